Background: an optimization exercise with open tools, aiming at small area and a short achievable clock period. Do not read the settings as production practice.
Where RTL was checked, it was by simulation tests only, not by an equivalence proof against the original.
Runs are listed by start time; runs that overlapped did not see each other's results, and the first one shown may already differ from the original design.
Not every run is shown, and edits may drop behaviour that the tests do not exercise.
No functional check of the RTL was part of runs 6, 15, 16, 19, 20, 22 and 24.
Power is estimated from default activity; no workload was simulated.

--- flow/config.mk ---
export PLATFORM = sky130hd
export DESIGN_NAME = yapp_rx_router
export DESIGN_NICKNAME = yapp_rx_router
export VERILOG_FILES = /design/flow/design.v
export SDC_FILE = /design/flow/constraint.sdc
export NUM_CORES = 4
export LEC_CHECK = 0
export CAP_MARGIN = 20
export CORE_MARGIN = 2
export CORE_UTILIZATION = 40
export PLACE_DENSITY = 0.6
export SLEW_MARGIN = 20
--- flow/constraint.sdc ---
create_clock -name core_clock -period 5.5 [get_ports {clock}]
set_input_delay 1.1000 -clock core_clock [delete_from_list [all_inputs] [get_ports {clock}]]
set_output_delay 1.1000 -clock core_clock [all_outputs]
set_load 0.01 [all_outputs]
--- flow/design.v ---
package yapp_rx_pkg;
    localparam int DEF_DATA_W     = 8;
    localparam int DEF_ADDR_W     = 2;
    localparam int DEF_NUM_CH     = 3;
    localparam int DEF_FIFO_DEPTH = 64;
    localparam int MAX_LEN        = 2**(DEF_DATA_W - DEF_ADDR_W) - 1;
    localparam int PTR_W          = $clog2(DEF_FIFO_DEPTH) + 1;
    localparam logic [1:0] ST_IDLE    = 2'd0;
    localparam logic [1:0] ST_PAYLOAD = 2'd1;
    localparam logic [1:0] ST_PARITY  = 2'd2;
    localparam logic [1:0] ST_DISCARD = 2'd3;
    function automatic logic [31:0] hdr_addr(input logic [31:0] hdr, input int unsigned aw);
        hdr_addr = hdr & ((32'd1 << aw) - 32'd1);
    endfunction
    function automatic logic [31:0] hdr_len(input logic [31:0] hdr, input int unsigned aw);
        hdr_len = hdr >> aw;
    endfunction
endpackage
module yapp_commit_fifo #(
    parameter int DATA_W = 8,
    parameter int DEPTH  = 64
) (
    input  logic                          clock,
    input  logic                          reset,
    input  logic                          wr_en,
    input  logic [DATA_W-1:0]             wr_data,
    input  logic                          commit,
    input  logic                          rewind,
    input  logic                          rd_en,
    output logic [DATA_W-1:0]             rd_data,
    output logic                          vld,
    output logic [$clog2(DEPTH):0]        free_nxt
);
    localparam int AW = $clog2(DEPTH);
    localparam int PW = AW + 1;
    logic [DATA_W-1:0] mem [DEPTH];
    logic [PW-1:0]     wr_ptr, cm_ptr, rd_ptr, wr_nxt, rd_nxt;
    logic              rd_fire;
    assign vld     = rd_ptr != cm_ptr;
    assign rd_fire = rd_en && vld;
    assign rd_data = vld ? mem[rd_ptr[AW-1:0]] : '0;
    assign wr_nxt  = rewind ? cm_ptr : wr_ptr + PW'(wr_en);
    assign rd_nxt  = rd_ptr + PW'(rd_fire);
    assign free_nxt = PW'(DEPTH) - (wr_nxt - rd_nxt);
    always_ff @(posedge clock or negedge reset) begin
        if (!reset) begin
            wr_ptr <= '0;
            cm_ptr <= '0;
            rd_ptr <= '0;
        end else begin
            wr_ptr <= wr_nxt;
            rd_ptr <= rd_nxt;
            if (commit) cm_ptr <= wr_ptr;
        end
    end
    always_ff @(posedge clock) begin
        if (wr_en) mem[wr_ptr[AW-1:0]] <= wr_data;
    end
endmodule
module yapp_rx_router #(
    parameter int DATA_W     = yapp_rx_pkg::DEF_DATA_W,
    parameter int NUM_CH     = yapp_rx_pkg::DEF_NUM_CH,
    parameter int ADDR_W     = yapp_rx_pkg::DEF_ADDR_W,
    parameter int FIFO_DEPTH = yapp_rx_pkg::DEF_FIFO_DEPTH
) (
    input  logic                       clock,
    input  logic                       reset,
    input  logic [DATA_W-1:0]          in_data,
    input  logic                       in_data_vld,
    output logic                       in_suspend,
    output logic                       error,
    output logic [NUM_CH*DATA_W-1:0]   ch_data,
    output logic [NUM_CH-1:0]          ch_vld,
    input  logic [NUM_CH-1:0]          ch_rd,
    output logic [15:0]                drop_cnt
);
    localparam int LEN_W = DATA_W - ADDR_W;
    localparam int PW    = $clog2(FIFO_DEPTH) + 1;
    localparam logic [LEN_W:0] REM_ONE = (LEN_W+1)'(1);
    logic [1:0]        state, state_d;
    logic [DATA_W-1:0] acc, acc_d;
    logic [LEN_W:0]    rem, rem_d;
    logic [ADDR_W-1:0] tgt, tgt_d, wch;
    logic [31:0]       h_addr, h_len;
    logic              hdr_bad, wr_en, commit, rewind, drop, sus_d;
    logic [NUM_CH-1:0][DATA_W-1:0] rd_data;
    logic [NUM_CH-1:0][PW-1:0]     free_nxt;
    logic [NUM_CH-1:0]             full_nxt;
    assign h_addr  = yapp_rx_pkg::hdr_addr(32'(in_data), ADDR_W);
    assign h_len   = yapp_rx_pkg::hdr_len(32'(in_data), ADDR_W);
    assign hdr_bad = (h_addr >= 32'(NUM_CH)) || (h_len == 32'd0);
    assign wch     = (state == yapp_rx_pkg::ST_IDLE) ? h_addr[ADDR_W-1:0] : tgt;
    assign ch_data = rd_data;
    always_comb begin
        state_d = state;
        acc_d   = acc;
        rem_d   = rem;
        tgt_d   = tgt;
        wr_en   = 1'b0;
        commit  = 1'b0;
        rewind  = 1'b0;
        drop    = 1'b0;
        if (in_data_vld) begin
            case (state)
                yapp_rx_pkg::ST_IDLE: begin
                    if (hdr_bad) begin
                        drop    = 1'b1;
                        rem_d   = {1'b0, h_len[LEN_W-1:0]} + REM_ONE;
                        state_d = yapp_rx_pkg::ST_DISCARD;
                    end else begin
                        wr_en   = 1'b1;
                        acc_d   = in_data;
                        rem_d   = {1'b0, h_len[LEN_W-1:0]};
                        tgt_d   = h_addr[ADDR_W-1:0];
                        state_d = yapp_rx_pkg::ST_PAYLOAD;
                    end
                end
                yapp_rx_pkg::ST_PAYLOAD: begin
                    wr_en = 1'b1;
                    acc_d = acc ^ in_data;
                    rem_d = rem - REM_ONE;
                    if (rem == REM_ONE) state_d = yapp_rx_pkg::ST_PARITY;
                end
                yapp_rx_pkg::ST_PARITY: begin
                    if (in_data == acc) begin
                        commit = 1'b1;
                    end else begin
                        rewind = 1'b1;
                        drop   = 1'b1;
                    end
                    state_d = yapp_rx_pkg::ST_IDLE;
                end
                default: begin
                    rem_d = rem - REM_ONE;
                    if (rem == REM_ONE) state_d = yapp_rx_pkg::ST_IDLE;
                end
            endcase
        end
    end
    always_comb begin
        sus_d = 1'b0;
        if (state_d == yapp_rx_pkg::ST_PAYLOAD)   sus_d = full_nxt[tgt_d];
        else if (state_d == yapp_rx_pkg::ST_IDLE) sus_d = |full_nxt;
    end
    always_ff @(posedge clock or negedge reset) begin
        if (!reset) begin
            state      <= yapp_rx_pkg::ST_IDLE;
            acc        <= '0;
            rem        <= '0;
            tgt        <= '0;
            in_suspend <= 1'b0;
            error      <= 1'b0;
            drop_cnt   <= '0;
        end else begin
            state      <= state_d;
            acc        <= acc_d;
            rem        <= rem_d;
            tgt        <= tgt_d;
            in_suspend <= sus_d;
            error      <= drop;
            if (drop && drop_cnt != 16'hFFFF) drop_cnt <= drop_cnt + 16'd1;
        end
    end
    for (genvar c = 0; c < NUM_CH; c++) begin : g_ch
        yapp_commit_fifo #(.DATA_W(DATA_W), .DEPTH(FIFO_DEPTH)) u_fifo (
            .clock    (clock),
            .reset    (reset),
            .wr_en    (wr_en && (wch == ADDR_W'(c))),
            .wr_data  (in_data),
            .commit   (commit && (tgt == ADDR_W'(c))),
            .rewind   (rewind && (tgt == ADDR_W'(c))),
            .rd_en    (ch_rd[c]),
            .rd_data  (rd_data[c]),
            .vld      (ch_vld[c]),
            .free_nxt (free_nxt[c])
        );
        assign full_nxt[c] = (free_nxt[c] == '0);
    end
endmodule
--- flow/run.sh ---
#!/bin/bash
# synth_recipe.tcl (not shown) runs the flow's synth.tcl, then flattens the netlist and writes it again
# the make line also repeats each setting of config.mk as NAME=value (left out here)
make -C /OpenROAD-flow-scripts/flow DESIGN_CONFIG=/design/flow/config.mk WORK_HOME=/design/flow/orfs CLKGATE_MAP_FILE= SYNTH_SCRIPT=/design/flow/synth_recipe.tcl finish
==> results.txt, run 1 <==
overflow left after global routing=0; worst-case clock buffer depth=3; min Tclk post-route=5.16 ns; vias per cell=5.52; first-pass GRT wire length=222 mm; Flop pwr share=39.9%; gpl congestion=0.830; worst vdd ir=0.370 mV; final slew viol count=0; Final TNS setup=0 ns; Post-Synthesis Cells=3,221; slowest stage delay, CP=0.61 ns; max cap viols=0; final core utilization=45.5%; skew final=0.0281 ns; largest cells by area after synthesis=edfxtp_1 (70%), mux4_2 (15%), dfrtp_1 (3.8%); Vias=31,357; Initial DRC Count=3,090; non-filler cells in the finished layout=5,677; # port buffers=58; I/O pin total=59; worst-path fanout max=33; final worst path period share=93.9%; clk root buf=clkbuf_16; H-tree Lvls=4; Yosys reg bits=1,636; Internal=25.2 mW; Post-Place Cells=5,378; post-synth top area cell=edfxtp_1; clock buffer count from CTS=164; actual slew at the worst max-slew pin=1.07 ns; TritonCTS clock tree=done; vias in the first global route=32,060; dominant synthesized flop cell=edfxtp_1; DRT Pass-1 Iters=5; full die area=167,000 sq um; worst setup path category=flip-flop to primary output; Synth top cells by count=edfxtp_1 (1,536), mux4_2 (423), nor2_1 (246); Die Ht=409 um; WL final=150 mm; Yosys top cell area share=70.3%; NetSw=11.0 mW; most used cell, CP=mux4_2; CTS Sinks=1,636; Netlist cell types=66; Slew headroom=28.4%; Setup Viol. Count Final=0; Netlist Area Pre-Place=65,600 sq um; nets@finish=3,438; post-DP HPWL=90.4 mm; Pleak=23.8 nW; initial antenna violation count=6; Final Power=36.2 mW; Mapped Nets=3,288; status=timing/DRC/antenna clean; reg-to-reg critical path startpoint=state[0]; ys async rst share=6.11%; PD cells=488 nW/um^2; synthesized area per cell=20.4 sq um; number of flops mapped to enable cells by yosys=1,536; FP Rows=148; Worst-path clk slew=0.06 ns; YS warnings=2; Clk Latency, worst-skew pair=0.81 ns; Avg WL per Cell=26.5 um; most frequent cell after synthesis=edfxtp_1; crit path cell chain=buf_12, mux4_2, mux4_2, a22oi_1, a21oi_1, clkdlybuf4s50_1; drt drc=0; launch point of the critical path=g_ch[2].u_fifo.rd_ptr[0]; Die Wd=409 um; Crit path required time=4.40 ns; crit path max-delay cell type=dfrtp_4; clock power share=29.4%; Syn-to-layout area delta=13.1%; Sw Share=30.4%; worst min-delay path class=input pin to asynchronous set/reset pin; crit path DAT=4.06 ns; Crit. End Element=primary output; ANT nets after route=0; RSZ-0062 raised after global routing=no; FMAX=0.194 GHz; combinational share of power=30.7%; largest net degree at the start of global routing=199; Global Route Usage Sum=18.0%; layout cell share with drive strength beyond 1=23.1%; post-synthesis sequential area ratio=74.1%; core area=163,000 sq um; initial core utilization=40.3%; Worst Setup Start Kind=flip-flop; Final Hold Fails=0
-- cell families (layout without fill, tap and decap cells) --
family                   count (synthesis)  after routing  share of synthesized area, %
buffers and inverters                  226            506                          1.54
XOR/XNOR                                91             91                          1.26
AO/OA/AOI/OAI                          213            213                          2.24
multiplexers                           547            547                          16.7
adder cells (fa/ha/maj)                 53             53                          1.04
flip-flops                            1636           1636                          74.1
AND/OR/NAND/NOR                        455            455                          3.15
other                                    0              1                             0
-- power groups by stage --
stage | Sequential (mW) | Clock, mW | Combinational [mW]
after floorplan | 14.3 | 0 | 7.84
after global placement | 14.7 | 0 | 11.2
after detailed placement | 14.7 | 0 | 11.2
after CTS | 14.5 | 10.9 | 11.3
after global routing | 14.5 | 11.3 | 11.9
final | 14.4 | 10.7 | 11.1
-- cell usage in the layout (no fill, tap or decap), types with 49 or more instances in the layout --
| cell type | count |
|---|---|
| edfxtp_1 | 1536 |
| mux4_2 | 423 |
| nor2_1 | 246 |
| clkbuf_16 | 168 |
| dfrtp_1 | 90 |
| mux2i_1 | 86 |
| buf_4 | 82 |
| nand2_1 | 70 |
| a21oi_1 | 67 |
| xnor2_1 | 54 |
| inv_1 | 52 |
| ha_1 | 50 |
| clkdlybuf4s50_1 | 49 |
-- per-layer routing --
layer	GRT usage (%)	vias up	routed length, um
li1	-	13501	-
met1	25.5	16698	65300
met4	5.15	0	3570
met2	28.7	939	73100
met3	3.07	219	8330
met5	0	-	0
-- path summary, 6_finish.rpt --
check / endpoint / slack, ns / depth (start not counted)
max: ch_data[19] / 0.34 / 6
max in group asynchronous: g_ch[2].u_fifo.rd_ptr[1] / 4.28 / 2
min in group core_clock: drop_cnt[6] / 0.50 / 1
min reg2reg: drop_cnt[6] / 0.50 / 1
max reg2reg: in_suspend / 0.83 / 16
min: drop_cnt[2] / 0.16 / 1
-- cell type report --
| class | count | area [sq um] |
|---|---|---|
| Timing Repair Buffer | 156 | 1540 |
| Tap cell | 2175 | 2720 |
| Sequential cell | 1636 | 48700 |
| Clock buffer | 218 | 4410 |
| Multi-Input combinational cell | 1359 | 16000 |
| Inverter | 54 | 203 |
| Fill cell | 13796 | 88700 |
| Antenna cell | 1 | 2.50 |
| Clock inverter | 78 | 677 |
-- through the flow --
step	area [sq um]	setup slack [ns]	hold WS, ns
floorplan	65600	0.405	0.470
global placement	69100	0.141	0.491
detailed placement	69100	0.113	0.484
CTS	74200	0.0359	0.116
global route	74200	0.166	0.135
finish	74200	0.338	0.162
-- sequential cells by signal, indices dropped and copies added, names as in the netlist, 2 cells and up --
register / count
state: 2
tgt: 2
g_ch.u_fifo.cm_ptr: 21
rem: 7
g_ch.u_fifo.mem: 1536
g_ch.u_fifo.rd_ptr: 21
g_ch.u_fifo.wr_ptr: 21
drop_cnt: 16
acc: 8
-- what timing repair did --
action                     in CTS  in global routing
gates resized for setup         1                  0
pin swaps                       0                  0
setup buffers                   0                  1
hold buffers                    0                  0
setup endpoints to repair       1                  2
-- critical path: cells and delay by family, from the launching register on --
family / cells / cell delay [ns]
buffers and inverters: 2 / 0.84
flip-flops: 1 / 0.61
multiplexers: 2 / 1.11
AO/OA/AOI/OAI: 2 / 0.68
==> run 2, diff against run 1 <==
==> flow/design.v (replaced) <==
package yapp_rx_pkg;
    localparam int DEF_DATA_W     = 8;
    localparam int DEF_ADDR_W     = 2;
    localparam int DEF_NUM_CH     = 3;
    localparam int DEF_FIFO_DEPTH = 64;
    localparam int MAX_LEN        = 2**(DEF_DATA_W - DEF_ADDR_W) - 1;
    localparam int PTR_W          = $clog2(DEF_FIFO_DEPTH) + 1;
    localparam logic [1:0] ST_IDLE    = 2'd0;
    localparam logic [1:0] ST_PAYLOAD = 2'd1;
    localparam logic [1:0] ST_PARITY  = 2'd2;
    localparam logic [1:0] ST_DISCARD = 2'd3;
    function automatic logic [31:0] hdr_addr(input logic [31:0] hdr, input int unsigned aw);
        hdr_addr = hdr & ((32'd1 << aw) - 32'd1);
    endfunction
    function automatic logic [31:0] hdr_len(input logic [31:0] hdr, input int unsigned aw);
        hdr_len = hdr >> aw;
    endfunction
endpackage
module yapp_commit_fifo #(
    parameter int DATA_W = 8,
    parameter int DEPTH  = 64
) (
    input  logic                    clock,
    input  logic                    reset,
    input  logic                    wr_en,
    input  logic [$clog2(DEPTH)-1:0] wr_addr,
    input  logic [DATA_W-1:0]       wr_data,
    input  logic                    push,
    input  logic                    commit,
    input  logic                    rewind,
    input  logic [$clog2(DEPTH)-1:0] commit_addr,
    input  logic                    rd_en,
    output logic [DATA_W-1:0]       rd_data,
    output logic                    vld,
    output logic                    full_nxt,
    output logic [$clog2(DEPTH)-1:0] cm_addr
);
    localparam int AW = $clog2(DEPTH);
    localparam int CW = AW + 1;
    logic [DATA_W-1:0] mem [DEPTH];
    logic [AW-1:0]     ra;           
    logic [AW-1:0]     cm;           
    logic [CW-1:0]     cu;           
    logic [CW-1:0]     occ;          
    logic [DATA_W-1:0] dout;
    logic              fire, vld_d, hold, ra_inc;
    logic              occ_full, occ_one_less, cu_full, cu_gt1;
    logic [CW-1:0]     occ_d, cu_d;
    logic [DATA_W-1:0] mem_q;
    assign fire         = rd_en && vld;
    assign hold         = vld && !rd_en;
    assign cu_gt1       = cu > CW'(1);
    assign occ_full     = occ == CW'(DEPTH);
    assign occ_one_less = occ == CW'(DEPTH - 1);
    assign cu_full      = cu == CW'(DEPTH);
    assign vld_d  = commit || cu_gt1 || hold;
    assign ra_inc = vld_d && (fire || !vld);
    assign occ_d  = rewind ? cu - CW'(fire) : occ + CW'(push) - CW'(fire);
    assign cu_d   = commit ? occ - CW'(fire) : cu - CW'(fire);
    assign full_nxt = rewind ? (cu_full && !fire)
                             : ((occ_full && (push == fire)) || (occ_one_less && push && !fire));
    assign mem_q   = mem[ra];
    assign rd_data = dout;
    assign cm_addr = cm;
    always_ff @(posedge clock or negedge reset) begin
        if (!reset) begin
            ra   <= '0;
            cm   <= '0;
            cu   <= '0;
            occ  <= '0;
            vld  <= 1'b0;
            dout <= '0;
        end else begin
            ra   <= ra + AW'(ra_inc);
            if (commit) cm <= commit_addr;
            cu   <= cu_d;
            occ  <= occ_d;
            vld  <= vld_d;
            if (!hold) dout <= vld_d ? mem_q : '0;
        end
    end
    always_ff @(posedge clock) begin
        if (wr_en) mem[wr_addr] <= wr_data;
    end
endmodule
module yapp_rx_router #(
    parameter int DATA_W     = yapp_rx_pkg::DEF_DATA_W,
    parameter int NUM_CH     = yapp_rx_pkg::DEF_NUM_CH,
    parameter int ADDR_W     = yapp_rx_pkg::DEF_ADDR_W,
    parameter int FIFO_DEPTH = yapp_rx_pkg::DEF_FIFO_DEPTH
) (
    input  logic                       clock,
    input  logic                       reset,
    input  logic [DATA_W-1:0]          in_data,
    input  logic                       in_data_vld,
    output logic                       in_suspend,
    output logic                       error,
    output logic [NUM_CH*DATA_W-1:0]   ch_data,
    output logic [NUM_CH-1:0]          ch_vld,
    input  logic [NUM_CH-1:0]          ch_rd,
    output logic [15:0]                drop_cnt
);
    localparam int LEN_W = DATA_W - ADDR_W;
    localparam int AW    = $clog2(FIFO_DEPTH);
    logic              s_idle, s_pay, s_par, s_dis;
    logic              s_idle_d, s_pay_d, s_par_d, s_dis_d;
    logic [DATA_W-1:0] acc, acc_d;
    logic [LEN_W-1:0]  rem, rem_d;
    logic [NUM_CH-1:0] tgt, tgt_d;           
    logic [ADDR_W-1:0] h_addr;
    logic [LEN_W-1:0]  h_len;
    logic              hdr_bad, hdr_ok, match, drop, sus_d;
    logic              rem_one, rem_zero;
    logic [DATA_W-1:0] wr_data_q;
    logic [AW-1:0]     wr_addr_q, wr_addr_d, hdr_addr_sel;
    logic [NUM_CH-1:0] wr_ch_q, push, commit, rewind;
    logic [NUM_CH-1:0][DATA_W-1:0] rd_data;
    logic [NUM_CH-1:0][AW-1:0]     cm_addr;
    logic [NUM_CH-1:0]             full_nxt;
    logic [NUM_CH-1:0]             h_sel;
    logic [AW-1:0]                 wr_addr_inc;
    assign h_addr   = in_data[ADDR_W-1:0];
    assign h_len    = in_data[DATA_W-1:ADDR_W];
    assign hdr_bad  = (h_addr >= ADDR_W'(NUM_CH)) || (h_len == '0);
    assign hdr_ok   = !hdr_bad;
    assign match    = in_data == acc;
    assign rem_one  = rem == LEN_W'(1);
    assign rem_zero = rem == '0;
    assign ch_data  = rd_data;
    assign wr_addr_inc = wr_addr_q + AW'(1);
    for (genvar c = 0; c < NUM_CH; c++) begin : g_sel
        assign h_sel[c] = h_addr == ADDR_W'(c);
    end
    always_comb begin
        hdr_addr_sel = '0;
        for (int c = 0; c < NUM_CH; c++)
            if (h_sel[c]) hdr_addr_sel = cm_addr[c];
    end
    always_comb begin
        s_idle_d  = s_idle;
        s_pay_d   = s_pay;
        s_par_d   = s_par;
        s_dis_d   = s_dis;
        acc_d     = acc;
        rem_d     = rem;
        tgt_d     = tgt;
        wr_addr_d = wr_addr_q;
        push      = '0;
        commit    = '0;
        rewind    = '0;
        drop      = 1'b0;
        if (in_data_vld) begin
            if (s_idle) begin
                rem_d = h_len;
                if (hdr_bad) begin
                    drop     = 1'b1;
                    s_idle_d = 1'b0;
                    s_dis_d  = 1'b1;
                end else begin
                    push      = h_sel;
                    acc_d     = in_data;
                    tgt_d     = h_sel;
                    wr_addr_d = hdr_addr_sel;
                    s_idle_d  = 1'b0;
                    s_pay_d   = 1'b1;
                end
            end
            if (s_pay) begin
                push      = tgt;
                acc_d     = acc ^ in_data;
                rem_d     = rem - LEN_W'(1);
                wr_addr_d = wr_addr_inc;
                if (rem_one) begin
                    s_pay_d = 1'b0;
                    s_par_d = 1'b1;
                end
            end
            if (s_par) begin
                if (match) commit = tgt;
                else begin
                    rewind = tgt;
                    drop   = 1'b1;
                end
                s_par_d  = 1'b0;
                s_idle_d = 1'b1;
            end
            if (s_dis) begin
                rem_d = rem - LEN_W'(1);
                if (rem_zero) begin
                    s_dis_d  = 1'b0;
                    s_idle_d = 1'b1;
                end
            end
        end
    end
    assign sus_d = (s_pay_d && |(full_nxt & tgt_d)) || (s_idle_d && |full_nxt);
    always_ff @(posedge clock or negedge reset) begin
        if (!reset) begin
            s_idle     <= 1'b1;
            s_pay      <= 1'b0;
            s_par      <= 1'b0;
            s_dis      <= 1'b0;
            acc        <= '0;
            rem        <= '0;
            tgt        <= '0;
            wr_addr_q  <= '0;
            wr_ch_q    <= '0;
            in_suspend <= 1'b0;
            error      <= 1'b0;
            drop_cnt   <= '0;
        end else begin
            s_idle     <= s_idle_d;
            s_pay      <= s_pay_d;
            s_par      <= s_par_d;
            s_dis      <= s_dis_d;
            acc        <= acc_d;
            rem        <= rem_d;
            tgt        <= tgt_d;
            wr_addr_q  <= wr_addr_d;
            wr_ch_q    <= push;
            in_suspend <= sus_d;
            error      <= drop;
            if (drop && drop_cnt != 16'hFFFF) drop_cnt <= drop_cnt + 16'd1;
        end
    end
    always_ff @(posedge clock) begin
        wr_data_q <= in_data;
    end
    for (genvar c = 0; c < NUM_CH; c++) begin : g_ch
        yapp_commit_fifo #(.DATA_W(DATA_W), .DEPTH(FIFO_DEPTH)) u_fifo (
            .clock       (clock),
            .reset       (reset),
            .wr_en       (wr_ch_q[c]),
            .wr_addr     (wr_addr_q),
            .wr_data     (wr_data_q),
            .push        (push[c]),
            .commit      (commit[c]),
            .rewind      (rewind[c]),
            .commit_addr (wr_addr_inc),
            .rd_en       (ch_rd[c]),
            .rd_data     (rd_data[c]),
            .vld         (ch_vld[c]),
            .full_nxt    (full_nxt[c]),
            .cm_addr     (cm_addr[c])
        );
    end
endmodule
==> results.txt, run 2 <==
I/O pin total=59; Netlist cell types=71; crit path max-delay cell type=nor3b_1; Final Power=37.1 mW; Worst Setup Start Kind=flip-flop; actual slew at the worst max-slew pin=1.13 ns; # port buffers=58; Global Route Usage Sum=17.6%; number of flops mapped to enable cells by yosys=1,536; R2R Setup Slk=1.81 ns; Avg WL per Cell=25.6 um; Syn-to-layout area delta=12.7%; reg-to-reg critical path startpoint=wr_addr_q[0]; Synth top cells by count=edfxtp_1 (1,536), mux4_2 (416), nor2_1 (267); crit path cell chain=nor3b_1, nand2_1, nor2_1; RSZ-0062 raised after global routing=no; drt drc=0; Final Hold Fails=0; cell family with most CP delay=simple AND/OR/NAND/NOR gates; Post-Place Cells=5,603; top flop regs=g_ch.u_fifo.mem x1536, g_ch.u_fifo.dout x24; Yosys reg bits=1,697; ANT nets after route=0; gpl congestion=0.831; R2R depth=3; post-synth top area cell=edfxtp_1; final critical-path setup slack=1.81 ns; Clk Latency, worst-skew pair=0.80 ns; YS warnings=2; Yosys top cell area share=68.2%; Pleak=24.4 nW; stages on the worst setup path=3; worst setup path category=flip-flop to flip-flop; Vias=32,716; DP Area=70,600 sq um; WL final=152 mm; crit path DAT=4.11 ns; non-filler cells in the finished layout=5,927; Worst-path clk slew=0.06 ns; synthesized area per cell=19.4 sq um; Final TNS setup=0 ns; vias per cell=5.52; FP Rows=150; Fillers=14,216; max cap viols=0; Netlist Area Pre-Place=67,600 sq um; commonest non-fill, non-tap cell in the layout=edfxtp_1; PD cells=487 nW/um^2; pre-CTS WS=1.11 ns; vias in the first global route=33,697; most frequent cells in the layout=edfxtp_1 (1,536), mux4_2 (416), nor2_1 (266); DRT Pass-1 Iters=5; Crit. End Element=flip-flop; dominant synthesized flop cell=edfxtp_1; PostCTS Resize Cnt=0; TritonCTS clock tree=done; post-DP HPWL=90.2 mm; full die area=172,000 sq um; final instance area=76,200 sq um; worst-case clock buffer depth=3; Die Ht=415 um; status=timing/DRC/antenna clean; clk root buf=clkbuf_16; core area=167,000 sq um; largest net degree at the start of global routing=193; worst vdd ir=0.393 mV; initial antenna violation count=0; first-pass GRT wire length=227 mm; final slew viol count=0; nets@finish=3,650; largest cells by area after synthesis=edfxtp_1 (68%), mux4_2 (14%), dfrtp_1 (5.6%); Worst Setup EP=g_ch[0].u_fifo.mem[33][1]; min Tclk post-route=3.69 ns; most frequent cell after synthesis=edfxtp_1; clock buffer count from CTS=173; Setup Viol. Count Final=0; post-synthesis sequential area ratio=74.1%; FMAX=0.271 GHz; hold_ws=0.154 ns; launch point of the critical path=wr_addr_q[0]; Crit path required time=5.92 ns; worst min-delay path class=input pin to asynchronous set/reset pin; Post-CTS Setup Bufs=0; final worst path period share=67.1%; Initial DRC Count=3,046; worst r2r dst=g_ch[0].u_fifo.mem[33][1]; initial core utilization=40.4%; layout cell share with drive strength beyond 1=20.4%; Largest register FFs=1,536; slowest stage delay, CP=0.91 ns; final core utilization=45.5%; Slew headroom=23.9%; skew final=0.0303 ns; CTS Sinks=1,697; overflow left after global routing=0; Die Wd=415 um; ys async rst share=9.02%; hold_buf cts=0; crit path buf inv count=0; H-tree Lvls=4; Mapped Nets=3,553; Post-Synthesis Cells=3,478; worst-path fanout max=22
## run 2: cell count changes after synthesis, sizes merged, moves of 11 or more
cell    before  now
nand3       37   48
a22oi       35   82
a221oi       1   20
nor2       246  267
clkbuf      73   94
a21oi       67  100
mux2i       86   58
mux2        29    7
dfrtp      100  152
o221ai      32    1
mux4       432  416
nand2       70  128
o21ai       22   76
## run 2: final cells by class
class / instances / area [sq um] / share of cell area [%]
inverters: 52 / 195 / 0.256
clock buffers: 230 / 4720 / 6.19
multi-input cells: 1541 / 16400 / 21.5
repair buffers: 110 / 1170 / 1.54
diodes: 2 / 5.00 / 0.00657
well taps: 2204 / 2760 / 3.62
clock inverters: 91 / 806 / 1.06
flip-flops and latches: 1697 / 50200 / 65.8
## run 2: kinds of logic after synthesis
| kind of cell | share of synthesized area, % |
|---|---|
| AOI/OAI and AO/OA | 3.37 |
| muxes | 14.8 |
| xor gates and xnor gates | 1.13 |
| and+or+nand+nor | 3.72 |
| adders and majority gates | 1.16 |
| buffers and inverters | 1.64 |
| DFF | 74.1 |
## run 2: worst min path at each step
stage	depth (start not counted)	endpoint	startpoint	slack, ns
after global routing	1	g_ch[1].u_fifo.dout[2]	reset	0.13
after floorplan	2	g_ch[1].u_fifo.cm[1]	g_ch[1].u_fifo.cm[1]	0.44
after CTS	1	g_ch[1].u_fifo.dout[2]	reset	0.11
after global placement	2	g_ch[1].u_fifo.cm[4]	g_ch[1].u_fifo.cm[4]	0.46
final	1	g_ch[1].u_fifo.dout[2]	reset	0.15
after detailed placement	2	g_ch[0].u_fifo.cm[4]	g_ch[0].u_fifo.cm[4]	0.47
## run 2: power by group
part	switching, mW	total (mW)	internal, mW	leakage [nW]
logic	5.08	9.78	4.71	5.95
clock network	4.99	11.4	6.45	2.68
registers	1.26	15.9	14.7	15.7
## run 2: per-layer routing
| metal | GRT usage, % | vias up | part of all wire, % |
|---|---|---|---|
| met5 | 0 | - | 0 |
| met4 | 5.26 | 0 | 2.5 |
| met3 | 2.85 | 199 | 5.4 |
| met2 | 28.5 | 926 | 49 |
| met1 | 24.6 | 17337 | 43 |
| li1 | - | 14254 | - |
==> run 3, diff against run 2 <==
--- a/flow/config.mk
+++ b/flow/config.mk
@@ -5,8 +5,10 @@
 export SDC_FILE = /design/flow/constraint.sdc
 export NUM_CORES = 4
 export LEC_CHECK = 0
+export ABC_CLOCK_PERIOD_IN_PS = 2300
 export CAP_MARGIN = 20
 export CORE_MARGIN = 2
-export CORE_UTILIZATION = 40
-export PLACE_DENSITY = 0.6
+export CORE_UTILIZATION = 60
+export PLACE_DENSITY = 0.7
+export SETUP_SLACK_MARGIN = 3.2
 export SLEW_MARGIN = 20
==> results.txt, run 3 <==
status=timing/DRC/antenna clean; clk root buf=clkbuf_16; vias in the first global route=36,090; Setup Viol. Count Final=0; initial core utilization=60.3%; gpl congestion=0.833; H-tree Lvls=4; worst-case clock buffer depth=3; Syn-to-layout area delta=20.4%; final slew viol count=0; Die Ht=340 um; full die area=115,000 sq um; # port buffers=58; Pleak=26.8 nW; Crit path required time=6.13 ns; actual slew at the worst max-slew pin=1.07 ns; CTS Sinks=1,697; Yosys reg bits=1,697; max cap viols=0; most frequent cell after synthesis=edfxtp_1; R2R Setup Slk=2.75 ns; RSZ-0062 raised after global routing=yes; non-filler cells in the finished layout=5,493; TritonCTS clock tree=done; slowest stage delay, CP=0.34 ns; Sw Share=31.7%; clock power share=27.9%; ANT nets after route=0; post-synthesis sequential area ratio=74.1%; Die Wd=340 um; Synth top cells by count=edfxtp_1 (1,536), mux4_2 (416), nor2_1 (267); drt drc=0; R2R depth=12; min Tclk post-route=2.90 ns; launch point of the critical path=in_data[2]; skew final=0.0332 ns; NetSw=13.1 mW; ys async rst share=9.02%; hold_ws=0.361 ns; Flop pwr share=37.6%; Post-Place Cells=4,901; synthesized area per cell=19.4 sq um; Clk Latency, worst-skew pair=0.78 ns; final core utilization=72.6%; first-pass GRT wire length=237 mm; Crit. End Element=flip-flop; worst vdd ir=0.329 mV; worst-path fanout max=4; Slew headroom=28.7%; initial antenna violation count=3; core area=112,000 sq um; worst setup path category=input pin to flip-flop; Mapped Nets=3,553; I/O pin total=59; crit path DAT=3.52 ns; Netlist cell types=71; Final Hold Fails=0; largest net degree at the start of global routing=193; Global Route Usage Sum=28.0%; Worst Setup Start Kind=input pin; worst min-delay path class=input pin to asynchronous set/reset pin; Yosys top cell area share=68.2%; Final TNS setup=0 ns; WL final=165 mm; overflow left after global routing=0; worst r2r dst=g_ch[0].u_fifo.occ[6]; number of flops mapped to enable cells by yosys=1,536; most frequent cells in the layout=edfxtp_1 (1,536), mux4_2 (416), buf_4 (211); nets@finish=3,925; PD cells=509 nW/um^2; Final Power=41.4 mW; Initial DRC Count=4,225; Netlist Area Pre-Place=67,600 sq um; top flop regs=g_ch.u_fifo.mem x1536, g_ch.u_fifo.dout x24; dominant synthesized flop cell=edfxtp_1; hold_buf cts=0; reg-to-reg critical path startpoint=s_pay; FMAX=0.345 GHz; crit path cell chain=buf_12, nor4_4, buf_4, a21oi_4, a32oi_2, inv_2, ha_4, fa_2, nor2b_1, o21a_1, o21bai_1, a21oi_1, nor2_1, xnor2_1, mux2i_1; FP Rows=123; Vias=35,889; DRT Pass-1 Iters=6; vias per cell=6.53; Worst-path clk slew=0.06 ns; largest cells by area after synthesis=edfxtp_1 (68%), mux4_2 (14%), dfrtp_1 (5.6%); Post-Synthesis Cells=3,478; clock buffer count from CTS=167; Internal=28.3 mW; crit path max-delay cell type=fa_2; Fillers=6,436; post-synth top area cell=edfxtp_1; Avg WL per Cell=30.0 um; Largest register FFs=1,536; layout cell share with drive strength beyond 1=38.6%; YS warnings=2; final worst path period share=52.6%; commonest non-fill, non-tap cell in the layout=edfxtp_1; post-DP HPWL=88.6 mm; combinational share of power=34.5%
[run 3: cell counts after synthesis]
Identical to the previous run, type by type.
[run 3: worst max path at each step]
stage / endpoint / slack (ns) / cells after the start
2_1_floorplan: g_ch[0].u_fifo.occ[6] / 2.16 / 12
3_3_place_gp: g_ch[1].u_fifo.occ[6] / 1.27 / 14
3_5_place_dp: g_ch[1].u_fifo.occ[6] / 1.20 / 14
4_1_cts: g_ch[1].u_fifo.occ[6] / 2.63 / 15
5_1_grt: g_ch[1].u_fifo.occ[6] / 2.52 / 15
6_report: g_ch[1].u_fifo.occ[6] / 2.60 / 15
[run 3: area by class of cell]
type                    count  area (sq um)  area share, %
diodes                      1          2.50        0.00307
flip-flops and latches   1697         50200           61.7
well taps                1500          1880           2.31
clock inverters            89           912           1.12
multi-input cells        1550         19200           23.6
repair buffers            382          4320           5.31
clock buffers             222          4650           5.72
inverters                  52           204          0.251
[run 3: through the flow]
step	worst slack, ns	cell area [sq um]
floorplan	2.16	67900
global placement	1.27	69900
detailed placement	1.20	69900
CTS	2.63	79500
global route	2.52	81400
finish	2.60	81400
[run 3: cell families (layout without fill, tap and decap cells)]
logic type | Yosys count | count (layout) | synth area share (%)
AO/OA/AOI/OAI | 352 | 352 | 3.37
XOR/XNOR | 87 | 87 | 1.13
adder cells (fa/ha/maj) | 61 | 61 | 1.16
buffers and inverters | 240 | 745 | 1.64
flip-flops | 1697 | 1697 | 74.1
multiplexers | 481 | 481 | 14.8
other | 0 | 1 | 0
AND/OR/NAND/NOR | 560 | 569 | 3.72
[run 3: critical path: cells and delay by family]
| family | cells | cell delay, ns |
|---|---|---|
| buf+inv | 3 | 0.39 |
| simple gates | 3 | 0.61 |
| mux | 1 | 0.09 |
| compound gates | 5 | 0.69 |
| fa+ha+maj | 2 | 0.52 |
| xor+xnor | 1 | 0.13 |
[run 3: metal layers]
| metal | global-route usage (%) | vias to the layer above | share of wire (%) |
|---|---|---|---|
| met5 | 0 | - | 0.0049 |
| met4 | 8.47 | 2 | 2.7 |
| met3 | 4.31 | 271 | 8.6 |
| met2 | 45.3 | 1863 | 50 |
| met1 | 40.2 | 18849 | 39 |
| li1 | - | 14904 | - |
[run 3: power groups by stage]
stage	logic [mW]	registers, mW	clock network, mW
floorplan	7.63	15.4	0
global placement	9.63	16.2	0
detailed placement	9.80	16.3	0
CTS	12.9	15.5	11.7
global route	15.0	15.7	12.2
finish	14.3	15.6	11.6
[run 3: timing repair]
item / 4_1_cts / 5_1_grt
gates cloned: 23 / 10
pin swaps: 105 / 105
endpoints found under the hold margin: 0 / 0
resized for setup: 765 / 210
setup endpoints to repair: 1586 / 1113
setup buffers: 168 / 78
==> run 4, diff against run 3 <==
--- a/flow/config.mk
+++ b/flow/config.mk
@@ -8,7 +8,7 @@
 export ABC_CLOCK_PERIOD_IN_PS = 2300
 export CAP_MARGIN = 20
 export CORE_MARGIN = 2
-export CORE_UTILIZATION = 60
-export PLACE_DENSITY = 0.7
+export CORE_UTILIZATION = 40
+export PLACE_DENSITY = 0.6
 export SETUP_SLACK_MARGIN = 3.2
 export SLEW_MARGIN = 20
==> results.txt, run 4 <==
status=timing/DRC/antenna clean; Slew headroom=27.7%; top flop regs=g_ch.u_fifo.mem x1536, g_ch.u_fifo.dout x24; Mapped Nets=3,553; post-synth top area cell=edfxtp_1; I/O pin total=59; complex-gate fraction of the synthesized area=3.37%; H-tree Lvls=4; vias in the first global route=34,999; nets@finish=3,884; crit path cell chain=clkdlybuf4s50_1, nand2_2, inv_1, ha_1, inv_1, ha_4, fa_2, nor2b_4, o21a_1, o21bai_1, a21oi_1, nor2_1, xnor2_1, mux2i_1; layout cell share with drive strength beyond 1=37.5%; DRT Pass-1 Iters=6; worst vdd ir=0.321 mV; WL final=164 mm; largest net degree at the start of global routing=100; largest cells by area after synthesis=edfxtp_1 (68%), mux4_2 (14%), dfrtp_1 (5.6%); Avg WL per Cell=26.6 um; R2R depth=12; actual slew at the worst max-slew pin=1.08 ns; most frequent cells in the layout=edfxtp_1 (1,536), mux4_2 (416), clkbuf_16 (181); slowest stage delay, CP=0.44 ns; Final Hold Fails=0; clock power share=28.2%; Worst-path clk slew=0.06 ns; NetSw=12.8 mW; Yosys reg bits=1,697; Ant. Diodes=0; overflow left after global routing=0; R2R Setup Slk=2.87 ns; FMAX=0.358 GHz; worst r2r dst=g_ch[2].u_fifo.occ[6]; TritonCTS clock tree=done; Netlist cell types=71; # port buffers=58; initial antenna violation count=2; gpl congestion=0.834; Sw Share=31.4%; CTS Sinks=1,697; post-synthesis mux area share=14.8%; post-synthesis adder-cell area fraction=1.16%; Yosys top cell area share=68.2%; post-synthesis sequential area ratio=74.1%; skew final=0.0375 ns; Initial DRC Count=3,018; Pleak=26.6 nW; initial core utilization=40.4%; crit path max-delay cell type=clkdlybuf4s50_1; first-pass GRT wire length=240 mm; Largest register FFs=1,536; synthesized area per cell=19.4 sq um; Die Wd=415 um; number of flops mapped to enable cells by yosys=1,536; min Tclk post-route=2.79 ns; most used cell, CP=inv_1; worst setup path category=input pin to flip-flop; commonest non-fill, non-tap cell in the layout=edfxtp_1; Worst Setup Start Kind=input pin; Crit path required time=6.18 ns; Crit. End Element=flip-flop; core area=167,000 sq um; max cap viols=0; Post-Synthesis Cells=3,478; Internal=28.0 mW; drt drc=0; main combinational cell family by area after synthesis=multiplexers; FP Rows=150; PD cells=497 nW/um^2; ys async rst share=9.02%; Syn-to-layout area delta=21.4%; simple-gate portion of the synthesized area=3.72%; RSZ-0062 raised after global routing=yes; full die area=172,000 sq um; most frequent cell after synthesis=edfxtp_1; worst-case clock buffer depth=3; Clk Latency, worst-skew pair=0.81 ns; Netlist Area Pre-Place=67,600 sq um; ANT nets after route=0; Flop pwr share=38.3%; Global Route Usage Sum=18.8%; Setup Viol. Count Final=0; Final TNS setup=0 ns; final core utilization=49.0%; Synth top cells by count=edfxtp_1 (1,536), mux4_2 (416), nor2_1 (267); final worst path period share=50.8%; clock buffer count from CTS=173; vias per cell=5.59; Final Power=40.8 mW; combinational share of power=33.5%; worst-path fanout max=3; final slew viol count=0; Die Ht=415 um; Vias=34,384; xor and xnor fraction of the mapped netlist area=1.13%; dominant synthesized flop cell=edfxtp_1; reg-to-reg critical path startpoint=s_pay; crit path DAT=3.47 ns; clk root buf=clkbuf_16; YS warnings=2; post-DP HPWL=93.1 mm; worst min-delay path class=input pin to asynchronous set/reset pin
run 4: cell counts after synthesis:
Identical to the previous run, type by type.
run 4: worst max-delay path: cells and delay by family:
family	cells	cell delay (ns)
xor+xnor	1	0.12
mux	1	0.09
buf+inv	3	0.59
compound gates	3	0.40
simple gates	3	0.38
fa+ha+maj	3	0.79
run 4: power by group through the flow:
stage	Combinational, mW	Sequential (mW)	Clock [mW]
6_report	13.6	15.6	11.5
5_1_grt	14.5	15.7	12.2
4_1_cts	12.8	15.6	11.7
3_5_place_dp	9.83	16.3	0
3_3_place_gp	9.79	16.3	0
2_1_floorplan	7.63	15.4	0
run 4: worst max path at each step:
stage / from / end / slack [ns] / cells after the start
2_1_floorplan: in_data[5] / g_ch[0].u_fifo.occ[6] / 2.16 / 12
6_report: ch_rd[1] / g_ch[1].u_fifo.occ[6] / 2.71 / 14
3_3_place_gp: in_data_vld / g_ch[0].u_fifo.occ[6] / 1.20 / 13
3_5_place_dp: in_data_vld / g_ch[0].u_fifo.occ[6] / 1.22 / 13
4_1_cts: in_data[2] / g_ch[1].u_fifo.occ[6] / 2.72 / 15
5_1_grt: in_data[3] / g_ch[1].u_fifo.occ[6] / 2.63 / 15
run 4: kinds of logic after synthesis:
logic type	Yosys count
flip-flops	1697
AND/OR/NAND/NOR	560
multiplexers	481
AO/OA/AOI/OAI	352
buffers and inverters	240
XOR/XNOR	87
adder cells (fa/ha/maj)	61
run 4: what timing repair did:
action | 4_1_cts | 5_1_grt
hold endpoints to repair | 0 | 0
gates resized for setup | 800 | 184
hold buffers | 0 | 0
pin swaps | 102 | 123
gates cloned | 24 | 5
setup buffers | 133 | 69
setup endpoints to repair | 1644 | 1305
run 4: layer usage:
layer  up-vias  part of all wire (%)  track usage [%]
met3       231                   5.2             2.91
met4         0                   2.5             5.18
li1      14788                     -                -
met1     18306                    42             25.7
met2      1059                    50             31.5
met5         -                     0                0
run 4: final cells by class:
| type | instances | area [sq um] |
|---|---|---|
| timing repair buffer | 341 | 4360 |
| fill | 13468 | 85400 |
| clock inverter | 86 | 821 |
| sequential | 1697 | 50200 |
| tap | 2204 | 2760 |
| clock buffer | 231 | 4710 |
| inverter | 52 | 200 |
| multi-input combinational | 1544 | 19000 |
run 4: stage by stage:
step	setup WS [ns]	cell area (sq um)	hold slack, ns	std cells
final	2.71	82000	0.368	6155
after detailed placement	1.22	70800	0.469	5607
after floorplan	2.16	67900	0.444	3478
after global routing	2.63	82000	0.381	6155
after global placement	1.20	70800	0.458	5607
after CTS	2.72	80400	0.360	6081
==> run 5, diff against run 4 <==
--- a/flow/design.v
+++ b/flow/design.v
@@ -18,60 +18,94 @@
 endpackage
 module yapp_commit_fifo #(
     parameter int DATA_W = 8,
-    parameter int DEPTH  = 64
+    parameter int DEPTH  = 64,
+    parameter int LO     = 8             
 ) (
-    input  logic                    clock,
-    input  logic                    reset,
-    input  logic                    wr_en,
-    input  logic [$clog2(DEPTH)-1:0] wr_addr,
-    input  logic [DATA_W-1:0]       wr_data,
-    input  logic                    push,
-    input  logic                    commit,
-    input  logic                    rewind,
-    input  logic [$clog2(DEPTH)-1:0] commit_addr,
-    input  logic                    rd_en,
-    output logic [DATA_W-1:0]       rd_data,
-    output logic                    vld,
-    output logic                    full_nxt,
-    output logic [$clog2(DEPTH)-1:0] cm_addr
+    input  logic                      clock,
+    input  logic                      reset,
+    input  logic                      wr_en,
+    input  logic [LO-1:0]             wr_lo,
+    input  logic [DEPTH/LO-1:0]       wr_hi,
+    input  logic [DATA_W-1:0]         wr_data,
+    input  logic                      push,
+    input  logic                      commit,
+    input  logic                      rewind,
+    input  logic [$clog2(DEPTH)-1:0]  commit_addr,
+    input  logic                      rd_en,
+    output logic [DATA_W-1:0]         rd_data,
+    output logic                      vld,
+    output logic                      full_nxt,
+    output logic [$clog2(DEPTH)-1:0]  cm_addr
 );
     localparam int AW = $clog2(DEPTH);
     localparam int CW = AW + 1;
+    localparam int HI = DEPTH / LO;
+    localparam int HALF = DATA_W / 2;
     logic [DATA_W-1:0] mem [DEPTH];
-    logic [AW-1:0]     ra;           
+    logic [LO-1:0]     rd_lo_a, rd_lo_b;
+    logic [HI-1:0]     rd_hi;
     logic [AW-1:0]     cm;           
     logic [CW-1:0]     cu;           
     logic [CW-1:0]     occ;          
     logic [DATA_W-1:0] dout;
     logic              fire, vld_d, hold, ra_inc;
     logic              occ_full, occ_one_less, cu_full, cu_gt1;
-    logic [CW-1:0]     occ_d, cu_d;
+    logic [CW-1:0]     occ_inc, occ_dec, cu_dec, occ_d, cu_d;
     logic [DATA_W-1:0] mem_q;
+    logic [HI-1:0][DATA_W-1:0] row_q;
     assign fire         = rd_en && vld;
     assign hold         = vld && !rd_en;
     assign cu_gt1       = cu > CW'(1);
     assign occ_full     = occ == CW'(DEPTH);
     assign occ_one_less = occ == CW'(DEPTH - 1);
     assign cu_full      = cu == CW'(DEPTH);
+    assign occ_inc      = occ + CW'(1);
+    assign occ_dec      = occ - CW'(1);
+    assign cu_dec       = cu - CW'(1);
     assign vld_d  = commit || cu_gt1 || hold;
     assign ra_inc = vld_d && (fire || !vld);
-    assign occ_d  = rewind ? cu - CW'(fire) : occ + CW'(push) - CW'(fire);
-    assign cu_d   = commit ? occ - CW'(fire) : cu - CW'(fire);
+    always_comb begin
+        if (rewind)           occ_d = fire ? cu_dec : cu;
+        else if (push && !fire) occ_d = occ_inc;
+        else if (!push && fire) occ_d = occ_dec;
+        else                  occ_d = occ;
+        if (commit)           cu_d = fire ? occ_dec : occ;
+        else                  cu_d = fire ? cu_dec : cu;
+    end
     assign full_nxt = rewind ? (cu_full && !fire)
                              : ((occ_full && (push == fire)) || (occ_one_less && push && !fire));
-    assign mem_q   = mem[ra];
+    always_comb begin
+        for (int h = 0; h < HI; h++) begin
+            row_q[h] = '0;
+            for (int l = 0; l < LO; l++) begin
+                for (int b = 0; b < DATA_W; b++) begin
+                    if (b < HALF) row_q[h][b] = row_q[h][b] | (rd_lo_a[l] & mem[h*LO+l][b]);
+                    else          row_q[h][b] = row_q[h][b] | (rd_lo_b[l] & mem[h*LO+l][b]);
+                end
+            end
+        end
+        mem_q = '0;
+        for (int h = 0; h < HI; h++)
+            mem_q = mem_q | ({DATA_W{rd_hi[h]}} & row_q[h]);
+    end
     assign rd_data = dout;
     assign cm_addr = cm;
     always_ff @(posedge clock or negedge reset) begin
         if (!reset) begin
-            ra   <= '0;
-            cm   <= '0;
-            cu   <= '0;
-            occ  <= '0;
-            vld  <= 1'b0;
-            dout <= '0;
+            rd_lo_a <= LO'(1);
+            rd_lo_b <= LO'(1);
+            rd_hi   <= HI'(1);
+            cm      <= '0;
+            cu      <= '0;
+            occ     <= '0;
+            vld     <= 1'b0;
+            dout    <= '0;
         end else begin
-            ra   <= ra + AW'(ra_inc);
+            if (ra_inc) begin
+                rd_lo_a <= {rd_lo_a[LO-2:0], rd_lo_a[LO-1]};
+                rd_lo_b <= {rd_lo_b[LO-2:0], rd_lo_b[LO-1]};
+            end
+            if (ra_inc && rd_lo_a[LO-1]) rd_hi <= {rd_hi[HI-2:0], rd_hi[HI-1]};
             if (commit) cm <= commit_addr;
             cu   <= cu_d;
             occ  <= occ_d;
@@ -79,8 +113,12 @@
             if (!hold) dout <= vld_d ? mem_q : '0;
         end
     end
-    always_ff @(posedge clock) begin
-        if (wr_en) mem[wr_addr] <= wr_data;
+    for (genvar w = 0; w < DEPTH; w++) begin : g_word
+        logic [DATA_W-1:0] q;
+        always_ff @(posedge clock) begin
+            if (wr_en && wr_hi[w / LO] && wr_lo[w % LO]) q <= wr_data;
+        end
+        assign mem[w] = q;
     end
 endmodule
 module yapp_rx_router #(
@@ -102,6 +140,9 @@
 );
     localparam int LEN_W = DATA_W - ADDR_W;
     localparam int AW    = $clog2(FIFO_DEPTH);
+    localparam int LO    = 8;
+    localparam int LW    = $clog2(LO);
+    localparam int HI    = FIFO_DEPTH / LO;
     logic              s_idle, s_pay, s_par, s_dis;
     logic              s_idle_d, s_pay_d, s_par_d, s_dis_d;
     logic [DATA_W-1:0] acc, acc_d;
@@ -113,7 +154,12 @@
     logic              rem_one, rem_zero;
     logic [DATA_W-1:0] wr_data_q;
     logic [AW-1:0]     wr_addr_q, wr_addr_d, hdr_addr_sel;
-    logic [NUM_CH-1:0] wr_ch_q, push, commit, rewind;
+    logic [NUM_CH-1:0] push, commit, rewind;
+    logic [NUM_CH-1:0] wr_ch_q;
+    logic [LO-1:0]     wr_lo_q, wr_lo_d, inc_lo;
+    logic [HI-1:0]     wr_hi_q, wr_hi_d, inc_hi;
+    logic [NUM_CH-1:0][LO-1:0] cm_lo;
+    logic [NUM_CH-1:0][HI-1:0] cm_hi;
     logic [NUM_CH-1:0][DATA_W-1:0] rd_data;
     logic [NUM_CH-1:0][AW-1:0]     cm_addr;
     logic [NUM_CH-1:0]             full_nxt;
@@ -193,6 +239,29 @@
             end
         end
     end
+    always_comb begin
+        for (int c = 0; c < NUM_CH; c++)
+            for (int i = 0; i < LO; i++) begin
+                cm_lo[c][i] = cm_addr[c][LW-1:0] == LW'(i);
+                cm_hi[c][i] = cm_addr[c][AW-1:LW] == (AW-LW)'(i);
+            end
+        for (int i = 0; i < LO; i++) begin
+            inc_lo[i] = wr_addr_inc[LW-1:0] == LW'(i);
+            inc_hi[i] = wr_addr_inc[AW-1:LW] == (AW-LW)'(i);
+        end
+        wr_lo_d = '0;
+        wr_hi_d = '0;
+        if (s_idle) begin
+            for (int c = 0; c < NUM_CH; c++)
+                if (h_sel[c]) begin
+                    wr_lo_d = cm_lo[c];
+                    wr_hi_d = cm_hi[c];
+                end
+        end else begin
+            wr_lo_d = inc_lo;
+            wr_hi_d = inc_hi;
+        end
+    end
     assign sus_d = (s_pay_d && |(full_nxt & tgt_d)) || (s_idle_d && |full_nxt);
     always_ff @(posedge clock or negedge reset) begin
         if (!reset) begin
@@ -200,10 +269,6 @@
             s_pay      <= 1'b0;
             s_par      <= 1'b0;
             s_dis      <= 1'b0;
-            acc        <= '0;
-            rem        <= '0;
-            tgt        <= '0;
-            wr_addr_q  <= '0;
             wr_ch_q    <= '0;
             in_suspend <= 1'b0;
             error      <= 1'b0;
@@ -213,10 +278,6 @@
             s_pay      <= s_pay_d;
             s_par      <= s_par_d;
             s_dis      <= s_dis_d;
-            acc        <= acc_d;
-            rem        <= rem_d;
-            tgt        <= tgt_d;
-            wr_addr_q  <= wr_addr_d;
             wr_ch_q    <= push;
             in_suspend <= sus_d;
             error      <= drop;
@@ -224,14 +285,21 @@
         end
     end
     always_ff @(posedge clock) begin
+        acc       <= acc_d;
+        rem       <= rem_d;
+        tgt       <= tgt_d;
+        wr_addr_q <= wr_addr_d;
         wr_data_q <= in_data;
+        wr_lo_q   <= wr_lo_d;
+        wr_hi_q   <= wr_hi_d;
     end
     for (genvar c = 0; c < NUM_CH; c++) begin : g_ch
-        yapp_commit_fifo #(.DATA_W(DATA_W), .DEPTH(FIFO_DEPTH)) u_fifo (
+        yapp_commit_fifo #(.DATA_W(DATA_W), .DEPTH(FIFO_DEPTH), .LO(LO)) u_fifo (
             .clock       (clock),
             .reset       (reset),
             .wr_en       (wr_ch_q[c]),
-            .wr_addr     (wr_addr_q),
+            .wr_lo       (wr_lo_q),
+            .wr_hi       (wr_hi_q),
             .wr_data     (wr_data_q),
             .push        (push[c]),
             .commit      (commit[c]),
==> flow/config.mk (replaced) <==
export PLATFORM = sky130hd
export DESIGN_NAME = yapp_rx_router
export DESIGN_NICKNAME = yapp_rx_router
export VERILOG_FILES = /design/flow/design.v
export SDC_FILE = /design/flow/constraint.sdc
export NUM_CORES = 4
export LEC_CHECK = 0
export ABC_CLOCK_PERIOD_IN_PS = 2400
export CAP_MARGIN = 20
export CORE_MARGIN = 2
export CORE_UTILIZATION = 45
export CTS_CLUSTER_DIAMETER = 60
export CTS_CLUSTER_SIZE = 24
export PLACE_DENSITY = 0.62
export SETUP_SLACK_MARGIN = 3.1
export SLEW_MARGIN = 20
==> results.txt, run 5 <==
Post-Place Cells=5,934; drt drc=0; synthesized area per cell=16.1 sq um; min Tclk post-route=2.58 ns; TritonCTS clock tree=done; Global Route Usage Sum=23.5%; Slew headroom=15.7%; FMAX=0.387 GHz; DP Area=70,100 sq um; H-tree Lvls=3; DRT Pass-1 Iters=6; most frequent cell after synthesis=edfxtp_1; Pleak=24.7 nW; post-synthesis sequential area ratio=77.0%; WL final=182 mm; clk root buf=clkbuf_16; Post-Synthesis Cells=4,182; RSZ-0062 raised after global routing=yes; Vias=39,336; vias in the first global route=37,683; Final TNS setup=0 ns; Netlist Area Pre-Place=67,400 sq um; Avg WL per Cell=29.2 um; vias per cell=6.30; CTS Sinks=1,767; layout cell share with drive strength beyond 1=14.8%; Die Ht=391 um; gpl congestion=0.862; post-DP HPWL=105 mm; non-filler cells in the finished layout=6,241; overflow left after global routing=0; Final Hold Fails=0; Setup Viol. Count Final=0; I/O pin total=59; max cap viols=0; Initial DRC Count=5,216; worst-path fanout max=4; crit path DAT=3.23 ns; post-synth top area cell=edfxtp_1; hold_buf cts=0; crit path buf inv count=2; Final Power=28.8 mW; # port buffers=58; YS warnings=3; worst vdd ir=0.333 mV; nets@finish=4,238; Crit path required time=6.14 ns; largest cells by area after synthesis=edfxtp_1 (69%), a22oi_1 (9.6%), dfrtp_1 (6.5%); Reg area=52,000 sq um; FP Rows=142; Fillers=12,210; final worst path period share=47.0%; worst-case clock buffer depth=3; initial antenna violation count=10; final slew viol count=0; most frequent cells in the layout=edfxtp_1 (1,556), a22oi_1 (857), nand4_1 (231); worst setup path category=input pin to flip-flop; skew final=0.0262 ns; Worst-path clk slew=0.09 ns; Mapped Nets=4,223; Die Wd=391 um; Synth top cells by count=edfxtp_1 (1,556), a22oi_1 (866), clkbuf_1 (306); Netlist cell types=63; initial core utilization=45.2%; first-pass GRT wire length=263 mm; dominant synthesized flop cell=edfxtp_1; crit path max-delay cell type=nor4_4; Largest register FFs=1,536; core area=149,000 sq um; Clk Latency, worst-skew pair=0.77 ns; slowest stage delay, CP=0.39 ns; Crit. End Element=flip-flop; Yosys reg bits=1,767; clock buffer count from CTS=115; full die area=153,000 sq um; final instance area=75,300 sq um; worst min-delay path class=input pin to asynchronous set/reset pin; ANT nets after route=0; cell family with most CP delay=simple AND/OR/NAND/NOR gates; actual slew at the worst max-slew pin=1.26 ns; status=timing/DRC/antenna clean; commonest non-fill, non-tap cell in the layout=edfxtp_1; crit path cell chain=buf_12, nor4_4, a211oi_4, a22o_1, and2_4, inv_4, ha_4, nor2b_4, nand2_2, or3_1, o21ai_2, xnor2_1, o21ai_1; Yosys top cell area share=69.3%; PD cells=382 nW/um^2; Worst Setup Start Kind=input pin; largest net degree at the start of global routing=105; ys async rst share=10.4%; number of flops mapped to enable cells by yosys=1,556; Syn-to-layout area delta=11.7%; Multi-input gate area=14,800 sq um
run 5: changes by cell type after synthesis, moves of 22 or more:
| cell | previous run | this run |
|---|---|---|
| mux2i_1 | 58 | 8 |
| and3_1 | 11 | 197 |
| mux2_2 | 7 | 55 |
| mux4_2 | 416 | 0 |
| a22oi_1 | 82 | 866 |
| dfrtp_1 | 152 | 174 |
| a21oi_1 | 96 | 62 |
| ha_1 | 58 | 27 |
| nand4_1 | 15 | 231 |
| buf_2 | 39 | 0 |
| nand3_1 | 47 | 22 |
| nor2_1 | 267 | 96 |
| clkbuf_1 | 93 | 306 |
run 5: worst register-to-register path: cells and delay by family (launching register included):
kind	cells	cell delay, ns
buffers and inverters	3	0.43
DFF	1	0.48
and+or+nand+nor	4	0.94
xor gates and xnor gates	1	0.20
muxes	1	0.29
run 5: kinds of logic after synthesis:
group	Yosys count	share of synthesized area (%)
muxes	80	1.37
xor gates and xnor gates	94	1.22
adders and majority gates	27	0.501
buffers and inverters	358	2.08
DFF	1767	77.0
AOI/OAI and AO/OA	1055	11.3
and+or+nand+nor	801	6.59
run 5: layer usage:
| metal | part of all wire [%] | vias to the layer above | GRT usage, % | wire, um |
|---|---|---|---|---|
| li1 | - | 16886 | - | - |
| met1 | 42 | 20383 | 33.3 | 75900 |
| met2 | 48 | 1810 | 38.1 | 87500 |
| met3 | 7.8 | 257 | 3.06 | 14200 |
| met4 | 2.5 | 0 | 6.70 | 4610 |
| met5 | 0 | - | 0 | 0 |
run 5: report_power, final:
group | internal (mW) | total, mW | switching, mW
clock network | 4.40 | 9.33 | 4.92
logic | 1.13 | 3.19 | 2.05
registers | 15.1 | 16.3 | 1.19
run 5: layout make-up:
type / count / area share [%]
Sequential cell: 1767 / 69.1
Multi-Input combinational cell: 2061 / 19.7
Clock buffer: 122 / 3.86
Tap cell: 1944 / 3.23
Timing Repair Buffer: 218 / 2.51
Clock inverter: 93 / 1.47
Inverter: 34 / 0.183
Antenna cell: 2 / 0.00665
run 5: final timing paths:
| kind | start | end | slack (ns) | cells after the start |
|---|---|---|---|---|
| max in group asynchronous | reset | drop_cnt[2] | 3.97 | 2 |
| worst max-delay path | in_data[3] | g_ch[0].u_fifo.occ[5] | 2.92 | 13 |
| worst min register to register | g_ch[0].u_fifo.cm[5] | g_ch[0].u_fifo.cm[5] | 0.52 | 2 |
| worst max register to register | acc[6] | g_ch[2].u_fifo.rd_lo_a[5] | 3.05 | 9 |
| min in group core_clock | in_data[5] | wr_data_q[5] | 0.48 | 1 |
| worst min-delay path | reset | g_ch[1].u_fifo.rd_lo_a[7] | 0.33 | 1 |
run 5: what timing repair did:
item / CTS / global route
pin swaps: 20 / 30
gates cloned: 4 / 2
gates resized for setup: 333 / 61
setup buffers: 61 / 23
setup endpoints to repair: 241 / 165
hold endpoints to repair: 0 / 0
run 5: stage by stage:
stage	hold WS [ns]	setup slack, ns	util, %
final	0.326	2.92	50.4
after global routing	0.361	2.86	50.4
after CTS	0.319	2.96	50.1
after detailed placement	0.493	0.928	46.9
after global placement	0.491	0.966	46.9
after floorplan	0.461	2.41	-
==> run 6, diff against run 5 <==
--- a/flow/design.v
+++ b/flow/design.v
@@ -31,6 +31,7 @@
     input  logic                      commit,
     input  logic                      rewind,
     input  logic [$clog2(DEPTH)-1:0]  commit_addr,
+    input  logic [DATA_W-1:0]         hdr,
     input  logic                      rd_en,
     output logic [DATA_W-1:0]         rd_data,
     output logic                      vld,
@@ -40,49 +41,39 @@
     localparam int AW = $clog2(DEPTH);
     localparam int CW = AW + 1;
     localparam int HI = DEPTH / LO;
-    localparam int HALF = DATA_W / 2;
     logic [DATA_W-1:0] mem [DEPTH];
-    logic [LO-1:0]     rd_lo_a, rd_lo_b;
+    logic [LO-1:0]     rd_lo;
     logic [HI-1:0]     rd_hi;
     logic [AW-1:0]     cm;           
-    logic [CW-1:0]     cu;           
-    logic [CW-1:0]     occ;          
+    logic [CW-1:0]     cu_q;         
+    logic [CW-1:0]     occ_q;        
+    logic              push_q, fire_q, commit_q, rewind_q;
+    logic [CW-1:0]     cu, occ;      
     logic [DATA_W-1:0] dout;
-    logic              fire, vld_d, hold, ra_inc;
+    logic              fire, vld_d, hold;
     logic              occ_full, occ_one_less, cu_full, cu_gt1;
-    logic [CW-1:0]     occ_inc, occ_dec, cu_dec, occ_d, cu_d;
     logic [DATA_W-1:0] mem_q;
     logic [HI-1:0][DATA_W-1:0] row_q;
+    always_comb begin
+        if (rewind_q) occ = cu_q - CW'(fire_q);
+        else          occ = occ_q + CW'(push_q) - CW'(fire_q);
+        if (commit_q) cu  = occ_q - CW'(fire_q);
+        else          cu  = cu_q - CW'(fire_q);
+    end
     assign fire         = rd_en && vld;
     assign hold         = vld && !rd_en;
     assign cu_gt1       = cu > CW'(1);
     assign occ_full     = occ == CW'(DEPTH);
     assign occ_one_less = occ == CW'(DEPTH - 1);
     assign cu_full      = cu == CW'(DEPTH);
-    assign occ_inc      = occ + CW'(1);
-    assign occ_dec      = occ - CW'(1);
-    assign cu_dec       = cu - CW'(1);
-    assign vld_d  = commit || cu_gt1 || hold;
-    assign ra_inc = vld_d && (fire || !vld);
-    always_comb begin
-        if (rewind)           occ_d = fire ? cu_dec : cu;
-        else if (push && !fire) occ_d = occ_inc;
-        else if (!push && fire) occ_d = occ_dec;
-        else                  occ_d = occ;
-        if (commit)           cu_d = fire ? occ_dec : occ;
-        else                  cu_d = fire ? cu_dec : cu;
-    end
+    assign vld_d        = commit || cu_gt1 || hold;
     assign full_nxt = rewind ? (cu_full && !fire)
                              : ((occ_full && (push == fire)) || (occ_one_less && push && !fire));
     always_comb begin
         for (int h = 0; h < HI; h++) begin
             row_q[h] = '0;
-            for (int l = 0; l < LO; l++) begin
-                for (int b = 0; b < DATA_W; b++) begin
-                    if (b < HALF) row_q[h][b] = row_q[h][b] | (rd_lo_a[l] & mem[h*LO+l][b]);
-                    else          row_q[h][b] = row_q[h][b] | (rd_lo_b[l] & mem[h*LO+l][b]);
-                end
-            end
+            for (int l = 0; l < LO; l++)
+                row_q[h] = row_q[h] | ({DATA_W{rd_lo[l]}} & mem[h*LO+l]);
         end
         mem_q = '0;
         for (int h = 0; h < HI; h++)
@@ -92,25 +83,32 @@
     assign cm_addr = cm;
     always_ff @(posedge clock or negedge reset) begin
         if (!reset) begin
-            rd_lo_a <= LO'(1);
-            rd_lo_b <= LO'(1);
-            rd_hi   <= HI'(1);
-            cm      <= '0;
-            cu      <= '0;
-            occ     <= '0;
-            vld     <= 1'b0;
-            dout    <= '0;
+            rd_lo    <= LO'(2);
+            rd_hi    <= HI'(1);
+            cm       <= '0;
+            cu_q     <= '0;
+            occ_q    <= '0;
+            push_q   <= 1'b0;
+            fire_q   <= 1'b0;
+            commit_q <= 1'b0;
+            rewind_q <= 1'b0;
+            vld      <= 1'b0;
+            dout     <= '0;
         end else begin
-            if (ra_inc) begin
-                rd_lo_a <= {rd_lo_a[LO-2:0], rd_lo_a[LO-1]};
-                rd_lo_b <= {rd_lo_b[LO-2:0], rd_lo_b[LO-1]};
-            end
-            if (ra_inc && rd_lo_a[LO-1]) rd_hi <= {rd_hi[HI-2:0], rd_hi[HI-1]};
+            if (fire) rd_lo <= {rd_lo[LO-2:0], rd_lo[LO-1]};
+            if (fire && rd_lo[LO-1]) rd_hi <= {rd_hi[HI-2:0], rd_hi[HI-1]};
             if (commit) cm <= commit_addr;
-            cu   <= cu_d;
-            occ  <= occ_d;
-            vld  <= vld_d;
-            if (!hold) dout <= vld_d ? mem_q : '0;
+            cu_q     <= cu;
+            occ_q    <= occ;
+            push_q   <= push;
+            fire_q   <= fire;
+            commit_q <= commit;
+            rewind_q <= rewind;
+            vld      <= vld_d;
+            if (!hold) begin
+                if (vld) dout <= vld_d ? mem_q : '0;
+                else     dout <= commit ? hdr : '0;
+            end
         end
     end
     for (genvar w = 0; w < DEPTH; w++) begin : g_word
@@ -143,7 +141,7 @@
     localparam int LO    = 8;
     localparam int LW    = $clog2(LO);
     localparam int HI    = FIFO_DEPTH / LO;
-    logic              s_idle, s_pay, s_par, s_dis;
+    logic              s_idle, s_idle_n, s_pay, s_par, s_dis;
     logic              s_idle_d, s_pay_d, s_par_d, s_dis_d;
     logic [DATA_W-1:0] acc, acc_d;
     logic [LEN_W-1:0]  rem, rem_d;
@@ -152,7 +150,7 @@
     logic [LEN_W-1:0]  h_len;
     logic              hdr_bad, hdr_ok, match, drop, sus_d;
     logic              rem_one, rem_zero;
-    logic [DATA_W-1:0] wr_data_q;
+    logic [DATA_W-1:0] wr_data_q, hdr_q, hdr_d;
     logic [AW-1:0]     wr_addr_q, wr_addr_d, hdr_addr_sel;
     logic [NUM_CH-1:0] push, commit, rewind;
     logic [NUM_CH-1:0] wr_ch_q;
@@ -173,6 +171,7 @@
     assign rem_one  = rem == LEN_W'(1);
     assign rem_zero = rem == '0;
     assign ch_data  = rd_data;
+    assign s_idle   = !s_idle_n;
     assign wr_addr_inc = wr_addr_q + AW'(1);
     for (genvar c = 0; c < NUM_CH; c++) begin : g_sel
         assign h_sel[c] = h_addr == ADDR_W'(c);
@@ -188,6 +187,7 @@
         s_par_d   = s_par;
         s_dis_d   = s_dis;
         acc_d     = acc;
+        hdr_d     = hdr_q;
         rem_d     = rem;
         tgt_d     = tgt;
         wr_addr_d = wr_addr_q;
@@ -205,6 +205,7 @@
                 end else begin
                     push      = h_sel;
                     acc_d     = in_data;
+                    hdr_d     = in_data;
                     tgt_d     = h_sel;
                     wr_addr_d = hdr_addr_sel;
                     s_idle_d  = 1'b0;
@@ -265,7 +266,7 @@
     assign sus_d = (s_pay_d && |(full_nxt & tgt_d)) || (s_idle_d && |full_nxt);
     always_ff @(posedge clock or negedge reset) begin
         if (!reset) begin
-            s_idle     <= 1'b1;
+            s_idle_n   <= 1'b0;
             s_pay      <= 1'b0;
             s_par      <= 1'b0;
             s_dis      <= 1'b0;
@@ -274,7 +275,7 @@
             error      <= 1'b0;
             drop_cnt   <= '0;
         end else begin
-            s_idle     <= s_idle_d;
+            s_idle_n   <= !s_idle_d;
             s_pay      <= s_pay_d;
             s_par      <= s_par_d;
             s_dis      <= s_dis_d;
@@ -286,6 +287,7 @@
     end
     always_ff @(posedge clock) begin
         acc       <= acc_d;
+        hdr_q     <= hdr_d;
         rem       <= rem_d;
         tgt       <= tgt_d;
         wr_addr_q <= wr_addr_d;
@@ -305,6 +307,7 @@
             .commit      (commit[c]),
             .rewind      (rewind[c]),
             .commit_addr (wr_addr_inc),
+            .hdr         (hdr_q),
             .rd_en       (ch_rd[c]),
             .rd_data     (rd_data[c]),
             .vld         (ch_vld[c]),
==> results.txt, run 6 <==
R2R depth=13; synthesized area per cell=16.3 sq um; Worst Setup EP=in_suspend; Die Wd=391 um; post-synth top area cell=edfxtp_1; initial core utilization=45.2%; worst vdd ir=0.355 mV; hold_buf cts=0; Post-Synthesis Cells=4,127; Clk Latency, worst-skew pair=0.77 ns; Die Ht=391 um; Global Route Usage Sum=23.9%; worst setup path category=flip-flop to flip-flop; YS warnings=3; actual slew at the worst max-slew pin=1.08 ns; final core utilization=51.4%; largest cells by area after synthesis=edfxtp_1 (70%), a22oi_1 (9.7%), dfrtp_1 (6.0%); skew final=0.0327 ns; status=timing/DRC/antenna clean; vias per cell=6.39; H-tree Lvls=3; RSZ-0062 raised after global routing=yes; worst r2r dst=in_suspend; I/O pin total=59; dominant synthesized flop cell=edfxtp_1; worst min-delay path class=input pin to asynchronous set/reset pin; Syn-to-layout area delta=13.8%; clock buffer count from CTS=119; most frequent cell after synthesis=edfxtp_1; Initial DRC Count=4,824; CTS Sinks=1,760; non-filler cells in the finished layout=6,257; ANT nets after route=0; crit path cell chain=ha_4, inv_2, ha_4, inv_2, fa_2, xnor2_2, mux2_4, and4b_1, nand4_1, a2111oi_4, o31ai_4, o221ai_1, a22o_1; Yosys reg bits=1,760; Post-Place Cells=5,917; Final TNS setup=0 ns; R2R Setup Slk=2.49 ns; crit path max-delay cell type=dfrtp_1; post-synthesis sequential area ratio=76.7%; final worst path period share=54.8%; Fillers=12,059; crit path DAT=3.70 ns; clk root buf=clkbuf_16; Synth top cells by count=edfxtp_1 (1,564), a22oi_1 (872), clkbuf_1 (217); Pleak=25.3 nW; Vias=39,960; vias in the first global route=38,216; PD cells=381 nW/um^2; Worst-path clk slew=0.09 ns; # port buffers=58; DRT Pass-1 Iters=6; Reg area=51,900 sq um; WL final=187 mm; Avg WL per Cell=29.8 um; reg-to-reg critical path startpoint=g_ch[1].u_fifo.fire_q; Netlist Area Pre-Place=67,400 sq um; launch point of the critical path=g_ch[1].u_fifo.fire_q; Slew headroom=27.9%; drt drc=0; Multi-input gate area=15,200 sq um; nets@finish=4,279; Largest register FFs=1,536; post-DP HPWL=103 mm; first-pass GRT wire length=268 mm; gpl congestion=0.850; core area=149,000 sq um; min Tclk post-route=3.01 ns; TritonCTS clock tree=done; slowest stage delay, CP=0.42 ns; Netlist cell types=78; final slew viol count=0; number of flops mapped to enable cells by yosys=1,564; Yosys top cell area share=69.6%; cell family with most CP delay=compound AO/OA/AOI/OAI gates; ys async rst share=9.60%; Crit. End Element=flip-flop; Crit path required time=6.19 ns; commonest non-fill, non-tap cell in the layout=edfxtp_1; largest net degree at the start of global routing=193; FP Rows=142; Worst Setup Start Kind=flip-flop; worst-case clock buffer depth=3; overflow left after global routing=0; stages on the worst setup path=13; initial antenna violation count=8; FMAX=0.332 GHz; max cap viols=0; full die area=153,000 sq um; crit path buf inv count=2; most frequent cells in the layout=edfxtp_1 (1,564), a22oi_1 (799), nand4_1 (206); Setup Viol. Count Final=0; layout cell share with drive strength beyond 1=17.2%; Mapped Nets=4,196; Final Hold Fails=0; worst-path fanout max=2
-- run 6: changes by cell type in the layout (fill, tap and decap cells not counted), sizes merged, moves of 19 or more --
cell	previous run	this run
a21oi	62	40
ha	27	52
inv	65	143
mux2	72	48
mux2i	8	27
nand2	143	96
nand4	232	206
nor2	96	65
nor3b	2	21
o21ai	75	53
-- run 6: final cells by class --
class                      instances  share of cell area [%]
inverter                          89                   0.440
multi-input combinational       2000                    19.8
tap                             1944                    3.17
antenna                            3                 0.00978
clock buffer                     121                    3.90
sequential                      1760                    67.6
timing repair buffer             240                    3.48
clock inverter                   100                    1.62
-- run 6: logic make-up after synthesis --
group	count (synthesis)	synth area share [%]
muxes	75	1.22
and+or+nand+nor	737	6.29
buffers and inverters	367	2.08
adders and majority gates	55	1.05
AOI/OAI and AO/OA	1049	11.5
DFF	1760	76.7
xor gates and xnor gates	84	1.09
-- run 6: how the worst min path moves through the flow --
| stage | from | to | cells past startpoint |
|---|---|---|---|
| floorplan | s_par | s_par | 1 |
| detailed placement | drop_cnt[12] | drop_cnt[12] | 1 |
| global route | reset | g_ch[0].u_fifo.rd_lo[4] | 1 |
| global placement | drop_cnt[12] | drop_cnt[12] | 1 |
| finish | reset | g_ch[0].u_fifo.rd_lo[4] | 1 |
| CTS | reset | g_ch[0].u_fifo.rd_lo[4] | 1 |
-- run 6: per-stage QoR --
| step | cell area [sq um] | power (mW) | setup slack, ns | hold WS (ns) |
|---|---|---|---|---|
| floorplan | 67600 | 17.9 | 2.78 | 0.473 |
| global placement | 70200 | 19.3 | 1.27 | 0.490 |
| detailed placement | 70200 | 19.4 | 1.14 | 0.495 |
| CTS | 76100 | 29.1 | 2.50 | 0.212 |
| global route | 76700 | 30.2 | 2.32 | 0.252 |
| finish | 76700 | 29.2 | 2.49 | 0.243 |
-- run 6: where the power goes --
part | switching (mW) | total, mW | internal, mW
registers | 0.580 | 15.6 | 15.0
clock network | 5.14 | 9.68 | 4.55
logic | 2.54 | 3.94 | 1.40
-- run 6: timing repair --
item,in CTS,in global routing
cloned,13,2
endpoints found under the hold margin,0,0
pin swaps,65,54
setup endpoints to repair,162,116
setup buffers,72,29
gates resized for setup,393,92
-- run 6: per-layer routing --
metal	GRT usage, %	up-vias	routed length (um)
met2	37.9	2033	88700
met5	0	-	39
met4	7.03	6	5040
met1	34.4	20690	76200
li1	-	16979	-
met3	3.55	252	16800
==> run 7, diff against run 6 <==
--- a/flow/design.v
+++ b/flow/design.v
@@ -42,7 +42,7 @@
     localparam int CW = AW + 1;
     localparam int HI = DEPTH / LO;
     logic [DATA_W-1:0] mem [DEPTH];
-    logic [LO-1:0]     rd_lo;
+    logic [LO-1:0]     rd_lo_a, rd_lo_b;    
     logic [HI-1:0]     rd_hi;
     logic [AW-1:0]     cm;           
     logic [CW-1:0]     cu_q;         
@@ -60,12 +60,33 @@
         if (commit_q) cu  = occ_q - CW'(fire_q);
         else          cu  = cu_q - CW'(fire_q);
     end
-    assign fire         = rd_en && vld;
-    assign hold         = vld && !rd_en;
-    assign cu_gt1       = cu > CW'(1);
-    assign occ_full     = occ == CW'(DEPTH);
-    assign occ_one_less = occ == CW'(DEPTH - 1);
-    assign cu_full      = cu == CW'(DEPTH);
+    assign fire = rd_en && vld;
+    assign hold = vld && !rd_en;
+    always_comb begin
+        if (rewind_q)
+            occ_full = fire_q ? (cu_q == CW'(DEPTH + 1)) : (cu_q == CW'(DEPTH));
+        else if (push_q == fire_q)
+            occ_full = occ_q == CW'(DEPTH);
+        else if (push_q)
+            occ_full = occ_q == CW'(DEPTH - 1);
+        else
+            occ_full = occ_q == CW'(DEPTH + 1);
+        if (rewind_q)
+            occ_one_less = fire_q ? (cu_q == CW'(DEPTH)) : (cu_q == CW'(DEPTH - 1));
+        else if (push_q == fire_q)
+            occ_one_less = occ_q == CW'(DEPTH - 1);
+        else if (push_q)
+            occ_one_less = occ_q == CW'(DEPTH - 2);
+        else
+            occ_one_less = occ_q == CW'(DEPTH);
+        if (commit_q) begin
+            cu_full = fire_q ? (occ_q == CW'(DEPTH + 1)) : (occ_q == CW'(DEPTH));
+            cu_gt1  = fire_q ? (occ_q > CW'(2)) : (occ_q > CW'(1));
+        end else begin
+            cu_full = fire_q ? (cu_q == CW'(DEPTH + 1)) : (cu_q == CW'(DEPTH));
+            cu_gt1  = fire_q ? (cu_q > CW'(2)) : (cu_q > CW'(1));
+        end
+    end
     assign vld_d        = commit || cu_gt1 || hold;
     assign full_nxt = rewind ? (cu_full && !fire)
                              : ((occ_full && (push == fire)) || (occ_one_less && push && !fire));
@@ -73,7 +94,8 @@
         for (int h = 0; h < HI; h++) begin
             row_q[h] = '0;
             for (int l = 0; l < LO; l++)
-                row_q[h] = row_q[h] | ({DATA_W{rd_lo[l]}} & mem[h*LO+l]);
+                row_q[h] = row_q[h] | ({{(DATA_W-DATA_W/2){rd_lo_b[l]}}, {(DATA_W/2){rd_lo_a[l]}}}
+                                       & mem[h*LO+l]);
         end
         mem_q = '0;
         for (int h = 0; h < HI; h++)
@@ -83,7 +105,8 @@
     assign cm_addr = cm;
     always_ff @(posedge clock or negedge reset) begin
         if (!reset) begin
-            rd_lo    <= LO'(2);
+            rd_lo_a  <= LO'(2);
+            rd_lo_b  <= LO'(2);
             rd_hi    <= HI'(1);
             cm       <= '0;
             cu_q     <= '0;
@@ -95,8 +118,11 @@
             vld      <= 1'b0;
             dout     <= '0;
         end else begin
-            if (fire) rd_lo <= {rd_lo[LO-2:0], rd_lo[LO-1]};
-            if (fire && rd_lo[LO-1]) rd_hi <= {rd_hi[HI-2:0], rd_hi[HI-1]};
+            if (fire) begin
+                rd_lo_a <= {rd_lo_a[LO-2:0], rd_lo_a[LO-1]};
+                rd_lo_b <= {rd_lo_b[LO-2:0], rd_lo_b[LO-1]};
+            end
+            if (fire && rd_lo_a[LO-1]) rd_hi <= {rd_hi[HI-2:0], rd_hi[HI-1]};
             if (commit) cm <= commit_addr;
             cu_q     <= cu;
             occ_q    <= occ;
==> flow/flow/run.sh (new file) <==
#!/bin/bash
# The standard layout, with clock tree synthesis told not to add dummy loads.
# Each tool's output goes to standard.log in this folder; ORFS keeps its
# per-step logs under orfs/logs.
set -euo pipefail
bash standard.sh finish \
  "CTS_ARGS=-sink_clustering_enable -repair_clock_nets -sink_clustering_size 24 -sink_clustering_max_diameter 60 -dont_use_dummy_load" \
  > standard.log 2>&1
==> flow/standard.sh (new file) <==
#!/bin/bash
# synth_recipe.tcl (not shown) runs the flow's synth.tcl, then flattens the netlist and writes it again
# the make line also repeats each setting of config.mk as NAME=value (left out here)
make -C /OpenROAD-flow-scripts/flow DESIGN_CONFIG=/design/flow/config.mk WORK_HOME=/design/flow/orfs CLKGATE_MAP_FILE= SYNTH_SCRIPT=/design/flow/synth_recipe.tcl "${@:-finish}"
removed: flow/run.sh
==> results.txt, run 7 <==
worst-path fanout max=2; Setup Viol. Count Final=0; number of flops mapped to enable cells by yosys=1,564; R2R depth=6; Final Hold Fails=0; Syn-to-layout area delta=9.65%; largest net degree at the start of global routing=193; hold_ws=0.317 ns; largest cells by area after synthesis=edfxtp_1 (68%), a22oi_1 (9.4%), dfrtp_1 (6.7%); TritonCTS clock tree=done; overflow left after global routing=0; final slew viol count=0; layout cell share with drive strength beyond 1=12.3%; # port buffers=58; clk root buf=clkbuf_16; RSZ-0062 raised after global routing=yes; worst min-delay path class=input pin to asynchronous set/reset pin; Clk Latency, worst-skew pair=0.79 ns; worst setup path category=flip-flop to primary output; full die area=156,000 sq um; Reg area=52,500 sq um; skew final=0.104 ns; Yosys reg bits=1,784; slowest stage delay, CP=0.47 ns; crit path cell chain=buf_6; Synth top cells by count=edfxtp_1 (1,564), a22oi_1 (865), clkbuf_1 (287); post-DP HPWL=114 mm; Final TNS setup=0 ns; clock buffer count from CTS=116; commonest non-fill, non-tap cell in the layout=edfxtp_1; most frequent cells in the layout=edfxtp_1 (1,564), a22oi_1 (854), nand2_1 (233); Final Power=26.7 mW; final core utilization=49.6%; stages on the worst setup path=1; cell family with most CP delay=flip-flops; Global Route Usage Sum=24.4%; post-synth top area cell=edfxtp_1; drt drc=0; YS warnings=3; I/O pin total=59; worst-case clock buffer depth=3; gpl congestion=0.871; initial core utilization=45.3%; final critical-path setup slack=2.98 ns; PD cells=355 nW/um^2; Die Wd=395 um; Vias=40,843; core area=152,000 sq um; Multi-input gate area=15,400 sq um; WL final=193 mm; crit path max-delay cell type=dfrtp_2; final worst path period share=45.8%; max cap viols=0; ys async rst share=10.8%; Fillers=12,458; Die Ht=395 um; synthesized area per cell=15.8 sq um; Initial DRC Count=5,449; Largest register FFs=1,536; Worst Setup Start Kind=flip-flop; crit path buf inv count=1; post-synthesis sequential area ratio=76.1%; CTS Sinks=1,784; Slew headroom=20.6%; FP Rows=143; status=timing/DRC/antenna clean; Avg WL per Cell=30.2 um; ANT nets after route=0; vias per cell=6.39; initial antenna violation count=14; pre-CTS WS=1.69 ns; FMAX=0.397 GHz; Pleak=24.7 nW; DRT Pass-1 Iters=6; Crit. End Element=primary output; Mapped Nets=4,437; actual slew at the worst max-slew pin=1.19 ns; Yosys top cell area share=68.3%; Crit path required time=4.40 ns; most frequent cell after synthesis=edfxtp_1; crit path DAT=1.42 ns; worst vdd ir=0.270 mV; min Tclk post-route=2.52 ns; H-tree Lvls=3; vias in the first global route=39,544; first-pass GRT wire length=280 mm; Post-Synthesis Cells=4,352; Worst-path clk slew=0.09 ns; Netlist Area Pre-Place=68,800 sq um; Netlist cell types=71; nets@finish=4,439; dominant synthesized flop cell=edfxtp_1
run 7: cell types whose count changed after synthesis, sizes merged, moves of 16 or more:
cell	delta
buf	-30
xnor2	+19
clkbuf	+71
mux2	-21
dfrtp	+21
ha	+16
nand2	+146
run 7: cell families (layout without fill, tap and decap cells):
family / count (synthesis) / in the layout / synth area share (%)
adder cells (fa/ha/maj): 71 / 71 / 1.32
other: 0 / 6 / 0
multiplexers: 53 / 53 / 0.821
AO/OA/AOI/OAI: 1082 / 1082 / 11.5
AND/OR/NAND/NOR: 878 / 878 / 6.87
flip-flops: 1784 / 1784 / 76.1
buffers and inverters: 392 / 392 / 2.17
XOR/XNOR: 92 / 92 / 1.17
run 7: what timing repair did:
item / CTS / global route
setup endpoints to repair: 144 / 96
hold buffers: 0 / 0
setup buffers: 36 / 21
pin swaps: 12 / 29
gates resized for setup: 349 / 97
run 7: path summary, 6_finish.rpt:
path | from | end | slack, ns
worst max-delay path | g_ch[2].u_fifo.dout[3] | ch_data[19] | 2.98
worst min-delay path | reset | g_ch[1].u_fifo.rd_lo_a[4] | 0.32
worst max register to register | g_ch[0].u_fifo.rd_lo_a[1] | g_ch[0].u_fifo.dout[1] | 3.11
worst min register to register | g_ch[1].u_fifo.rd_lo_b[2] | g_ch[1].u_fifo.rd_lo_b[2] | 0.48
max in group asynchronous | reset | g_ch[2].u_fifo.occ_q[1] | 4.09
min in group core_clock | g_ch[1].u_fifo.rd_lo_b[2] | g_ch[1].u_fifo.rd_lo_b[2] | 0.48
run 7: report_power, final:
part	leakage, nW	switching [mW]	internal [mW]
clock network	1.43	4.22	3.70
registers	16.7	0.630	15.1
logic	6.50	1.93	1.11
run 7: routing by layer:
metal,vias to the layer above,track usage (%),wire (um)
met1,20993,35.0,79000
met2,2194,37.7,89300
met4,8,7.72,5580
met5,-,0,61
met3,304,4.70,19000
li1,17344,-,-
run 7: final cells by class:
cell class	instances	area share [%]
well taps	2030	3.37
diodes	6	0.0199
repair buffers	203	2.36
flip-flops and latches	1784	69.6
clock buffers	116	3.85
multi-input cells	2176	20.4
inverters	73	0.367
run 7: through the flow:
stage | cells | cell area, sq um
2_1_floorplan | 4352 | 68800
3_3_place_gp | 6209 | 71500
3_5_place_dp | 6209 | 71500
4_1_cts | 6361 | 74900
5_1_grt | 6382 | 75400
6_report | 6388 | 75400
==> run 8, diff against run 7 <==
==> flow/run.sh (new file) <==
#!/bin/bash
# synth_recipe.tcl (not shown) runs the flow's synth.tcl, then flattens the netlist and writes it again
# the make line also repeats each setting of config.mk as NAME=value (left out here)
make -C /OpenROAD-flow-scripts/flow DESIGN_CONFIG=/design/flow/config.mk WORK_HOME=/design/flow/orfs CLKGATE_MAP_FILE= SYNTH_SCRIPT=/design/flow/synth_recipe.tcl finish
removed: flow/flow/run.sh
removed: flow/standard.sh
==> results.txt, run 8 <==
crit path buf inv count=1; synthesized area per cell=15.8 sq um; final slew viol count=0; crit path DAT=1.43 ns; ys async rst share=10.8%; Clk Latency, worst-skew pair=0.80 ns; commonest non-fill, non-tap cell in the layout=edfxtp_1; initial core utilization=45.3%; TritonCTS clock tree=done; worst vdd ir=0.280 mV; Final TNS setup=0 ns; H-tree Lvls=3; Largest register FFs=1,536; worst r2r dst=g_ch[0].u_fifo.dout[1]; post-synth top area cell=edfxtp_1; Multi-input gate area=15,400 sq um; core area=152,000 sq um; number of flops mapped to enable cells by yosys=1,564; final critical-path setup slack=2.97 ns; Setup Viol. Count Final=0; FP Rows=143; stages on the worst setup path=1; Synth top cells by count=edfxtp_1 (1,564), a22oi_1 (865), clkbuf_1 (287); Yosys top cell area share=68.3%; first-pass GRT wire length=280 mm; Die Ht=395 um; Crit. End Element=primary output; drt drc=0; initial antenna violation count=13; combinational share of power=10.6%; reg-to-reg critical path startpoint=g_ch[0].u_fifo.rd_lo_a[4]; dominant synthesized flop cell=edfxtp_1; NetSw=7.65 mW; RSZ-0062 raised after global routing=yes; WL final=194 mm; Flop pwr share=55.0%; gpl congestion=0.871; pre-CTS WS=1.69 ns; slowest stage delay, CP=0.48 ns; vias in the first global route=39,565; min Tclk post-route=2.53 ns; final worst path period share=46.0%; Avg WL per Cell=29.9 um; largest net degree at the start of global routing=193; worst-case clock buffer depth=3; most frequent cell after synthesis=edfxtp_1; Vias=40,980; nets@finish=4,437; Yosys reg bits=1,784; Final Power=28.7 mW; Reg area=52,500 sq um; Netlist Area Pre-Place=68,800 sq um; crit path cell chain=buf_6; Fillers=12,365; most frequent cells in the layout=edfxtp_1 (1,564), a22oi_1 (856), nand2_1 (235); Internal=21.0 mW; skew final=0.0712 ns; layout cell share with drive strength beyond 1=13.9%; FMAX=0.396 GHz; launch point of the critical path=g_ch[2].u_fifo.dout[3]; Sw Share=26.7%; Mapped Nets=4,437; Global Route Usage Sum=24.4%; DRT Pass-1 Iters=6; Post-Synthesis Cells=4,352; clk root buf=clkbuf_16; status=timing/DRC/antenna clean; R2R depth=6; Slew headroom=22.2%; PD cells=374 nW/um^2; Netlist cell types=71; post-synthesis sequential area ratio=76.1%; Final Hold Fails=0; full die area=156,000 sq um; cell family with most CP delay=flip-flops; crit path max-delay cell type=dfrtp_2; Worst-path clk slew=0.10 ns; clock power share=34.3%; actual slew at the worst max-slew pin=1.17 ns; Pleak=25.3 nW; worst setup path category=flip-flop to primary output; ANT nets after route=0; Initial DRC Count=5,102; YS warnings=3; R2R Setup Slk=3.12 ns; worst-path fanout max=2; Worst Setup EP=ch_data[19]; hold_ws=0.287 ns; clock buffer count from CTS=116; largest cells by area after synthesis=edfxtp_1 (68%), a22oi_1 (9.4%), dfrtp_1 (6.7%); CTS Sinks=1,784; hold_buf cts=0; Worst Setup Start Kind=flip-flop; max cap viols=0; # port buffers=58; post-DP HPWL=114 mm; overflow left after global routing=0; worst min-delay path class=input pin to asynchronous set/reset pin; Die Wd=395 um; Crit path required time=4.40 ns; I/O pin total=59; vias per cell=6.31; Syn-to-layout area delta=11.6%
run 8: layout make-up:
| cell class | instances | area share (%) |
|---|---|---|
| sequential | 1784 | 68.4 |
| multi-input combinational | 2176 | 20.1 |
| clock buffer | 127 | 3.90 |
| tap | 2030 | 3.31 |
| timing repair buffer | 201 | 2.32 |
| clock inverter | 91 | 1.62 |
| inverter | 73 | 0.360 |
| antenna | 9 | 0.0293 |
run 8: what timing repair did:
action,CTS,global route
setup buffers,36,19
gates resized for setup,336,104
cloned,0,0
setup endpoints to repair,130,99
pin swaps,8,24
run 8: routing by layer:
layer	vias to the layer above	wire length, um	global-route usage (%)
li1	17461	-	-
met5	-	70	0
met3	309	19700	4.95
met2	2216	89400	37.8
met4	12	5560	7.61
met1	20982	79200	34.8
run 8: worst min path at each step:
| stage | end |
|---|---|
| after floorplan | g_ch[2].u_fifo.rewind_q |
| after global placement | g_ch[1].u_fifo.rd_lo_b[2] |
| after detailed placement | g_ch[1].u_fifo.rd_lo_b[2] |
| after CTS | g_ch[1].u_fifo.cu_q[0] |
| after global routing | g_ch[1].u_fifo.rd_hi[2] |
| final | g_ch[1].u_fifo.rd_hi[3] |
run 8: power by group through the flow:
stage	Sequential (mW)	Combinational [mW]	Clock, mW
final	15.8	3.05	9.85
after global routing	15.8	3.35	10.4
after CTS	15.7	2.86	9.93
after detailed placement	16.1	2.68	0
after global placement	16.1	2.63	0
after floorplan	15.8	1.82	0
run 8: logic make-up after synthesis:
family	count (synthesis)	synth area share, %
flops	1784	76.1
compound gates	1082	11.5
simple gates	878	6.87
buf+inv	392	2.17
xor+xnor	92	1.17
fa+ha+maj	71	1.32
mux	53	0.821
run 8: through the flow:
step                instances  area [sq um]  util (%)
global route             6487         76700      50.5
CTS                      6463         76200      50.2
floorplan                4352         68800         -
global placement         6209         71500      47.0
detailed placement       6209         71500      47.0
finish                   6491         76700      50.5
==> run 9, diff against run 8 <==
==> flow/flow/run.sh (new file) <==
#!/bin/bash
# The standard layout, with clock tree synthesis told not to add dummy loads.
# Each tool's output goes to standard.log in this folder; ORFS keeps its
# per-step logs under orfs/logs.
set -euo pipefail
bash standard.sh finish \
  "CTS_ARGS=-sink_clustering_enable -repair_clock_nets -sink_clustering_size 18 -sink_clustering_max_diameter 50 -dont_use_dummy_load -root_buf sky130_fd_sc_hd__clkbuf_16 -buf_list \"sky130_fd_sc_hd__clkbuf_8 sky130_fd_sc_hd__clkbuf_16\"" \
  > standard.log 2>&1
==> flow/standard.sh (new file) <==
#!/bin/bash
# synth_recipe.tcl (not shown) runs the flow's synth.tcl, then flattens the netlist and writes it again
# the make line also repeats each setting of config.mk as NAME=value (left out here)
make -C /OpenROAD-flow-scripts/flow DESIGN_CONFIG=/design/flow/config.mk WORK_HOME=/design/flow/orfs CLKGATE_MAP_FILE= SYNTH_SCRIPT=/design/flow/synth_recipe.tcl "${@:-finish}"
removed: flow/run.sh
==> results.txt, run 9 <==
Netlist Area Pre-Place=68,800 sq um; YS warnings=3; # port buffers=58; Mapped Nets=4,437; Die Wd=395 um; FP Rows=143; number of flops mapped to enable cells by yosys=1,564; Yosys reg bits=1,784; I/O pin total=59; dominant synthesized flop cell=edfxtp_1; Err=[ERROR STA-0564] clock_tree_synthesis positional arguments not supported.; most frequent cell after synthesis=edfxtp_1; Post-Synthesis Cells=4,352; post-synth top area cell=edfxtp_1; Die Ht=395 um; post-DP HPWL=114 mm; Post-Place Cells=6,209; largest cells by area after synthesis=edfxtp_1 (68%), a22oi_1 (9.4%), dfrtp_1 (6.7%); Fail Step=clock tree synthesis; initial core utilization=45.3%; Synth top cells by count=edfxtp_1 (1,564), a22oi_1 (865), clkbuf_1 (287); Yosys top cell area share=68.3%; status=did not finish; gpl congestion=0.871; synthesized area per cell=15.8 sq um; Netlist cell types=71; ys async rst share=10.8%; post-synthesis sequential area ratio=76.1%
==> run 9: cell counts after synthesis <==
Identical to the previous run, type by type.
==> run 9: per-stage QoR <==
stage / worst slack (ns) / power, mW / instance area, sq um
2_1_floorplan: 2.87 / 17.6 / 68800
3_3_place_gp: 1.71 / 18.7 / 71500
3_5_place_dp: 1.69 / 18.8 / 71500
==> run 9: worst max path at each step <==
stage | startpoint | end | cells after the start
global placement | in_data[0] | g_ch[1].u_fifo.dout[1] | 8
detailed placement | in_data[0] | g_ch[1].u_fifo.dout[0] | 8
floorplan | in_data[2] | drop_cnt[9] | 8
==> run 9: logic make-up after synthesis <==
| group | Yosys count | synth area share [%] |
|---|---|---|
| simple gates | 878 | 6.87 |
| xor+xnor | 92 | 1.17 |
| mux | 53 | 0.821 |
| flops | 1784 | 76.1 |
| buf+inv | 392 | 2.17 |
| fa+ha+maj | 71 | 1.32 |
| compound gates | 1082 | 11.5 |
==> run 9: power by group through the flow <==
stage,Clock (mW),Sequential (mW),Combinational (mW)
after detailed placement,0,16.1,2.68
after floorplan,0,15.8,1.82
after global placement,0,16.1,2.63
==> run 10, diff against run 9 <==
==> flow/flow/run.sh (replaced) <==
#!/bin/bash
# The standard layout, with clock tree synthesis told not to add dummy loads.
# Each tool's output goes to standard.log in this folder; ORFS keeps its
# per-step logs under orfs/logs.
set -euo pipefail
bash standard.sh finish \
  "CTS_ARGS=-sink_clustering_enable -repair_clock_nets -sink_clustering_size 24 -sink_clustering_max_diameter 60 -dont_use_dummy_load" \
  > standard.log 2>&1
--- a/flow/config.mk
+++ b/flow/config.mk
@@ -8,9 +8,9 @@
 export ABC_CLOCK_PERIOD_IN_PS = 2400
 export CAP_MARGIN = 20
 export CORE_MARGIN = 2
-export CORE_UTILIZATION = 45
+export CORE_UTILIZATION = 65
 export CTS_CLUSTER_DIAMETER = 60
 export CTS_CLUSTER_SIZE = 24
-export PLACE_DENSITY = 0.62
+export PLACE_DENSITY = 0.78
 export SETUP_SLACK_MARGIN = 3.1
 export SLEW_MARGIN = 20
==> results.txt, run 10 <==
Fillers=6,631; Die Ht=329 um; post-synth top area cell=edfxtp_1; launch point of the critical path=g_ch[2].u_fifo.dout[0]; Netlist Area Pre-Place=68,800 sq um; crit path DAT=1.39 ns; Yosys reg bits=1,784; Slew headroom=17.8%; post-DP HPWL=105 mm; Global Route Usage Sum=34.0%; Yosys top cell area share=68.3%; most frequent cell after synthesis=edfxtp_1; worst-path fanout max=2; Final TNS setup=0 ns; Initial DRC Count=6,546; Mapped Nets=4,437; Netlist cell types=71; crit path cell chain=buf_6; simple-gate portion of the synthesized area=6.87%; Crit path required time=4.40 ns; R2R Setup Slk=3.05 ns; skew final=0.0916 ns; Largest register FFs=1,536; Post-Synthesis Cells=4,352; Vias=41,959; min Tclk post-route=2.49 ns; post-synthesis adder-cell area fraction=1.32%; core area=105,000 sq um; first-pass GRT wire length=268 mm; worst vdd ir=0.376 mV; Worst-path clk slew=0.09 ns; commonest non-fill, non-tap cell in the layout=edfxtp_1; drt drc=0; DRT Pass-1 Iters=7; ys async rst share=10.8%; ANT nets after route=0; H-tree Lvls=3; layout cell share with drive strength beyond 1=11.3%; clk root buf=clkbuf_16; FMAX=0.402 GHz; slowest stage delay, CP=0.52 ns; overflow left after global routing=0; Multi-input gate area=15,400 sq um; Final Hold Fails=0; vias per cell=7.33; crit path buf inv count=1; hold_buf cts=0; Final Power=26.0 mW; initial core utilization=65.4%; main combinational cell family by area after synthesis=compound AO/OA/AOI/OAI gates; final worst path period share=45.3%; PD cells=352 nW/um^2; Die Wd=329 um; worst-case clock buffer depth=3; full die area=108,000 sq um; Worst Setup Start Kind=flip-flop; nets@finish=4,416; # port buffers=58; Syn-to-layout area delta=7.61%; crit path max-delay cell type=dfrtp_2; max cap viols=0; Crit. End Element=primary output; initial antenna violation count=4; most frequent cells in the layout=edfxtp_1 (1,564), a22oi_1 (856), nand2_1 (233); YS warnings=3; reg-to-reg critical path startpoint=g_ch[1].u_fifo.rd_lo_b[1]; post-synthesis sequential area ratio=76.1%; clock buffer count from CTS=101; I/O pin total=59; number of flops mapped to enable cells by yosys=1,564; vias in the first global route=40,427; RSZ-0062 raised after global routing=yes; complex-gate fraction of the synthesized area=11.5%; status=timing/DRC/antenna clean; Clk Latency, worst-skew pair=0.74 ns; Pleak=24.5 nW; CTS Sinks=1,784; gpl congestion=0.915; worst setup path category=flip-flop to primary output; final slew viol count=0; FP Rows=119; xor and xnor fraction of the mapped netlist area=1.17%; synthesized area per cell=15.8 sq um; Post-Place Cells=5,548; largest cells by area after synthesis=edfxtp_1 (68%), a22oi_1 (9.4%), dfrtp_1 (6.7%); worst min-delay path class=input pin to asynchronous set/reset pin; Synth top cells by count=edfxtp_1 (1,564), a22oi_1 (865), clkbuf_1 (287); non-filler cells in the finished layout=5,727; largest net degree at the start of global routing=117; WL final=183 mm; Setup Viol. Count Final=0; Avg WL per Cell=32.0 um; cell family with most CP delay=flip-flops; actual slew at the worst max-slew pin=1.23 ns; post-synthesis mux area share=0.821%; dominant synthesized flop cell=edfxtp_1; Reg area=52,500 sq um; TritonCTS clock tree=done
## run 10: what timing repair did
item	CTS	global route
pin swaps	13	37
gates resized for setup	306	99
endpoints found under the setup margin	179	74
gates cloned	0	0
setup buffers	48	23
## run 10: cell type report
| cell class | instances | share of cell area, % |
|---|---|---|
| antenna | 7 | 0.0237 |
| clock buffer | 101 | 3.42 |
| inverter | 73 | 0.386 |
| multi-input combinational | 2176 | 20.8 |
| sequential | 1784 | 70.9 |
| tap | 1391 | 2.35 |
| timing repair buffer | 195 | 2.11 |
## run 10: layer usage
| layer | vias up | wire length, um | track usage [%] |
|---|---|---|---|
| met5 | - | 12 | 1.30 |
| met1 | 20935 | 65900 | 47.8 |
| li1 | 17274 | - | - |
| met2 | 3222 | 84000 | 51.7 |
| met3 | 526 | 24500 | 7.70 |
| met4 | 2 | 8970 | 15.2 |
## run 10: power breakdown
group          internal, mW  switching (mW)
Sequential             15.1           0.804
Clock                  3.25            3.98
Combinational          1.10            1.76
## run 10: logic make-up (layout without fill, tap and decap cells)
group | Yosys count | in the layout
compound gates | 1082 | 1082
xor+xnor | 92 | 92
fa+ha+maj | 71 | 71
buf+inv | 392 | 369
flops | 1784 | 1784
mux | 53 | 53
other cells | 0 | 7
simple gates | 878 | 878
## run 10: stage by stage
stage	setup WS, ns	hold WS (ns)	utilization, %	area (sq um)
floorplan	2.87	0.468	-	68800
global placement	1.52	0.461	67.0	70500
detailed placement	1.45	0.478	67.0	70500
CTS	2.99	0.495	69.9	73500
global route	2.96	0.523	70.4	74000
finish	3.01	0.481	70.4	74000
## run 10: final timing paths
check,end,depth (start not counted)
max,ch_data[16],1
min,g_ch[0].u_fifo.rd_lo_a[3],1
max reg2reg,g_ch[1].u_fifo.dout[6],7
min reg2reg,g_ch[1].u_fifo.rd_lo_a[7],2
max in group asynchronous,g_ch[1].u_fifo.rd_lo_a[2],2
min in group core_clock,g_ch[1].u_fifo.rd_lo_a[7],2
==> run 11, diff against run 10 <==
==> flow/flow/run.sh (replaced) <==
#!/bin/bash
# The standard layout, with clock tree synthesis told not to add dummy loads.
# Each tool's output goes to standard.log in this folder; ORFS keeps its
# per-step logs under orfs/logs.
set -euo pipefail
bash standard.sh finish \
  "CTS_ARGS=-sink_clustering_enable -repair_clock_nets -sink_clustering_size 18 -sink_clustering_max_diameter 50 -dont_use_dummy_load -root_buf sky130_fd_sc_hd__clkbuf_16 -buf_list {sky130_fd_sc_hd__clkbuf_8 sky130_fd_sc_hd__clkbuf_16}" \
  > standard.log 2>&1
--- a/flow/config.mk
+++ b/flow/config.mk
@@ -8,9 +8,9 @@
 export ABC_CLOCK_PERIOD_IN_PS = 2400
 export CAP_MARGIN = 20
 export CORE_MARGIN = 2
-export CORE_UTILIZATION = 65
+export CORE_UTILIZATION = 55
 export CTS_CLUSTER_DIAMETER = 60
 export CTS_CLUSTER_SIZE = 24
-export PLACE_DENSITY = 0.78
+export PLACE_DENSITY = 0.7
 export SETUP_SLACK_MARGIN = 3.1
 export SLEW_MARGIN = 20
==> results.txt, run 11 <==
status=timing/DRC/antenna clean; Largest register FFs=1,536; Final Hold Fails=0; worst-path fanout max=2; Die Ht=358 um; most frequent cell after synthesis=edfxtp_1; main combinational cell family by area after synthesis=compound AO/OA/AOI/OAI gates; Initial DRC Count=5,934; post-synthesis adder-cell area fraction=1.32%; slowest stage delay, CP=0.48 ns; number of flops mapped to enable cells by yosys=1,564; YS warnings=3; xor and xnor fraction of the mapped netlist area=1.17%; post-synth top area cell=edfxtp_1; ANT nets after route=0; largest net degree at the start of global routing=193; first-pass GRT wire length=270 mm; DRT Pass-1 Iters=6; largest cells by area after synthesis=edfxtp_1 (68%), a22oi_1 (9.4%), dfrtp_1 (6.7%); worst min-delay path class=input pin to asynchronous set/reset pin; Netlist Area Pre-Place=68,800 sq um; overflow left after global routing=0; Crit path required time=4.40 ns; Post-Synthesis Cells=4,352; Pleak=24.9 nW; cell family with most CP delay=flip-flops; commonest non-fill, non-tap cell in the layout=edfxtp_1; initial antenna violation count=12; full die area=128,000 sq um; Clk Latency, worst-skew pair=0.77 ns; post-DP HPWL=107 mm; H-tree Lvls=4; initial core utilization=55.5%; crit path buf inv count=1; final worst path period share=45.5%; I/O pin total=59; WL final=188 mm; hold_ws=0.284 ns; crit path cell chain=buf_6; crit path max-delay cell type=dfrtp_2; Netlist cell types=71; synthesized area per cell=15.8 sq um; min Tclk post-route=2.50 ns; clock buffer count from CTS=140; PD cells=366 nW/um^2; Die Wd=358 um; Syn-to-layout area delta=9.55%; Mapped Nets=4,437; simple-gate portion of the synthesized area=6.87%; FMAX=0.400 GHz; Worst-path clk slew=0.07 ns; Synth top cells by count=edfxtp_1 (1,564), a22oi_1 (865), clkbuf_1 (287); RSZ-0062 raised after global routing=yes; core area=124,000 sq um; ys async rst share=10.8%; actual slew at the worst max-slew pin=1.25 ns; most frequent cells in the layout=edfxtp_1 (1,564), a22oi_1 (858), nand2_1 (233); gpl congestion=0.883; worst vdd ir=0.354 mV; non-filler cells in the finished layout=6,030; Yosys reg bits=1,784; dominant synthesized flop cell=edfxtp_1; worst setup path category=flip-flop to primary output; complex-gate fraction of the synthesized area=11.5%; Global Route Usage Sum=29.2%; vias in the first global route=39,490; Slew headroom=16.9%; CTS Sinks=1,784; skew final=0.0805 ns; Avg WL per Cell=31.2 um; FP Rows=129; TritonCTS clock tree=done; drt drc=0; Vias=41,765; final slew viol count=0; Final TNS setup=0 ns; # port buffers=58; Crit. End Element=primary output; Final Power=27.6 mW; Yosys top cell area share=68.3%; max cap viols=0; layout cell share with drive strength beyond 1=11.9%; vias per cell=6.93; Post-Place Cells=5,807; post-synthesis mux area share=0.821%; worst-case clock buffer depth=3; post-synthesis sequential area ratio=76.1%; Worst Setup Start Kind=flip-flop; nets@finish=4,454; clk root buf=clkbuf_16; Setup Viol. Count Final=0; crit path DAT=1.40 ns
run 11: through the flow:
stage | utilization (%) | instance area [sq um] | setup slack, ns
floorplan | - | 68800 | 2.87
global placement | 57.2 | 70900 | 1.23
detailed placement | 57.2 | 70900 | 1.27
CTS | 60.4 | 74800 | 2.98
global route | 60.7 | 75300 | 2.95
finish | 60.8 | 75300 | 3.00
run 11: cell families after synthesis:
| logic type | Yosys count |
|---|---|
| compound gates | 1082 |
| flops | 1784 |
| fa+ha+maj | 71 |
| xor+xnor | 92 |
| mux | 53 |
| buf+inv | 392 |
| simple gates | 878 |
run 11: area by class of cell:
| type | instances | area, sq um |
|---|---|---|
| Antenna cell | 26 | 65.1 |
| Clock buffer | 140 | 3500 |
| Fill cell | 9082 | 48600 |
| Inverter | 73 | 279 |
| Multi-Input combinational cell | 2176 | 15300 |
| Sequential cell | 1784 | 52500 |
| Tap cell | 1637 | 2050 |
| Timing Repair Buffer | 194 | 1620 |
run 11: per-layer routing:
layer / wire (um) / vias up / GRT usage, %
li1: - / 17397 / -
met1: 72700 / 21124 / 41.6
met2: 86600 / 2812 / 44.7
met3: 22300 / 430 / 6.72
met4: 6430 / 2 / 10.1
met5: 13 / - / 0
run 11: what timing repair did:
action	4_1_cts	5_1_grt
gates cloned	0	0
resized for setup	330	81
endpoints found under the hold margin	0	0
setup endpoints to repair	178	97
setup buffers	35	21
hold buffers	0	0
pin swaps	8	35
run 11: final timing paths:
check	startpoint	depth (start not counted)	slack, ns	to
worst max-delay path	g_ch[1].u_fifo.dout[6]	1	3.00	ch_data[14]
worst min-delay path	reset	1	0.28	g_ch[0].u_fifo.dout[0]
worst max register to register	g_ch[0].u_fifo.occ_q[2]	10	3.10	in_suspend
worst min register to register	g_ch[1].u_fifo.rd_lo_a[1]	2	0.47	g_ch[1].u_fifo.rd_lo_a[1]
max in group asynchronous	reset	2	3.90	g_ch[1].u_fifo.rd_lo_b[6]
min in group core_clock	g_ch[1].u_fifo.rd_lo_a[1]	2	0.47	g_ch[1].u_fifo.rd_lo_a[1]
run 11: worst register-to-register path, stage by stage (launching register included):
cell and delay [ns]:
dfrtp_1 0.43, inv_2 0.11, ha_1 0.20, nand4b_1 0.28, buf_4 0.24, nor4_1 0.24
a311o_1 0.18, a211oi_2 0.09, o41ai_2 0.30, a31oi_1 0.07, o22ai_1 0.15
run 11: power breakdown:
part	leakage [nW]	internal, mW	switching (mW)
Combinational	6.45	1.10	2.02
Sequential	16.8	15.2	0.568
Clock	1.73	4.48	4.27
==> run 12, diff against run 11 <==
==> flow/flow/run.sh (replaced) <==
#!/bin/bash
# The standard layout, with clock tree synthesis told not to add dummy loads.
# Each tool's output goes to standard.log in this folder; ORFS keeps its
# per-step logs under orfs/logs.
set -euo pipefail
bash standard.sh finish \
  "CTS_ARGS=-sink_clustering_enable -repair_clock_nets -sink_clustering_size 24 -sink_clustering_max_diameter 60 -dont_use_dummy_load" \
  > standard.log 2>&1
==> results.txt, run 12 <==
RSZ-0062 raised after global routing=yes; Syn-to-layout area delta=8.40%; ANT nets after route=0; crit path cell chain=buf_6; actual slew at the worst max-slew pin=1.19 ns; crit path buf inv count=1; status=timing/DRC/antenna clean; post-DP HPWL=107 mm; Pleak=24.6 nW; Post-Place Cells=5,807; max cap viols=0; I/O pin total=59; # port buffers=58; Slew headroom=20.5%; Die Wd=358 um; worst r2r dst=g_ch[2].u_fifo.dout[0]; YS warnings=3; slowest stage delay, CP=0.49 ns; FP Rows=129; Crit path required time=4.40 ns; largest net degree at the start of global routing=193; post-synth top area cell=edfxtp_1; Final Hold Fails=0; vias in the first global route=39,279; initial antenna violation count=14; Mapped Nets=4,437; initial core utilization=55.5%; Clk Latency, worst-skew pair=0.71 ns; core area=124,000 sq um; Yosys reg bits=1,784; commonest non-fill, non-tap cell in the layout=edfxtp_1; clock buffer count from CTS=109; H-tree Lvls=3; Yosys top cell area share=68.3%; cell family with most CP delay=flip-flops; Largest register FFs=1,536; gpl congestion=0.883; full die area=128,000 sq um; skew final=0.0573 ns; Initial DRC Count=5,973; TritonCTS clock tree=done; Synth top cells by count=edfxtp_1 (1,564), a22oi_1 (865), clkbuf_1 (287); stages on the worst setup path=1; synthesized area per cell=15.8 sq um; min Tclk post-route=2.47 ns; PD cells=354 nW/um^2; R2R Setup Slk=3.12 ns; Crit. End Element=primary output; Netlist Area Pre-Place=68,800 sq um; worst vdd ir=0.330 mV; number of flops mapped to enable cells by yosys=1,564; dominant synthesized flop cell=edfxtp_1; CTS Sinks=1,784; worst min-delay path class=input pin to asynchronous set/reset pin; Final TNS setup=0 ns; ys async rst share=10.8%; Multi-input gate area=15,300 sq um; reg-to-reg critical path startpoint=g_ch[2].u_fifo.rd_lo_a[2]; DRT Pass-1 Iters=6; Reg area=52,500 sq um; R2R depth=6; Setup Viol. Count Final=0; Post-Synthesis Cells=4,352; post-synthesis sequential area ratio=76.1%; worst-path fanout max=2; final worst path period share=44.9%; most frequent cell after synthesis=edfxtp_1; Netlist cell types=71; Avg WL per Cell=31.3 um; layout cell share with drive strength beyond 1=11.3%; worst setup path category=flip-flop to primary output; crit path max-delay cell type=dfrtp_2; Global Route Usage Sum=29.0%; Vias=41,234; non-filler cells in the finished layout=5,986; vias per cell=6.89; Die Ht=358 um; overflow left after global routing=0; clk root buf=clkbuf_16; worst-case clock buffer depth=3; FMAX=0.405 GHz; nets@finish=4,428; Worst-path clk slew=0.09 ns; largest cells by area after synthesis=edfxtp_1 (68%), a22oi_1 (9.4%), dfrtp_1 (6.7%); Fillers=9,126; drt drc=0; final slew viol count=0; first-pass GRT wire length=270 mm; most frequent cells in the layout=edfxtp_1 (1,564), a22oi_1 (858), nand2_1 (232); crit path DAT=1.37 ns; Worst Setup Start Kind=flip-flop; WL final=188 mm
## run 12: timing repair
item	4_1_cts	5_1_grt
resized for setup	329	74
hold buffers	0	0
setup buffers	34	26
setup endpoints to repair	182	83
cloned	0	1
pin swaps	8	33
## run 12: layer usage
metal	global-route usage, %	share of wire, %	vias up
met5	0	0.014	-
met4	9.57	3.4	4
met3	6.43	12	367
met2	44.6	46	2594
met1	41.6	38	20961
li1	-	-	17308
## run 12: logic make-up (layout without fill, tap and decap cells)
family	count (synthesis)	count (layout)	share of synthesized area, %
flip-flops	1784	1784	76.1
AO/OA/AOI/OAI	1082	1082	11.5
AND/OR/NAND/NOR	878	878	6.87
buffers and inverters	392	381	2.17
XOR/XNOR	92	92	1.17
adder cells (fa/ha/maj)	71	71	1.32
multiplexers	53	53	0.821
other	0	8	0
## run 12: power by group
part	switching [mW]	total, mW	internal [mW]
combinational	2.02	3.13	1.11
clock	4.05	7.54	3.49
sequential	0.568	15.7	15.1
## run 12: area by class of cell
class	instances	area share [%]
inverters	73	0.374
diodes	8	0.0269
multi-input cells	2176	20.6
repair buffers	199	2.22
clock buffers	109	3.66
well taps	1637	2.75
flip-flops and latches	1784	70.4
## run 12: how the worst max path moves through the flow
| stage | startpoint | to | slack (ns) |
|---|---|---|---|
| floorplan | in_data[2] | drop_cnt[9] | 2.87 |
| global placement | in_data[0] | g_ch[1].u_fifo.dout[1] | 1.23 |
| detailed placement | in_data[0] | g_ch[1].u_fifo.dout[4] | 1.27 |
| CTS | ch_rd[1] | in_suspend | 2.99 |
| global route | g_ch[2].u_fifo.dout[7] | ch_data[23] | 2.99 |
| finish | g_ch[1].u_fifo.dout[6] | ch_data[14] | 3.03 |
## run 12: per-stage QoR
stage	worst slack (ns)	instance area [sq um]	power, mW	utilization [%]	hold slack, ns
final	3.03	74500	26.4	60.1	0.334
after global routing	2.99	74500	27.2	60.1	0.370
after CTS	2.99	74000	26.1	59.7	0.324
after detailed placement	1.27	70900	18.7	57.2	0.462
after global placement	1.23	70900	18.6	57.2	0.457
after floorplan	2.87	68800	17.6	-	0.468
==> run 13, diff against run 12 <==
--- a/flow/config.mk
+++ b/flow/config.mk
@@ -12,5 +12,5 @@
 export CTS_CLUSTER_DIAMETER = 60
 export CTS_CLUSTER_SIZE = 24
 export PLACE_DENSITY = 0.7
-export SETUP_SLACK_MARGIN = 3.1
+export SETUP_SLACK_MARGIN = 2.9
 export SLEW_MARGIN = 20
==> results.txt, run 13 <==
status=timing/DRC/antenna clean; Syn-to-layout area delta=7.87%; worst min-delay path class=input pin to asynchronous set/reset pin; post-DP HPWL=109 mm; Final Power=26.3 mW; gpl congestion=0.904; dominant synthesized flop cell=edfxtp_1; drt drc=0; Reg area=52,500 sq um; ANT nets after route=0; crit path DAT=3.23 ns; Mapped Nets=4,437; nets@finish=4,406; Yosys top cell area share=68.3%; Yosys reg bits=1,784; Global Route Usage Sum=28.7%; FMAX=0.380 GHz; first-pass GRT wire length=268 mm; most frequent cells in the layout=edfxtp_1 (1,564), a22oi_1 (864), nand2_1 (235); final worst path period share=47.8%; vias in the first global route=39,093; Final TNS setup=0 ns; NetSw=6.53 mW; H-tree Lvls=3; actual slew at the worst max-slew pin=1.16 ns; Worst-path clk slew=0.09 ns; # port buffers=58; R2R Setup Slk=2.87 ns; number of flops mapped to enable cells by yosys=1,564; Clk Latency, worst-skew pair=0.76 ns; Sw Share=24.9%; clk root buf=clkbuf_16; max cap viols=0; worst-case clock buffer depth=3; Fillers=9,087; Pleak=24.5 nW; overflow left after global routing=0; core area=124,000 sq um; Die Ht=358 um; Setup Viol. Count Final=0; layout cell share with drive strength beyond 1=8.98%; Die Wd=358 um; WL final=186 mm; min Tclk post-route=2.63 ns; Netlist Area Pre-Place=68,800 sq um; worst setup path category=flip-flop to flip-flop; Crit path required time=6.10 ns; post-synthesis sequential area ratio=76.1%; crit path max-delay cell type=dfrtp_2; crit path cell chain=buf_4, a22oi_1, nand4_1, a22o_1, a221oi_1, a31oi_1, a221o_1; final slew viol count=0; DRT Pass-1 Iters=6; I/O pin total=59; worst vdd ir=0.359 mV; skew final=0.103 ns; initial antenna violation count=10; CTS Sinks=1,784; clock power share=29.3%; Largest register FFs=1,536; most frequent cell after synthesis=edfxtp_1; Flop pwr share=60.1%; clock buffer count from CTS=113; TritonCTS clock tree=done; Vias=41,016; PD cells=354 nW/um^2; worst-path fanout max=18; Slew headroom=22.6%; Synth top cells by count=edfxtp_1 (1,564), a22oi_1 (865), clkbuf_1 (287); Post-Synthesis Cells=4,352; YS warnings=3; Avg WL per Cell=31.1 um; Final Hold Fails=0; synthesized area per cell=15.8 sq um; commonest non-fill, non-tap cell in the layout=edfxtp_1; RSZ-0062 raised after global routing=yes; Worst Setup Start Kind=flip-flop; combinational share of power=10.7%; slowest stage delay, CP=0.61 ns; largest cells by area after synthesis=edfxtp_1 (68%), a22oi_1 (9.4%), dfrtp_1 (6.7%); Multi-input gate area=15,100 sq um; vias per cell=6.88; Internal=19.7 mW; full die area=128,000 sq um; Initial DRC Count=5,690; post-synth top area cell=edfxtp_1; FP Rows=129; Crit. End Element=flip-flop; initial core utilization=55.5%; ys async rst share=10.8%; largest net degree at the start of global routing=114; Netlist cell types=71
run 13: cell count changes in the layout (fill, tap and decap cells not counted), moves of 6 or more:
cell           before  now
a22oi_1           858  864
a22oi_2             7    1
buf_2              29   10
buf_4             128  105
buf_6              24    3
dlygate4sd2_1       0   29
inv_1              59   69
inv_2              12    3
run 13: logic make-up (layout without fill, tap and decap cells):
family                     count (synthesis)  after routing  share of synthesized area, %
DFF                                     1784           1784                          76.1
AOI/OAI and AO/OA                       1082           1082                          11.5
and+or+nand+nor                          878            878                          6.87
buffers and inverters                    392            359                          2.17
xor gates and xnor gates                  92             92                          1.17
adders and majority gates                 71             71                          1.32
muxes                                     53             53                         0.821
other                                      0              7                             0
run 13: metal layers:
| metal | vias up | routed length [um] | GRT usage [%] |
|---|---|---|---|
| li1 | 17247 | - | - |
| met5 | - | 33 | 0 |
| met3 | 372 | 20800 | 5.66 |
| met4 | 6 | 6600 | 9.90 |
| met2 | 2548 | 86400 | 44.8 |
| met1 | 20843 | 71700 | 40.9 |
run 13: worst paths after layout:
| kind | cells after the start | startpoint | endpoint |
|---|---|---|---|
| max | 7 | g_ch[1].u_fifo.rd_lo_a[6] | g_ch[1].u_fifo.dout[0] |
| min | 1 | reset | g_ch[0].u_fifo.rd_hi[2] |
| max reg2reg | 7 | g_ch[1].u_fifo.rd_lo_a[6] | g_ch[1].u_fifo.dout[0] |
| min reg2reg | 1 | drop_cnt[10] | drop_cnt[10] |
| max in group asynchronous | 2 | reset | g_ch[1].u_fifo.rd_lo_a[7] |
| min in group core_clock | 1 | drop_cnt[10] | drop_cnt[10] |
run 13: power by group through the flow:
stage / registers (mW) / clock network (mW) / logic (mW)
global route: 15.8 / 8.20 / 3.09
global placement: 16.1 / 0 / 2.51
CTS: 15.8 / 7.73 / 2.63
detailed placement: 16.1 / 0 / 2.60
finish: 15.8 / 7.70 / 2.80
floorplan: 15.8 / 0 / 1.82
run 13: final cells by class:
cell class | count | area share, %
multi-input cells | 2176 | 20.3
flip-flops and latches | 1784 | 70.7
repair buffers | 173 | 1.96
diodes | 7 | 0.0236
well taps | 1637 | 2.76
clock buffers | 113 | 3.81
inverters | 73 | 0.373
run 13: timing repair:
item                       CTS  global route
setup endpoints to repair  128            32
setup buffers               12            24
pin swaps                    2             7
hold buffers                 0             0
gates resized for setup    149            46
hold endpoints to repair     0             0
run 13: critical path: cells and delay by family, from the launching register on:
family	cells	cell delay, ns
AND/OR/NAND/NOR	1	0.24
AO/OA/AOI/OAI	5	1.30
flip-flops	1	0.61
buffers and inverters	1	0.32
run 13: per-stage QoR:
stage	hold slack (ns)	util [%]	setup WS, ns	instances	area, sq um
floorplan	0.463	-	2.87	4352	68800
finish	0.369	59.8	2.87	5963	74200
detailed placement	0.481	57.2	1.42	5805	70800
global placement	0.459	57.1	1.51	5804	70800
CTS	0.372	59.6	2.90	5930	73800
global route	0.409	59.8	2.83	5957	74200
==> run 14, diff against run 13 <==
--- a/flow/config.mk
+++ b/flow/config.mk
@@ -12,5 +12,5 @@
 export CTS_CLUSTER_DIAMETER = 60
 export CTS_CLUSTER_SIZE = 24
 export PLACE_DENSITY = 0.7
-export SETUP_SLACK_MARGIN = 2.9
+export SETUP_SLACK_MARGIN = 3.3
 export SLEW_MARGIN = 20
==> results.txt, run 14 <==
status=timing/DRC/antenna clean; Yosys reg bits=1,784; min Tclk post-route=2.53 ns; worst-case clock buffer depth=3; crit path DAT=1.43 ns; Syn-to-layout area delta=10.7%; Worst Setup Start Kind=flip-flop; actual slew at the worst max-slew pin=1.24 ns; simple-gate portion of the synthesized area=6.87%; Initial DRC Count=6,154; clk root buf=clkbuf_16; Setup Viol. Count Final=0; Avg WL per Cell=31.6 um; post-DP HPWL=109 mm; Clk Latency, worst-skew pair=0.75 ns; worst min-delay path class=input pin to asynchronous set/reset pin; I/O pin total=59; CTS Sinks=1,784; Netlist cell types=71; non-filler cells in the finished layout=6,073; ys async rst share=10.8%; slowest stage delay, CP=0.51 ns; TritonCTS clock tree=done; R2R Setup Slk=3.14 ns; Final TNS setup=0 ns; PD cells=353 nW/um^2; initial antenna violation count=12; overflow left after global routing=0; worst-path fanout max=2; Crit path required time=4.40 ns; largest net degree at the start of global routing=119; WL final=192 mm; crit path cell chain=buf_6; FP Rows=129; DRT Pass-1 Iters=5; final worst path period share=46.0%; post-synthesis adder-cell area fraction=1.32%; Global Route Usage Sum=29.6%; core area=124,000 sq um; full die area=128,000 sq um; FMAX=0.395 GHz; cell family with most CP delay=flip-flops; main combinational cell family by area after synthesis=compound AO/OA/AOI/OAI gates; first-pass GRT wire length=275 mm; post-synth top area cell=edfxtp_1; complex-gate fraction of the synthesized area=11.5%; post-synthesis sequential area ratio=76.1%; Pleak=25.2 nW; initial core utilization=55.5%; Mapped Nets=4,437; crit path buf inv count=1; drt drc=0; max cap viols=0; Vias=41,931; Die Ht=358 um; Synth top cells by count=edfxtp_1 (1,564), a22oi_1 (865), clkbuf_1 (287); dominant synthesized flop cell=edfxtp_1; most frequent cells in the layout=edfxtp_1 (1,564), a22oi_1 (823), nand2_1 (227); Yosys top cell area share=68.3%; commonest non-fill, non-tap cell in the layout=edfxtp_1; Largest register FFs=1,536; Slew headroom=17.2%; nets@finish=4,510; skew final=0.0847 ns; H-tree Lvls=3; synthesized area per cell=15.8 sq um; clock buffer count from CTS=112; most frequent cell after synthesis=edfxtp_1; vias in the first global route=40,115; Worst-path clk slew=0.09 ns; xor and xnor fraction of the mapped netlist area=1.17%; YS warnings=3; crit path max-delay cell type=dfrtp_2; number of flops mapped to enable cells by yosys=1,564; RSZ-0062 raised after global routing=yes; worst setup path category=flip-flop to primary output; largest cells by area after synthesis=edfxtp_1 (68%), a22oi_1 (9.4%), dfrtp_1 (6.7%); hold_buf cts=0; Post-Place Cells=5,802; Netlist Area Pre-Place=68,800 sq um; final slew viol count=0; Die Wd=358 um; # port buffers=58; gpl congestion=0.886; Crit. End Element=primary output; layout cell share with drive strength beyond 1=15.2%; vias per cell=6.90; ANT nets after route=0; Post-Synthesis Cells=4,352; worst vdd ir=0.302 mV; post-synthesis mux area share=0.821%; Final Hold Fails=0
==> run 14: changes by cell type in the layout (fill, tap and decap cells not counted), moves of 15 or more <==
cell           delta
a22oi_1          -41
buf_4            +63
buf_6            +58
inv_1            -17
dlygate4sd2_1    -27
inv_2            +15
a22oi_2          +41
==> run 14: path summary, 6_finish.rpt <==
path	from	endpoint	cells after the start
worst max-delay path	g_ch[2].u_fifo.vld	ch_vld[2]	1
worst min-delay path	reset	g_ch[0].u_fifo.rd_hi[2]	1
worst max register to register	g_ch[2].u_fifo.cu_q[3]	in_suspend	7
worst min register to register	tgt[2]	g_ch[2].u_fifo.rewind_q	2
max in group asynchronous	reset	g_ch[1].u_fifo.rd_lo_a[6]	2
min in group core_clock	tgt[2]	g_ch[2].u_fifo.rewind_q	2
==> run 14: logic make-up after synthesis <==
group / count (synthesis)
mux: 53
compound gates: 1082
simple gates: 878
fa+ha+maj: 71
buf+inv: 392
xor+xnor: 92
flops: 1784
==> run 14: report_power, final <==
group          total (mW)  internal [mW]  leakage, nW  switching (mW)
sequential           15.8           15.1         16.8           0.659
clock                7.68           3.58         1.38            4.10
combinational        3.39           1.34         7.08            2.05
==> run 14: layout make-up <==
type / count / area [sq um]
inverter: 73 / 285
clock buffer: 112 / 2800
sequential: 1784 / 52500
timing repair buffer: 276 / 2590
tap: 1637 / 2050
antenna: 13 / 32.5
multi-input combinational: 2177 / 15900
timing repair inverter: 1 / 5.00
fill: 8922 / 47800
==> run 14: layer usage <==
| layer | up-vias | routed length [um] | global-route usage [%] | part of all wire [%] |
|---|---|---|---|---|
| met2 | 2815 | 89800 | 45.8 | 47 |
| met1 | 21241 | 71900 | 41.7 | 37 |
| met4 | 4 | 7080 | 11.5 | 3.7 |
| met3 | 392 | 23100 | 6.10 | 12 |
| met5 | - | 23 | 0 | 0.012 |
| li1 | 17479 | - | - | - |
==> run 14: timing repair <==
action / CTS / global route
pin swaps: 67 / 97
setup endpoints to repair: 224 / 184
resized for setup: 481 / 133
setup buffers: 98 / 43
cloned: 2 / 3
==> run 14: per-stage QoR <==
| stage | cell area (sq um) | hold WS [ns] | worst slack [ns] | power (mW) | utilization, % |
|---|---|---|---|---|---|
| global route | 76100 | 0.353 | 2.97 | 27.7 | 61.4 |
| detailed placement | 70900 | 0.472 | 1.36 | 18.7 | 57.2 |
| floorplan | 68900 | 0.467 | 2.87 | 17.6 | - |
| global placement | 70900 | 0.445 | 1.44 | 18.7 | 57.2 |
| CTS | 75200 | 0.333 | 2.97 | 26.5 | 60.6 |
| finish | 76100 | 0.281 | 2.97 | 26.9 | 61.4 |
==> run 15, diff against run 14 <==
--- a/flow/design.v
+++ b/flow/design.v
@@ -35,7 +35,9 @@
     input  logic                      rd_en,
     output logic [DATA_W-1:0]         rd_data,
     output logic                      vld,
-    output logic                      full_nxt,
+    output logic                      full_keep,
+    output logic                      full_push,
+    output logic                      full_rewind,
     output logic [$clog2(DEPTH)-1:0]  cm_addr
 );
     localparam int AW = $clog2(DEPTH);
@@ -88,8 +90,9 @@
         end
     end
     assign vld_d        = commit || cu_gt1 || hold;
-    assign full_nxt = rewind ? (cu_full && !fire)
-                             : ((occ_full && (push == fire)) || (occ_one_less && push && !fire));
+    assign full_keep   = occ_full && !fire;
+    assign full_push   = (occ_one_less && !fire) || (occ_full && fire);
+    assign full_rewind = cu_full && !fire;
     always_comb begin
         for (int h = 0; h < HI; h++) begin
             row_q[h] = '0;
@@ -186,7 +189,7 @@
     logic [NUM_CH-1:0][HI-1:0] cm_hi;
     logic [NUM_CH-1:0][DATA_W-1:0] rd_data;
     logic [NUM_CH-1:0][AW-1:0]     cm_addr;
-    logic [NUM_CH-1:0]             full_nxt;
+    logic [NUM_CH-1:0]             full_keep, full_push, full_rewind;
     logic [NUM_CH-1:0]             h_sel;
     logic [AW-1:0]                 wr_addr_inc;
     assign h_addr   = in_data[ADDR_W-1:0];
@@ -289,7 +292,19 @@
             wr_hi_d = inc_hi;
         end
     end
-    assign sus_d = (s_pay_d && |(full_nxt & tgt_d)) || (s_idle_d && |full_nxt);
+    always_comb begin
+        if (in_data_vld) begin
+            if (s_idle)     sus_d = hdr_ok && |(h_sel & full_push);
+            else if (s_pay) sus_d = !rem_one && |(tgt & full_push);
+            else if (s_par) sus_d = |(~tgt & full_keep) ||
+                                    (match ? |(tgt & full_keep) : |(tgt & full_rewind));
+            else            sus_d = rem_zero && |full_keep;
+        end else begin
+            if (s_idle)     sus_d = |full_keep;
+            else if (s_pay) sus_d = |(tgt & full_keep);
+            else            sus_d = 1'b0;
+        end
+    end
     always_ff @(posedge clock or negedge reset) begin
         if (!reset) begin
             s_idle_n   <= 1'b0;
@@ -337,7 +352,9 @@
             .rd_en       (ch_rd[c]),
             .rd_data     (rd_data[c]),
             .vld         (ch_vld[c]),
-            .full_nxt    (full_nxt[c]),
+            .full_keep   (full_keep[c]),
+            .full_push   (full_push[c]),
+            .full_rewind (full_rewind[c]),
             .cm_addr     (cm_addr[c])
         );
     end
--- a/flow/config.mk
+++ b/flow/config.mk
@@ -12,5 +12,5 @@
 export CTS_CLUSTER_DIAMETER = 60
 export CTS_CLUSTER_SIZE = 24
 export PLACE_DENSITY = 0.7
-export SETUP_SLACK_MARGIN = 3.3
+export SETUP_SLACK_MARGIN = 3.2
 export SLEW_MARGIN = 20
==> results.txt, run 15 <==
status=timing/DRC/antenna clean; WL final=190 mm; main combinational cell family by area after synthesis=compound AO/OA/AOI/OAI gates; largest net degree at the start of global routing=193; DRT Pass-1 Iters=6; simple-gate portion of the synthesized area=6.47%; H-tree Lvls=3; Yosys top cell area share=68.3%; most frequent cells in the layout=edfxtp_1 (1,567), a22oi_1 (804), nand4_1 (201); Mapped Nets=4,401; final worst path period share=46.4%; post-synthesis sequential area ratio=76.0%; min Tclk post-route=2.55 ns; Reg area=52,500 sq um; Die Ht=358 um; first-pass GRT wire length=273 mm; combinational share of power=13.2%; FMAX=0.392 GHz; crit path max-delay cell type=dfrtp_1; YS warnings=3; PD cells=356 nW/um^2; Die Wd=358 um; Avg WL per Cell=31.3 um; Crit. End Element=flip-flop; Global Route Usage Sum=29.2%; commonest non-fill, non-tap cell in the layout=edfxtp_1; Final TNS setup=0 ns; Final Hold Fails=0; ys async rst share=10.8%; post-synth top area cell=edfxtp_1; final instance area=77,000 sq um; dominant synthesized flop cell=edfxtp_1; Worst Setup Start Kind=flip-flop; clock power share=28.4%; Fillers=8,753; actual slew at the worst max-slew pin=1.16 ns; ANT nets after route=0; clk root buf=clkbuf_16; Pleak=25.4 nW; worst-case clock buffer depth=3; worst-path fanout max=3; crit path DAT=3.11 ns; DP Area=71,100 sq um; vias per cell=6.92; Largest register FFs=1,536; Netlist Area Pre-Place=68,900 sq um; xor and xnor fraction of the mapped netlist area=1.16%; worst vdd ir=0.320 mV; slowest stage delay, CP=0.42 ns; layout cell share with drive strength beyond 1=16.8%; worst min-delay path class=input pin to asynchronous set/reset pin; Internal=20.3 mW; drt drc=0; post-synthesis adder-cell area fraction=1.34%; Crit path required time=6.06 ns; overflow left after global routing=0; crit path cell chain=ha_2, and4b_2, and3_4, nor3_4, o22ai_2, o21a_1, a222oi_1, a211oi_1, a2111o_1; Yosys reg bits=1,784; hold_buf cts=0; Netlist cell types=73; TritonCTS clock tree=done; Post-Synthesis Cells=4,315; max cap viols=0; # port buffers=58; Sw Share=25.9%; synthesized area per cell=16.0 sq um; CTS Sinks=1,784; initial antenna violation count=8; complex-gate fraction of the synthesized area=11.6%; worst setup path category=flip-flop to flip-flop; Setup Viol. Count Final=0; Syn-to-layout area delta=11.8%; post-synthesis mux area share=1.23%; most frequent cell after synthesis=edfxtp_1; Synth top cells by count=edfxtp_1 (1,567), a22oi_1 (844), clkbuf_1 (265); Slew headroom=22.3%; largest cells by area after synthesis=edfxtp_1 (68%), a22oi_1 (9.2%), dfrtp_1 (6.7%); clock buffer count from CTS=115; core area=124,000 sq um; NetSw=7.10 mW; vias in the first global route=40,014; Clk Latency, worst-skew pair=0.75 ns; number of flops mapped to enable cells by yosys=1,567; nets@finish=4,501; cell family with most CP delay=compound AO/OA/AOI/OAI gates; Multi-input gate area=16,400 sq um; FP Rows=129; skew final=0.0776 ns; initial core utilization=55.6%; post-DP HPWL=108 mm; Flop pwr share=58.4%; I/O pin total=59; final slew viol count=0; RSZ-0062 raised after global routing=yes; Vias=41,877; gpl congestion=0.888; crit path buf inv count=0; Initial DRC Count=6,375; Worst-path clk slew=0.07 ns; full die area=128,000 sq um
## run 15: cell types whose count changed in the layout (fill, tap and decap cells not counted), sizes merged, moves of 11 or more
cell / delta
nand2: -87
mux2: +28
buf: +26
a22oi: -21
xnor2: -15
xor2: +14
nor2: +13
nand3: +11
## run 15: power groups by stage
stage          combinational, mW  sequential (mW)  clock, mW
2_1_floorplan               2.01             15.9          0
3_3_place_gp                2.83             16.3          0
3_5_place_dp                2.88             16.3          0
4_1_cts                     3.22             16.0       7.80
5_1_grt                     3.95             16.1       8.26
6_report                    3.61             16.0       7.79
## run 15: through the flow
step	setup slack [ns]	hold slack (ns)	total power [mW]	instances	utilization, %
6_report	2.95	0.309	27.4	6055	62.1
3_3_place_gp	1.61	0.479	19.1	5773	57.4
3_5_place_dp	1.63	0.485	19.2	5773	57.4
4_1_cts	3.02	0.503	27.0	5994	61.0
5_1_grt	2.85	0.313	28.3	6051	62.1
2_1_floorplan	2.80	0.507	17.9	4315	-
## run 15: logic make-up (layout without fill, tap and decap cells)
logic type                 count (synthesis)  in the layout
adders and majority gates                 72             72
buffers and inverters                    392            489
AOI/OAI and AO/OA                       1087           1087
and+or+nand+nor                          811            812
muxes                                     78             78
xor gates and xnor gates                  91             91
other                                      0              5
DFF                                     1784           1784
## run 15: final cells by class
type,count,share of cell area (%)
flip-flops and latches,1784,68.2
multi-input cells,2140,21.4
diodes,5,0.0162
well taps,1637,2.66
repair buffers,302,3.68
inverters,72,0.369
clock buffers,115,3.74
## run 15: repair_timing
item / 4_1_cts / 5_1_grt
pin swaps: 53 / 71
gates cloned: 3 / 1
resized for setup: 443 / 179
setup endpoints to repair: 297 / 193
setup buffers: 103 / 54
## run 15: worst paths after layout
path                                            from                         to  slack, ns  cells after the start
setup / recovery             g_ch[0].u_fifo.occ_q[4]                 in_suspend       2.95                      9
hold / removal                                 reset    g_ch[0].u_fifo.rd_hi[3]       0.31                      1
setup reg to reg             g_ch[0].u_fifo.occ_q[4]                 in_suspend       2.95                      9
hold reg to reg            g_ch[1].u_fifo.rd_lo_a[6]  g_ch[1].u_fifo.rd_lo_a[7]       0.51                      1
max in group asynchronous                      reset  g_ch[1].u_fifo.rd_lo_b[5]       3.95                      3
min in group core_clock    g_ch[1].u_fifo.rd_lo_a[6]  g_ch[1].u_fifo.rd_lo_a[7]       0.51                      1
## run 15: worst register-to-register path, cell delays in order (launching register included)
cell,delay [ns]
dfrtp_1,0.42
ha_2,0.19
and4b_2,0.24
and3_4,0.19
nor3_4,0.20
o22ai_2,0.10
o21a_1,0.25
a222oi_1,0.32
a211oi_1,0.10
a2111o_1,0.40
## run 15: metal layers
metal / wire, um / track usage (%)
met1: 72700 / 41.9
met2: 87000 / 44.5
met3: 23500 / 6.76
met4: 6570 / 9.79
met5: 0 / 0
==> run 16, diff against run 15 <==
--- a/flow/config.mk
+++ b/flow/config.mk
@@ -12,5 +12,5 @@
 export CTS_CLUSTER_DIAMETER = 60
 export CTS_CLUSTER_SIZE = 24
 export PLACE_DENSITY = 0.7
-export SETUP_SLACK_MARGIN = 3.2
+export SETUP_SLACK_MARGIN = 3.1
 export SLEW_MARGIN = 20
==> results.txt, run 16 <==
skew final=0.113 ns; first-pass GRT wire length=271 mm; Initial DRC Count=6,414; Yosys top cell area share=68.3%; Reg area=52,500 sq um; overflow left after global routing=0; worst vdd ir=0.451 mV; Die Ht=358 um; ys async rst share=10.8%; Largest register FFs=1,536; Final TNS setup=0 ns; worst min-delay path class=flip-flop to flip-flop; nets@finish=4,426; clock buffer count from CTS=114; initial core utilization=55.6%; Crit path required time=6.07 ns; GRT met2 Usage=45.0%; FMAX=0.391 GHz; drt drc=0; met3 Use GR=6.07%; min Tclk post-route=2.56 ns; most frequent cells in the layout=edfxtp_1 (1,567), a22oi_1 (842), nand4_1 (201); Pleak=24.9 nW; PD cells=360 nW/um^2; worst-case clock buffer depth=3; YS warnings=3; Final Hold Fails=0; Avg WL per Cell=31.4 um; final worst path period share=46.6%; vias per cell=6.91; full die area=128,000 sq um; commonest non-fill, non-tap cell in the layout=edfxtp_1; largest cells by area after synthesis=edfxtp_1 (68%), a22oi_1 (9.2%), dfrtp_1 (6.7%); I/O pin total=59; Setup Viol. Count Final=0; FP Rows=129; Global Route Usage Sum=29.1%; most frequent cell after synthesis=edfxtp_1; dominant synthesized flop cell=edfxtp_1; Post-Synthesis Cells=4,315; core area=124,000 sq um; Fillers=8,993; vias in the first global route=39,610; Multi-input gate area=15,700 sq um; initial antenna violation count=9; Slew headroom=13.9%; final slew viol count=0; Syn-to-layout area delta=9.27%; post-synthesis sequential area ratio=76.0%; RSZ-0062 raised after global routing=yes; synthesized area per cell=16.0 sq um; Netlist cell types=73; Worst Setup Start Kind=input pin; WL final=188 mm; post-synth top area cell=edfxtp_1; Worst-path clk slew=0.06 ns; Yosys reg bits=1,784; CTS Sinks=1,784; GR peak layer=met2; TritonCTS clock tree=done; number of flops mapped to enable cells by yosys=1,567; Vias=41,320; layout cell share with drive strength beyond 1=13.0%; worst setup path category=input pin to flip-flop; Netlist Area Pre-Place=68,900 sq um; Die Wd=358 um; largest net degree at the start of global routing=193; max cap viols=0; H-tree Lvls=3; gpl congestion=0.912; ANT nets after route=0; Mapped Nets=4,401; Crit. End Element=flip-flop; clk root buf=clkbuf_16; actual slew at the worst max-slew pin=1.29 ns; crit path DAT=3.13 ns; post-DP HPWL=106 mm; Final Power=27.1 mW; Clk Latency, worst-skew pair=0.76 ns; Synth top cells by count=edfxtp_1 (1,567), a22oi_1 (844), clkbuf_1 (265); worst-path fanout max=20; # port buffers=58; M1 GR Usage=41.1%; status=timing/DRC/antenna clean; DRT Pass-1 Iters=6
==> run 16: cell counts after synthesis <==
Identical to the previous run, type by type.
==> run 16: per-stage QoR <==
stage               cells  util (%)  cell area, sq um  hold slack [ns]  setup WS, ns
CTS                  5947      60.2             74600            0.470          2.98
detailed placement   5767      57.3             71000            0.454          1.33
global placement     5767      57.3             71000            0.457          1.34
global route         5975      60.7             75300            0.481          2.85
floorplan            4315         -             69100            0.507          2.80
finish               5978      60.7             75300            0.476          2.94
==> run 16: layout make-up <==
type / instances / share of cell area, %
diodes: 3 / 0.00997
flip-flops and latches: 1784 / 69.7
repair buffers: 227 / 2.59
clock buffers: 114 / 3.79
inverters: 72 / 0.374
repair inverters: 1 / 0.00665
multi-input cells: 2140 / 20.8
well taps: 1637 / 2.72
==> run 16: where the power goes <==
part | internal [mW] | switching, mW | leakage, nW
logic | 1.21 | 1.92 | 6.72
clock network | 3.64 | 4.12 | 1.40
registers | 15.3 | 0.966 | 16.8
total | 20.1 | 7.01 | 24.9
==> run 16: kinds of logic after synthesis <==
| kind of cell | synth area share, % |
|---|---|
| DFF | 76.0 |
| AOI/OAI and AO/OA | 11.6 |
| and+or+nand+nor | 6.47 |
| buffers and inverters | 2.19 |
| xor gates and xnor gates | 1.16 |
| muxes | 1.23 |
| adders and majority gates | 1.34 |
==> run 16: critical path, cell delays in order <==
cell and delay, ns:
clkdlybuf4s50_1 0.47, nand2_1 0.06, buf_4 0.23, inv_1 0.29, nor2_1 0.10, nor3_1 0.30
o21a_1 0.19, a2111oi_2 0.06, a2111o_1 0.33
==> run 16: what timing repair did <==
| item | CTS | global route |
|---|---|---|
| gates resized for setup | 309 | 94 |
| setup buffers | 64 | 28 |
| endpoints found under the setup margin | 209 | 95 |
| cloned | 2 | 0 |
| hold buffers | 0 | 0 |
| pin swaps | 25 | 34 |
==> run 16: metal layers <==
layer / up-vias / wire length [um]
li1: 17320 / -
met1: 20945 / 71600
met2: 2611 / 86200
met3: 440 / 21900
met4: 4 / 8090
met5: - / 22
==> run 16: final timing paths <==
check                                        startpoint  slack [ns]  depth (start not counted)                              to
min in group asynchronous                         reset        0.50                          1       g_ch[0].u_fifo.rd_lo_b[4]
worst min-delay path                       wr_data_q[7]        0.48                          0  g_ch[0].u_fifo.g_word[37].q[7]
worst max register to register  g_ch[0].u_fifo.occ_q[4]        2.95                          9                      in_suspend
max in group asynchronous                         reset        3.59                          2          g_ch[0].u_fifo.dout[5]
worst max-delay path                           ch_rd[1]        2.94                          9                      in_suspend
worst min register to register             wr_data_q[7]        0.48                          0  g_ch[0].u_fifo.g_word[37].q[7]
==> run 17, diff against run 16 <==
==> flow/design.v: back to that of run 7 <==
==> flow/flow/run.sh (replaced) <==
#!/bin/bash
# The standard layout, with clock tree synthesis told not to add dummy loads.
# Each tool's output goes to standard.log in this folder; ORFS keeps its
# per-step logs under orfs/logs.
set -euo pipefail
bash standard.sh finish \
  "CTS_ARGS=-sink_clustering_enable -repair_clock_nets -sink_clustering_size 28 -sink_clustering_max_diameter 65 -dont_use_dummy_load" \
  > standard.log 2>&1
--- a/flow/config.mk
+++ b/flow/config.mk
@@ -9,8 +9,8 @@
 export CAP_MARGIN = 20
 export CORE_MARGIN = 2
 export CORE_UTILIZATION = 55
-export CTS_CLUSTER_DIAMETER = 60
-export CTS_CLUSTER_SIZE = 24
+export CTS_CLUSTER_DIAMETER = 65
+export CTS_CLUSTER_SIZE = 28
 export PLACE_DENSITY = 0.7
 export SETUP_SLACK_MARGIN = 3.1
 export SLEW_MARGIN = 20
==> results.txt, run 17 <==
Crit path required time=4.40 ns; Slew headroom=18.9%; crit path cell chain=buf_6; cell family with most CP delay=flip-flops; actual slew at the worst max-slew pin=1.22 ns; drt drc=0; NetSw=6.56 mW; H-tree Lvls=3; PD cells=348 nW/um^2; R2R Setup Slk=3.07 ns; vias in the first global route=39,097; Die Ht=358 um; full die area=128,000 sq um; initial core utilization=55.5%; Global Route Usage Sum=28.9%; YS warnings=3; final instance area=74,200 sq um; R2R depth=6; Syn-to-layout area delta=7.98%; RSZ-0062 raised after global routing=yes; Netlist cell types=71; xor and xnor fraction of the mapped netlist area=1.17%; crit path max-delay cell type=dfrtp_2; post-synthesis sequential area ratio=76.1%; max cap viols=0; main combinational cell family by area after synthesis=compound AO/OA/AOI/OAI gates; worst-path fanout max=2; crit path DAT=1.38 ns; Mapped Nets=4,437; initial antenna violation count=9; Final Hold Fails=0; final worst path period share=45.0%; Avg WL per Cell=31.2 um; final slew viol count=0; most frequent cell after synthesis=edfxtp_1; Largest register FFs=1,536; layout cell share with drive strength beyond 1=11.0%; ANT nets after route=0; TritonCTS clock tree=done; simple-gate portion of the synthesized area=6.87%; Post-Synthesis Cells=4,352; core area=124,000 sq um; complex-gate fraction of the synthesized area=11.5%; Worst Setup Start Kind=flip-flop; post-DP HPWL=107 mm; Setup Viol. Count Final=0; Sw Share=25.4%; nets@finish=4,421; most frequent cells in the layout=edfxtp_1 (1,564), a22oi_1 (860), nand2_1 (234); worst-case clock buffer depth=3; dominant synthesized flop cell=edfxtp_1; CTS Sinks=1,784; Synth top cells by count=edfxtp_1 (1,564), a22oi_1 (865), clkbuf_1 (287); combinational share of power=12.2%; worst min-delay path class=input pin to asynchronous set/reset pin; Pleak=24.4 nW; number of flops mapped to enable cells by yosys=1,564; worst r2r dst=g_ch[0].u_fifo.dout[6]; DRT Pass-1 Iters=8; Netlist Area Pre-Place=68,800 sq um; skew final=0.0790 ns; Worst-path clk slew=0.09 ns; clock buffer count from CTS=94; gpl congestion=0.883; clk root buf=clkbuf_16; WL final=187 mm; pre-CTS WS=1.27 ns; crit path buf inv count=1; Flop pwr share=60.7%; Initial DRC Count=5,920; DP Area=70,900 sq um; ys async rst share=10.8%; I/O pin total=59; Final TNS setup=0 ns; reg-to-reg critical path startpoint=g_ch[0].u_fifo.rd_lo_b[5]; hold_ws=0.317 ns; overflow left after global routing=0; FP Rows=129; post-synthesis mux area share=0.821%; Yosys top cell area share=68.3%; Crit. End Element=primary output; Vias=41,323; Yosys reg bits=1,784; final critical-path setup slack=3.02 ns; FMAX=0.404 GHz; clock power share=27.1%; synthesized area per cell=15.8 sq um; worst vdd ir=0.334 mV; largest cells by area after synthesis=edfxtp_1 (68%), a22oi_1 (9.4%), dfrtp_1 (6.7%); largest net degree at the start of global routing=193; Internal=19.3 mW; worst setup path category=flip-flop to primary output; post-synthesis adder-cell area fraction=1.32%; status=timing/DRC/antenna clean; # port buffers=58; hold_buf cts=0; stages on the worst setup path=1; vias per cell=6.90; post-synth top area cell=edfxtp_1; min Tclk post-route=2.48 ns; final core utilization=59.9%; first-pass GRT wire length=269 mm; Clk Latency, worst-skew pair=0.73 ns; commonest non-fill, non-tap cell in the layout=edfxtp_1; Die Wd=358 um; slowest stage delay, CP=0.50 ns
run 17: changes by cell type after synthesis, moves of 18 or more:
| cell | before | now |
|---|---|---|
| a22oi_1 | 844 | 865 |
| buf_1 | 41 | 23 |
| clkbuf_1 | 265 | 287 |
| mux2_2 | 55 | 24 |
| nand2_1 | 154 | 239 |
| o21ai_0 | 63 | 42 |
| o21ai_1 | 1 | 20 |
run 17: worst max-delay path by stage:
stage	startpoint	end
final	g_ch[2].u_fifo.vld	ch_vld[2]
after global routing	g_ch[0].u_fifo.occ_q[3]	in_suspend
after CTS	g_ch[2].u_fifo.vld	ch_vld[2]
after detailed placement	in_data[0]	g_ch[1].u_fifo.dout[4]
after global placement	in_data[0]	g_ch[1].u_fifo.dout[1]
after floorplan	in_data[2]	drop_cnt[9]
run 17: layout make-up:
| cell class | count | area (sq um) |
|---|---|---|
| repair buffers | 207 | 1730 |
| diodes | 16 | 40.0 |
| multi-input cells | 2176 | 15300 |
| well taps | 1637 | 2050 |
| fillers | 9190 | 49700 |
| flip-flops and latches | 1784 | 52500 |
| clock buffers | 94 | 2350 |
| inverters | 73 | 279 |
run 17: routing by layer:
metal | GRT usage [%] | part of all wire [%] | wire, um
met1 | 41.3 | 38 | 71400
met2 | 44.6 | 46 | 86100
met3 | 6.33 | 12 | 22700
met4 | 9.42 | 3.5 | 6480
met5 | 0 | 0 | 0
run 17: cells by family (layout without fill, tap and decap cells):
group	Yosys count	count (layout)
muxes	53	53
adders and majority gates	71	71
DFF	1784	1784
AOI/OAI and AO/OA	1082	1082
other	0	16
xor gates and xnor gates	92	92
and+or+nand+nor	878	878
buffers and inverters	392	374
run 17: power by group through the flow:
stage / Clock (mW) / Sequential (mW) / Combinational (mW)
2_1_floorplan: 0 / 15.8 / 1.82
3_3_place_gp: 0 / 16.0 / 2.64
3_5_place_dp: 0 / 16.0 / 2.72
4_1_cts: 7.03 / 15.7 / 2.86
5_1_grt: 7.48 / 15.7 / 3.43
6_report: 7.01 / 15.7 / 3.14
run 17: repair_timing:
action / in CTS / in global routing
gates resized for setup: 334 / 70
setup buffers: 39 / 30
pin swaps: 14 / 26
setup endpoints to repair: 182 / 67
run 17: through the flow:
| stage | power, mW | cells |
|---|---|---|
| floorplan | 17.6 | 4352 |
| global placement | 18.6 | 5807 |
| detailed placement | 18.7 | 5807 |
| CTS | 25.6 | 5940 |
| global route | 26.7 | 5971 |
| finish | 25.9 | 5987 |
==> run 18, diff against run 17 <==
==> flow/flow/run.sh (replaced) <==
#!/bin/bash
# The standard layout, with clock tree synthesis told not to add dummy loads.
# Each tool's output goes to standard.log in this folder; ORFS keeps its
# per-step logs under orfs/logs.
set -euo pipefail
bash standard.sh finish \
  "CTS_ARGS=-sink_clustering_enable -repair_clock_nets -sink_clustering_size 32 -sink_clustering_max_diameter 70 -dont_use_dummy_load" \
  > standard.log 2>&1
--- a/flow/config.mk
+++ b/flow/config.mk
@@ -9,8 +9,8 @@
 export CAP_MARGIN = 20
 export CORE_MARGIN = 2
 export CORE_UTILIZATION = 55
-export CTS_CLUSTER_DIAMETER = 65
-export CTS_CLUSTER_SIZE = 28
+export CTS_CLUSTER_DIAMETER = 70
+export CTS_CLUSTER_SIZE = 32
 export PLACE_DENSITY = 0.7
 export SETUP_SLACK_MARGIN = 3.1
 export SLEW_MARGIN = 20
==> results.txt, run 18 <==
status=timing/DRC/antenna clean; Fillers=9,217; Initial DRC Count=6,024; cell family with most CP delay=flip-flops; RSZ-0062 raised after global routing=yes; Pleak=24.4 nW; post-synthesis sequential area ratio=76.1%; Setup Viol. Count Final=0; overflow left after global routing=0; Largest register FFs=1,536; Final Power=25.5 mW; Final TNS setup=0 ns; Netlist cell types=71; YS warnings=3; DRT Pass-1 Iters=6; largest net degree at the start of global routing=193; FP Rows=129; ys async rst share=10.8%; initial core utilization=55.5%; vias in the first global route=38,860; synthesized area per cell=15.8 sq um; vias per cell=6.89; Die Ht=358 um; Syn-to-layout area delta=7.72%; clk root buf=clkbuf_16; drt drc=0; crit path DAT=1.38 ns; TritonCTS clock tree=done; Mapped Nets=4,437; largest cells by area after synthesis=edfxtp_1 (68%), a22oi_1 (9.4%), dfrtp_1 (6.7%); post-DP HPWL=107 mm; slowest stage delay, CP=0.52 ns; CTS Sinks=1,784; Clk Latency, worst-skew pair=0.71 ns; initial antenna violation count=12; number of flops mapped to enable cells by yosys=1,564; min Tclk post-route=2.48 ns; Crit path required time=4.40 ns; H-tree Lvls=3; crit path max-delay cell type=dfrtp_2; actual slew at the worst max-slew pin=1.24 ns; Slew headroom=17.3%; worst min-delay path class=input pin to asynchronous set/reset pin; Netlist Area Pre-Place=68,800 sq um; Worst Setup Start Kind=flip-flop; commonest non-fill, non-tap cell in the layout=edfxtp_1; full die area=128,000 sq um; most frequent cell after synthesis=edfxtp_1; PD cells=344 nW/um^2; worst-case clock buffer depth=3; Final Hold Fails=0; post-synth top area cell=edfxtp_1; Yosys reg bits=1,784; max cap viols=0; dominant synthesized flop cell=edfxtp_1; crit path buf inv count=1; Die Wd=358 um; Yosys top cell area share=68.3%; final slew viol count=0; Worst-path clk slew=0.11 ns; nets@finish=4,421; most frequent cells in the layout=edfxtp_1 (1,564), a22oi_1 (859), nand2_1 (233); hold_buf cts=0; worst vdd ir=0.331 mV; Vias=41,168; layout cell share with drive strength beyond 1=11.2%; FMAX=0.404 GHz; WL final=187 mm; worst setup path category=flip-flop to primary output; Crit. End Element=primary output; Post-Synthesis Cells=4,352; final worst path period share=45.0%; crit path cell chain=buf_6; Global Route Usage Sum=28.9%; I/O pin total=59; clock buffer count from CTS=81; # port buffers=58; worst-path fanout max=2; core area=124,000 sq um; gpl congestion=0.883; Synth top cells by count=edfxtp_1 (1,564), a22oi_1 (865), clkbuf_1 (287); skew final=0.0924 ns; first-pass GRT wire length=269 mm; ANT nets after route=0; Avg WL per Cell=31.3 um
run 18: changes by cell type in the layout (fill, tap and decap cells not counted), sizes merged:
cell | before | now
clkdlybuf4s15 | 1 | 2
buf | 200 | 211
diode | 16 | 5
clkbuf | 97 | 85
run 18: cell type report:
class | instances | area, sq um | area share (%)
flip-flops and latches | 1784 | 52500 | 70.8
multi-input cells | 2176 | 15400 | 20.8
well taps | 1637 | 2050 | 2.77
clock buffers | 81 | 2030 | 2.74
repair buffers | 220 | 1830 | 2.47
inverters | 73 | 279 | 0.377
diodes | 5 | 12.5 | 0.0169
run 18: worst paths after layout:
| check | startpoint | end | slack, ns | depth (start not counted) |
|---|---|---|---|---|
| hold / removal | reset | g_ch[0].u_fifo.rd_hi[5] | 0.33 | 1 |
| setup / recovery | g_ch[2].u_fifo.vld | ch_vld[2] | 3.02 | 1 |
| max in group asynchronous | reset | g_ch[1].u_fifo.rd_lo_b[5] | 3.82 | 2 |
| hold reg to reg | g_ch[1].u_fifo.rd_lo_a[1] | g_ch[1].u_fifo.rd_lo_a[1] | 0.47 | 2 |
| setup reg to reg | g_ch[0].u_fifo.rd_lo_b[6] | g_ch[0].u_fifo.dout[5] | 3.12 | 6 |
| min in group core_clock | g_ch[1].u_fifo.rd_lo_a[1] | g_ch[1].u_fifo.rd_lo_a[1] | 0.47 | 2 |
run 18: layer usage:
layer | part of all wire [%] | track usage [%]
met4 | 3.4 | 9.35
met5 | 0.014 | 0
met3 | 12 | 6.24
met1 | 38 | 41.5
met2 | 46 | 44.5
run 18: kinds of logic after synthesis:
family,after synthesis,share of synthesized area (%)
mux,53,0.821
buf+inv,392,2.17
compound gates,1082,11.5
fa+ha+maj,71,1.32
simple gates,878,6.87
xor+xnor,92,1.17
flops,1784,76.1
run 18: per-stage QoR:
step           std cells  instance area (sq um)  util [%]  hold WS [ns]  setup slack [ns]
2_1_floorplan       4352                  68800         -         0.468              2.87
3_3_place_gp        5807                  70900      57.2         0.457              1.23
3_5_place_dp        5807                  70900      57.2         0.462              1.27
4_1_cts             5929                  73400      59.2         0.324              3.01
5_1_grt             5971                  74100      59.7         0.354              2.99
6_report            5976                  74100      59.8         0.327              3.02
run 18: what timing repair did:
| action | CTS | global route |
|---|---|---|
| gates resized for setup | 327 | 88 |
| setup buffers | 41 | 40 |
| endpoints found under the setup margin | 185 | 66 |
| cloned | 0 | 1 |
| pin swaps | 15 | 38 |
run 18: report_power, final:
| group | total (mW) | internal (mW) | switching (mW) |
|---|---|---|---|
| logic | 3.23 | 1.16 | 2.07 |
| registers | 15.7 | 15.1 | 0.564 |
| clock network | 6.54 | 2.65 | 3.90 |
==> run 19, diff against run 18 <==
--- a/flow/design.v
+++ b/flow/design.v
@@ -176,12 +176,11 @@
     logic [LEN_W-1:0]  h_len;
     logic              hdr_bad, hdr_ok, match, drop, sus_d;
     logic              rem_one, rem_zero;
-    logic [DATA_W-1:0] wr_data_q, hdr_q, hdr_d;
+    logic [DATA_W-1:0] hdr_q, hdr_d;
     logic [AW-1:0]     wr_addr_q, wr_addr_d, hdr_addr_sel;
     logic [NUM_CH-1:0] push, commit, rewind;
-    logic [NUM_CH-1:0] wr_ch_q;
-    logic [LO-1:0]     wr_lo_q, wr_lo_d, inc_lo;
-    logic [HI-1:0]     wr_hi_q, wr_hi_d, inc_hi;
+    logic [LO-1:0]     wr_lo_d, inc_lo;
+    logic [HI-1:0]     wr_hi_d, inc_hi;
     logic [NUM_CH-1:0][LO-1:0] cm_lo;
     logic [NUM_CH-1:0][HI-1:0] cm_hi;
     logic [NUM_CH-1:0][DATA_W-1:0] rd_data;
@@ -296,7 +295,6 @@
             s_pay      <= 1'b0;
             s_par      <= 1'b0;
             s_dis      <= 1'b0;
-            wr_ch_q    <= '0;
             in_suspend <= 1'b0;
             error      <= 1'b0;
             drop_cnt   <= '0;
@@ -305,7 +303,6 @@
             s_pay      <= s_pay_d;
             s_par      <= s_par_d;
             s_dis      <= s_dis_d;
-            wr_ch_q    <= push;
             in_suspend <= sus_d;
             error      <= drop;
             if (drop && drop_cnt != 16'hFFFF) drop_cnt <= drop_cnt + 16'd1;
@@ -317,18 +314,15 @@
         rem       <= rem_d;
         tgt       <= tgt_d;
         wr_addr_q <= wr_addr_d;
-        wr_data_q <= in_data;
-        wr_lo_q   <= wr_lo_d;
-        wr_hi_q   <= wr_hi_d;
     end
     for (genvar c = 0; c < NUM_CH; c++) begin : g_ch
         yapp_commit_fifo #(.DATA_W(DATA_W), .DEPTH(FIFO_DEPTH), .LO(LO)) u_fifo (
             .clock       (clock),
             .reset       (reset),
-            .wr_en       (wr_ch_q[c]),
-            .wr_lo       (wr_lo_q),
-            .wr_hi       (wr_hi_q),
-            .wr_data     (wr_data_q),
+            .wr_en       (push[c]),
+            .wr_lo       (wr_lo_d),
+            .wr_hi       (wr_hi_d),
+            .wr_data     (in_data),
             .push        (push[c]),
             .commit      (commit[c]),
             .rewind      (rewind[c]),
==> flow/flow/run.sh (replaced) <==
#!/bin/bash
# The standard layout, with clock tree synthesis told not to add dummy loads.
# Each tool's output goes to standard.log in this folder; ORFS keeps its
# per-step logs under orfs/logs.
set -euo pipefail
bash standard.sh finish \
  "CTS_ARGS=-sink_clustering_enable -repair_clock_nets -sink_clustering_size 24 -sink_clustering_max_diameter 60 -dont_use_dummy_load" \
  > standard.log 2>&1
--- a/flow/config.mk
+++ b/flow/config.mk
@@ -9,8 +9,8 @@
 export CAP_MARGIN = 20
 export CORE_MARGIN = 2
 export CORE_UTILIZATION = 55
-export CTS_CLUSTER_DIAMETER = 70
-export CTS_CLUSTER_SIZE = 32
+export CTS_CLUSTER_DIAMETER = 60
+export CTS_CLUSTER_SIZE = 24
 export PLACE_DENSITY = 0.7
 export SETUP_SLACK_MARGIN = 3.1
 export SLEW_MARGIN = 20
==> results.txt, run 19 <==
status=timing/DRC/antenna clean; core area=122,000 sq um; drt drc=0; ANT nets after route=0; clock buffer count from CTS=114; Sw Share=27.7%; most used cell, CP=nor2_4; slowest stage delay, CP=0.51 ns; Multi-input gate area=17,400 sq um; Reg area=51,900 sq um; most frequent cell after synthesis=edfxtp_1; gpl congestion=0.921; R2R depth=10; dominant synthesized flop cell=edfxtp_1; synthesized area per cell=15.7 sq um; Internal=20.7 mW; crit path DAT=2.95 ns; Yosys reg bits=1,760; launch point of the critical path=wr_addr_q[0]; largest cells by area after synthesis=edfxtp_1 (69%), a22oi_1 (9.8%), dfrtp_1 (6.8%); Worst-path clk slew=0.09 ns; crit path buf inv count=2; Vias=42,093; layout cell share with drive strength beyond 1=19.9%; crit path cell chain=ha_4, nand3_4, xor2_4, nor2_4, a21oi_2, a41oi_2, buf_6, buf_12, nand2_8, nor2_4; WL final=197 mm; final instance area=78,300 sq um; # port buffers=58; Final TNS setup=0 ns; Die Wd=355 um; Slew headroom=34.0%; Die Ht=355 um; R2R Setup Slk=2.98 ns; worst-path fanout max=8; worst r2r dst=g_ch[0].u_fifo.g_word[59].q[0]; Largest register FFs=1,536; Post-Synthesis Cells=4,328; overflow left after global routing=0; most frequent cells in the layout=edfxtp_1 (1,564), a22oi_1 (888), nand4_1 (206); reg-to-reg critical path startpoint=wr_addr_q[0]; Final Power=28.7 mW; worst min-delay path class=input pin to asynchronous set/reset pin; vias per cell=6.88; cell family with most CP delay=simple AND/OR/NAND/NOR gates; full die area=126,000 sq um; Worst Setup EP=g_ch[0].u_fifo.g_word[59].q[0]; CTS Sinks=1,760; post-synthesis sequential area ratio=76.3%; commonest non-fill, non-tap cell in the layout=edfxtp_1; max cap viols=0; crit path max-delay cell type=edfxtp_1; worst-case clock buffer depth=3; TritonCTS clock tree=done; DRT Pass-1 Iters=6; Crit. End Element=flip-flop; nets@finish=4,582; stages on the worst setup path=10; Global Route Usage Sum=30.7%; initial core utilization=55.6%; skew final=0.0733 ns; Syn-to-layout area delta=15.3%; Flop pwr share=53.9%; hold_buf cts=0; Crit path required time=5.93 ns; Yosys top cell area share=69.1%; H-tree Lvls=3; post-DP HPWL=117 mm; Mapped Nets=4,413; vias in the first global route=40,452; post-synth top area cell=edfxtp_1; DP Area=71,700 sq um; NetSw=7.93 mW; worst setup path category=flip-flop to flip-flop; ys async rst share=11.0%; I/O pin total=59; Initial DRC Count=6,579; final worst path period share=45.9%; YS warnings=3; initial antenna violation count=1; Pleak=24.7 nW; combinational share of power=19.1%; FP Rows=128; FMAX=0.396 GHz; Synth top cells by count=edfxtp_1 (1,564), a22oi_1 (890), nor2_1 (286); first-pass GRT wire length=282 mm; Clk Latency, worst-skew pair=0.78 ns; Netlist cell types=81; RSZ-0062 raised after global routing=yes; Netlist Area Pre-Place=67,900 sq um; Fillers=8,409; clk root buf=clkbuf_16; Worst Setup Start Kind=flip-flop; worst vdd ir=0.331 mV; PD cells=366 nW/um^2; Avg WL per Cell=32.1 um; final slew viol count=0; Setup Viol. Count Final=0; largest net degree at the start of global routing=170; actual slew at the worst max-slew pin=0.990 ns; clock power share=27.0%; Final Hold Fails=0; Ant. Diodes=0; number of flops mapped to enable cells by yosys=1,564; min Tclk post-route=2.52 ns
[run 19: power by group through the flow]
stage               sequential, mW  combinational (mW)  clock [mW]
global route                  15.5                5.79        8.18
floorplan                     15.6                2.57           0
CTS                           15.4                4.96        7.76
detailed placement            15.8                3.90           0
finish                        15.5                5.48        7.73
global placement              15.7                3.85           0
[run 19: how the worst min path moves through the flow]
stage                      startpoint                         to  slack (ns)  cells after the start
after detailed placement  drop_cnt[7]                drop_cnt[7]        0.50                      1
after floorplan                 s_par                      s_par        0.47                      1
final                           reset  g_ch[0].u_fifo.rd_lo_b[2]        0.28                      1
after global routing            reset  g_ch[0].u_fifo.rd_lo_a[5]        0.29                      1
after CTS                       reset  g_ch[0].u_fifo.rd_lo_a[5]        0.27                      1
after global placement          s_par                      s_par        0.49                      1
[run 19: per-layer routing]
| layer | share of wire (%) | global-route usage (%) | wire length [um] |
|---|---|---|---|
| met1 | 38 | 43.5 | 74300 |
| met4 | 3.8 | 10.5 | 7450 |
| met2 | 47 | 48.0 | 92700 |
| met3 | 11 | 6.26 | 22100 |
| met5 | 0 | 0 | 0 |
[run 19: timing repair]
item,CTS,global route
gates cloned,7,2
pin swaps,92,128
resized for setup,477,123
endpoints found under the setup margin,1815,1683
setup buffers,128,46
[run 19: cell type report]
cell class / instances / share of cell area (%)
Clock buffer: 114 / 3.64
Timing Repair Buffer: 334 / 4.84
Inverter: 72 / 0.385
Timing Repair inverter: 1 / 0.0112
Multi-Input combinational cell: 2214 / 22.2
Sequential cell: 1760 / 66.3
Tap cell: 1625 / 2.60
[run 19: kinds of logic after synthesis]
| kind of cell | after synthesis | synth area share [%] |
|---|---|---|
| xor gates and xnor gates | 92 | 1.19 |
| AOI/OAI and AO/OA | 1106 | 11.8 |
| buffers and inverters | 355 | 2.00 |
| adders and majority gates | 71 | 1.34 |
| DFF | 1760 | 76.3 |
| and+or+nand+nor | 879 | 6.33 |
| muxes | 65 | 1.03 |
[run 19: metrics by stage]
| step | worst slack, ns | util, % | instances | hold slack [ns] |
|---|---|---|---|---|
| 2_1_floorplan | 2.55 | - | 4328 | 0.473 |
| 4_1_cts | 3.00 | 63.2 | 6072 | 0.271 |
| 3_5_place_dp | 1.08 | 58.7 | 5823 | 0.497 |
| 5_1_grt | 2.95 | 64.1 | 6120 | 0.292 |
| 6_report | 2.98 | 64.1 | 6120 | 0.279 |
| 3_3_place_gp | 1.18 | 58.7 | 5823 | 0.488 |
[run 19: worst reg2reg max path, stage by stage (launching register included)]
cell      delay, ns
edfxtp_1       0.51
ha_4           0.24
nand3_4        0.13
xor2_4         0.23
nor2_4         0.14
a21oi_2        0.08
a41oi_2        0.19
buf_6          0.17
buf_12         0.14
nand2_8        0.12
nor2_4         0.28
==> run 20, diff against run 19 <==
--- a/flow/config.mk
+++ b/flow/config.mk
@@ -8,9 +8,9 @@
 export ABC_CLOCK_PERIOD_IN_PS = 2400
 export CAP_MARGIN = 20
 export CORE_MARGIN = 2
-export CORE_UTILIZATION = 55
+export CORE_UTILIZATION = 60
 export CTS_CLUSTER_DIAMETER = 60
 export CTS_CLUSTER_SIZE = 24
-export PLACE_DENSITY = 0.7
+export PLACE_DENSITY = 0.72
 export SETUP_SLACK_MARGIN = 3.1
 export SLEW_MARGIN = 20
==> results.txt, run 20 <==
DRT Pass-1 Iters=8; R2R depth=11; actual slew at the worst max-slew pin=0.998 ns; worst min-delay path class=input pin to asynchronous set/reset pin; crit path DAT=2.89 ns; post-synthesis mux area share=1.03%; synthesized area per cell=15.7 sq um; Global Route Usage Sum=33.7%; worst r2r dst=g_ch[0].u_fifo.g_word[34].q[3]; skew final=0.0724 ns; Initial DRC Count=6,620; most frequent cells in the layout=edfxtp_1 (1,564), a22oi_1 (886), nand4_1 (206); final slew viol count=0; most used cell, CP=buf_6; RSZ-0062 raised after global routing=yes; complex-gate fraction of the synthesized area=11.8%; Worst Setup Start Kind=flip-flop; Netlist Area Pre-Place=67,900 sq um; Syn-to-layout area delta=16.0%; GRT met2 Usage=51.3%; Fillers=7,008; FP Rows=123; clk root buf=clkbuf_16; commonest non-fill, non-tap cell in the layout=edfxtp_1; largest net degree at the start of global routing=156; post-synth top area cell=edfxtp_1; DP Area=71,500 sq um; R2R Setup Slk=2.94 ns; vias in the first global route=40,665; post-DP HPWL=115 mm; Post-Synthesis Cells=4,328; CTS Sinks=1,760; Final TNS setup=0 ns; I/O pin total=59; nets@finish=4,608; post-synthesis adder-cell area fraction=1.34%; ANT nets after route=0; PD cells=367 nW/um^2; worst-case clock buffer depth=3; max cap viols=0; gpl congestion=0.927; Worst-path clk slew=0.07 ns; status=timing/DRC/antenna clean; Mapped Nets=4,413; initial antenna violation count=2; GR peak layer=met2; Vias=42,947; simple-gate portion of the synthesized area=6.33%; clock buffer count from CTS=111; reg-to-reg critical path startpoint=wr_addr_q[1]; WL final=200 mm; dominant synthesized flop cell=edfxtp_1; most frequent cell after synthesis=edfxtp_1; initial core utilization=60.5%; Die Ht=341 um; hold_ws=0.360 ns; final instance area=78,800 sq um; largest cells by area after synthesis=edfxtp_1 (69%), a22oi_1 (9.8%), dfrtp_1 (6.8%); worst setup path category=flip-flop to flip-flop; Setup Viol. Count Final=0; hold_buf cts=0; Yosys reg bits=1,760; worst vdd ir=0.313 mV; drt drc=0; Slew headroom=33.5%; Largest register FFs=1,536; first-pass GRT wire length=284 mm; Crit path required time=5.83 ns; overflow left after global routing=0; Yosys top cell area share=69.1%; Pleak=25.0 nW; Die Wd=341 um; met3 Use GR=7.75%; Synth top cells by count=edfxtp_1 (1,564), a22oi_1 (890), nor2_1 (286); Final Hold Fails=0; Crit. End Element=flip-flop; min Tclk post-route=2.56 ns; crit path cell chain=buf_4, buf_6, buf_6, nand3_4, xnor2_4, nor2_4, a21oi_2, a21oi_2, buf_6, nand2_8, nor2_4; main combinational cell family by area after synthesis=compound AO/OA/AOI/OAI gates; xor and xnor fraction of the mapped netlist area=1.19%; TritonCTS clock tree=done; M1 GR Usage=47.7%; vias per cell=7.13; full die area=116,000 sq um; Avg WL per Cell=33.1 um; launch point of the critical path=wr_addr_q[1]; worst-path fanout max=8; Netlist cell types=81; slowest stage delay, CP=0.38 ns; Clk Latency, worst-skew pair=0.72 ns; core area=112,000 sq um; Worst Setup EP=g_ch[0].u_fifo.g_word[34].q[3]; final core utilization=70.2%; final worst path period share=46.5%; crit path max-delay cell type=edfxtp_1; ys async rst share=11.0%; # port buffers=58; H-tree Lvls=3; post-synthesis sequential area ratio=76.3%; number of flops mapped to enable cells by yosys=1,564; YS warnings=3; FMAX=0.391 GHz; layout cell share with drive strength beyond 1=20.9%
[run 20: cell counts after synthesis]
Identical to the previous run, type by type.
[run 20: worst min path at each step]
stage,start,to,slack [ns],cells after the start
after CTS,reset,g_ch[2].u_fifo.rd_lo_b[7],0.34,1
after detailed placement,g_ch[2].u_fifo.rd_lo_a[7],g_ch[2].u_fifo.rd_lo_a[7],0.47,2
final,reset,drop_cnt[4],0.36,1
after floorplan,s_par,s_par,0.47,1
after global placement,g_ch[2].u_fifo.rd_lo_a[7],g_ch[2].u_fifo.rd_lo_a[7],0.46,2
after global routing,reset,g_ch[2].u_fifo.rd_lo_b[7],0.41,1
[run 20: repair_timing]
| action | in CTS | in global routing |
|---|---|---|
| cloned | 13 | 7 |
| pin swaps | 130 | 132 |
| setup buffers | 138 | 65 |
| endpoints found under the setup margin | 1828 | 1720 |
| resized for setup | 524 | 144 |
[run 20: cells by family after synthesis]
group | count (synthesis)
buffers and inverters | 355
adders and majority gates | 71
muxes | 65
AOI/OAI and AO/OA | 1106
xor gates and xnor gates | 92
and+or+nand+nor | 879
DFF | 1760
[run 20: layer usage]
metal / wire length (um) / vias to the layer above
li1: - / 17524
met1: 71600 / 21553
met2: 90900 / 3297
met3: 26800 / 571
met4: 10200 / 2
met5: 13 / -
[run 20: final cells by class]
type                    count  area, sq um  share of cell area, %
flip-flops and latches   1760        51900                   65.9
inverters                  72          283                  0.359
repair inverters            1         8.76                 0.0111
multi-input cells        2213        17700                   22.4
diodes                      1         2.50                0.00317
well taps                1500         1880                   2.38
repair buffers            364         4310                   5.47
clock buffers             111         2780                   3.52
[run 20: power by group]
group	switching [mW]	total, mW	internal [mW]	leakage, nW
logic	3.64	5.80	2.16	7.07
registers	0.433	15.5	15.1	16.6
clock network	4.05	7.59	3.55	1.37
[run 20: critical path, delay by kind of cell (launching register included)]
family                    cells  cell delay, ns
AOI/OAI and AO/OA             2            0.24
xor gates and xnor gates      1            0.22
DFF                           1            0.38
buffers and inverters         4            0.57
and+or+nand+nor               4            0.74
[run 20: through the flow]
| step | setup WS (ns) | total power, mW | std cells |
|---|---|---|---|
| after floorplan | 2.55 | 18.2 | 4328 |
| after global placement | 1.28 | 19.5 | 5687 |
| after detailed placement | 1.20 | 19.6 | 5687 |
| after CTS | 3.00 | 28.1 | 5949 |
| after global routing | 2.88 | 29.7 | 6021 |
| final | 2.94 | 28.9 | 6022 |
==> run 21, diff against run 20 <==
--- a/flow/design.v
+++ b/flow/design.v
@@ -176,11 +176,12 @@
     logic [LEN_W-1:0]  h_len;
     logic              hdr_bad, hdr_ok, match, drop, sus_d;
     logic              rem_one, rem_zero;
-    logic [DATA_W-1:0] hdr_q, hdr_d;
+    logic [DATA_W-1:0] wr_data_q, hdr_q, hdr_d;
     logic [AW-1:0]     wr_addr_q, wr_addr_d, hdr_addr_sel;
     logic [NUM_CH-1:0] push, commit, rewind;
-    logic [LO-1:0]     wr_lo_d, inc_lo;
-    logic [HI-1:0]     wr_hi_d, inc_hi;
+    logic [NUM_CH-1:0] wr_ch_q;
+    logic [LO-1:0]     wr_lo_q, wr_lo_d, inc_lo;
+    logic [HI-1:0]     wr_hi_q, wr_hi_d, inc_hi;
     logic [NUM_CH-1:0][LO-1:0] cm_lo;
     logic [NUM_CH-1:0][HI-1:0] cm_hi;
     logic [NUM_CH-1:0][DATA_W-1:0] rd_data;
@@ -295,6 +296,7 @@
             s_pay      <= 1'b0;
             s_par      <= 1'b0;
             s_dis      <= 1'b0;
+            wr_ch_q    <= '0;
             in_suspend <= 1'b0;
             error      <= 1'b0;
             drop_cnt   <= '0;
@@ -303,6 +305,7 @@
             s_pay      <= s_pay_d;
             s_par      <= s_par_d;
             s_dis      <= s_dis_d;
+            wr_ch_q    <= push;
             in_suspend <= sus_d;
             error      <= drop;
             if (drop && drop_cnt != 16'hFFFF) drop_cnt <= drop_cnt + 16'd1;
@@ -314,15 +317,18 @@
         rem       <= rem_d;
         tgt       <= tgt_d;
         wr_addr_q <= wr_addr_d;
+        wr_data_q <= in_data;
+        wr_lo_q   <= wr_lo_d;
+        wr_hi_q   <= wr_hi_d;
     end
     for (genvar c = 0; c < NUM_CH; c++) begin : g_ch
         yapp_commit_fifo #(.DATA_W(DATA_W), .DEPTH(FIFO_DEPTH), .LO(LO)) u_fifo (
             .clock       (clock),
             .reset       (reset),
-            .wr_en       (push[c]),
-            .wr_lo       (wr_lo_d),
-            .wr_hi       (wr_hi_d),
-            .wr_data     (in_data),
+            .wr_en       (wr_ch_q[c]),
+            .wr_lo       (wr_lo_q),
+            .wr_hi       (wr_hi_q),
+            .wr_data     (wr_data_q),
             .push        (push[c]),
             .commit      (commit[c]),
             .rewind      (rewind[c]),
==> flow/flow/run.sh (replaced) <==
#!/bin/bash
# The standard layout, with two changes: clock tree synthesis adds no dummy
# loads, and after placement each output buffer is moved next to the
# flip-flop that drives it (flow/obuf.tcl). Tool output goes to logs in this
# folder; ORFS keeps its per-step logs under orfs/logs.
set -euo pipefail
CTS="CTS_ARGS=-sink_clustering_enable -repair_clock_nets -sink_clustering_size 24 -sink_clustering_max_diameter 60 -dont_use_dummy_load"
bash standard.sh place "$CTS" > standard_place.log 2>&1
RES=$(ls -d orfs/results/*/*/base)
PLACE_ODB=$PWD/$RES/3_place.odb CELL_PAD_IN_SITES_DETAIL_PLACEMENT=0 \
  openroad -no_init -exit flow/obuf.tcl > obuf.log 2>&1
bash standard.sh finish "$CTS" > standard.log 2>&1
==> flow/flow/obuf.tcl (new file) <==
# Put each output port's buffer right next to the flip-flop that drives it, so
# the buffer, not the flip-flop, drives the wire out to the pin. Then legalize.
read_db $::env(PLACE_ODB)
set block [ord::get_db_block]
set moved 0
foreach bt [$block getBTerms] {
  if {[$bt getIoType] ne "OUTPUT"} { continue }
  set net [$bt getNet]
  set buf ""
  foreach it [$net getITerms] { if {[$it isOutputSignal]} { set buf [$it getInst] } }
  if {$buf eq ""} { continue }
  set a [$buf findITerm A]
  if {$a eq "NULL" || $a eq ""} { continue }
  set ff ""
  foreach it [[$a getNet] getITerms] { if {[$it isOutputSignal]} { set ff [$it getInst] } }
  if {$ff eq ""} { continue }
  set loc [$ff getLocation]
  set w [[$ff getMaster] getWidth]
  $buf setOrient [$ff getOrient]
  $buf setLocation [expr {[lindex $loc 0] + $w}] [lindex $loc 1]
  incr moved
}
puts "moved $moved output buffers"
set_placement_padding -global -left $::env(CELL_PAD_IN_SITES_DETAIL_PLACEMENT) -right $::env(CELL_PAD_IN_SITES_DETAIL_PLACEMENT)
detailed_placement
check_placement -verbose
write_db $::env(PLACE_ODB)
--- a/flow/config.mk
+++ b/flow/config.mk
@@ -8,9 +8,9 @@
 export ABC_CLOCK_PERIOD_IN_PS = 2400
 export CAP_MARGIN = 20
 export CORE_MARGIN = 2
-export CORE_UTILIZATION = 60
+export CORE_UTILIZATION = 55
 export CTS_CLUSTER_DIAMETER = 60
 export CTS_CLUSTER_SIZE = 24
-export PLACE_DENSITY = 0.72
+export PLACE_DENSITY = 0.7
 export SETUP_SLACK_MARGIN = 3.1
 export SLEW_MARGIN = 20
==> results.txt, run 21 <==
worst vdd ir=0.342 mV; gpl congestion=0.883; final worst path period share=43.8%; non-filler cells in the finished layout=6,015; Avg WL per Cell=31.3 um; final core utilization=60.4%; initial core utilization=55.5%; min Tclk post-route=2.41 ns; ANT nets after route=0; final critical-path setup slack=3.09 ns; Crit path required time=4.40 ns; Netlist Area Pre-Place=68,800 sq um; vias in the first global route=39,473; clk root buf=clkbuf_16; initial antenna violation count=14; Crit. End Element=primary output; nets@finish=4,455; Final TNS setup=0 ns; Die Wd=358 um; crit path buf inv count=1; hold_ws=0.304 ns; slowest stage delay, CP=0.41 ns; Worst Setup Start Kind=flip-flop; dominant synthesized flop cell=edfxtp_1; DRT Pass-1 Iters=6; Worst-path clk slew=0.09 ns; YS warnings=3; H-tree Lvls=3; vias per cell=6.90; post-synth top area cell=edfxtp_1; Mapped Nets=4,437; drt drc=0; largest net degree at the start of global routing=193; actual slew at the worst max-slew pin=1.20 ns; full die area=128,000 sq um; post-DP HPWL=107 mm; largest cells by area after synthesis=edfxtp_1 (68%), a22oi_1 (9.4%), dfrtp_1 (6.7%); most frequent cells in the layout=edfxtp_1 (1,564), a22oi_1 (859), nand2_1 (231); synthesized area per cell=15.8 sq um; Yosys reg bits=1,784; Post-Synthesis Cells=4,352; Largest register FFs=1,536; Setup Viol. Count Final=0; final slew viol count=0; skew final=0.0871 ns; Clk Latency, worst-skew pair=0.75 ns; Global Route Usage Sum=29.2%; number of flops mapped to enable cells by yosys=1,564; TritonCTS clock tree=done; status=timing/DRC/antenna clean; Post-Place Cells=5,807; FMAX=0.415 GHz; Vias=41,504; most frequent cell after synthesis=edfxtp_1; layout cell share with drive strength beyond 1=11.9%; first-pass GRT wire length=271 mm; WL final=188 mm; DP Area=70,900 sq um; pre-CTS WS=1.27 ns; final instance area=74,800 sq um; Die Ht=358 um; post-synthesis sequential area ratio=76.1%; overflow left after global routing=0; RSZ-0062 raised after global routing=yes; Syn-to-layout area delta=8.84%; cell family with most CP delay=flip-flops; crit path cell chain=buf_6; worst-path fanout max=2; crit path DAT=1.31 ns; worst-case clock buffer depth=3; Final Power=26.5 mW; core area=124,000 sq um; crit path max-delay cell type=dfrtp_1; Synth top cells by count=edfxtp_1 (1,564), a22oi_1 (865), clkbuf_1 (287); Pleak=24.8 nW; # port buffers=58; worst min-delay path class=input pin to asynchronous set/reset pin; commonest non-fill, non-tap cell in the layout=edfxtp_1; Final Hold Fails=0; worst setup path category=flip-flop to primary output; max cap viols=0; CTS Sinks=1,784; Netlist cell types=71; ys async rst share=10.8%; I/O pin total=59; Slew headroom=20.2%; clock buffer count from CTS=110; PD cells=354 nW/um^2; Initial DRC Count=5,820; Yosys top cell area share=68.3%; FP Rows=129
run 21: cell types whose count changed after synthesis, moves of 15 or more:
cell	delta
and3_1	+192
mux2_2	-15
nor2_1	-212
dfxtp_1	+24
a21oi_1	-18
a22oi_1	-25
clkbuf_1	+36
run 21: power breakdown:
part	total, mW	switching, mW	internal, mW	leakage, nW
Combinational	3.23	2.06	1.17	6.63
Sequential	15.7	0.563	15.1	16.8
Clock	7.58	4.06	3.52	1.36
run 21: cell type report:
type,instances,area [sq um]
repair buffers,225,1860
diodes,10,25.0
fillers,9091,49100
clock buffers,110,2750
flip-flops and latches,1784,52500
inverters,73,279
multi-input cells,2176,15400
well taps,1637,2050
run 21: path summary, 6_finish.rpt:
| path | from | to | slack (ns) | cells after the start |
|---|---|---|---|---|
| setup / recovery | g_ch[2].u_fifo.dout[7] | ch_data[23] | 3.09 | 1 |
| hold / removal | reset | g_ch[0].u_fifo.dout[6] | 0.30 | 1 |
| setup reg to reg | g_ch[0].u_fifo.occ_q[0] | g_ch[0].u_fifo.occ_q[6] | 3.11 | 14 |
| hold reg to reg | g_ch[1].u_fifo.rd_lo_a[1] | g_ch[1].u_fifo.rd_lo_a[1] | 0.47 | 2 |
| max in group asynchronous | reset | g_ch[1].u_fifo.rd_lo_a[6] | 3.85 | 2 |
| min in group core_clock | g_ch[1].u_fifo.rd_lo_a[1] | g_ch[1].u_fifo.rd_lo_a[1] | 0.47 | 2 |
run 21: cell families (layout without fill, tap and decap cells):
group                    Yosys count  in the layout  synth area share [%]
AO/OA/AOI/OAI                   1082           1082                  11.5
flip-flops                      1784           1784                  76.1
multiplexers                      53             53                 0.821
buffers and inverters            392            408                  2.17
AND/OR/NAND/NOR                  878            878                  6.87
other                              0             10                     0
adder cells (fa/ha/maj)           71             71                  1.32
XOR/XNOR                          92             92                  1.17
run 21: what timing repair did:
action / in CTS / in global routing
endpoints found under the hold margin: 0 / 0
setup endpoints to repair: 178 / 67
pin swaps: 16 / 39
gates resized for setup: 350 / 94
setup buffers: 47 / 39
hold buffers: 0 / 0
cloned: 0 / 1
run 21: metal layers:
layer / routed length (um) / part of all wire, % / track usage, % / vias to the layer above
met5: 64 / 0.034 / 0 / -
met4: 6590 / 3.5 / 10.2 / 10
met3: 23800 / 13 / 6.86 / 379
met2: 86700 / 46 / 44.6 / 2745
met1: 71400 / 38 / 41.5 / 20989
li1: - / - / - / 17381
==> run 22, diff against run 21 <==
==> flow/design.v: back to that of run 15 <==
==> results.txt, run 22 <==
Avg WL per Cell=31.5 um; crit path max-delay cell type=dfrtp_1; Slew headroom=19.2%; largest net degree at the start of global routing=193; dominant synthesized flop cell=edfxtp_1; R2R depth=9; Global Route Usage Sum=29.1%; full die area=128,000 sq um; clk root buf=clkbuf_16; final worst path period share=46.2%; TritonCTS clock tree=done; first-pass GRT wire length=272 mm; clock power share=28.6%; most frequent cells in the layout=edfxtp_1 (1,567), a22oi_1 (843), nand4_1 (201); max cap viols=0; reg-to-reg critical path startpoint=g_ch[0].u_fifo.occ_q[4]; vias in the first global route=39,780; Yosys top cell area share=68.3%; slowest stage delay, CP=0.41 ns; NetSw=7.03 mW; most frequent cell after synthesis=edfxtp_1; cell family with most CP delay=compound AO/OA/AOI/OAI gates; Syn-to-layout area delta=9.42%; Netlist Area Pre-Place=68,900 sq um; worst min-delay path class=flip-flop to flip-flop; FP Rows=129; Netlist cell types=73; hold_buf cts=0; RSZ-0062 raised after global routing=yes; Clk Latency, worst-skew pair=0.75 ns; drt drc=0; DP Area=71,000 sq um; actual slew at the worst max-slew pin=1.21 ns; skew final=0.113 ns; layout cell share with drive strength beyond 1=12.9%; synthesized area per cell=16.0 sq um; Largest register FFs=1,536; hold path cells=0; Pleak=25.1 nW; final instance area=75,400 sq um; final slew viol count=0; H-tree Lvls=3; overflow left after global routing=0; Post-Synthesis Cells=4,315; Hold Path Sink=g_ch[0].u_fifo.g_word[37].q[7]; CTS Sinks=1,784; crit path buf inv count=0; worst-case clock buffer depth=3; R2R Setup Slk=2.96 ns; ys async rst share=10.8%; Setup Viol. Count Final=0; nets@finish=4,443; Die Ht=358 um; initial antenna violation count=12; worst setup path category=flip-flop to flip-flop; commonest non-fill, non-tap cell in the layout=edfxtp_1; PD cells=361 nW/um^2; status=timing/DRC/antenna clean; min Tclk post-route=2.54 ns; Internal=20.2 mW; post-synthesis sequential area ratio=76.0%; Flop pwr share=59.5%; Mapped Nets=4,401; DRT Pass-1 Iters=6; core area=124,000 sq um; YS warnings=3; vias per cell=6.91; worst-path fanout max=3; Initial DRC Count=6,761; Final Hold Fails=0; combinational share of power=11.8%; I/O pin total=59; Yosys reg bits=1,784; Die Wd=358 um; Final TNS setup=0 ns; worst r2r dst=in_suspend; # port buffers=58; hold path start=wr_data_q[7]; Crit. End Element=flip-flop; Vias=41,452; FMAX=0.393 GHz; WL final=189 mm; Worst-path clk slew=0.06 ns; post-DP HPWL=106 mm; Sw Share=25.8%; post-synth top area cell=edfxtp_1; largest cells by area after synthesis=edfxtp_1 (68%), a22oi_1 (9.2%), dfrtp_1 (6.7%); initial core utilization=55.6%; clock buffer count from CTS=115; ANT nets after route=0; gpl congestion=0.912; crit path cell chain=ha_2, and4b_1, and3_1, nor3_2, o22ai_1, o21a_1, a222oi_1, a211oi_1, a2111o_1; Final Power=27.2 mW; Synth top cells by count=edfxtp_1 (1,567), a22oi_1 (844), clkbuf_1 (265); number of flops mapped to enable cells by yosys=1,567; Crit path required time=6.08 ns; final core utilization=60.8%; crit path DAT=3.12 ns; Worst Setup Start Kind=flip-flop; worst vdd ir=0.451 mV
[run 22: worst max path at each step]
stage | slack, ns | to | cells after the start | start
CTS | 3.01 | in_suspend | 10 | g_ch[0].u_fifo.occ_q[2]
floorplan | 2.80 | in_suspend | 9 | ch_rd[0]
global route | 2.84 | in_suspend | 8 | g_ch[1].u_fifo.cu_q[5]
detailed placement | 1.33 | in_suspend | 10 | ch_rd[2]
global placement | 1.34 | in_suspend | 10 | ch_rd[2]
finish | 2.96 | in_suspend | 9 | g_ch[0].u_fifo.occ_q[4]
[run 22: cell families (layout without fill, tap and decap cells)]
family | count (synthesis) | in the layout | synth area share, %
muxes | 78 | 78 | 1.23
buffers and inverters | 392 | 431 | 2.19
DFF | 1784 | 1784 | 76.0
adders and majority gates | 72 | 72 | 1.34
other | 0 | 5 | 0
xor gates and xnor gates | 91 | 91 | 1.16
AOI/OAI and AO/OA | 1087 | 1087 | 11.6
and+or+nand+nor | 811 | 812 | 6.47
[run 22: routing by layer]
layer	share of wire, %	GRT usage, %	up-vias
met5	0.030	0	-
met4	4.1	10.6	8
met3	12	6.06	436
met2	46	45.3	2716
met1	38	41.1	20940
li1	-	-	17352
[run 22: power by group through the flow]
stage	registers (mW)	logic (mW)	clock network [mW]
6_report	16.2	3.22	7.79
5_1_grt	16.2	3.52	8.27
4_1_cts	16.2	2.89	7.82
3_5_place_dp	16.5	2.66	0
3_3_place_gp	16.5	2.60	0
2_1_floorplan	15.9	2.00	0
[run 22: final cells by class]
cell class                 count  area [sq um]
fill                        8934         48600
timing repair buffer         243          2100
antenna                        5          12.5
timing repair inverter         1          5.00
multi-input combinational   2140         15600
sequential                  1784         52500
inverter                      72           284
clock buffer                 115          2880
tap                         1637          2050
[run 22: per-stage QoR]
step,std cells,hold WS (ns),setup WS (ns)
6_report,5997,0.468,2.96
2_1_floorplan,4315,0.507,2.80
3_5_place_dp,5767,0.454,1.33
5_1_grt,5992,0.466,2.84
4_1_cts,5960,0.457,3.01
3_3_place_gp,5767,0.457,1.34
[run 22: what timing repair did]
action,CTS,global route
pin swaps,26,33
hold endpoints to repair,0,0
endpoints found under the setup margin,194,91
setup buffers,76,31
gates resized for setup,328,90
gates cloned,2,0
==> run 23, diff against run 22 <==
--- a/flow/design.v
+++ b/flow/design.v
@@ -35,9 +35,7 @@
     input  logic                      rd_en,
     output logic [DATA_W-1:0]         rd_data,
     output logic                      vld,
-    output logic                      full_keep,
-    output logic                      full_push,
-    output logic                      full_rewind,
+    output logic                      full_nxt,
     output logic [$clog2(DEPTH)-1:0]  cm_addr
 );
     localparam int AW = $clog2(DEPTH);
@@ -90,9 +88,7 @@
         end
     end
     assign vld_d        = commit || cu_gt1 || hold;
-    assign full_keep   = occ_full && !fire;
-    assign full_push   = (occ_one_less && !fire) || (occ_full && fire);
-    assign full_rewind = cu_full && !fire;
+    assign full_nxt = !fire && !rewind && (occ_full || (occ_one_less && push));
     always_comb begin
         for (int h = 0; h < HI; h++) begin
             row_q[h] = '0;
@@ -189,7 +185,7 @@
     logic [NUM_CH-1:0][HI-1:0] cm_hi;
     logic [NUM_CH-1:0][DATA_W-1:0] rd_data;
     logic [NUM_CH-1:0][AW-1:0]     cm_addr;
-    logic [NUM_CH-1:0]             full_keep, full_push, full_rewind;
+    logic [NUM_CH-1:0]             full_nxt;
     logic [NUM_CH-1:0]             h_sel;
     logic [AW-1:0]                 wr_addr_inc;
     assign h_addr   = in_data[ADDR_W-1:0];
@@ -292,19 +288,7 @@
             wr_hi_d = inc_hi;
         end
     end
-    always_comb begin
-        if (in_data_vld) begin
-            if (s_idle)     sus_d = hdr_ok && |(h_sel & full_push);
-            else if (s_pay) sus_d = !rem_one && |(tgt & full_push);
-            else if (s_par) sus_d = |(~tgt & full_keep) ||
-                                    (match ? |(tgt & full_keep) : |(tgt & full_rewind));
-            else            sus_d = rem_zero && |full_keep;
-        end else begin
-            if (s_idle)     sus_d = |full_keep;
-            else if (s_pay) sus_d = |(tgt & full_keep);
-            else            sus_d = 1'b0;
-        end
-    end
+    assign sus_d = (s_pay_d && |(full_nxt & tgt_d)) || (s_idle_d && |full_nxt);
     always_ff @(posedge clock or negedge reset) begin
         if (!reset) begin
             s_idle_n   <= 1'b0;
@@ -352,9 +336,7 @@
             .rd_en       (ch_rd[c]),
             .rd_data     (rd_data[c]),
             .vld         (ch_vld[c]),
-            .full_keep   (full_keep[c]),
-            .full_push   (full_push[c]),
-            .full_rewind (full_rewind[c]),
+            .full_nxt    (full_nxt[c]),
             .cm_addr     (cm_addr[c])
         );
     end
==> results.txt, run 23 <==
status=timing/DRC/antenna clean; YS warnings=3; Largest register FFs=1,536; overflow left after global routing=0; commonest non-fill, non-tap cell in the layout=edfxtp_1; Netlist Area Pre-Place=68,600 sq um; CTS Sinks=1,784; hold_buf cts=0; Syn-to-layout area delta=8.86%; final critical-path setup slack=3.08 ns; Worst-path clk slew=0.09 ns; Slew headroom=18.2%; clk root buf=clkbuf_16; RSZ-0062 raised after global routing=yes; clock buffer count from CTS=116; Final Hold Fails=0; drt drc=0; pre-CTS WS=1.43 ns; actual slew at the worst max-slew pin=1.23 ns; min Tclk post-route=2.42 ns; synthesized area per cell=16.2 sq um; skew final=0.0837 ns; Crit. End Element=primary output; crit path DAT=1.32 ns; post-synth top area cell=edfxtp_1; non-filler cells in the finished layout=5,895; crit path cell chain=buf_6; Netlist cell types=72; TritonCTS clock tree=done; worst vdd ir=0.436 mV; I/O pin total=59; final worst path period share=43.9%; post-DP HPWL=108 mm; largest net degree at the start of global routing=113; Post-Synthesis Cells=4,234; nets@finish=4,338; Yosys reg bits=1,784; Vias=40,620; worst-case clock buffer depth=3; crit path buf inv count=1; DRT Pass-1 Iters=22; most frequent cell after synthesis=edfxtp_1; ys async rst share=10.8%; worst setup path category=flip-flop to primary output; most frequent cells in the layout=edfxtp_1 (1,564), a22oi_1 (854), nand4_1 (205); initial antenna violation count=7; Worst Setup Start Kind=flip-flop; # port buffers=58; post-synthesis sequential area ratio=76.3%; largest cells by area after synthesis=edfxtp_1 (68%), a22oi_1 (9.5%), dfrtp_1 (6.7%); core area=124,000 sq um; Mapped Nets=4,317; Final TNS setup=0 ns; initial core utilization=55.4%; slowest stage delay, CP=0.42 ns; dominant synthesized flop cell=edfxtp_1; Setup Viol. Count Final=0; final slew viol count=0; worst min-delay path class=input pin to asynchronous set/reset pin; Crit path required time=4.40 ns; H-tree Lvls=3; full die area=128,000 sq um; Post-Place Cells=5,682; cell family with most CP delay=flip-flops; Die Wd=357 um; Global Route Usage Sum=28.6%; PD cells=357 nW/um^2; WL final=183 mm; first-pass GRT wire length=268 mm; Pleak=24.6 nW; gpl congestion=0.877; Synth top cells by count=edfxtp_1 (1,564), a22oi_1 (865), clkbuf_1 (263); FP Rows=129; Die Ht=357 um; max cap viols=0; crit path max-delay cell type=dfrtp_1; Yosys top cell area share=68.4%; Clk Latency, worst-skew pair=0.75 ns; worst-path fanout max=2; vias per cell=6.89; Initial DRC Count=6,034; FMAX=0.414 GHz; Final Power=26.7 mW; layout cell share with drive strength beyond 1=13.0%; ANT nets after route=0; vias in the first global route=39,387; number of flops mapped to enable cells by yosys=1,564; Avg WL per Cell=31.1 um
run 23: cell count changes after synthesis, sizes merged, moves of 7 or more:
cell | before | now
mux2 | 55 | 73
xnor2 | 57 | 66
nor2 | 87 | 64
a21oi | 40 | 51
a31oi | 22 | 12
xor2 | 34 | 24
a22oi | 844 | 865
a221o | 20 | 9
nand3 | 40 | 32
nor3 | 40 | 31
a221oi | 18 | 8
and4 | 11 | 18
nand2 | 155 | 115
run 23: through the flow:
| stage | utilization [%] | instance area (sq um) | hold slack, ns |
|---|---|---|---|
| after global placement | 57.1 | 70700 | 0.487 |
| after CTS | 59.9 | 74100 | 0.468 |
| after floorplan | - | 68700 | 0.475 |
| after global routing | 60.3 | 74700 | 0.521 |
| after detailed placement | 57.1 | 70700 | 0.496 |
| final | 60.4 | 74700 | 0.432 |
run 23: area by class of cell:
| class | instances | area [sq um] |
|---|---|---|
| Timing Repair Buffer | 216 | 1800 |
| Fill cell | 8846 | 49100 |
| Inverter | 64 | 244 |
| Tap cell | 1637 | 2050 |
| Sequential cell | 1784 | 52500 |
| Multi-Input combinational cell | 2073 | 15200 |
| Clock buffer | 116 | 2900 |
| Antenna cell | 5 | 12.5 |
run 23: cell families (layout without fill, tap and decap cells):
group           Yosys count  count (layout)  share of synthesized area [%]
compound gates         1080            1080                           11.5
xor+xnor                 90              90                           1.15
fa+ha+maj                70              70                           1.31
buf+inv                 377             396                           2.12
flops                  1784            1784                           76.3
mux                      93              93                           1.50
other cells               0               5                              0
simple gates            740             740                           6.17
run 23: routing by layer:
layer  vias to the layer above  GRT usage (%)  part of all wire, %
met5                         -              0                    0
li1                      17034              -                    -
met4                         0           8.37                  2.9
met3                       328           6.32                   12
met2                      2541           44.5                   47
met1                     20717           40.8                   38
run 23: worst paths after layout:
kind	from	end	slack (ns)	cells past startpoint
hold reg to reg	g_ch[1].u_fifo.rd_lo_b[7]	g_ch[1].u_fifo.rd_lo_b[7]	0.51	1
min in group core_clock	g_ch[1].u_fifo.rd_lo_b[7]	g_ch[1].u_fifo.rd_lo_b[7]	0.51	1
hold / removal	reset	drop_cnt[6]	0.43	1
setup reg to reg	g_ch[0].u_fifo.rd_lo_b[0]	g_ch[0].u_fifo.dout[6]	3.11	6
max in group asynchronous	reset	g_ch[0].u_fifo.rd_lo_a[6]	3.84	2
setup / recovery	g_ch[1].u_fifo.dout[3]	ch_data[11]	3.08	1
run 23: where the power goes:
part	switching (mW)	total [mW]	internal (mW)	leakage (nW)
sequential	1.02	16.2	15.2	16.8
combinational	1.63	2.70	1.08	6.42
clock	4.10	7.80	3.70	1.43
run 23: timing repair:
action / in CTS / in global routing
setup buffers: 50 / 40
cloned: 0 / 1
resized for setup: 345 / 92
pin swaps: 12 / 24
endpoints found under the setup margin: 164 / 172
==> run 24, diff against run 23 <==
--- a/flow/design.v
+++ b/flow/design.v
@@ -43,7 +43,8 @@
     localparam int HI = DEPTH / LO;
     logic [DATA_W-1:0] mem [DEPTH];
     logic [LO-1:0]     rd_lo_a, rd_lo_b;    
-    logic [HI-1:0]     rd_hi;
+    logic [HI-1:0]     rd_hi, rd_hi_g;
+    logic              from_mem, hdr_take;
     logic [AW-1:0]     cm;           
     logic [CW-1:0]     cu_q;         
     logic [CW-1:0]     occ_q;        
@@ -89,6 +90,9 @@
     end
     assign vld_d        = commit || cu_gt1 || hold;
     assign full_nxt = !fire && !rewind && (occ_full || (occ_one_less && push));
+    assign from_mem = vld && cu_gt1;
+    assign rd_hi_g  = from_mem ? rd_hi : '0;
+    assign hdr_take = commit && !from_mem;
     always_comb begin
         for (int h = 0; h < HI; h++) begin
             row_q[h] = '0;
@@ -98,7 +102,7 @@
         end
         mem_q = '0;
         for (int h = 0; h < HI; h++)
-            mem_q = mem_q | ({DATA_W{rd_hi[h]}} & row_q[h]);
+            mem_q = mem_q | ({DATA_W{rd_hi_g[h]}} & row_q[h]);
     end
     assign rd_data = dout;
     assign cm_addr = cm;
@@ -130,10 +134,7 @@
             commit_q <= commit;
             rewind_q <= rewind;
             vld      <= vld_d;
-            if (!hold) begin
-                if (vld) dout <= vld_d ? mem_q : '0;
-                else     dout <= commit ? hdr : '0;
-            end
+            if (!hold) dout <= mem_q | (hdr_take ? hdr : '0);
         end
     end
     for (genvar w = 0; w < DEPTH; w++) begin : g_word
==> results.txt, run 24 <==
Post-Place Cells=5,751; first-pass GRT wire length=268 mm; actual slew at the worst max-slew pin=1.30 ns; worst-path fanout max=18; clk root buf=clkbuf_16; Avg WL per Cell=30.8 um; Die Ht=358 um; crit path max-delay cell type=dfrtp_4; CTS Sinks=1,784; post-synth top area cell=edfxtp_1; largest net degree at the start of global routing=117; Largest register FFs=1,536; final slew viol count=0; Clk Latency, worst-skew pair=0.75 ns; Mapped Nets=4,389; Pleak=24.9 nW; Global Route Usage Sum=28.5%; most frequent cells in the layout=edfxtp_1 (1,564), a22oi_1 (827), nand4_1 (226); Netlist cell types=74; WL final=184 mm; gpl congestion=0.896; dominant synthesized flop cell=edfxtp_1; synthesized area per cell=16.0 sq um; FP Rows=129; Final TNS setup=0 ns; worst vdd ir=0.346 mV; Setup Viol. Count Final=0; combinational share of power=11.9%; non-filler cells in the finished layout=5,976; largest cells by area after synthesis=edfxtp_1 (68%), a22oi_1 (9.4%), dfrtp_1 (6.7%); initial core utilization=55.6%; PD cells=362 nW/um^2; FMAX=0.408 GHz; I/O pin total=59; Internal=20.2 mW; NetSw=7.03 mW; YS warnings=3; Final Hold Fails=0; Die Wd=358 um; Initial DRC Count=5,750; nets@finish=4,416; most frequent cell after synthesis=edfxtp_1; worst-case clock buffer depth=3; Slew headroom=13.3%; post-DP HPWL=108 mm; DRT Pass-1 Iters=6; layout cell share with drive strength beyond 1=13.9%; Vias=40,980; clock buffer count from CTS=118; Flop pwr share=59.1%; post-synthesis sequential area ratio=76.0%; RSZ-0062 raised after global routing=yes; Final Power=27.2 mW; Netlist Area Pre-Place=68,900 sq um; full die area=128,000 sq um; commonest non-fill, non-tap cell in the layout=edfxtp_1; crit path buf inv count=1; Syn-to-layout area delta=9.31%; hold_buf cts=0; Synth top cells by count=edfxtp_1 (1,564), a22oi_1 (864), clkbuf_1 (292); most used cell, CP=nand4_1; worst setup path category=flip-flop to flip-flop; Sw Share=25.8%; drt drc=0; core area=124,000 sq um; number of flops mapped to enable cells by yosys=1,564; final worst path period share=44.6%; Post-Synthesis Cells=4,301; max cap viols=0; clock power share=28.9%; crit path DAT=3.04 ns; overflow left after global routing=0; Crit path required time=6.09 ns; TritonCTS clock tree=done; # port buffers=58; ys async rst share=10.8%; worst min-delay path class=input pin to asynchronous set/reset pin; slowest stage delay, CP=0.63 ns; vias in the first global route=39,530; Yosys top cell area share=68.2%; Yosys reg bits=1,784; ANT nets after route=0; initial antenna violation count=12; status=timing/DRC/antenna clean; Crit. End Element=flip-flop; Worst-path clk slew=0.09 ns; skew final=0.0901 ns; Worst Setup Start Kind=flip-flop; crit path cell chain=buf_4, a22oi_1, nand4_1, a22oi_2, nand4_1, nor2_1, o31ai_1; H-tree Lvls=3; min Tclk post-route=2.45 ns; vias per cell=6.86; cell family with most CP delay=simple AND/OR/NAND/NOR gates
[run 24: changes by cell type after synthesis, sizes merged, moves of 12 or more]
cell    previous run  this run
clkbuf           263       294
buf               50        15
nand4            205       226
o31ai              1        16
o21ai             66        54
and4              18         4
nor2              64        81
inv               64        76
nand2            115       139
[run 24: power groups by stage]
stage / registers, mW / logic [mW] / clock network, mW
detailed placement: 16.4 / 2.74 / 0
finish: 16.1 / 3.25 / 7.88
global placement: 16.4 / 2.67 / 0
CTS: 16.0 / 2.99 / 7.92
floorplan: 15.9 / 2.01 / 0
global route: 16.1 / 3.56 / 8.39
[run 24: layout make-up]
| class | instances | area [sq um] |
|---|---|---|
| sequential | 1784 | 52500 |
| antenna | 13 | 32.5 |
| timing repair buffer | 215 | 1880 |
| fill | 8990 | 48700 |
| inverter | 78 | 305 |
| tap | 1637 | 2050 |
| multi-input combinational | 2131 | 15500 |
| clock buffer | 118 | 2950 |
[run 24: worst paths after layout]
check | start | to | cells after the start | slack [ns]
worst max-delay path | g_ch[0].u_fifo.rd_lo_a[5] | g_ch[0].u_fifo.dout[1] | 7 | 3.05
worst min-delay path | reset | g_ch[0].u_fifo.cu_q[6] | 1 | 0.47
worst max register to register | g_ch[0].u_fifo.rd_lo_a[5] | g_ch[0].u_fifo.dout[1] | 7 | 3.05
worst min register to register | g_ch[1].u_fifo.dout[0] | g_ch[1].u_fifo.dout[0] | 2 | 0.48
max in group asynchronous | reset | g_ch[2].u_fifo.rd_lo_b[7] | 2 | 3.90
min in group core_clock | g_ch[1].u_fifo.dout[0] | g_ch[1].u_fifo.dout[0] | 2 | 0.48
[run 24: cells by family (layout without fill, tap and decap cells)]
logic type,Yosys count,in the layout,synth area share [%]
other,0,13,0
buffers and inverters,387,411,2.17
adder cells (fa/ha/maj),74,74,1.38
AO/OA/AOI/OAI,1079,1080,11.4
flip-flops,1784,1784,76.0
AND/OR/NAND/NOR,791,791,6.37
XOR/XNOR,91,91,1.16
multiplexers,95,95,1.51
[run 24: layer usage]
layer / GRT usage [%] / vias up / share of wire, %
li1: - / 17268 / -
met5: 0 / - / 0.042
met2: 43.5 / 2489 / 46
met3: 7.38 / 336 / 13
met1: 40.7 / 20875 / 39
met4: 8.58 / 12 / 3.0
[run 24: through the flow]
stage | setup slack (ns) | area, sq um | hold slack, ns | util, %
2_1_floorplan | 2.75 | 68900 | 0.465 | -
3_3_place_gp | 1.62 | 70900 | 0.466 | 57.2
3_5_place_dp | 1.52 | 70900 | 0.476 | 57.2
4_1_cts | 3.08 | 74600 | 0.461 | 60.2
5_1_grt | 2.97 | 75200 | 0.507 | 60.7
6_report | 3.05 | 75300 | 0.473 | 60.7
[run 24: what timing repair did]
action                                  4_1_cts  5_1_grt
pin swaps                                    17       39
setup buffers                                61       32
gates cloned                                  0        1
resized for setup                           361      102
endpoints found under the setup margin      182       87
==> run 25, diff against run 24 <==
--- a/flow/design.v
+++ b/flow/design.v
@@ -43,8 +43,7 @@
     localparam int HI = DEPTH / LO;
     logic [DATA_W-1:0] mem [DEPTH];
     logic [LO-1:0]     rd_lo_a, rd_lo_b;    
-    logic [HI-1:0]     rd_hi, rd_hi_g;
-    logic              from_mem, hdr_take;
+    logic [HI-1:0]     rd_hi;
     logic [AW-1:0]     cm;           
     logic [CW-1:0]     cu_q;         
     logic [CW-1:0]     occ_q;        
@@ -90,9 +89,6 @@
     end
     assign vld_d        = commit || cu_gt1 || hold;
     assign full_nxt = !fire && !rewind && (occ_full || (occ_one_less && push));
-    assign from_mem = vld && cu_gt1;
-    assign rd_hi_g  = from_mem ? rd_hi : '0;
-    assign hdr_take = commit && !from_mem;
     always_comb begin
         for (int h = 0; h < HI; h++) begin
             row_q[h] = '0;
@@ -102,7 +98,7 @@
         end
         mem_q = '0;
         for (int h = 0; h < HI; h++)
-            mem_q = mem_q | ({DATA_W{rd_hi_g[h]}} & row_q[h]);
+            mem_q = mem_q | ({DATA_W{rd_hi[h]}} & row_q[h]);
     end
     assign rd_data = dout;
     assign cm_addr = cm;
@@ -134,7 +130,10 @@
             commit_q <= commit;
             rewind_q <= rewind;
             vld      <= vld_d;
-            if (!hold) dout <= mem_q | (hdr_take ? hdr : '0);
+            if (!hold) begin
+                if (vld) dout <= vld_d ? mem_q : '0;
+                else     dout <= commit ? hdr : '0;
+            end
         end
     end
     for (genvar w = 0; w < DEPTH; w++) begin : g_word
--- a/flow/config.mk
+++ b/flow/config.mk
@@ -12,5 +12,5 @@
 export CTS_CLUSTER_DIAMETER = 60
 export CTS_CLUSTER_SIZE = 24
 export PLACE_DENSITY = 0.7
-export SETUP_SLACK_MARGIN = 3.1
+export SETUP_SLACK_MARGIN = 3.2
 export SLEW_MARGIN = 20
==> results.txt, run 25 <==
status=timing/DRC/antenna clean; drt drc=0; Die Ht=357 um; final core utilization=60.7%; max cap viols=0; Post-Synthesis Cells=4,234; TritonCTS clock tree=done; post-DP HPWL=108 mm; worst min-delay path class=input pin to asynchronous set/reset pin; vias in the first global route=39,335; full die area=128,000 sq um; combinational share of power=11.2%; first-pass GRT wire length=266 mm; clock buffer count from CTS=117; crit path buf inv count=1; Clk Latency, worst-skew pair=0.76 ns; H-tree Lvls=3; most frequent cells in the layout=edfxtp_1 (1,564), a22oi_1 (847), nand4_1 (205); Slew headroom=13.7%; ys async rst share=10.8%; CTS Sinks=1,784; FMAX=0.416 GHz; largest net degree at the start of global routing=193; min Tclk post-route=2.41 ns; Internal=20.1 mW; launch point of the critical path=g_ch[2].u_fifo.dout[7]; Initial DRC Count=5,787; largest cells by area after synthesis=edfxtp_1 (68%), a22oi_1 (9.5%), dfrtp_1 (6.7%); Fillers=8,813; Synth top cells by count=edfxtp_1 (1,564), a22oi_1 (865), clkbuf_1 (263); RSZ-0062 raised after global routing=yes; Worst-path clk slew=0.08 ns; Global Route Usage Sum=28.5%; I/O pin total=59; YS warnings=3; Avg WL per Cell=30.8 um; worst-case clock buffer depth=3; post-synth top area cell=edfxtp_1; Crit path required time=4.40 ns; layout cell share with drive strength beyond 1=14.3%; Final Hold Fails=0; Crit. End Element=primary output; initial core utilization=55.4%; final slew viol count=0; Mapped Nets=4,317; actual slew at the worst max-slew pin=1.29 ns; crit path cell chain=buf_6; reg-to-reg critical path startpoint=g_ch[2].u_fifo.rd_lo_a[4]; Final TNS setup=0 ns; NetSw=6.82 mW; commonest non-fill, non-tap cell in the layout=edfxtp_1; Flop pwr share=59.7%; Netlist Area Pre-Place=68,600 sq um; # port buffers=58; worst vdd ir=0.357 mV; Die Wd=357 um; cell family with most CP delay=flip-flops; Worst Setup Start Kind=flip-flop; dominant synthesized flop cell=edfxtp_1; core area=124,000 sq um; PD cells=358 nW/um^2; slowest stage delay, CP=0.40 ns; vias per cell=6.90; final worst path period share=43.7%; Yosys top cell area share=68.4%; crit path DAT=1.31 ns; Yosys reg bits=1,784; WL final=183 mm; ANT nets after route=0; Vias=40,814; Pleak=24.8 nW; initial antenna violation count=14; clk root buf=clkbuf_16; overflow left after global routing=0; nets@finish=4,358; gpl congestion=0.870; number of flops mapped to enable cells by yosys=1,564; Setup Viol. Count Final=0; FP Rows=129; clock power share=29.2%; Sw Share=25.4%; Netlist cell types=72; Syn-to-layout area delta=9.48%; crit path max-delay cell type=dfrtp_1; skew final=0.104 ns; synthesized area per cell=16.2 sq um; DRT Pass-1 Iters=20; Largest register FFs=1,536; post-synthesis sequential area ratio=76.3%; worst-path fanout max=2; most frequent cell after synthesis=edfxtp_1; worst setup path category=flip-flop to primary output
==> run 25: cells by family (layout without fill, tap and decap cells) <==
logic type               count (synthesis)  after routing  share of synthesized area (%)
AO/OA/AOI/OAI                         1080           1080                           11.5
multiplexers                            93             93                           1.50
XOR/XNOR                                90             90                           1.15
flip-flops                            1784           1784                           76.3
adder cells (fa/ha/maj)                 70             70                           1.31
AND/OR/NAND/NOR                        740            740                           6.17
other                                    0              9                              0
buffers and inverters                  377            416                           2.12
==> run 25: metrics by stage <==
step	cell area, sq um	setup slack [ns]	total power, mW	hold WS [ns]	cells
finish	75100	3.09	26.9	0.347	5919
global route	75100	3.06	27.8	0.366	5910
CTS	74500	3.07	26.7	0.325	5865
detailed placement	70800	1.59	19.0	0.487	5688
global placement	70800	1.66	18.9	0.477	5688
floorplan	68800	2.90	17.8	0.475	4234
==> run 25: path summary, 6_finish.rpt <==
check	to	slack [ns]	cells after the start
max in group asynchronous	g_ch[2].u_fifo.rd_lo_b[6]	3.99	2
max reg2reg	g_ch[2].u_fifo.dout[3]	3.16	6
min reg2reg	g_ch[1].u_fifo.rd_lo_b[7]	0.52	1
max	ch_data[23]	3.09	1
min in group core_clock	g_ch[1].u_fifo.rd_lo_b[7]	0.52	1
min	g_ch[1].u_fifo.dout[6]	0.35	1
==> run 25: layout make-up <==
class / count / area, sq um / share of cell area (%)
inverter: 64 / 244 / 0.325
sequential: 1784 / 52500 / 69.9
multi-input combinational: 2073 / 15300 / 20.4
antenna: 9 / 22.5 / 0.0300
tap: 1637 / 2050 / 2.73
clock buffer: 117 / 2930 / 3.90
timing repair buffer: 235 / 2080 / 2.76
==> run 25: metal layers <==
metal,vias up,wire length [um],GRT usage (%)
li1,17091,-,-
met1,20862,70200,40.4
met2,2528,85400,44.0
met3,329,21900,6.91
met4,4,5000,8.85
met5,-,23,0
==> run 25: repair_timing <==
| action | in CTS | in global routing |
|---|---|---|
| setup endpoints to repair | 197 | 181 |
| pin swaps | 16 | 28 |
| hold buffers | 0 | 0 |
| resized for setup | 385 | 97 |
| setup buffers | 60 | 44 |
==> run 25: power by group through the flow <==
stage / combinational (mW) / sequential (mW) / clock, mW
CTS: 2.80 / 16.0 / 7.88
floorplan: 1.91 / 15.8 / 0
global placement: 2.58 / 16.3 / 0
global route: 3.30 / 16.1 / 8.38
finish: 3.00 / 16.0 / 7.84
detailed placement: 2.64 / 16.3 / 0
==> run 26, diff against run 25 <==
--- a/flow/config.mk
+++ b/flow/config.mk
@@ -12,5 +12,5 @@
 export CTS_CLUSTER_DIAMETER = 60
 export CTS_CLUSTER_SIZE = 24
 export PLACE_DENSITY = 0.7
-export SETUP_SLACK_MARGIN = 3.2
+export SETUP_SLACK_MARGIN = 3.3
 export SLEW_MARGIN = 20
==> results.txt, run 26 <==
Netlist cell types=72; DRT Pass-1 Iters=20; most frequent cell after synthesis=edfxtp_1; Final TNS setup=0 ns; Crit path required time=4.40 ns; # port buffers=58; I/O pin total=59; clock buffer count from CTS=118; max cap viols=0; Mapped Nets=4,317; WL final=187 mm; PD cells=358 nW/um^2; core area=124,000 sq um; Syn-to-layout area delta=10.9%; Avg WL per Cell=31.4 um; ys async rst share=10.8%; Die Wd=357 um; crit path buf inv count=1; crit path DAT=1.31 ns; final worst path period share=43.8%; final slew viol count=0; FMAX=0.415 GHz; crit path max-delay cell type=dfrtp_1; crit path cell chain=buf_6; initial core utilization=55.4%; vias in the first global route=39,721; dominant synthesized flop cell=edfxtp_1; Setup Viol. Count Final=0; YS warnings=3; RSZ-0062 raised after global routing=yes; FP Rows=129; stages on the worst setup path=1; cell family with most CP delay=flip-flops; worst-path fanout max=2; H-tree Lvls=3; actual slew at the worst max-slew pin=1.26 ns; Largest register FFs=1,536; Clk Latency, worst-skew pair=0.74 ns; drt drc=0; largest cells by area after synthesis=edfxtp_1 (68%), a22oi_1 (9.5%), dfrtp_1 (6.7%); skew final=0.0980 ns; largest net degree at the start of global routing=106; vias per cell=6.92; Fillers=8,780; overflow left after global routing=0; worst setup path category=flip-flop to primary output; Post-Synthesis Cells=4,234; Initial DRC Count=5,701; min Tclk post-route=2.41 ns; most frequent cells in the layout=edfxtp_1 (1,564), a22oi_1 (840), nand4_1 (205); slowest stage delay, CP=0.41 ns; layout cell share with drive strength beyond 1=16.1%; synthesized area per cell=16.2 sq um; final critical-path setup slack=3.09 ns; Worst Setup Start Kind=flip-flop; CTS Sinks=1,784; R2R Setup Slk=3.18 ns; Vias=41,220; ANT nets after route=0; Global Route Usage Sum=29.0%; post-synthesis sequential area ratio=76.3%; post-synth top area cell=edfxtp_1; commonest non-fill, non-tap cell in the layout=edfxtp_1; final instance area=76,100 sq um; worst vdd ir=0.301 mV; Synth top cells by count=edfxtp_1 (1,564), a22oi_1 (865), clkbuf_1 (263); worst min-delay path class=input pin to asynchronous set/reset pin; Crit. End Element=primary output; initial antenna violation count=9; pre-CTS WS=1.57 ns; Pleak=25.2 nW; Yosys top cell area share=68.4%; R2R depth=6; Worst-path clk slew=0.08 ns; Slew headroom=15.9%; TritonCTS clock tree=done; Final Hold Fails=0; hold_ws=0.400 ns; full die area=128,000 sq um; post-DP HPWL=107 mm; gpl congestion=0.885; hold_buf cts=0; Yosys reg bits=1,784; nets@finish=4,401; status=timing/DRC/antenna clean; clk root buf=clkbuf_16; number of flops mapped to enable cells by yosys=1,564; first-pass GRT wire length=271 mm; worst-case clock buffer depth=3; Die Ht=357 um; Netlist Area Pre-Place=68,600 sq um; DP Area=70,800 sq um
==> run 26: cell count changes in the layout (fill, tap and decap cells not counted), moves of 6 or more <==
cell,previous run,this run
a22oi_1,847,840
o21ai_1,4,29
buf_12,5,12
buf_6,61,72
nor2_4,2,8
a22oi_2,18,25
buf_4,145,171
o21ai_0,62,36
==> run 26: stage by stage <==
stage / util (%) / cells / power [mW]
3_5_place_dp: 57.2 / 5680 / 18.9
5_1_grt: 61.5 / 5956 / 28.0
3_3_place_gp: 57.2 / 5680 / 18.9
4_1_cts: 60.7 / 5891 / 26.9
2_1_floorplan: - / 4234 / 17.8
6_report: 61.5 / 5959 / 27.2
==> run 26: final cells by class <==
cell class                      count  area [sq um]  share of cell area, %
Multi-Input combinational cell   2073         15700                   20.6
Clock buffer                      118          2950                   3.88
Sequential cell                  1784         52500                   69.0
Inverter                           64           246                  0.324
Timing Repair Buffer              277          2670                   3.51
Tap cell                         1637          2050                   2.69
Antenna cell                        6          15.0                 0.0197
==> run 26: repair_timing <==
action	4_1_cts	5_1_grt
pin swaps	32	38
resized for setup	459	116
setup buffers	91	59
gates cloned	2	2
endpoints found under the setup margin	208	193
==> run 26: cell families (layout without fill, tap and decap cells) <==
group | after synthesis | in the layout | share of synthesized area (%)
other | 0 | 6 | 0
AOI/OAI and AO/OA | 1080 | 1080 | 11.5
buffers and inverters | 377 | 459 | 2.12
DFF | 1784 | 1784 | 76.3
adders and majority gates | 70 | 70 | 1.31
xor gates and xnor gates | 90 | 90 | 1.15
muxes | 93 | 93 | 1.50
and+or+nand+nor | 740 | 740 | 6.17
==> run 26: path summary, 6_finish.rpt <==
kind	endpoint	startpoint
worst min-delay path	drop_cnt[9]	reset
min in group core_clock	g_ch[2].u_fifo.rd_lo_a[7]	g_ch[2].u_fifo.rd_lo_a[7]
max in group asynchronous	g_ch[2].u_fifo.rd_lo_a[0]	reset
worst min register to register	g_ch[2].u_fifo.rd_lo_a[7]	g_ch[2].u_fifo.rd_lo_a[7]
worst max register to register	g_ch[0].u_fifo.dout[1]	g_ch[0].u_fifo.rd_lo_a[1]
worst max-delay path	ch_data[3]	g_ch[0].u_fifo.dout[3]
==> run 26: routing by layer <==
metal	wire, um	part of all wire (%)	track usage [%]	vias to the layer above
li1	-	-	-	17190
met1	71300	38	40.9	21038
met2	87300	47	45.3	2631
met3	22700	12	6.75	357
met4	6040	3.2	9.14	4
met5	27	0.014	0	-
==> run 26: power breakdown <==
group / switching (mW) / internal (mW) / total, mW
Combinational: 1.86 / 1.32 / 3.18
Clock: 4.13 / 3.76 / 7.89
Sequential: 0.974 / 15.2 / 16.2
==> run 27, diff against run 26 <==
--- a/flow/flow/run.sh
+++ b/flow/flow/run.sh
@@ -4,7 +4,7 @@
 # flip-flop that drives it (flow/obuf.tcl). Tool output goes to logs in this
 # folder; ORFS keeps its per-step logs under orfs/logs.
 set -euo pipefail
-CTS="CTS_ARGS=-sink_clustering_enable -repair_clock_nets -sink_clustering_size 24 -sink_clustering_max_diameter 60 -dont_use_dummy_load"
+CTS="CTS_ARGS=-sink_clustering_enable -repair_clock_nets -sink_clustering_size 20 -sink_clustering_max_diameter 50 -dont_use_dummy_load"
 bash standard.sh place "$CTS" > standard_place.log 2>&1
 RES=$(ls -d orfs/results/*/*/base)
 PLACE_ODB=$PWD/$RES/3_place.odb CELL_PAD_IN_SITES_DETAIL_PLACEMENT=0 \
--- a/flow/config.mk
+++ b/flow/config.mk
@@ -9,8 +9,8 @@
 export CAP_MARGIN = 20
 export CORE_MARGIN = 2
 export CORE_UTILIZATION = 55
-export CTS_CLUSTER_DIAMETER = 60
-export CTS_CLUSTER_SIZE = 24
+export CTS_CLUSTER_DIAMETER = 50
+export CTS_CLUSTER_SIZE = 20
 export PLACE_DENSITY = 0.7
-export SETUP_SLACK_MARGIN = 3.3
+export SETUP_SLACK_MARGIN = 3.2
 export SLEW_MARGIN = 20
==> results.txt, run 27 <==
status=timing/DRC/antenna clean; crit path buf inv count=1; most frequent cells in the layout=edfxtp_1 (1,564), a22oi_1 (844), nand4_1 (205); TritonCTS clock tree=done; largest cells by area after synthesis=edfxtp_1 (68%), a22oi_1 (9.5%), dfrtp_1 (6.7%); ys async rst share=10.8%; max cap viols=0; Clk Latency, worst-skew pair=0.75 ns; number of flops mapped to enable cells by yosys=1,564; Post-Place Cells=5,688; non-filler cells in the finished layout=5,957; post-DP HPWL=108 mm; Worst Setup Start Kind=flip-flop; worst vdd ir=0.397 mV; stages on the worst setup path=1; clock buffer count from CTS=136; Worst Setup EP=ch_data[16]; commonest non-fill, non-tap cell in the layout=edfxtp_1; worst-path fanout max=2; cell family with most CP delay=flip-flops; Netlist Area Pre-Place=68,600 sq um; Initial DRC Count=5,869; Yosys top cell area share=68.4%; overflow left after global routing=0; Setup Viol. Count Final=0; Synth top cells by count=edfxtp_1 (1,564), a22oi_1 (865), clkbuf_1 (263); Global Route Usage Sum=28.6%; R2R Setup Slk=3.17 ns; core area=124,000 sq um; final worst path period share=44.3%; nets@finish=4,400; layout cell share with drive strength beyond 1=15.4%; worst min-delay path class=input pin to asynchronous set/reset pin; Mapped Nets=4,317; post-synthesis sequential area ratio=76.3%; Final TNS setup=0 ns; most frequent cell after synthesis=edfxtp_1; ANT nets after route=0; YS warnings=3; WL final=184 mm; clk root buf=clkbuf_16; crit path DAT=1.33 ns; Die Ht=357 um; skew final=0.0864 ns; CTS Sinks=1,784; Die Wd=357 um; Yosys reg bits=1,784; DP Area=70,800 sq um; PD cells=365 nW/um^2; actual slew at the worst max-slew pin=1.26 ns; largest net degree at the start of global routing=193; worst setup path category=flip-flop to primary output; Largest register FFs=1,536; hold_buf cts=0; Final Hold Fails=0; reg-to-reg critical path startpoint=g_ch[0].u_fifo.occ_q[6]; gpl congestion=0.870; # port buffers=58; worst r2r dst=g_ch[0].u_fifo.dout[0]; drt drc=0; worst-case clock buffer depth=3; slowest stage delay, CP=0.41 ns; first-pass GRT wire length=266 mm; post-synth top area cell=edfxtp_1; hold_ws=0.327 ns; min Tclk post-route=2.43 ns; launch point of the critical path=g_ch[2].u_fifo.dout[0]; R2R depth=10; Netlist cell types=72; FP Rows=129; dominant synthesized flop cell=edfxtp_1; Worst-path clk slew=0.08 ns; Crit path required time=4.40 ns; final slew viol count=0; full die area=128,000 sq um; DRT Pass-1 Iters=19; vias per cell=6.88; crit path cell chain=buf_6; Syn-to-layout area delta=10.5%; Vias=41,009; Pleak=25.2 nW; Avg WL per Cell=30.8 um; synthesized area per cell=16.2 sq um; I/O pin total=59; RSZ-0062 raised after global routing=yes; Post-Synthesis Cells=4,234; final instance area=75,800 sq um; crit path max-delay cell type=dfrtp_1; initial antenna violation count=12; vias in the first global route=39,522; FMAX=0.411 GHz; Slew headroom=16.2%; H-tree Lvls=4; Crit. End Element=primary output; initial core utilization=55.4%
==> run 27: cell type report <==
class,instances,area (sq um)
repair buffers,258,2260
inverters,64,244
clock buffers,136,3400
flip-flops and latches,1784,52500
multi-input cells,2073,15400
fillers,8720,48000
well taps,1637,2050
diodes,5,12.5
==> run 27: logic make-up (layout without fill, tap and decap cells) <==
group | after synthesis | in the layout | share of synthesized area, %
DFF | 1784 | 1784 | 76.3
and+or+nand+nor | 740 | 740 | 6.17
buffers and inverters | 377 | 458 | 2.12
adders and majority gates | 70 | 70 | 1.31
muxes | 93 | 93 | 1.50
xor gates and xnor gates | 90 | 90 | 1.15
AOI/OAI and AO/OA | 1080 | 1080 | 11.5
other | 0 | 5 | 0
==> run 27: worst min-delay path by stage <==
| stage | from | end | slack (ns) |
|---|---|---|---|
| 3_3_place_gp | drop_cnt[8] | drop_cnt[8] | 0.48 |
| 6_report | reset | g_ch[2].u_fifo.occ_q[1] | 0.33 |
| 2_1_floorplan | s_par | s_par | 0.47 |
| 5_1_grt | reset | g_ch[1].u_fifo.dout[3] | 0.37 |
| 4_1_cts | reset | in_suspend | 0.31 |
| 3_5_place_dp | drop_cnt[8] | drop_cnt[8] | 0.49 |
==> run 27: per-stage QoR <==
| step | total power [mW] | setup slack (ns) | util, % |
|---|---|---|---|
| after floorplan | 17.8 | 2.90 | - |
| after global placement | 18.9 | 1.66 | 57.2 |
| after detailed placement | 19.0 | 1.59 | 57.2 |
| after CTS | 27.4 | 3.03 | 60.6 |
| after global routing | 28.6 | 3.03 | 61.3 |
| final | 27.7 | 3.07 | 61.3 |
==> run 27: repair_timing <==
action / 4_1_cts / 5_1_grt
resized for setup: 399 / 105
cloned: 0 / 0
endpoints found under the hold margin: 0 / 0
pin swaps: 16 / 39
setup buffers: 70 / 57
setup endpoints to repair: 198 / 172
==> run 27: worst reg2reg max path, stage by stage (launching register included) <==
cell	delay (ns)
dfrtp_1	0.35
inv_1	0.08
ha_1	0.21
nand3_1	0.14
o41ai_2	0.10
a2111oi_2	0.39
buf_4	0.20
nor3_4	0.05
a21o_4	0.28
a31oi_1	0.24
a221o_1	0.18
==> run 27: report_power, final <==
part           switching [mW]  leakage (nW)  internal [mW]
Combinational            1.88          6.74           1.18
Clock                    4.23          1.68           4.35
Sequential              0.849          16.8           15.2
==> run 27: per-layer routing <==
metal	up-vias	part of all wire, %	track usage, %
met3	382	13	7.04
li1	17177	-	-
met1	20805	38	40.4
met2	2639	47	44.0
met5	-	0.019	0
met4	6	2.9	9.40
==> run 28, diff against run 27 <==
--- a/flow/flow/run.sh
+++ b/flow/flow/run.sh
@@ -4,7 +4,7 @@
 # flip-flop that drives it (flow/obuf.tcl). Tool output goes to logs in this
 # folder; ORFS keeps its per-step logs under orfs/logs.
 set -euo pipefail
-CTS="CTS_ARGS=-sink_clustering_enable -repair_clock_nets -sink_clustering_size 20 -sink_clustering_max_diameter 50 -dont_use_dummy_load"
+CTS="CTS_ARGS=-sink_clustering_enable -repair_clock_nets -sink_clustering_size 24 -sink_clustering_max_diameter 60 -dont_use_dummy_load -balance_levels"
 bash standard.sh place "$CTS" > standard_place.log 2>&1
 RES=$(ls -d orfs/results/*/*/base)
 PLACE_ODB=$PWD/$RES/3_place.odb CELL_PAD_IN_SITES_DETAIL_PLACEMENT=0 \
--- a/flow/config.mk
+++ b/flow/config.mk
@@ -9,8 +9,8 @@
 export CAP_MARGIN = 20
 export CORE_MARGIN = 2
 export CORE_UTILIZATION = 55
-export CTS_CLUSTER_DIAMETER = 50
-export CTS_CLUSTER_SIZE = 20
+export CTS_CLUSTER_DIAMETER = 60
+export CTS_CLUSTER_SIZE = 24
 export PLACE_DENSITY = 0.7
 export SETUP_SLACK_MARGIN = 3.2
 export SLEW_MARGIN = 20
==> results.txt, run 28 <==
status=timing/DRC/antenna clean; WL met3=21.9 mm; crit path buf inv count=1; vias per cell=6.90; Crit path required time=4.40 ns; Mapped Nets=4,317; Avg WL per Cell=30.8 um; drt drc=0; R2R Setup Slk=3.16 ns; Yosys top cell area share=68.4%; max cap viols=0; Fillers=8,813; ys async rst share=10.8%; full die area=128,000 sq um; gpl congestion=0.870; # port buffers=58; NetSw=6.82 mW; number of flops mapped to enable cells by yosys=1,564; Setup Viol. Count Final=0; DR WL met2=85.4 mm; Crit. End Element=primary output; core area=124,000 sq um; commonest non-fill, non-tap cell in the layout=edfxtp_1; most frequent cell after synthesis=edfxtp_1; Slew headroom=13.7%; Flop pwr share=59.7%; worst min-delay path class=input pin to asynchronous set/reset pin; Sw Share=25.4%; reg-to-reg critical path startpoint=g_ch[2].u_fifo.rd_lo_a[4]; post-synthesis sequential area ratio=76.3%; clock power share=29.2%; min Tclk post-route=2.41 ns; clk root buf=clkbuf_16; Global Route Usage Sum=28.5%; slowest stage delay, CP=0.40 ns; H-tree Lvls=3; layout cell share with drive strength beyond 1=14.3%; synthesized area per cell=16.2 sq um; post-synth top area cell=edfxtp_1; cell family with most CP delay=flip-flops; final worst path period share=43.7%; Worst Setup Start Kind=flip-flop; Final TNS setup=0 ns; final slew viol count=0; ANT nets after route=0; Die Wd=357 um; Internal=20.1 mW; largest net degree at the start of global routing=193; skew final=0.104 ns; Die Ht=357 um; Yosys reg bits=1,784; Pleak=24.8 nW; Largest register FFs=1,536; final instance area=75,100 sq um; CTS Sinks=1,784; nets@finish=4,358; Worst-path clk slew=0.08 ns; clock buffer count from CTS=117; top layer in use=met5; Clk Latency, worst-skew pair=0.76 ns; YS warnings=3; worst setup path category=flip-flop to primary output; initial core utilization=55.4%; Post-Route M1 WL=70.2 mm; hold_buf cts=0; Vias=40,814; overflow left after global routing=0; crit path cell chain=buf_6; crit path max-delay cell type=dfrtp_1; first-pass GRT wire length=266 mm; vias in the first global route=39,335; Final Hold Fails=0; worst vdd ir=0.357 mV; WL final=183 mm; I/O pin total=59; actual slew at the worst max-slew pin=1.29 ns; Post-Synthesis Cells=4,234; FP Rows=129; most frequent cells in the layout=edfxtp_1 (1,564), a22oi_1 (847), nand4_1 (205); FMAX=0.416 GHz; worst-case clock buffer depth=3; worst r2r dst=g_ch[2].u_fifo.dout[3]; initial antenna violation count=14; Netlist cell types=72; Initial DRC Count=5,787; crit path DAT=1.31 ns; largest cells by area after synthesis=edfxtp_1 (68%), a22oi_1 (9.5%), dfrtp_1 (6.7%); Synth top cells by count=edfxtp_1 (1,564), a22oi_1 (865), clkbuf_1 (263); post-DP HPWL=108 mm; DP Area=70,800 sq um; worst-path fanout max=2; Netlist Area Pre-Place=68,600 sq um; Syn-to-layout area delta=9.48%; R2R depth=6; combinational share of power=11.2%; TritonCTS clock tree=done; PD cells=358 nW/um^2; dominant synthesized flop cell=edfxtp_1; RSZ-0062 raised after global routing=yes; DRT Pass-1 Iters=20
==> run 28: power groups by stage <==
| stage | Combinational, mW | Sequential [mW] | Clock (mW) |
|---|---|---|---|
| after floorplan | 1.91 | 15.8 | 0 |
| after global placement | 2.58 | 16.3 | 0 |
| after detailed placement | 2.64 | 16.3 | 0 |
| after CTS | 2.80 | 16.0 | 7.88 |
| after global routing | 3.30 | 16.1 | 8.38 |
| final | 3.00 | 16.0 | 7.84 |
==> run 28: through the flow <==
step,util [%],worst slack (ns),hold slack [ns],std cells,power [mW]
after global routing,60.7,3.06,0.366,5910,27.8
after floorplan,-,2.90,0.475,4234,17.8
after global placement,57.2,1.66,0.477,5688,18.9
after detailed placement,57.2,1.59,0.487,5688,19.0
after CTS,60.2,3.07,0.325,5865,26.7
final,60.7,3.09,0.347,5919,26.9
==> run 28: what timing repair did <==
item,in CTS,in global routing
pin swaps,16,28
endpoints found under the setup margin,197,181
resized for setup,385,97
cloned,0,0
setup buffers,60,44
==> run 28: area by class of cell <==
type	instances	area, sq um	area share [%]
clock buffer	117	2930	3.90
sequential	1784	52500	69.9
timing repair buffer	235	2080	2.76
antenna	9	22.5	0.0300
tap	1637	2050	2.73
multi-input combinational	2073	15300	20.4
inverter	64	244	0.325
==> run 28: cells by family (layout without fill, tap and decap cells) <==
kind of cell,count (synthesis),in the layout,share of synthesized area [%]
flip-flops,1784,1784,76.3
XOR/XNOR,90,90,1.15
AND/OR/NAND/NOR,740,740,6.17
AO/OA/AOI/OAI,1080,1080,11.5
adder cells (fa/ha/maj),70,70,1.31
other,0,9,0
multiplexers,93,93,1.50
buffers and inverters,377,416,2.12
==> run 28: worst max-delay path by stage <==
stage / start / end / slack, ns / depth (start not counted)
after floorplan: in_data[3] / in_suspend / 2.90 / 7
after global placement: in_data[1] / g_ch[1].u_fifo.dout[1] / 1.66 / 8
after detailed placement: in_data[1] / g_ch[1].u_fifo.dout[7] / 1.59 / 8
after CTS: g_ch[2].u_fifo.dout[1] / ch_data[17] / 3.07 / 1
after global routing: g_ch[2].u_fifo.dout[1] / ch_data[17] / 3.06 / 1
final: g_ch[2].u_fifo.dout[7] / ch_data[23] / 3.09 / 1
==> run 28: per-layer routing <==
layer,global-route usage (%),vias up
met1,40.4,20862
li1,-,17091
met3,6.91,329
met5,0,-
met2,44.0,2528
met4,8.85,4
==> run 29, diff against run 28 <==
--- a/flow/flow/run.sh
+++ b/flow/flow/run.sh
@@ -4,7 +4,7 @@
 # flip-flop that drives it (flow/obuf.tcl). Tool output goes to logs in this
 # folder; ORFS keeps its per-step logs under orfs/logs.
 set -euo pipefail
-CTS="CTS_ARGS=-sink_clustering_enable -repair_clock_nets -sink_clustering_size 24 -sink_clustering_max_diameter 60 -dont_use_dummy_load -balance_levels"
+CTS="CTS_ARGS=-sink_clustering_enable -repair_clock_nets -sink_clustering_size 24 -sink_clustering_max_diameter 60 -dont_use_dummy_load"
 bash standard.sh place "$CTS" > standard_place.log 2>&1
 RES=$(ls -d orfs/results/*/*/base)
 PLACE_ODB=$PWD/$RES/3_place.odb CELL_PAD_IN_SITES_DETAIL_PLACEMENT=0 \
--- a/flow/config.mk
+++ b/flow/config.mk
@@ -8,9 +8,9 @@
 export ABC_CLOCK_PERIOD_IN_PS = 2400
 export CAP_MARGIN = 20
 export CORE_MARGIN = 2
-export CORE_UTILIZATION = 55
+export CORE_UTILIZATION = 60
 export CTS_CLUSTER_DIAMETER = 60
 export CTS_CLUSTER_SIZE = 24
-export PLACE_DENSITY = 0.7
+export PLACE_DENSITY = 0.74
 export SETUP_SLACK_MARGIN = 3.2
 export SLEW_MARGIN = 20
==> results.txt, run 29 <==
Initial DRC Count=5,875; cell family with most CP delay=flip-flops; synthesized area per cell=16.2 sq um; CTS Sinks=1,784; Clk Latency, worst-skew pair=0.75 ns; initial antenna violation count=9; status=timing/DRC/antenna clean; dominant synthesized flop cell=edfxtp_1; Die Wd=342 um; largest net degree at the start of global routing=108; vias in the first global route=39,676; max cap viols=0; TritonCTS clock tree=done; min Tclk post-route=2.40 ns; crit path buf inv count=1; Multi-input gate area=15,400 sq um; Die Ht=342 um; first-pass GRT wire length=267 mm; hold_buf cts=0; Pleak=24.8 nW; Worst Setup Start Kind=flip-flop; RSZ-0062 raised after global routing=yes; final slew viol count=0; Final Hold Fails=0; Fillers=7,651; overflow left after global routing=0; crit path cell chain=buf_6; PD cells=356 nW/um^2; ANT nets after route=0; initial core utilization=60.3%; worst vdd ir=0.411 mV; final instance area=74,900 sq um; Netlist cell types=72; worst setup path category=flip-flop to primary output; DP Area=70,600 sq um; core area=114,000 sq um; FMAX=0.417 GHz; drt drc=0; commonest non-fill, non-tap cell in the layout=edfxtp_1; Reg area=52,500 sq um; worst-case clock buffer depth=3; Vias=41,144; crit path DAT=1.30 ns; I/O pin total=59; Netlist Area Pre-Place=68,600 sq um; Yosys reg bits=1,784; gpl congestion=0.880; Avg WL per Cell=31.9 um; Slew headroom=15.3%; ys async rst share=10.8%; final worst path period share=43.6%; Synth top cells by count=edfxtp_1 (1,564), a22oi_1 (865), clkbuf_1 (263); Setup Viol. Count Final=0; Largest register FFs=1,536; vias per cell=7.10; Crit path required time=4.40 ns; Crit. End Element=primary output; worst-path fanout max=2; most frequent cell after synthesis=edfxtp_1; layout cell share with drive strength beyond 1=14.7%; DRT Pass-1 Iters=6; slowest stage delay, CP=0.43 ns; largest cells by area after synthesis=edfxtp_1 (68%), a22oi_1 (9.5%), dfrtp_1 (6.7%); Final TNS setup=0 ns; skew final=0.0777 ns; Global Route Usage Sum=31.2%; FP Rows=124; clock buffer count from CTS=110; H-tree Lvls=3; most frequent cells in the layout=edfxtp_1 (1,564), a22oi_1 (838), nand4_1 (205); Worst-path clk slew=0.08 ns; nets@finish=4,362; # port buffers=58; worst min-delay path class=input pin to asynchronous set/reset pin; Syn-to-layout area delta=9.20%; post-synth top area cell=edfxtp_1; Yosys top cell area share=68.4%; Mapped Nets=4,317; actual slew at the worst max-slew pin=1.27 ns; number of flops mapped to enable cells by yosys=1,564; WL final=185 mm; post-DP HPWL=108 mm; YS warnings=3; post-synthesis sequential area ratio=76.3%; clk root buf=clkbuf_16; crit path max-delay cell type=dfrtp_1; full die area=117,000 sq um; Post-Synthesis Cells=4,234
-- run 29: per-layer routing --
| layer | vias up | GRT usage [%] | part of all wire [%] |
|---|---|---|---|
| met2 | 2788 | 48.6 | 47 |
| li1 | 17096 | - | - |
| met1 | 20826 | 43.8 | 37 |
| met3 | 426 | 7.30 | 12 |
| met4 | 8 | 10.9 | 3.6 |
| met5 | - | 0 | 0.028 |
-- run 29: final cells by class --
cell class	instances	area share (%)
diodes	4	0.0134
clock buffers	110	3.67
inverters	64	0.331
multi-input cells	2073	20.5
flip-flops and latches	1784	70.1
well taps	1512	2.52
repair buffers	246	2.85
-- run 29: logic make-up (layout without fill, tap and decap cells) --
group | after synthesis | after routing | share of synthesized area (%)
AOI/OAI and AO/OA | 1080 | 1080 | 11.5
and+or+nand+nor | 740 | 740 | 6.17
buffers and inverters | 377 | 420 | 2.12
DFF | 1784 | 1784 | 76.3
other | 0 | 4 | 0
adders and majority gates | 70 | 70 | 1.31
xor gates and xnor gates | 90 | 90 | 1.15
muxes | 93 | 93 | 1.50
-- run 29: report_power, final --
group	leakage [nW]	switching, mW	internal [mW]
Sequential	16.8	0.893	15.2
Combinational	6.63	1.86	1.21
Clock	1.36	4.04	3.52
Total	24.8	6.80	19.9
-- run 29: final timing paths --
kind | depth (start not counted) | endpoint | slack [ns] | startpoint
setup / recovery | 1 | ch_data[8] | 3.10 | g_ch[1].u_fifo.dout[0]
hold / removal | 1 | drop_cnt[12] | 0.45 | reset
setup reg to reg | 10 | g_ch[0].u_fifo.dout[4] | 3.16 | g_ch[0].u_fifo.occ_q[4]
hold reg to reg | 1 | s_par | 0.53 | s_par
max in group asynchronous | 2 | g_ch[1].u_fifo.rd_lo_a[7] | 3.80 | reset
min in group core_clock | 1 | s_par | 0.53 | s_par
-- run 29: stage by stage --
stage / utilization, % / std cells / hold WS, ns / power, mW / worst slack [ns]
5_1_grt: 65.8 / 5789 / 0.526 / 27.5 / 3.08
3_5_place_dp: 62.0 / 5562 / 0.485 / 18.9 / 1.49
4_1_cts: 65.3 / 5747 / 0.460 / 26.4 / 3.10
2_1_floorplan: - / 4234 / 0.475 / 17.8 / 2.90
6_report: 65.8 / 5793 / 0.453 / 26.7 / 3.10
3_3_place_gp: 62.0 / 5562 / 0.478 / 18.9 / 1.60
-- run 29: repair_timing --
item                       CTS  global route
setup buffers               74            41
cloned                       1             1
resized for setup          410            94
pin swaps                   18            31
setup endpoints to repair  292            97
==> run 30, diff against run 29 <==
--- a/flow/config.mk
+++ b/flow/config.mk
@@ -8,9 +8,9 @@
 export ABC_CLOCK_PERIOD_IN_PS = 2400
 export CAP_MARGIN = 20
 export CORE_MARGIN = 2
-export CORE_UTILIZATION = 60
+export CORE_UTILIZATION = 50
 export CTS_CLUSTER_DIAMETER = 60
 export CTS_CLUSTER_SIZE = 24
-export PLACE_DENSITY = 0.74
+export PLACE_DENSITY = 0.66
 export SETUP_SLACK_MARGIN = 3.2
 export SLEW_MARGIN = 20
==> results.txt, run 30 <==
WL final=189 mm; most frequent cell after synthesis=edfxtp_1; number of flops mapped to enable cells by yosys=1,564; status=timing/DRC/antenna clean; dominant synthesized flop cell=edfxtp_1; Slew headroom=21.1%; worst setup path category=flip-flop to primary output; overflow left after global routing=0; ANT nets after route=0; cell family with most CP delay=flip-flops; Syn-to-layout area delta=10.0%; Final Power=26.9 mW; Post-Synthesis Cells=4,234; worst min-delay path class=input pin to asynchronous set/reset pin; pre-CTS WS=1.53 ns; actual slew at the worst max-slew pin=1.18 ns; initial antenna violation count=12; Mapped Nets=4,317; Global Route Usage Sum=26.3%; hold_ws=0.441 ns; largest cells by area after synthesis=edfxtp_1 (68%), a22oi_1 (9.5%), dfrtp_1 (6.7%); slowest stage delay, CP=0.44 ns; final critical-path setup slack=3.04 ns; crit path DAT=1.36 ns; TritonCTS clock tree=done; max cap viols=0; crit path buf inv count=1; Initial DRC Count=5,621; Vias=40,540; RSZ-0062 raised after global routing=yes; clock buffer count from CTS=112; Netlist Area Pre-Place=68,600 sq um; Die Wd=374 um; PD cells=356 nW/um^2; final instance area=75,500 sq um; Crit. End Element=primary output; # port buffers=58; Multi-input gate area=15,500 sq um; Setup Viol. Count Final=0; final worst path period share=44.7%; FP Rows=135; largest net degree at the start of global routing=193; Fillers=10,523; hold_buf cts=0; Reg area=52,500 sq um; Final TNS setup=0 ns; full die area=140,000 sq um; crit path max-delay cell type=dfrtp_1; initial core utilization=50.5%; gpl congestion=0.884; non-filler cells in the finished layout=6,066; Die Ht=374 um; DP Area=71,000 sq um; most frequent cells in the layout=edfxtp_1 (1,564), a22oi_1 (843), nand4_1 (205); FMAX=0.407 GHz; drt drc=0; vias in the first global route=38,775; Worst Setup Start Kind=flip-flop; DRT Pass-1 Iters=6; crit path cell chain=buf_6; layout cell share with drive strength beyond 1=14.7%; I/O pin total=59; skew final=0.0648 ns; final slew viol count=0; Clk Latency, worst-skew pair=0.75 ns; first-pass GRT wire length=272 mm; post-DP HPWL=110 mm; Yosys reg bits=1,784; Post-Place Cells=5,834; commonest non-fill, non-tap cell in the layout=edfxtp_1; Yosys top cell area share=68.4%; Synth top cells by count=edfxtp_1 (1,564), a22oi_1 (865), clkbuf_1 (263); clk root buf=clkbuf_16; worst-case clock buffer depth=3; YS warnings=3; Largest register FFs=1,536; Worst-path clk slew=0.09 ns; Pleak=24.8 nW; nets@finish=4,366; min Tclk post-route=2.46 ns; vias per cell=6.68; worst vdd ir=0.361 mV; Netlist cell types=72; worst-path fanout max=2; Final Hold Fails=0; Crit path required time=4.40 ns; core area=136,000 sq um; final core utilization=55.6%; CTS Sinks=1,784; synthesized area per cell=16.2 sq um; H-tree Lvls=3; post-synthesis sequential area ratio=76.3%; Avg WL per Cell=31.1 um; post-synth top area cell=edfxtp_1; ys async rst share=10.8%
## run 30: cell count changes in the layout (fill, tap and decap cells not counted), sizes merged
cell and delta:
inv +1, clkdlybuf4s15 +2, clkinvlp -1, buf +1
bufbuf -1, clkbuf +2
## run 30: final cells by class
cell class	instances	area share, %
antenna	4	0.0133
tap	1781	2.95
clock buffer	112	3.71
sequential	1784	69.5
multi-input combinational	2073	20.5
inverter	64	0.323
timing repair buffer	248	3.00
## run 30: cells by family after synthesis
kind of cell	after synthesis	share of synthesized area (%)
mux	93	1.50
compound gates	1080	11.5
buf+inv	377	2.12
flops	1784	76.3
simple gates	740	6.17
xor+xnor	90	1.15
fa+ha+maj	70	1.31
## run 30: report_power, final
group / switching, mW / total [mW] / internal (mW)
registers: 0.592 / 15.8 / 15.2
logic: 2.18 / 3.39 / 1.21
clock network: 4.12 / 7.70 / 3.58
## run 30: final timing paths
path                                      startpoint                        end  slack, ns  cells after the start
hold reg to reg            g_ch[0].u_fifo.rd_lo_a[7]  g_ch[0].u_fifo.rd_lo_a[7]       0.51                      1
min in group core_clock    g_ch[0].u_fifo.rd_lo_a[7]  g_ch[0].u_fifo.rd_lo_a[7]       0.51                      1
setup / recovery              g_ch[2].u_fifo.dout[6]                ch_data[22]       3.04                      1
hold / removal                                 reset    g_ch[2].u_fifo.occ_q[1]       0.44                      1
setup reg to reg           g_ch[0].u_fifo.rd_lo_b[7]     g_ch[0].u_fifo.dout[7]       3.20                      6
max in group asynchronous                      reset  g_ch[2].u_fifo.rd_lo_a[2]       3.91                      2
## run 30: timing repair
action | 4_1_cts | 5_1_grt
cloned | 0 | 0
setup buffers | 72 | 44
pin swaps | 29 | 34
gates resized for setup | 434 | 89
setup endpoints to repair | 197 | 106
## run 30: layer usage
metal  GRT usage (%)  vias up  share of wire, %
met4            7.46        6               2.7
met3            5.57      299                11
li1                -    17071                 -
met2            41.0     2379                47
met5               0        -             0.024
met1            37.7    20785                39

==> afterwards: timing with drivers on the ports <==
Ports are ideal in the flow. The routed layouts listed here were re-timed in OpenROAD.
Step 1 assumes that a clkbuf_16 drives the clock port and a buf_2 every other input.
Step 2 moves the port delays by t, midway between the first and last clock arrival at a register: inputs arrive t later, outputs are due t later. That takes back most of the time a late clock gives input paths.
a / b / c = ideal / step 1 / step 2; a / b = the first two.
| run | shift t [ns] | slack for setup (ns) | worst setup path after step 2 |
|---|---|---|---|
| run 1 | 0.867 | 0.338 / 0.264 / 0.046 | input to register |
| run 2 | 0.869 | 1.810 / 1.810 / 1.091 | input to register |
| run 3 | 0.843 | 2.605 / 2.629 / 1.786 | input to register |
| run 4 | 0.877 | 2.709 / 2.771 / 1.894 | input to register |
| run 5 | 0.828 | 2.918 / 2.945 / 2.117 | input to register |
| run 6 | 0.835 | 2.487 / 2.487 / 2.077 | input to register |
| run 7 | 0.825 | 2.980 / 2.899 / 2.353 | input to register |
| run 8 | 0.844 | 2.972 / 2.891 / 2.342 | input to register |
| run 10 | 0.771 | 3.010 / 2.932 / 2.332 | input to register |
| run 11 | 0.799 | 3.000 / 2.930 / 2.372 | input to register |
| run 12 | 0.768 | 3.032 / 2.956 / 2.401 | input to register |
| run 13 | 0.777 | 2.870 / 2.857 / 2.262 | input to register |
| run 14 | 0.783 | 2.969 / 2.893 / 2.451 | input to register |
| run 15 | 0.784 | 2.950 / 2.941 / 2.235 | input to register |
| run 16 | 0.776 | 2.940 / 2.902 / 2.218 | input to register |
| run 17 | 0.748 | 3.024 / 2.948 / 2.397 | input to register |
| run 18 | 0.740 | 3.023 / 2.949 / 2.429 | input to register |
| run 19 | 0.808 | 2.975 / 2.857 / 2.048 | input to register |
| run 20 | 0.778 | 2.941 / 2.829 / 2.051 | input to register |
| run 21 | 0.777 | 3.092 / 3.018 / 2.387 | input to register |
| run 22 | 0.772 | 2.958 / 2.958 / 2.220 | input to register |
| run 23 | 0.785 | 3.084 / 3.010 / 2.371 | input to register |
| run 24 | 0.779 | 3.049 / 3.024 / 2.312 | input to register |
| run 25 | 0.785 | 3.094 / 3.014 / 2.409 | input to register |
| run 26 | 0.773 | 3.093 / 3.012 / 2.541 | input to register |
| run 27 | 0.795 | 3.066 / 2.989 / 2.441 | input to register |
| run 28 | 0.785 | 3.094 / 3.014 / 2.409 | input to register |
| run 29 | 0.783 | 3.104 / 3.026 / 2.466 | input to register |
| run 30 | 0.804 | 3.042 / 2.966 / 2.508 | input to register |
After both steps setup and hold are still met in every run listed. For run 19, which loses most, drivers alone change the setup slack by -0.118 ns; drivers and shift together by -0.927 ns.
